This design comes from an exercise in tuning for small area, a short achievable clock period and few clock cycles per item on the open sky130 flow, not from production work.
RTL that was checked went through simulation tests only; none was proved equivalent to the original.
The runs stand in the order in which they began. Some may have run side by side, so a run need not build on the results above it, and the first need not be the original design.
The series may have gaps, and a smaller design here may also do less where the tests do not look.
Function not checked in run 2: the RTL went through the layout flow alone.

==> flow/design.v <==
package corePkg;
    typedef enum logic [5:0] {
        OP_REG  = 6'h00,  
        OP_ADDI = 6'h08,
        OP_LUI  = 6'h0f
    } opcodeT;
    typedef enum logic [10:0] {
        FN_ADD = 11'h020,
        FN_SUB = 11'h022,
        FN_AND = 11'h024,
        FN_OR  = 11'h025,
        FN_XOR = 11'h026,
        FN_SLT = 11'h02a
    } functT;
    typedef struct packed {
        opcodeT      opcode;
        logic [4:0]  rd;
        logic [4:0]  rs;
        logic [4:0]  rt;
        functT       funct;
    } regFormT;
    typedef struct packed {
        opcodeT      opcode;
        logic [4:0]  rd;
        logic [4:0]  rs;
        logic [15:0] imm;
    } immFormT;
    typedef union packed {
        regFormT rForm;
        immFormT iForm;
    } instrT;
    typedef enum logic [3:0] {
        ALU_ADD = 4'd0,
        ALU_SUB = 4'd1,
        ALU_AND = 4'd2,
        ALU_OR  = 4'd3,
        ALU_XOR = 4'd4,
        ALU_SLT = 4'd5,
        ALU_LUI = 4'd6,  
        ALU_NOP = 4'd15
    } aluOpT;
endpackage
module regBank (
    input  logic                           clk,
    input  logic                           rst,
    input  logic                           wrReg,
    input  logic [4:0]                     rs,
    input  logic [4:0]                     rt,
    input  logic [4:0]                     destReg,
    input  logic [32-1:0]        wrData,
    output logic signed [32-1:0] rdData1,
    output logic signed [32-1:0] rdData2
);
    logic [17-1:1][32-1:0] regs;
    logic rsValid;
    logic rtValid;
    logic wrValid;
    assign rsValid = (rs != 5'd0) && (rs < 17);
    assign rtValid = (rt != 5'd0) && (rt < 17);
    assign wrValid = wrReg && (destReg != 5'd0) && (destReg < 17);
    assign rdData1 = rsValid ? regs[rs] : '0;
    assign rdData2 = rtValid ? regs[rt] : '0;
    always_ff @(posedge clk or posedge rst) begin
        if (rst) begin
            for (int i = 1; i < 17; i++) begin
                if (i == 16) begin
                    regs[i] <= 32'(1023);
                end else begin
                    regs[i] <= '0;
                end
            end
        end else begin
            for (int i = 1; i < 17; i++) begin
                if (wrValid && (destReg == 5'(i))) begin
                    regs[i] <= wrData;
                end
            end
        end
    end
endmodule
import corePkg::*;
module instrDecoder (
    input  logic                    clk,
    input  logic                    rst,
    input  logic                    instrValid,
    input  corePkg::instrT                   instr,
    output logic                    instrCredit,
    output logic [4:0]              rs,
    output logic [4:0]              rt,
    input  logic [32-1:0] rdData1,
    input  logic [32-1:0] rdData2,
    output logic                    exValid,
    output logic [4:0]              exDest,
    output corePkg::aluOpT                   exOp,
    output logic [32-1:0] exOpA,
    output logic [32-1:0] exOpB,
    input  logic                    fwdExValid,
    input  logic [4:0]              fwdExDest,
    input  logic [32-1:0] fwdExData,
    input  logic                    wbValid,
    input  logic [4:0]              wbDest,
    input  logic [32-1:0] wbData
);
    localparam int PtrW = $clog2(4);
    localparam int CntW = $clog2(4 + 1);
    logic [31:0]     fifoMem [0:4-1];
    logic [PtrW-1:0] wrPtr;
    logic [PtrW-1:0] rdPtr;
    logic [CntW-1:0] fill;
    logic            pop;
    corePkg::instrT           head;
    assign pop  = (fill != '0);  
    assign head = fifoMem[rdPtr];
    always_ff @(posedge clk) begin
        if (instrValid) begin
            fifoMem[wrPtr] <= instr;
        end
    end
    always_ff @(posedge clk or posedge rst) begin
        if (rst) begin
            wrPtr       <= '0;
            rdPtr       <= '0;
            fill        <= '0;
            instrCredit <= 1'b0;
        end else begin
            if (instrValid) begin
                wrPtr <= (wrPtr == PtrW'(4 - 1)) ? '0 : wrPtr + 1'b1;
            end
            if (pop) begin
                rdPtr <= (rdPtr == PtrW'(4 - 1)) ? '0 : rdPtr + 1'b1;
            end
            case ({instrValid, pop})
                2'b10:   fill <= fill + 1'b1;
                2'b01:   fill <= fill - 1'b1;
                default: fill <= fill;
            endcase
            instrCredit <= pop;  
        end
    end
    logic                    useImm;
    logic [32-1:0] immVal;
    logic [32-1:0] operandS;
    logic [32-1:0] operandT;
    function automatic logic [32-1:0] pickOperand(
        input logic [4:0]              src,
        input logic [32-1:0] bankData,
        input logic                    exV,
        input logic [4:0]              exD,
        input logic [32-1:0] exData,
        input logic                    wbV,
        input logic [4:0]              wbD,
        input logic [32-1:0] wbRes
    );
        logic live;
        live = (src != 5'd0) && (src < 17);
        if (live && exV && (exD == src)) begin
            pickOperand = exData;
        end else if (live && wbV && (wbD == src)) begin
            pickOperand = wbRes;
        end else begin
            pickOperand = bankData;
        end
    endfunction
    assign rs = head.rForm.rs;
    assign rt = head.rForm.rt;
    assign operandS = pickOperand(rs, rdData1, fwdExValid, fwdExDest, fwdExData,
                                  wbValid, wbDest, wbData);
    assign operandT = pickOperand(rt, rdData2, fwdExValid, fwdExDest, fwdExData,
                                  wbValid, wbDest, wbData);
    always_comb begin
        exOp   = ALU_NOP;
        exDest = 5'd0;
        useImm = 1'b0;
        immVal = '0;
        case (head.rForm.opcode)
            OP_REG: begin
                exDest = head.rForm.rd;
                case (head.rForm.funct)
                    FN_ADD:  exOp = ALU_ADD;
                    FN_SUB:  exOp = ALU_SUB;
                    FN_AND:  exOp = ALU_AND;
                    FN_OR:   exOp = ALU_OR;
                    FN_XOR:  exOp = ALU_XOR;
                    FN_SLT:  exOp = ALU_SLT;
                    default: exDest = 5'd0;  
                endcase
            end
            OP_ADDI: begin
                exOp   = ALU_ADD;
                exDest = head.iForm.rd;
                useImm = 1'b1;
                immVal = {{(32 - 16){head.iForm.imm[15]}}, head.iForm.imm};
            end
            OP_LUI: begin
                exOp   = ALU_LUI;
                exDest = head.iForm.rd;
                useImm = 1'b1;
                immVal = {head.iForm.imm, {(32 - 16){1'b0}}};
            end
            default: ;
        endcase
    end
    assign exValid = pop;
    assign exOpA   = operandS;
    assign exOpB   = useImm ? immVal : operandT;
endmodule
import corePkg::*;
module aluExecute (
    input  logic                    clk,
    input  logic                    rst,
    input  logic                    exValid,
    input  logic [4:0]              exDest,
    input  corePkg::aluOpT                   exOp,
    input  logic [32-1:0] exOpA,
    input  logic [32-1:0] exOpB,
    output logic                    fwdExValid,
    output logic [4:0]              fwdExDest,
    output logic [32-1:0] fwdExData,
    output logic                    wbValid,
    output logic [4:0]              wbDest,
    output logic [32-1:0] wbData
);
    logic                    validQ;
    logic [4:0]              destQ;
    corePkg::aluOpT                   opQ;
    logic [32-1:0] opAQ;
    logic [32-1:0] opBQ;
    logic [32-1:0] aluResult;
    always_ff @(posedge clk or posedge rst) begin
        if (rst) begin
            validQ <= 1'b0;
        end else begin
            validQ <= exValid;
        end
    end
    always_ff @(posedge clk) begin
        destQ <= exDest;
        opQ   <= exOp;
        opAQ  <= exOpA;
        opBQ  <= exOpB;
    end
    always_comb begin
        case (opQ)
            ALU_ADD: aluResult = opAQ + opBQ;  
            ALU_SUB: aluResult = opAQ - opBQ;
            ALU_AND: aluResult = opAQ & opBQ;
            ALU_OR:  aluResult = opAQ | opBQ;
            ALU_XOR: aluResult = opAQ ^ opBQ;
            ALU_SLT: begin
                aluResult = ($signed(opAQ) < $signed(opBQ)) ? 32'(1) : '0;
            end
            ALU_LUI: aluResult = opBQ;  
            default: aluResult = '0;
        endcase
    end
    assign fwdExValid = validQ;
    assign fwdExDest  = destQ;
    assign fwdExData  = aluResult;
    assign wbValid = validQ;
    assign wbDest  = destQ;
    assign wbData  = aluResult;
endmodule
module resultStage (
    input  logic                    clk,
    input  logic                    rst,
    input  logic                    wbValid,
    input  logic [4:0]              wbDest,
    input  logic [32-1:0] wbData,
    output logic                    wrReg,
    output logic [4:0]              destReg,
    output logic [32-1:0] wrData,
    output logic                    resValid,
    output logic [4:0]              resDest,
    output logic [32-1:0] resData
);
    logic                    validQ;
    logic [4:0]              destQ;
    logic [32-1:0] dataQ;
    always_ff @(posedge clk or posedge rst) begin
        if (rst) begin
            validQ <= 1'b0;
        end else begin
            validQ <= wbValid;
        end
    end
    always_ff @(posedge clk) begin
        destQ <= wbDest;
        dataQ <= (wbDest == 5'd0) ? '0 : wbData;
    end
    assign wrReg   = validQ && (destQ != 5'd0);  
    assign destReg = destQ;
    assign wrData  = dataQ;
    assign resValid = validQ;  
    assign resDest  = destQ;
    assign resData  = dataQ;
endmodule
import corePkg::*;
module coreTop (
    input  logic                    clk,
    input  logic                    rst,
    input  logic                    instrValid,
    input  corePkg::instrT                   instr,
    output logic                    instrCredit,
    output logic                    resValid,
    output logic [4:0]              resDest,
    output logic [32-1:0] resData
);
    logic                    exValid;
    logic [4:0]              exDest;
    corePkg::aluOpT                   exOp;
    logic [32-1:0] exOpA;
    logic [32-1:0] exOpB;
    logic [4:0]                     rs;
    logic [4:0]                     rt;
    logic signed [32-1:0] rdData1;
    logic signed [32-1:0] rdData2;
    logic                           wrReg;
    logic [4:0]                     destReg;
    logic [32-1:0]        wrData;
    logic                    fwdExValid;
    logic [4:0]              fwdExDest;
    logic [32-1:0] fwdExData;
    logic                    wbValid;
    logic [4:0]              wbDest;
    logic [32-1:0] wbData;
    instrDecoder decoder_i (
        .clk         (clk),
        .rst         (rst),
        .instrValid  (instrValid),
        .instr       (instr),
        .instrCredit (instrCredit),
        .rs          (rs),
        .rt          (rt),
        .rdData1     (rdData1),
        .rdData2     (rdData2),
        .exValid     (exValid),
        .exDest      (exDest),
        .exOp        (exOp),
        .exOpA       (exOpA),
        .exOpB       (exOpB),
        .fwdExValid  (fwdExValid),
        .fwdExDest   (fwdExDest),
        .fwdExData   (fwdExData),
        .wbValid     (wrReg),  
        .wbDest      (destReg),
        .wbData      (wrData)
    );
    aluExecute execute_i (
        .clk        (clk),
        .rst        (rst),
        .exValid    (exValid),
        .exDest     (exDest),
        .exOp       (exOp),
        .exOpA      (exOpA),
        .exOpB      (exOpB),
        .fwdExValid (fwdExValid),
        .fwdExDest  (fwdExDest),
        .fwdExData  (fwdExData),
        .wbValid    (wbValid),
        .wbDest     (wbDest),
        .wbData     (wbData)
    );
    resultStage result_i (
        .clk      (clk),
        .rst      (rst),
        .wbValid  (wbValid),
        .wbDest   (wbDest),
        .wbData   (wbData),
        .wrReg    (wrReg),
        .destReg  (destReg),
        .wrData   (wrData),
        .resValid (resValid),
        .resDest  (resDest),
        .resData  (resData)
    );
    regBank bank_i (
        .clk     (clk),
        .rst     (rst),
        .wrReg   (wrReg),
        .rs      (rs),
        .rt      (rt),
        .destReg (destReg),
        .wrData  (wrData),
        .rdData1 (rdData1),
        .rdData2 (rdData2)
    );
endmodule
==> flow/run.sh <==
#!/bin/bash
# synth_recipe.tcl (not shown) runs the flow's synth.tcl, then flattens the netlist and writes it again
# the make line also repeats each setting of config.mk as NAME=value (left out here)
make -C /OpenROAD-flow-scripts/flow DESIGN_CONFIG=/design/flow/config.mk WORK_HOME=/design/flow/orfs CLKGATE_MAP_FILE= SYNTH_SCRIPT=/design/flow/synth_recipe.tcl finish
==> flow/config.mk <==
export PLATFORM = sky130hd
export DESIGN_NAME = coreTop
export DESIGN_NICKNAME = coreTop
export VERILOG_FILES = /design/flow/design.v
export SDC_FILE = /design/flow/constraint.sdc
export NUM_CORES = 4
export LEC_CHECK = 0
export CAP_MARGIN = 20
export CORE_MARGIN = 2
export CORE_UTILIZATION = 40
export SLEW_MARGIN = 20
==> flow/constraint.sdc <==
create_clock -name core_clock -period 5.0 [get_ports {clk}]
set_input_delay 1.0000 -clock core_clock [delete_from_list [all_inputs] [get_ports {clk}]]
set_output_delay 1.0000 -clock core_clock [all_outputs]
set_load 0.01 [all_outputs]
==> impl_results.md, run 1 <==
* Status: timing/DRC/antenna clean
* Area grow syn2layout at 12.82%
* Gr busiest metal: met2
* Clock latency (worst-skew pair) at 0.67 ns
* Kind of critical path: reg2reg
* Vias per cell at 6.262
* Drt initial violations at 3400
* CTS buffer count at 85
* CTS tree: built
* EDFF count, synth at 128
* Met2 usage at 38.25%
* Maxcap violations at 0
* Sequential-to-total area share from yosys stat at 45.52%
* Remaining design rule violation count at 0
* Reg-to-Reg End: execute_i.opAQ[14]
* Final std cells w/o fill at 4842
* Die area at 0.1075 mm²
* Min-delay src: execute_i.destQ[2]
* Main flop type after synthesis: dfrtp_1
* Max-slew violations at 0
* Simple-Gate Fraction of Synth Area at 7.122%
* Routed Antenna Nets at 0
* WL/cell at 28.68 µm
* CTS Root Cell: clkbuf_16
* # rows at 118
* Placed Cells at 4684
* Final clock skew at 0.03788 ns
* Die H at 327.9 µm
* # resized after CTS at 0
* Post-detail-place hpwl at 90690 µm
* Compound-Gate Fraction of Synth Area at 9.376%
* Tcrit/Tclk final at 88.61%
* Synth cell types at 85
* WP data required at 5.50 ns
* Core area at 0.1038 mm²
* Largest net degree at the start of global routing at 110
* Worst slew pin tran at 1.152 ns
* Detailed-route wire length at 138900 µm
* Synth async-reset ratio at 68.64%
* Rel. slew slack at 22.92%
* Gr ovfl total at 0
* Worst min-delay path category: reg2reg
* Critical path launch point type: flip-flop
* RD Place Congestion at 0.9451
* # setup viols final at 0
* Seq cells post-synth at 759
* Largest family of logic cells by synthesized area: multiplexers
* FF-to-FF setup slack at 0.57 ns
* Ports at 74
* Worst Setup End Kind: flip-flop
* Initial antenna violation count at 2
* Met1 usage at 37.04%
* Port bufs at 73
* First-pass GRT wire length at 205800 µm
* Longest Clk Path Bufs at 3
* RSZ-0062 raised after global routing: no
* Worst EP arrival at 4.93 ns
* Syn Nets at 3546
* Post-synthesis mux area share at 29.05%
* Clock transition at the registers of the reported paths at 0.07 ns
* Adder-cell share of the synthesized area at 3.811%
* WHS Endpoint: result_i.destQ[2]
* Reg2reg start: decoder_i.rdPtr[0]
* Clock sinks at 759
* Vias at 30323
* GRT met3 Usage at 6.165%
* Die width at 327.9 µm
* Synth warnings at 4
* Fmax at 225.7 MHz
* Setup TNS at 0 ns
* Post-Syn Area at 0.04195 mm²
* Max FO, Critical Path at 66
* DR pass1 iterations at 8
* Post-CTS setup buffers at 0
* Hold path depth at 0
* Share of layout cells above drive strength 1 at 31.46%
* Synthesized instance count at 3385
* Fin. Hold Viols at 0
* Crit path from: decoder_i.rdPtr[0]
* Gr usage total at 25.73%
* CTS H-Tree Depth at 3
* Initial Utilization at 40.42%
* Fin crit period at 4.430 ns
* Syn avg cell area at 12.39 µm²
* Vias in the first global route at 29592
* Worst r2r path cells at 9
* Xor-xnor portion of the synthesized cell area at 1.002%
* Hold_buf cts at 0
* Fin nets at 3552
worst max-delay path, stage by stage (launching register included):
cell and delay [ns]:
dfrtp_2 0.52, buf_4 0.49, mux4_2 0.66, inv_1 0.15, ha_4 0.18, buf_12 0.31, mux4_2 0.39, mux4_2 0.52
a221oi_1 0.79, a21oi_1 0.13
registers in the layout, summed over array words and instances (netlist names), 2 cells and up:
name,cells
decoder_i.fifoMem,128
decoder_i.fill,3
bank_i.regs,512
decoder_i.wrPtr,2
result_i.destQ,5
execute_i.opQ,4
decoder_i.rdPtr,2
result_i.dataQ,32
execute_i.opAQ,32
execute_i.destQ,5
execute_i.opBQ,32
cells in the final DEF (no fill, tap or decap), types with 15 or more instances in the layout:
cell type | synthesis | layout
nand2_1 | 262 | 253
buf_4 | 16 | 110
ha_1 | 123 | 121
a22oi_1 | 25 | 25
a32oi_1 | 27 | 27
nand2b_1 | 21 | 20
inv_1 | 115 | 114
a21oi_1 | 176 | 175
nand3_1 | 57 | 57
and3_1 | 16 | 15
edfxtp_1 | 128 | 128
clkdlybuf4s50_1 | 0 | 73
a21o_1 | 16 | 16
buf_12 | 0 | 16
o21ai_0 | 80 | 80
dfxtp_1 | 110 | 110
nand4_1 | 25 | 25
mux2i_1 | 60 | 60
o211ai_1 | 18 | 18
nor3_1 | 36 | 32
nor2_1 | 132 | 126
xnor2_1 | 42 | 39
dfrtp_1 | 511 | 510
a31oi_1 | 29 | 29
clkbuf_16 | 0 | 85
mux2_2 | 515 | 515
a221oi_1 | 57 | 57
nor4_1 | 18 | 16
clkbuf_1 | 156 | 30
mux4_2 | 257 | 255
a211oi_1 | 22 | 22
nor2b_1 | 18 | 15
area by class of cell:
class	count	area, µm²
flip-flops and latches	759	19100
fillers	9350	56460
diodes	1	2.502
repair buffers	199	1877
multi-input cells	2231	21340
clock inverters	30	452.9
well taps	1380	1727
inverters	115	435.4
clock buffers	127	2405
worst max-delay path by stage:
stage	to	depth (start not counted)
finish	execute_i.opAQ[14]	9
detailed placement	execute_i.opAQ[14]	9
global placement	execute_i.opAQ[13]	9
floorplan	bank_i.regs[0]	1
global route	execute_i.opAQ[14]	9
CTS	execute_i.opAQ[14]	9
synth_stat cells, types with 16 or more instances:
cell	n	area share, %
buf_1	44	0.39
nand3_1	57	0.68
dfxtp_1	110	5.2
a32oi_1	27	0.56
a22oi_1	25	0.45
a21oi_1	176	2.1
o21ai_0	80	0.95
a31oi_1	29	0.43
buf_4	16	0.29
dfrtp_1	511	30
and3_1	16	0.24
nand2_1	262	2.3
nand4_1	25	0.37
mux2i_1	60	1.4
a21o_1	16	0.29
buf_6	17	0.46
nor4_1	18	0.27
mux4_2	257	14
a221oi_1	57	1.2
a211oi_1	22	0.39
edfxtp_1	128	9.2
ha_1	123	3.7
xnor2_1	42	0.88
inv_1	115	1.0
mux2_2	515	14
buf_2	47	0.56
nand2b_1	21	0.31
o211ai_1	18	0.32
nor2_1	132	1.2
clkbuf_1	156	1.4
nor3_1	36	0.43
nor2b_1	18	0.27
stage by stage:
step           worst slack [ns]  utilization (%)  cell area [µm²]  hold slack [ns]
4_1_cts                  0.5358            45.60            47330           0.4547
3_3_place_gp             0.5146            42.85            44470           0.4398
3_5_place_dp             0.5490            42.85            44470           0.4410
2_1_floorplan            -3.070                -            41960           0.3814
6_report                 0.5697            45.60            47330           0.4566
5_1_grt                  0.3585            45.60            47330           0.4623
cell families after synthesis:
logic type / Yosys count
muxes: 832
DFF: 759
buffers and inverters: 395
adders and majority gates: 126
xor gates and xnor gates: 48
AOI/OAI and AO/OA: 586
and+or+nand+nor: 639
metal layers:
metal  share of wire [%]  vias to the layer above
met2                  44                     1506
met1                  43                    15740
met5               0.017                        -
met4                 3.3                        4
met3                 9.9                      289
li1                    -                    12784
Testbench counts, summed over its fixed seeds: cycles 24,016, items 24,000.
Power of run 1 is not shown: the default activity estimate is doubtful for this run.
==> inputs of run 2 (changes only) <==
==> flow/design.v (replaced) <==
module regBank (
    input  logic                    clk,
    input  logic                    rst,
    input  logic                    wrEn,
    input  logic [3:0]              wrIdx,
    input  logic [32-1:0] wrData,
    input  logic [4:0]              rs,
    input  logic                    rsKill,
    input  logic [4:0]              rt,
    input  logic                    rtKill,
    output logic [32-1:0] rdData1,
    output logic [32-1:0] rdData2
);
    logic [15:0][32-1:0] regs;
    logic [15:0]                   written;
    always_ff @(posedge clk or posedge rst) begin
        if (rst) begin
            written <= '0;
        end else if (wrEn) begin
            written[wrIdx] <= 1'b1;
        end
    end
    always_ff @(posedge clk) begin
        for (int i = 0; i < 16; i++) begin
            if (wrEn && (wrIdx == 4'(i))) begin
                regs[i] <= wrData;
            end
        end
    end
    function automatic logic [32-1:0] readPort(input logic [4:0] idx, input logic kill);
        logic [15:0]             hit;
        logic [32-1:0] acc;
        for (int i = 0; i < 16; i++) begin
            hit[i] = (idx == ((i == 0) ? 5'd16 : 5'(i))) && !kill;
        end
        acc = '0;
        for (int i = 0; i < 16; i++) begin
            acc = acc | ({32{hit[i] && written[i]}} & regs[i]);
        end
        acc = acc | {22'd0, {10{hit[0] && !written[0]}}};
        readPort = acc;
    endfunction
    assign rdData1 = readPort(rs, rsKill);
    assign rdData2 = readPort(rt, rtKill);
endmodule
module coreTop (
    input  logic                    clk,
    input  logic                    rst,
    input  logic                    instrValid,
    input  logic [31:0]             instr,
    output logic                    instrCredit,
    output logic                    resValid,
    output logic [4:0]              resDest,
    output logic [32-1:0] resData
);
    logic [5:0]  opcode;
    logic [4:0]  rd;
    logic [10:0] funct;
    assign opcode = instr[31:26];
    assign rd     = instr[25:21];
    assign funct  = instr[10:0];
    logic isReg, isAddi, isLui;
    logic dAdd, dSub, dAnd, dOr, dXor, dSlt;
    logic dArith, dKnown, rdLive;
    assign isReg  = (opcode == 6'h00);
    assign isAddi = (opcode == 6'h08);
    assign isLui  = (opcode == 6'h0f);
    assign dAdd   = isReg && (funct == 11'h020);
    assign dSub   = isReg && (funct == 11'h022);
    assign dAnd   = isReg && (funct == 11'h024);
    assign dOr    = isReg && (funct == 11'h025);
    assign dXor   = isReg && (funct == 11'h026);
    assign dSlt   = isReg && (funct == 11'h02a);
    assign dArith = dAdd || dSub || isAddi || isLui;    
    assign dKnown = dArith || dAnd || dOr || dXor || dSlt;
    assign rdLive = (rd != 5'd0);
    logic                    irValid;
    logic [4:0]              irDest;
    logic                    irArith, irSub, irAnd, irOr, irXor, irSlt;
    logic                    irLui, irImm;
    logic [4:0]              irRs;
    logic [15:0]             irImmVal;  
    always_ff @(posedge clk or posedge rst) begin
        if (rst) begin
            irValid     <= 1'b0;
            instrCredit <= 1'b0;
        end else begin
            irValid     <= instrValid;
            instrCredit <= instrValid;  
        end
    end
    always_ff @(posedge clk) begin
        irDest   <= dKnown ? rd : 5'd0;
        irArith  <= dArith && rdLive;
        irSub    <= dSub || dSlt;
        irAnd    <= dAnd && rdLive;
        irOr     <= dOr && rdLive;
        irXor    <= dXor && rdLive;
        irSlt    <= dSlt && rdLive;
        irLui    <= isLui;
        irImm    <= isLui || isAddi;
        irRs     <= instr[20:16];
        irImmVal <= instr[15:0];
    end
    logic                    exValid;
    logic [4:0]              exDest;
    logic [32-1:0] aluResult;
    logic [4:0]              irRt;
    logic [32-1:0] bankS, bankT;
    logic                    fwdS, fwdT;
    logic [32-1:0] nextA, nextB, immExt;
    assign irRt = irImmVal[15:11];
    assign fwdS = exValid && (exDest == irRs) && (irRs != 5'd0) && (irRs[4] == 1'b0 || irRs[3:0] == 4'd0);
    assign fwdT = exValid && (exDest == irRt) && (irRt != 5'd0) && (irRt[4] == 1'b0 || irRt[3:0] == 4'd0);
    regBank bank_i (
        .clk     (clk),
        .rst     (rst),
        .wrEn    (exValid && (exDest != 5'd0) && (exDest[4] == 1'b0 || exDest[3:0] == 4'd0)),
        .wrIdx   (exDest[3:0]),
        .wrData  (aluResult),
        .rs      (irRs),
        .rsKill  (fwdS || irLui),
        .rt      (irRt),
        .rtKill  (fwdT || irImm),
        .rdData1 (bankS),
        .rdData2 (bankT)
    );
    assign immExt = irLui ? {irImmVal, 16'h0000} : {{16{irImmVal[15]}}, irImmVal};
    assign nextA = bankS | ({32{fwdS && !irLui}} & aluResult);
    assign nextB = bankT | ({32{fwdT && !irImm}} & aluResult)
                         | ({32{irImm}} & immExt);
    logic                    exArith, exSub, exAnd, exOr, exXor, exSlt;
    logic [32-1:0] opA, opB;
    always_ff @(posedge clk or posedge rst) begin
        if (rst) begin
            exValid <= 1'b0;
        end else begin
            exValid <= irValid;
        end
    end
    always_ff @(posedge clk) begin
        exDest  <= irDest;
        exArith <= irArith;
        exSub   <= irSub;
        exAnd   <= irAnd;
        exOr    <= irOr;
        exXor   <= irXor;
        exSlt   <= irSlt;
        opA     <= nextA;
        opB     <= nextB;
    end
    logic [32:0]   sumC;
    logic [32-1:0] sum;
    logic                    less;
    assign sumC = {opA, 1'b1} + {opB ^ {32{exSub}}, exSub};
    assign sum  = sumC[32:1];
    assign less = (opA[31] != opB[31]) ? opA[31] : sum[31];
    assign aluResult = ({32{exArith}} & sum)
                     | ({32{exAnd}} & (opA & opB))
                     | ({32{exOr}}  & (opA | opB))
                     | ({32{exXor}} & (opA ^ opB))
                     | 32'(exSlt && less);
    logic wbValid;
    always_ff @(posedge clk or posedge rst) begin
        if (rst) begin
            wbValid <= 1'b0;
        end else begin
            wbValid <= exValid;
        end
    end
    always_ff @(posedge clk) begin
        resDest <= exDest;
        resData <= aluResult;
    end
    assign resValid = wbValid;
endmodule
==> impl_results.md, run 2 <==
* CTS H-Tree Depth at 3 (unchanged)
* Number of diodes at 0 (was 1)
* Cell breakdown of the critical path: xor2_1, ha_1, nand3_1, o221ai_1, a211oi_2, o31ai_1, a21oi_1, a21oi_1, xnor2_1, o21bai_1 (was buf_4, mux4_2, inv_1, ha_4, buf_12, mux4_2, mux4_2, a221oi_1, a21oi_1)
* Worst slew pin tran at 1.197 ns (was 1.152 ns)
* Hold_buf cts at 0 (unchanged)
* Share of layout cells above drive strength 1 at 11.15% (was 31.46%)
* Fmax at 219.3 MHz (was 225.7 MHz)
* Met3 WL post-DR at 17090 µm (was 13730 µm)
* Die H at 278.2 µm (was 327.9 µm)
* CTS buffer count at 72 (was 85)
* Tcrit/Tclk final at 91.21% (was 88.61%)
* Clock transition at the registers of the reported paths at 0.06 ns (was 0.07 ns)
* Die width at 278.2 µm (was 327.9 µm)
* Initial Utilization at 40.41% (was 40.42%)
* Area grow syn2layout at 15.28% (was 12.82%)
* Drt initial violations at 4686 (was 3400)
* Largest net degree at the start of global routing at 33 (was 110)
* RSZ-0062 raised after global routing: no (unchanged)
* Status: timing/DRC/antenna clean (unchanged)
* CP peak stage delay at 0.86 ns (was 0.79 ns)
* Port bufs at 73 (unchanged)
* Synth area leader: edfxtp_1 (was dfrtp_1)
* Synth top cells by count: 512 x edfxtp_1, 221 x a22oi_1, 146 x dfxtp_1 (was 515 x mux2_2, 511 x dfrtp_1, 262 x nand2_1)
* Kind of critical path: reg2reg (unchanged)
* Worst min-delay path category: reg2reg (unchanged)
* # rows at 100 (was 118)
* Setup TNS at 0 ns (unchanged)
* Longest Clk Path Bufs at 3 (unchanged)
* # setup viols final at 0 (unchanged)
* Commonest cells after routing, fill and taps aside: 512 x edfxtp_1, 221 x a22oi_1, 144 x dfxtp_1, 127 x nand2_1, 114 x a222oi_1 (was 515 x mux2_2, 510 x dfrtp_1, 255 x mux4_2, 253 x nand2_1, 175 x a21oi_1)
* # fillers at 6463 (was 9350)
* Worst Setup End Kind: flip-flop (unchanged)
* Post-DP Area at 0.03212 mm² (was 0.04447 mm²)
* EDFF count, synth at 512 (was 128)
* Biggest register: bank_i.regs (unchanged)
* Synthesized instance count at 2328 (was 3385)
* Detailed-route wire length at 122600 µm (was 138900 µm)
* Met1 Wirelength at 43560 µm (was 59530 µm)
* CP Buf/Inv Count at 0 (was 3)
* Core area at 0.07445 mm² (was 0.1038 mm²)
* WP data required at 5.29 ns (was 5.50 ns)
* Syn avg cell area at 12.92 µm² (was 12.39 µm²)
* Critical path launch point type: flip-flop (unchanged)
* CTS Root Cell: clkbuf_16 (unchanged)
* Fin. Hold Viols at 0 (unchanged)
* Rel. slew slack at 20.03% (was 22.92%)
* Maxcap violations at 0 (unchanged)
* WL/cell at 35.85 µm (was 28.68 µm)
* Metal2 WL at 52300 µm (was 61010 µm)
* CP top delay family: compound AO/OA/AOI/OAI gates (was multiplexers)
* Die area at 0.07741 mm² (was 0.1075 mm²)
* Remaining design rule violation count at 0 (unchanged)
* # resized after CTS at 0 (unchanged)
* Vias at 23919 (was 30323)
* Synth cell types at 78 (was 85)
* Syn Nets at 2463 (was 3546)
* Synth async-reset ratio at 2.806% (was 68.64%)
* Gr usage total at 31.17% (was 25.73%)
* Max reg flops at 512 (unchanged)
* Vias in the first global route at 23380 (was 29592)
* Routed Antenna Nets at 0 (unchanged)
* Final clock skew at 0.03202 ns (was 0.03788 ns)
* Initial antenna violation count at 4 (was 2)
* Most used cell, CP: a21oi_1 (was mux4_2)
* Max FO, Critical Path at 22 (was 66)
* Post-CTS setup buffers at 0 (unchanged)
* Finished Core Util at 46.58% (was 45.60%)
* Clock latency (worst-skew pair) at 0.64 ns (was 0.67 ns)
* Top cells by area, synth: edfxtp_1 51%, dfxtp_1 9.7%, a22oi_1 5.5%, ha_1 4.2%, a222oi_1 3.8% (was dfrtp_1 30%, mux2_2 14%, mux4_2 14%, edfxtp_1 9.2%, dfxtp_1 5.2%)
* Clock sinks at 677 (was 759)
* Synth top area share at 51.11% (was 30.48%)
* Post-Syn Area at 0.03008 mm² (was 0.04195 mm²)
* Final Cell Area at 0.03468 mm² (was 0.04733 mm²)
* Vias per cell at 6.998 (was 6.262)
* Post-detail-place hpwl at 72550 µm (was 90690 µm)
* Main flop type after synthesis: edfxtp_1 (was dfrtp_1)
* First-pass GRT wire length at 171700 µm (was 205800 µm)
* Worst EP arrival at 4.85 ns (was 4.93 ns)
* Max-slew violations at 0 (unchanged)
* Crit-path slowest cell: o21bai_1 (was a221oi_1)
* RD Place Congestion at 0.9631 (was 0.9451)
* Synth warnings at 2 (was 4)
* Sequential-to-total area share from yosys stat at 62.41% (was 45.52%)
* Most common cell in the netlist: edfxtp_1 (was mux2_2)
* Seq cells post-synth at 677 (was 759)
* Fin nets at 2524 (was 3552)
* DR top layer: met5 (unchanged)
* CTS tree: built (unchanged)
* Gr ovfl total at 0 (unchanged)
* Commonest non-fill, non-tap cell in the layout: edfxtp_1 (was mux2_2)
* DR pass1 iterations at 13 (was 8)
* Ports at 74 (unchanged)
* Fin crit period at 4.560 ns (was 4.430 ns)
## run 2: stage by stage
stage | cells | hold slack (ns) | setup slack (ns)
2_1_floorplan | 2328 | 0.3096 | 0.7596
3_3_place_gp | 3284 | 0.3123 | 0.6913
3_5_place_dp | 3284 | 0.3150 | 0.5276
4_1_cts | 3418 | 0.3274 | 0.5264
5_1_grt | 3418 | 0.3349 | 0.1178
6_report | 3418 | 0.3259 | 0.4397
## run 2: area by class of cell
type,instances,area [µm²],share of cell area (%)
repair buffers,151,1441,4.157
flip-flops and latches,677,18780,54.14
well taps,969,1212,3.496
clock inverters,36,444.2,1.281
inverters,96,360.3,1.039
clock buffers,98,2090,6.026
multi-input cells,1391,10350,29.86
## run 2: logic make-up (layout without fill, tap and decap cells)
family          Yosys count  in the layout  share of synthesized area [%]
flops                   677            677                          62.41
xor+xnor                 69             69                          2.009
simple gates            476            476                          8.278
compound gates          742            742                          19.35
buf+inv                 260            381                          3.656
fa+ha+maj               100            100                          4.160
mux                       4              4                         0.1414
## run 2: worst paths after layout
kind	startpoint	endpoint	slack [ns]	cells after the start
max reg2reg	exSub	bank_i.regs[380]	0.44	10
min in group asynchronous	rst	bank_i.written[10]	0.81	2
max in group asynchronous	rst	bank_i.written[2]	3.72	2
min reg2reg	irDest[2]	exDest[2]	0.33	0
min	irDest[2]	exDest[2]	0.33	0
max	exSub	bank_i.regs[380]	0.44	10
## run 2: per-layer routing
metal,vias to the layer above,GRT usage [%]
li1,9495,-
met1,11665,39.49
met4,4,20.22
met2,2131,46.72
met5,-,0
met3,624,8.924
Power of run 2 is not shown: the default activity estimate is doubtful for this run.
==> inputs of run 3 (changes only) <==
--- a/flow/design.v
+++ b/flow/design.v
@@ -104,31 +104,40 @@
     end
     logic                    exValid;
     logic [4:0]              exDest;
+    logic                    wbValid, wbWrite;
     logic [32-1:0] aluResult;
     logic [4:0]              irRt;
     logic [32-1:0] bankS, bankT;
     logic                    fwdS, fwdT;
     logic [32-1:0] nextA, nextB, immExt;
     assign irRt = irImmVal[15:11];
-    assign fwdS = exValid && (exDest == irRs) && (irRs != 5'd0) && (irRs[4] == 1'b0 || irRs[3:0] == 4'd0);
-    assign fwdT = exValid && (exDest == irRt) && (irRt != 5'd0) && (irRt[4] == 1'b0 || irRt[3:0] == 4'd0);
+    logic liveS, liveT, wbFwdS, wbFwdT;
+    assign liveS  = (irRs != 5'd0) && (irRs[4] == 1'b0 || irRs[3:0] == 4'd0);
+    assign liveT  = (irRt != 5'd0) && (irRt[4] == 1'b0 || irRt[3:0] == 4'd0);
+    assign fwdS   = liveS && exValid && (exDest == irRs);
+    assign fwdT   = liveT && exValid && (exDest == irRt);
+    assign wbFwdS = liveS && wbValid && (resDest == irRs) && !fwdS;
+    assign wbFwdT = liveT && wbValid && (resDest == irRt) && !fwdT;
     regBank bank_i (
         .clk     (clk),
         .rst     (rst),
-        .wrEn    (exValid && (exDest != 5'd0) && (exDest[4] == 1'b0 || exDest[3:0] == 4'd0)),
-        .wrIdx   (exDest[3:0]),
-        .wrData  (aluResult),
+        .wrEn    (wbWrite),
+        .wrIdx   (resDest[3:0]),
+        .wrData  (resData),
         .rs      (irRs),
-        .rsKill  (fwdS || irLui),
+        .rsKill  (fwdS || wbFwdS || irLui),
         .rt      (irRt),
-        .rtKill  (fwdT || irImm),
+        .rtKill  (fwdT || wbFwdT || irImm),
         .rdData1 (bankS),
         .rdData2 (bankT)
     );
     assign immExt = irLui ? {irImmVal, 16'h0000} : {{16{irImmVal[15]}}, irImmVal};
-    assign nextA = bankS | ({32{fwdS && !irLui}} & aluResult);
-    assign nextB = bankT | ({32{fwdT && !irImm}} & aluResult)
-                         | ({32{irImm}} & immExt);
+    assign nextA = bankS | ({32{fwdS && !irLui}} & aluResult)
+                         | ({32{wbFwdS && !irLui}} & resData);
+    assign nextB = (bankT | ({32{fwdT && !irImm}} & aluResult)
+                          | ({32{wbFwdT && !irImm}} & resData)
+                          | ({32{irImm}} & immExt))
+                 ^ {32{irSub}};
     logic                    exArith, exSub, exAnd, exOr, exXor, exSlt;
     logic [32-1:0] opA, opB;
     always_ff @(posedge clk or posedge rst) begin
@@ -152,15 +161,14 @@
     logic [32:0]   sumC;
     logic [32-1:0] sum;
     logic                    less;
-    assign sumC = {opA, 1'b1} + {opB ^ {32{exSub}}, exSub};
+    assign sumC = {opA, 1'b1} + {opB, exSub};
     assign sum  = sumC[32:1];
-    assign less = (opA[31] != opB[31]) ? opA[31] : sum[31];
+    assign less = (opA[31] == opB[31]) ? opA[31] : sum[31];
     assign aluResult = ({32{exArith}} & sum)
                      | ({32{exAnd}} & (opA & opB))
                      | ({32{exOr}}  & (opA | opB))
                      | ({32{exXor}} & (opA ^ opB))
                      | 32'(exSlt && less);
-    logic wbValid;
     always_ff @(posedge clk or posedge rst) begin
         if (rst) begin
             wbValid <= 1'b0;
@@ -173,4 +181,5 @@
         resData <= aluResult;
     end
     assign resValid = wbValid;
+    assign wbWrite  = wbValid && (resDest != 5'd0) && (resDest[4] == 1'b0 || resDest[3:0] == 4'd0);
 endmodule
--- a/flow/config.mk
+++ b/flow/config.mk
@@ -8,4 +8,6 @@
 export CAP_MARGIN = 20
 export CORE_MARGIN = 2
 export CORE_UTILIZATION = 40
+export SETUP_SLACK_MARGIN = 2.5
 export SLEW_MARGIN = 20
+export TNS_END_PERCENT = 20
==> impl_results.md, run 3 <==
* Status: timing/DRC/antenna clean (unchanged)
* Drt initial violations at 6056 (was 4686)
* Gr ovfl total at 0 (unchanged)
* CP top delay family: simple AND/OR/NAND/NOR gates (was compound AO/OA/AOI/OAI gates)
* Clock latency (worst-skew pair) at 0.67 ns (was 0.64 ns)
* Worst Setup End Kind: flip-flop (unchanged)
* Setup WS post-layout at 1.576 ns (was 0.4397 ns)
* First-pass GRT wire length at 196300 µm (was 171700 µm)
* Worst slew pin tran at 1.120 ns (was 1.197 ns)
* WP data required at 5.52 ns (was 5.29 ns)
* Core area at 0.07595 mm² (was 0.07445 mm²)
* Remaining design rule violation count at 0 (unchanged)
* Share of layout cells above drive strength 1 at 28.01% (was 11.15%)
* Die H at 280.8 µm (was 278.2 µm)
* RD Place Congestion at 0.9479 (was 0.9631)
* Hold path depth at 0 (unchanged)
* Synth cell types at 83 (was 78)
* Fin crit period at 3.424 ns (was 4.560 ns)
* Biggest register: bank_i.regs (unchanged)
* Fin nets at 2909 (was 2524)
* Clock transition at the registers of the reported paths at 0.06 ns (about the same)
* Main flop type after synthesis: edfxtp_1 (unchanged)
* Post-detail-place hpwl at 78560 µm (was 72550 µm)
* Vias per cell at 7.075 (was 6.998)
* Max reg flops at 512 (unchanged)
* Post-Syn Area at 0.03065 mm² (was 0.03008 mm²)
* Syn Nets at 2551 (was 2463)
* DR pass1 iterations at 12 (was 13)
* Largest net degree at the start of global routing at 34 (was 33)
* Crit-path slowest cell: a222oi_1 (was o21bai_1)
* Kind of critical path: reg2reg (unchanged)
* FF-to-FF setup slack at 1.58 ns (was 0.44 ns)
* Synth top area share at 50.17% (was 51.11%)
* Gr usage total at 35.51% (was 31.17%)
* Worst EP arrival at 3.95 ns (was 4.85 ns)
* CP Buf/Inv Count at 6 (was 0)
* WL/cell at 37.44 µm (was 35.85 µm)
* Initial Utilization at 40.35% (was 40.41%)
* WHS Endpoint: exOr (was exDest[2])
* Sequential-to-total area share from yosys stat at 61.26% (was 62.41%)
* Max-slew violations at 0 (unchanged)
* Seq cells post-synth at 677 (unchanged)
* Initial antenna violation count at 8 (was 4)
* Synthesized instance count at 2444 (was 2328)
* Reg-to-Reg End: opB[0] (was bank_i.regs[380])
* Commonest non-fill, non-tap cell in the layout: edfxtp_1 (unchanged)
* Syn avg cell area at 12.54 µm² (was 12.92 µm²)
* Longest Clk Path Bufs at 3 (unchanged)
* Detailed-route wire length at 145900 µm (was 122600 µm)
* Reg2reg start: irImmVal[13] (was exSub)
* Ports at 74 (unchanged)
* Die width at 280.8 µm (was 278.2 µm)
* Rel. slew slack at 25.16% (was 20.03%)
* Final clock skew at 0.04748 ns (was 0.03202 ns)
* Routed Antenna Nets at 0 (unchanged)
* RSZ-0062 raised after global routing: yes (was no)
* Setup TNS at 0 ns (unchanged)
* # setup viols final at 0 (unchanged)
* CP peak stage delay at 0.47 ns (was 0.86 ns)
* EDFF count, synth at 512 (unchanged)
* Worst min-delay path category: reg2reg (unchanged)
* Vias at 27566 (was 23919)
* Port bufs at 73 (unchanged)
* CTS Root Cell: clkbuf_16 (unchanged)
* Clock sinks at 677 (unchanged)
* Synth top cells by count: 512 x edfxtp_1, 195 x a22oi_1, 191 x nand2_1 (was 512 x edfxtp_1, 221 x a22oi_1, 146 x dfxtp_1)
* Critical path launch point type: flip-flop (unchanged)
* Area grow syn2layout at 32.29% (was 15.28%)
* Vias in the first global route at 26427 (was 23380)
* Synth warnings at 2 (unchanged)
* Max FO, Critical Path at 8 (was 22)
* Min-delay src: irOr (was irDest[2])
* CTS buffer count at 72 (unchanged)
* # rows at 101 (was 100)
* Synth async-reset ratio at 2.806% (unchanged)
* Synth area leader: edfxtp_1 (unchanged)
* Commonest cells after routing, fill and taps aside: 512 x edfxtp_1, 208 x buf_4, 185 x nand2_1, 171 x a22oi_1, 152 x a222oi_1 (was 512 x edfxtp_1, 221 x a22oi_1, 144 x dfxtp_1, 127 x nand2_1, 114 x a222oi_1)
* Tcrit/Tclk final at 68.48% (was 91.21%)
* Die area at 0.07885 mm² (was 0.07741 mm²)
* Cell breakdown of the critical path: nor4_4, ha_1, nor2b_1, nand4_1, o21bai_4, buf_12, buf_12, buf_6, or3_4, buf_6, nor4_4, buf_6, buf_12, a222oi_1, nand4_1, a21oi_1, xnor2_1 (was xor2_1, ha_1, nand3_1, o221ai_1, a211oi_2, o31ai_1, a21oi_1, a21oi_1, xnor2_1, o21bai_1)
* Worst r2r path cells at 17 (was 10)
* Fmax at 292.0 MHz (was 219.3 MHz)
* Top cells by area, synth: edfxtp_1 50%, dfxtp_1 9.5%, a222oi_1 5.0%, a22oi_1 4.8%, ha_1 2.9% (was edfxtp_1 51%, dfxtp_1 9.7%, a22oi_1 5.5%, ha_1 4.2%, a222oi_1 3.8%)
* CTS tree: built (unchanged)
* Pre-CTS WS at 0.6404 ns (was 0.5276 ns)
* CTS H-Tree Depth at 3 (unchanged)
* Fin. Hold Viols at 0 (unchanged)
* Maxcap violations at 0 (unchanged)
* Most common cell in the netlist: edfxtp_1 (unchanged)
==> run 3: cell types whose count changed after synthesis, moves of 28 or more <==
cell      delta
a21oi_1     +32
ha_1        -29
a222oi_1    +38
a22o_1      -30
nand2_1     +64
nand3_1     +28
==> run 3: per-stage QoR <==
step	hold WS [ns]	cells	util [%]	instance area (µm²)
after detailed placement	0.3121	3478	43.53	33060
final	0.3146	3896	53.38	40540
after global routing	0.3296	3892	53.37	40530
after CTS	0.3285	3800	51.30	38960
after floorplan	0.3096	2444	-	30830
after global placement	0.3143	3477	43.52	33050
==> run 3: repair_timing <==
item                                    in CTS  in global routing
endpoints found under the setup margin     656                516
gates resized for setup                    324                218
hold buffers                                 0                  0
setup buffers                              165                 84
pin swaps                                  194                131
gates cloned                                25                  6
==> run 3: worst reg2reg max path: cells and delay by family (launching register included) <==
family,cells,cell delay (ns)
AOI/OAI and AO/OA,3,0.86
xor gates and xnor gates,1,0.09
DFF,1,0.34
adders and majority gates,1,0.28
buffers and inverters,6,0.77
and+or+nand+nor,6,0.97
==> run 3: how the worst max path moves through the flow <==
stage / startpoint / end / cells after the start
after floorplan: irImmVal[11] / opB[10] / 16
after global placement: irImmVal[11] / opB[11] / 12
after detailed placement: irImmVal[11] / opB[11] / 12
after CTS: resData[24] / resData[24] / 1
after global routing: irImmVal[13] / opB[0] / 15
final: irImmVal[13] / opB[0] / 17
==> run 3: cell type report <==
cell class / instances / area, µm²
clock buffer: 96 / 2036
timing repair buffer: 448 / 5315
sequential: 677 / 18930
multi-input combinational: 1507 / 12230
fill: 6213 / 35410
tap: 1030 / 1289
inverter: 96 / 361.6
clock inverter: 36 / 365.4
antenna: 6 / 15.01
==> run 3: cell families (layout without fill, tap and decap cells) <==
family	Yosys count	count (layout)	share of synthesized area (%)
AO/OA/AOI/OAI	783	783	20.25
XOR/XNOR	76	76	2.172
adder cells (fa/ha/maj)	72	72	2.964
buffers and inverters	266	676	3.683
flip-flops	677	677	61.26
multiplexers	4	4	0.1715
other	0	6	0
AND/OR/NAND/NOR	566	572	9.500
==> run 3: per-layer routing <==
layer	GRT usage, %	share of wire, %	vias to the layer above	wire [µm]
li1	-	-	10615	-
met1	42.75	34	13446	49520
met2	51.29	41	2636	59340
met3	13.97	16	861	22810
met4	26.46	9.7	8	14150
met5	0	0.032	-	46
Testbench counts for the RTL of run 3, summed over its fixed seeds: cycles 24,016, items 24,000.
Power of run 3 is not shown: the default activity estimate is doubtful for this run.
==> inputs of run 4 (changes only) <==
--- a/flow/design.v
+++ b/flow/design.v
@@ -4,10 +4,8 @@
     input  logic                    wrEn,
     input  logic [3:0]              wrIdx,
     input  logic [32-1:0] wrData,
-    input  logic [4:0]              rs,
-    input  logic                    rsKill,
-    input  logic [4:0]              rt,
-    input  logic                    rtKill,
+    input  logic [15:0]             rdSel1,
+    input  logic [15:0]             rdSel2,
     output logic [32-1:0] rdData1,
     output logic [32-1:0] rdData2
 );
@@ -27,21 +25,17 @@
             end
         end
     end
-    function automatic logic [32-1:0] readPort(input logic [4:0] idx, input logic kill);
-        logic [15:0]             hit;
+    function automatic logic [32-1:0] readPort(input logic [15:0] sel);
         logic [32-1:0] acc;
-        for (int i = 0; i < 16; i++) begin
-            hit[i] = (idx == ((i == 0) ? 5'd16 : 5'(i))) && !kill;
-        end
         acc = '0;
         for (int i = 0; i < 16; i++) begin
-            acc = acc | ({32{hit[i] && written[i]}} & regs[i]);
+            acc = acc | ({32{sel[i] && written[i]}} & regs[i]);
         end
-        acc = acc | {22'd0, {10{hit[0] && !written[0]}}};
+        acc = acc | {22'd0, {10{sel[0] && !written[0]}}};
         readPort = acc;
     endfunction
-    assign rdData1 = readPort(rs, rsKill);
-    assign rdData2 = readPort(rt, rtKill);
+    assign rdData1 = readPort(rdSel1);
+    assign rdData2 = readPort(rdSel2);
 endmodule
 module coreTop (
     input  logic                    clk,
@@ -54,10 +48,12 @@
     output logic [32-1:0] resData
 );
     logic [5:0]  opcode;
-    logic [4:0]  rd;
+    logic [4:0]  rd, rs, rt;
     logic [10:0] funct;
     assign opcode = instr[31:26];
     assign rd     = instr[25:21];
+    assign rs     = instr[20:16];
+    assign rt     = instr[15:11];
     assign funct  = instr[10:0];
     logic isReg, isAddi, isLui;
     logic dAdd, dSub, dAnd, dOr, dXor, dSlt;
@@ -74,12 +70,31 @@
     assign dArith = dAdd || dSub || isAddi || isLui;    
     assign dKnown = dArith || dAnd || dOr || dXor || dSlt;
     assign rdLive = (rd != 5'd0);
-    logic                    irValid;
-    logic [4:0]              irDest;
+    logic                    irValid, exValid, wbValid;
+    logic [4:0]              irDest, exDest;
+    logic                    useS, useT;
+    logic                    dFwdS, dFwdT, dWbS, dWbT;
+    logic [15:0]             dSelS, dSelT;
+    function automatic logic live(input logic [4:0] r);
+        live = (r != 5'd0) && (r[4] == 1'b0 || r[3:0] == 4'd0);
+    endfunction
+    assign useS  = !isLui && live(rs);
+    assign useT  = !(isLui || isAddi) && live(rt);
+    assign dFwdS = useS && irValid && (irDest == rs);
+    assign dFwdT = useT && irValid && (irDest == rt);
+    assign dWbS  = useS && exValid && (exDest == rs) && !dFwdS;
+    assign dWbT  = useT && exValid && (exDest == rt) && !dFwdT;
+    always_comb begin
+        for (int i = 0; i < 16; i++) begin
+            dSelS[i] = useS && !dFwdS && !dWbS && (rs[3:0] == 4'(i));
+            dSelT[i] = useT && !dFwdT && !dWbT && (rt[3:0] == 4'(i));
+        end
+    end
     logic                    irArith, irSub, irAnd, irOr, irXor, irSlt;
-    logic                    irLui, irImm;
-    logic [4:0]              irRs;
-    logic [15:0]             irImmVal;  
+    logic                    irImm, irLui;
+    logic                    irFwdS, irFwdT, irWbS, irWbT;
+    logic [15:0]             irSelS, irSelT;
+    logic [15:0]             irImmVal;
     always_ff @(posedge clk or posedge rst) begin
         if (rst) begin
             irValid     <= 1'b0;
@@ -99,43 +114,34 @@
         irSlt    <= dSlt && rdLive;
         irLui    <= isLui;
         irImm    <= isLui || isAddi;
-        irRs     <= instr[20:16];
+        irFwdS   <= dFwdS;
+        irFwdT   <= dFwdT;
+        irWbS    <= dWbS;
+        irWbT    <= dWbT;
+        irSelS   <= dSelS;
+        irSelT   <= dSelT;
         irImmVal <= instr[15:0];
     end
-    logic                    exValid;
-    logic [4:0]              exDest;
-    logic                    wbValid, wbWrite;
     logic [32-1:0] aluResult;
-    logic [4:0]              irRt;
     logic [32-1:0] bankS, bankT;
-    logic                    fwdS, fwdT;
     logic [32-1:0] nextA, nextB, immExt;
-    assign irRt = irImmVal[15:11];
-    logic liveS, liveT, wbFwdS, wbFwdT;
-    assign liveS  = (irRs != 5'd0) && (irRs[4] == 1'b0 || irRs[3:0] == 4'd0);
-    assign liveT  = (irRt != 5'd0) && (irRt[4] == 1'b0 || irRt[3:0] == 4'd0);
-    assign fwdS   = liveS && exValid && (exDest == irRs);
-    assign fwdT   = liveT && exValid && (exDest == irRt);
-    assign wbFwdS = liveS && wbValid && (resDest == irRs) && !fwdS;
-    assign wbFwdT = liveT && wbValid && (resDest == irRt) && !fwdT;
+    logic                    wbWrite;
     regBank bank_i (
         .clk     (clk),
         .rst     (rst),
         .wrEn    (wbWrite),
         .wrIdx   (resDest[3:0]),
         .wrData  (resData),
-        .rs      (irRs),
-        .rsKill  (fwdS || wbFwdS || irLui),
-        .rt      (irRt),
-        .rtKill  (fwdT || wbFwdT || irImm),
+        .rdSel1  (irSelS),
+        .rdSel2  (irSelT),
         .rdData1 (bankS),
         .rdData2 (bankT)
     );
     assign immExt = irLui ? {irImmVal, 16'h0000} : {{16{irImmVal[15]}}, irImmVal};
-    assign nextA = bankS | ({32{fwdS && !irLui}} & aluResult)
-                         | ({32{wbFwdS && !irLui}} & resData);
-    assign nextB = (bankT | ({32{fwdT && !irImm}} & aluResult)
-                          | ({32{wbFwdT && !irImm}} & resData)
+    assign nextA = bankS | ({32{irFwdS}} & aluResult)
+                         | ({32{irWbS}} & resData);
+    assign nextB = (bankT | ({32{irFwdT}} & aluResult)
+                          | ({32{irWbT}} & resData)
                           | ({32{irImm}} & immExt))
                  ^ {32{irSub}};
     logic                    exArith, exSub, exAnd, exOr, exXor, exSlt;
@@ -181,5 +187,5 @@
         resData <= aluResult;
     end
     assign resValid = wbValid;
-    assign wbWrite  = wbValid && (resDest != 5'd0) && (resDest[4] == 1'b0 || resDest[3:0] == 4'd0);
+    assign wbWrite  = wbValid && live(resDest);
 endmodule
==> flow/flow/run.sh (new file) <==
#!/bin/bash
# Standard layout, with the port buffers made from buf_4 cells instead of
# the buffer_ports default, so the input and output paths are not slowed by
# delay cells.
set -o pipefail
cp standard.sh standard.sh.txt
export BUFFER_PORTS_ARGS="-buffer_cell sky130_fd_sc_hd__buf_4"
bash standard.sh > standard.log 2>&1
==> flow/standard.sh (new file) <==
#!/bin/bash
# synth_recipe.tcl (not shown) runs the flow's synth.tcl, then flattens the netlist and writes it again
# the make line also repeats each setting of config.mk as NAME=value (left out here)
make -C /OpenROAD-flow-scripts/flow DESIGN_CONFIG=/design/flow/config.mk WORK_HOME=/design/flow/orfs CLKGATE_MAP_FILE= SYNTH_SCRIPT=/design/flow/synth_recipe.tcl "${@:-finish}"
removed: flow/run.sh
==> impl_results.md, run 4 <==
* Status: timing/DRC/antenna clean (unchanged)
* WL/cell at 36.29 µm (was 37.44 µm)
* Die area at 0.07995 mm² (was 0.07885 mm²)
* Sequential-to-total area share from yosys stat at 62.40% (was 61.26%)
* Setup TNS at 0 ns (unchanged)
* Die H at 282.8 µm (was 280.8 µm)
* Fin. Hold Viols at 0 (unchanged)
* Fin crit period at 2.897 ns (was 3.424 ns)
* # fillers at 6622 (was 6213)
* Synth async-reset ratio at 2.684% (was 2.806%)
* Hold_buf cts at 0 (unchanged)
* Share of layout cells above drive strength 1 at 21.74% (was 28.01%)
* Fin nets at 2725 (was 2909)
* Placed Cells at 3500 (was 3478)
* Most common cell in the netlist: edfxtp_1 (unchanged)
* Commonest non-fill, non-tap cell in the layout: edfxtp_1 (unchanged)
* CTS H-Tree Depth at 3 (unchanged)
* EDFF count, synth at 512 (unchanged)
* DR pass1 iterations at 13 (was 12)
* Synthesized instance count at 2507 (was 2444)
* Maxcap violations at 0 (unchanged)
* Clock sinks at 708 (was 677)
* CTS Root Cell: clkbuf_16 (unchanged)
* Tcrit/Tclk final at 57.95% (was 68.48%)
* Drt initial violations at 5648 (was 6056)
* Max-slew violations at 0 (unchanged)
* Kind of critical path: reg2reg (unchanged)
* Port bufs at 73 (unchanged)
* Post-detail-place hpwl at 77230 µm (was 78560 µm)
* Synth top area share at 49.47% (was 50.17%)
* Main flop type after synthesis: edfxtp_1 (unchanged)
* Post-Syn Area at 0.03108 mm² (was 0.03065 mm²)
* Vias per cell at 7.020 (was 7.075)
* Fmax at 345.2 MHz (was 292.0 MHz)
* Worst min-delay path category: reg2reg (unchanged)
* Register area at 0.01946 mm² (was 0.01893 mm²)
* Reg2reg start: bank_i.written[15] (was irImmVal[13])
* Final clock skew at 0.02549 ns (was 0.04748 ns)
* Routed Antenna Nets at 0 (unchanged)
* # setup viols final at 0 (unchanged)
* Largest net degree at the start of global routing at 34 (unchanged)
* CTS tree: built (unchanged)
* First-pass GRT wire length at 185600 µm (was 196300 µm)
* Setup WS post-layout at 2.103 ns (was 1.576 ns)
* Detailed-route wire length at 135100 µm (was 145900 µm)
* # rows at 102 (was 101)
* Synth warnings at 2 (unchanged)
* WP data required at 5.52 ns (about the same)
* Synth area leader: edfxtp_1 (unchanged)
* Final std cells w/o fill at 3722 (was 3896)
* Number of diodes at 0 (was 6)
* Worst r2r path cells at 8 (was 17)
* Initial antenna violation count at 6 (was 8)
* Synth cell types at 69 (was 83)
* Rel. slew slack at 29.03% (was 25.16%)
* Max FO, Critical Path at 19 (was 8)
* Clock transition at the registers of the reported paths at 0.06 ns (about the same)
* Hold path depth at 0 (unchanged)
* Area grow syn2layout at 20.33% (was 32.29%)
* Critical path launch point type: flip-flop (unchanged)
* Max reg flops at 512 (unchanged)
* FF-to-FF setup slack at 2.10 ns (was 1.58 ns)
* Remaining design rule violation count at 0 (unchanged)
* Gr usage total at 33.09% (was 35.51%)
* Die width at 282.8 µm (was 280.8 µm)
* RD Place Congestion at 0.9597 (was 0.9479)
* CTS buffer count at 74 (was 72)
* Vias in the first global route at 25016 (was 26427)
* Initial Utilization at 40.25% (was 40.35%)
* Longest Clk Path Bufs at 3 (unchanged)
* Top cells by area, synth: edfxtp_1 49%, dfxtp_1 11%, a22oi_1 7.9%, ha_1 2.8%, a221oi_1 2.7% (was edfxtp_1 50%, dfxtp_1 9.5%, a222oi_1 5.0%, a22oi_1 4.8%, ha_1 2.9%)
* Worst slew pin tran at 1.062 ns (was 1.120 ns)
* Worst Setup End Kind: flip-flop (unchanged)
* Biggest register: bank_i.regs (unchanged)
* Synth top cells by count: 512 x edfxtp_1, 328 x a22oi_1, 177 x dfxtp_1 (was 512 x edfxtp_1, 195 x a22oi_1, 191 x nand2_1)
* Ports at 74 (unchanged)
* RSZ-0062 raised after global routing: yes (unchanged)
* Syn Nets at 2612 (was 2551)
* Commonest cells after routing, fill and taps aside: 512 x edfxtp_1, 328 x a22oi_1, 195 x buf_4, 144 x dfxtp_1, 118 x nand2_1 (was 512 x edfxtp_1, 208 x buf_4, 185 x nand2_1, 171 x a22oi_1, 152 x a222oi_1)
* Min-delay src: irArith (was irOr)
* Worst EP arrival at 3.41 ns (was 3.95 ns)
* Reg-to-Reg End: opB[31] (was opB[0])
* WHS Endpoint: exArith (was exOr)
* Pre-CTS WS at 1.793 ns (was 0.6404 ns)
* Crit path from: bank_i.written[15] (was irImmVal[13])
* Gr ovfl total at 0 (unchanged)
* Vias at 26128 (was 27566)
* Syn avg cell area at 12.40 µm² (was 12.54 µm²)
* Seq cells post-synth at 708 (was 677)
* Clock latency (worst-skew pair) at 0.65 ns (was 0.67 ns)
* Core area at 0.07721 mm² (was 0.07595 mm²)
* Area of the multi-input gates at 0.01188 mm² (was 0.01223 mm²)
run 4: logic make-up (layout without fill, tap and decap cells):
kind of cell | Yosys count | after routing | synth area share (%)
AO/OA/AOI/OAI | 832 | 832 | 20.39
XOR/XNOR | 77 | 77 | 2.170
adder cells (fa/ha/maj) | 70 | 70 | 2.842
buffers and inverters | 273 | 443 | 3.301
flip-flops | 708 | 708 | 62.40
multiplexers | 1 | 1 | 0.03221
AND/OR/NAND/NOR | 546 | 551 | 8.864
run 4: metrics by stage:
step / utilization (%) / hold WS (ns) / cell area (µm²)
final: 48.44 / 0.3317 / 37400
after global routing: 48.44 / 0.3376 / 37400
after floorplan: - / 0.3096 / 31270
after CTS: 47.46 / 0.3358 / 36640
after global placement: 42.70 / 0.3160 / 32970
after detailed placement: 42.70 / 0.3186 / 32970
run 4: per-layer routing:
| metal | routed length (µm) | GRT usage (%) |
|---|---|---|
| met5 | 51 | 0 |
| met3 | 21590 | 11.31 |
| met4 | 11240 | 21.61 |
| met2 | 55970 | 48.73 |
| met1 | 46210 | 41.44 |
run 4: layout make-up:
cell class | count | area share (%)
clock buffer | 96 | 5.473
timing repair buffer | 218 | 4.754
multi-input combinational | 1531 | 31.75
tap | 1040 | 3.479
sequential | 708 | 52.03
inverter | 87 | 0.8999
clock inverter | 42 | 1.613
run 4: what timing repair did:
action,in CTS,in global routing
endpoints found under the setup margin,604,450
pin swaps,43,47
resized for setup,141,140
gates cloned,4,1
setup buffers,52,26
run 4: worst max-delay path by stage:
stage	end	slack (ns)
after floorplan	opB[29]	2.41
after global placement	bank_i.regs[107]	1.84
after detailed placement	bank_i.regs[107]	1.79
after CTS	opB[29]	2.16
after global routing	opB[27]	2.09
final	opB[31]	2.10
run 4: worst max-delay path, cell delays in order, from the launching register on:
cell       delay (ns)
dfrtp_1          0.40
and2_2           0.38
buf_4            0.40
a22o_1           0.29
a221oi_1         0.20
nand3_1          0.11
a2111oi_0        0.62
nand3_1          0.17
xor2_1           0.18
Testbench counts for the RTL of run 4, summed over its fixed seeds: cycles 24,016, items 24,000.
Power of run 4 is not shown: the default activity estimate is doubtful for this run.
==> inputs of run 5 (changes only) <==
--- a/flow/design.v
+++ b/flow/design.v
@@ -164,11 +164,20 @@
         opA     <= nextA;
         opB     <= nextB;
     end
-    logic [32:0]   sumC;
     logic [32-1:0] sum;
     logic                    less;
-    assign sumC = {opA, 1'b1} + {opB, exSub};
-    assign sum  = sumC[32:1];
+    logic [32:0] gen, prop;
+    always_comb begin
+        gen  = {opA & opB, exSub};
+        prop = {opA ^ opB, 1'b0};
+        for (int d = 1; d <= 32; d = d * 2) begin
+            for (int i = 32; i >= d; i--) begin
+                gen[i]  = gen[i] | (prop[i] & gen[i - d]);
+                prop[i] = prop[i] & prop[i - d];
+            end
+        end
+    end
+    assign sum = (opA ^ opB) ^ gen[32-1:0];
     assign less = (opA[31] == opB[31]) ? opA[31] : sum[31];
     assign aluResult = ({32{exArith}} & sum)
                      | ({32{exAnd}} & (opA & opB))
==> impl_results.md, run 5 <==
* Cell breakdown of the critical path: fa_2, a21o_1, a311o_1, a21o_1, a41oi_4, o21ai_4, a221oi_4, xnor2_2, a211oi_2, xnor2_1 (was and2_2, buf_4, a22o_1, a221oi_1, nand3_1, a2111oi_0, nand3_1, xor2_1)
* Fin crit period at 2.891 ns (was 2.897 ns)
* Seq cells post-synth at 708 (unchanged)
* Drt initial violations at 5017 (was 5648)
* Tcrit/Tclk final at 57.82% (was 57.95%)
* DR pass1 iterations at 9 (was 13)
* Synthesized instance count at 2476 (was 2507)
* Clock sinks at 708 (unchanged)
* Worst min-delay path category: reg2reg (unchanged)
* Adder-cell share of the synthesized area at 2.862% (was 2.842%)
* Kind of critical path: reg2reg (unchanged)
* Gr ovfl total at 0 (unchanged)
* Main flop type after synthesis: edfxtp_1 (unchanged)
* Syn Nets at 2581 (was 2612)
* Synth cell types at 63 (was 69)
* # fillers at 6614 (was 6622)
* Initial antenna violation count at 7 (was 6)
* Syn avg cell area at 12.47 µm² (was 12.40 µm²)
* Routed Antenna Nets at 0 (unchanged)
* Crit-path slowest cell: fa_2 (was a2111oi_0)
* Post-synthesis mux area share at 0.1297% (was 0.03220%)
* Max reg flops at 512 (unchanged)
* Post-Syn Area at 0.03087 mm² (was 0.03108 mm²)
* CP peak stage delay at 0.39 ns (was 0.62 ns)
* Vias per cell at 7.038 (was 7.020)
* Core area at 0.07620 mm² (was 0.07721 mm²)
* Xor-xnor portion of the synthesized cell area at 2.185% (was 2.170%)
* Sequential-to-total area share from yosys stat at 62.82% (was 62.40%)
* Synth top area share at 49.81% (was 49.47%)
* Rel. slew slack at 8.770% (was 29.03%)
* CTS Root Cell: clkbuf_16 (unchanged)
* Top cells by area, synth: edfxtp_1 50%, dfxtp_1 11%, a22oi_1 7.6%, a221oi_1 3.2%, ha_1 2.8% (was edfxtp_1 49%, dfxtp_1 11%, a22oi_1 7.9%, ha_1 2.8%, a221oi_1 2.7%)
* Most used cell, CP: a21o_1 (was nand3_1)
* Clock transition at the registers of the reported paths at 0.06 ns (about the same)
* Initial Utilization at 40.51% (was 40.25%)
* Status: timing/DRC/antenna clean (unchanged)
* Detailed-route wire length at 133000 µm (was 135100 µm)
* Port bufs at 73 (unchanged)
* Area of the multi-input gates at 0.01163 mm² (was 0.01188 mm²)
* # rows at 101 (was 102)
* Share of layout cells above drive strength 1 at 21.24% (was 21.74%)
* CTS buffer count at 75 (was 74)
* Max FO, Critical Path at 3 (was 19)
* Largest net degree at the start of global routing at 33 (was 34)
* Synth area leader: edfxtp_1 (unchanged)
* Remaining design rule violation count at 0 (unchanged)
* Critical path launch point type: flip-flop (unchanged)
* CTS tree: built (unchanged)
* Area grow syn2layout at 19.47% (was 20.33%)
* Fin nets at 2685 (was 2725)
* RSZ-0062 raised after global routing: yes (unchanged)
* Worst EP arrival at 3.37 ns (was 3.41 ns)
* Die H at 281.8 µm (was 282.8 µm)
* Vias in the first global route at 24879 (was 25016)
* Register area at 0.01944 mm² (was 0.01946 mm²)
* Fmax at 345.9 MHz (was 345.2 MHz)
* Vias at 25891 (was 26128)
* Post-detail-place hpwl at 78520 µm (was 77230 µm)
* Max-slew violations at 0 (unchanged)
* Fin. Hold Viols at 0 (unchanged)
* EDFF count, synth at 512 (unchanged)
* WL/cell at 36.14 µm (was 36.29 µm)
* Ports at 74 (unchanged)
* Final clock skew at 0.03100 ns (was 0.02549 ns)
* Synth top cells by count: 512 x edfxtp_1, 312 x a22oi_1, 177 x dfxtp_1 (was 512 x edfxtp_1, 328 x a22oi_1, 177 x dfxtp_1)
* Synth async-reset ratio at 2.684% (unchanged)
* Maxcap violations at 0 (unchanged)
* Gr usage total at 32.65% (was 33.09%)
* Die width at 281.8 µm (was 282.8 µm)
* Setup TNS at 0 ns (unchanged)
* Biggest register: bank_i.regs (unchanged)
* Simple-Gate Fraction of Synth Area at 8.706% (was 8.864%)
* Worst Setup End Kind: flip-flop (unchanged)
* Compound-Gate Fraction of Synth Area at 19.96% (was 20.39%)
* First-pass GRT wire length at 183100 µm (was 185600 µm)
* RD Place Congestion at 0.9739 (was 0.9597)
* Commonest cells after routing, fill and taps aside: 512 x edfxtp_1, 310 x a22oi_1, 185 x buf_4, 149 x dfxtp_1, 131 x nand2_1 (was 512 x edfxtp_1, 328 x a22oi_1, 195 x buf_4, 144 x dfxtp_1, 118 x nand2_1)
* Most common cell in the netlist: edfxtp_1 (unchanged)
* Largest family of logic cells by synthesized area: compound AO/OA/AOI/OAI gates (unchanged)
* # setup viols final at 0 (unchanged)
* Die area at 0.07941 mm² (was 0.07995 mm²)
* Worst slew pin tran at 1.367 ns (was 1.062 ns)
* Clock latency (worst-skew pair) at 0.65 ns (about the same)
* Longest Clk Path Bufs at 3 (unchanged)
* Synth warnings at 2 (unchanged)
* CTS H-Tree Depth at 3 (unchanged)
* Commonest non-fill, non-tap cell in the layout: edfxtp_1 (unchanged)
* WP data required at 5.48 ns (was 5.52 ns)
==> run 5: worst max-delay path, delay by kind of cell, from the launching register on <==
| family | cells | cell delay (ns) |
|---|---|---|
| compound gates | 7 | 1.78 |
| fa+ha+maj | 1 | 0.39 |
| flops | 1 | 0.34 |
| xor+xnor | 2 | 0.23 |
==> run 5: metal layers <==
layer  wire length (µm)  GRT usage [%]
met1              46450          40.57
met2              55740          47.56
met3              20140          11.82
met4              10600          22.07
met5                 22         0.1832
==> run 5: what timing repair did <==
| action | in CTS | in global routing |
|---|---|---|
| pin swaps | 22 | 77 |
| cloned | 6 | 0 |
| resized for setup | 75 | 201 |
| hold buffers | 0 | 0 |
| setup buffers | 35 | 28 |
| setup endpoints to repair | 618 | 380 |
==> run 5: path summary, 6_finish.rpt <==
| path | depth (start not counted) | endpoint | slack [ns] | start |
|---|---|---|---|---|
| max reg2reg | 10 | opB[29] | 2.11 | opB[0] |
| min | 0 | exArith | 0.33 | irArith |
| min in group asynchronous | 2 | exValid | 0.51 | rst |
| max | 10 | opB[29] | 2.11 | opB[0] |
| min reg2reg | 0 | exArith | 0.33 | irArith |
| max in group asynchronous | 2 | bank_i.written[2] | 4.01 | rst |
==> run 5: cells by family (layout without fill, tap and decap cells) <==
logic type               Yosys count  in the layout
adder cells (fa/ha/maj)           70             70
flip-flops                       708            708
multiplexers                       4              4
AND/OR/NAND/NOR                  542            548
XOR/XNOR                          77             77
buffers and inverters            274            433
other                              0              8
AO/OA/AOI/OAI                    801            801
==> run 5: cell type report <==
type	instances	area share (%)
flip-flops and latches	708	52.70
clock inverters	44	1.235
clock buffers	94	5.483
repair buffers	206	4.594
diodes	8	0.05428
multi-input cells	1500	31.53
well taps	1030	3.494
inverters	89	0.9059
==> run 5: metrics by stage <==
stage / utilization, % / cells / area [µm²] / hold slack [ns] / worst slack [ns]
after floorplan: - / 2476 / 30900 / 0.3096 / 2.265
after global placement: 42.83 / 3464 / 32630 / 0.3128 / 1.633
after detailed placement: 42.83 / 3464 / 32630 / 0.3121 / 1.531
after CTS: 46.97 / 3643 / 35790 / 0.3285 / 2.081
after global routing: 48.37 / 3671 / 36860 / 0.3385 / 2.047
final: 48.40 / 3679 / 36880 / 0.3261 / 2.109
Testbench counts for the RTL of run 5, summed over its fixed seeds: cycles 24,016, items 24,000.
Power of run 5 is not shown: the default activity estimate is doubtful for this run.
==> inputs of run 6 (changes only) <==
==> flow/design.v (replaced) <==
module regBank (
    input  logic                    clk,
    input  logic                    rst,
    input  logic [15:0]             wrEn,
    input  logic [32-1:0] wrData,
    output logic [15:0]             written,
    input  logic [15:0]             rdSel1,
    input  logic                    rdRst1,
    input  logic [15:0]             rdSel2,
    input  logic                    rdRst2,
    output logic [32-1:0] rdData1,
    output logic [32-1:0] rdData2
);
    logic [15:0][32-1:0] regs;
    always_ff @(posedge clk or posedge rst) begin
        if (rst) begin
            written <= '0;
        end else begin
            written <= written | wrEn;
        end
    end
    always_ff @(posedge clk) begin
        for (int i = 0; i < 16; i++) begin
            if (wrEn[i]) begin
                regs[i] <= wrData;
            end
        end
    end
    function automatic logic [32-1:0] readPort(input logic [15:0] sel, input logic rstVal);
        logic [32-1:0] acc;
        acc = '0;
        for (int i = 0; i < 16; i++) begin
            acc = acc | ({32{sel[i]}} & regs[i]);
        end
        acc = acc | {22'd0, {10{rstVal}}};
        readPort = acc;
    endfunction
    assign rdData1 = readPort(rdSel1, rdRst1);
    assign rdData2 = readPort(rdSel2, rdRst2);
endmodule
module coreTop (
    input  logic                    clk,
    input  logic                    rst,
    input  logic                    instrValid,
    input  logic [31:0]             instr,
    output logic                    instrCredit,
    output logic                    resValid,
    output logic [4:0]              resDest,
    output logic [32-1:0] resData
);
    logic [5:0]  opcode;
    logic [4:0]  rd, rs, rt;
    logic [10:0] funct;
    assign opcode = instr[31:26];
    assign rd     = instr[25:21];
    assign rs     = instr[20:16];
    assign rt     = instr[15:11];
    assign funct  = instr[10:0];
    logic isReg, isAddi, isLui;
    logic dAdd, dSub, dAnd, dOr, dXor, dSlt;
    logic dArith, dKnown;
    assign isReg  = (opcode == 6'h00);
    assign isAddi = (opcode == 6'h08);
    assign isLui  = (opcode == 6'h0f);
    assign dAdd   = isReg && (funct == 11'h020);
    assign dSub   = isReg && (funct == 11'h022);
    assign dAnd   = isReg && (funct == 11'h024);
    assign dOr    = isReg && (funct == 11'h025);
    assign dXor   = isReg && (funct == 11'h026);
    assign dSlt   = isReg && (funct == 11'h02a);
    assign dArith = dAdd || dSub || isAddi || isLui;    
    assign dKnown = dArith || dAnd || dOr || dXor || dSlt;
    logic                    irValid, exValid, wbValid;
    logic [4:0]              irDest, exDest;
    logic                    useS, useT;
    logic                    dFwdS, dFwdT, dWbS, dWbT;
    logic [15:0]             dSelS, dSelT;
    function automatic logic live(input logic [4:0] r);
        live = (r != 5'd0) && (r[4] == 1'b0 || r[3:0] == 4'd0);
    endfunction
    assign useS  = !isLui && live(rs);
    assign useT  = !(isLui || isAddi) && live(rt);
    assign dFwdS = useS && irValid && (irDest == rs);
    assign dFwdT = useT && irValid && (irDest == rt);
    assign dWbS  = useS && exValid && (exDest == rs) && !dFwdS;
    assign dWbT  = useT && exValid && (exDest == rt) && !dFwdT;
    logic sameReg, zeroDiff, dInvA, dInvB;
    assign sameReg  = (rs == rt);
    assign zeroDiff = (dSub || dSlt) && sameReg;
    assign dInvA    = (dSub || dSlt) && !sameReg && dFwdT;
    assign dInvB    = (dSub || dSlt) && !sameReg && !dFwdT;
    logic [15:0] written, wbWe, writtenNext;
    logic        dRdS, dRdT, dRstS, dRstT;
    assign writtenNext = written | wbWe;
    assign dRdS  = useS && !dFwdS && !dWbS;
    assign dRdT  = useT && !dFwdT && !dWbT;
    assign dRstS = dRdS && rs[4] && !writtenNext[0];
    assign dRstT = dRdT && rt[4] && !writtenNext[0];
    always_comb begin
        for (int i = 0; i < 16; i++) begin
            dSelS[i] = dRdS && (rs[3:0] == 4'(i)) && writtenNext[i];
            dSelT[i] = dRdT && (rt[3:0] == 4'(i)) && writtenNext[i];
        end
    end
    logic                    irArith, irInvA, irInvB, irAnd, irOr, irXor, irSlt;
    logic                    irImm, irLui;
    logic                    irFwdS, irFwdT, irWbS, irWbT;
    logic [15:0]             irSelS, irSelT;
    logic                    irRstS, irRstT;
    logic [15:0]             irImmVal;
    always_ff @(posedge clk or posedge rst) begin
        if (rst) begin
            irValid     <= 1'b0;
            instrCredit <= 1'b0;
        end else begin
            irValid     <= instrValid;
            instrCredit <= instrValid;  
        end
    end
    always_ff @(posedge clk) begin
        irDest   <= dKnown ? rd : 5'd0;
        irArith  <= dArith && !zeroDiff;
        irInvA   <= dInvA;
        irInvB   <= dInvB;
        irAnd    <= dAnd;
        irOr     <= dOr;
        irXor    <= dXor;
        irSlt    <= dSlt && !zeroDiff;
        irLui    <= isLui;
        irImm    <= isLui || isAddi;
        irFwdS   <= dFwdS;
        irFwdT   <= dFwdT;
        irWbS    <= dWbS;
        irWbT    <= dWbT;
        irSelS   <= dSelS;
        irSelT   <= dSelT;
        irRstS   <= dRstS;
        irRstT   <= dRstT;
        irImmVal <= instr[15:0];
    end
    logic [32-1:0] aluResult;
    logic [32-1:0] bankS, bankT;
    logic [32-1:0] nextA, nextB, immExt;
    logic [32-1:0] wbData;
    regBank bank_i (
        .clk     (clk),
        .rst     (rst),
        .wrEn    (wbWe),
        .wrData  (wbData),
        .written (written),
        .rdSel1  (irSelS),
        .rdRst1  (irRstS),
        .rdSel2  (irSelT),
        .rdRst2  (irRstT),
        .rdData1 (bankS),
        .rdData2 (bankT)
    );
    assign immExt = irLui ? {irImmVal, 16'h0000} : {{16{irImmVal[15]}}, irImmVal};
    assign nextA = ((bankS | ({32{irWbS}} & wbData)) ^ {32{irInvA}})
                 | ({32{irFwdS}} & aluResult);
    assign nextB = ((bankT | ({32{irWbT}} & wbData)
                           | ({32{irImm}} & immExt)) ^ {32{irInvB}})
                 | ({32{irFwdT}} & aluResult);
    logic                    exArith, exSub, exInvRes, exAnd, exOr, exXor, exSlt;
    logic [32-1:0] opA, opB;
    always_ff @(posedge clk or posedge rst) begin
        if (rst) begin
            exValid <= 1'b0;
        end else begin
            exValid <= irValid;
        end
    end
    always_ff @(posedge clk) begin
        exDest  <= irDest;
        exArith <= irArith;
        exSub   <= irInvB;
        exInvRes <= irInvA;
        exAnd   <= irAnd;
        exOr    <= irOr;
        exXor   <= irXor;
        exSlt   <= irSlt;
        opA     <= nextA;
        opB     <= nextB;
    end
    logic [32-1:0] sum;
    logic                    less;
    logic [32:0] gen, prop;
    always_comb begin
        gen  = {opA & opB, exSub};
        prop = {opA ^ opB, 1'b0};
        for (int d = 1; d <= 32; d = d * 2) begin
            for (int i = 32; i >= d; i--) begin
                gen[i]  = gen[i] | (prop[i] & gen[i - d]);
                prop[i] = prop[i] & prop[i - d];
            end
        end
    end
    assign sum = (opA ^ opB ^ {32{exInvRes}}) ^ gen[32-1:0];
    assign less = (opA[31] == opB[31]) ? (opA[31] ^ exInvRes) : sum[31];
    assign aluResult = ({32{exArith}} & sum)
                     | ({32{exAnd}} & (opA & opB))
                     | ({32{exOr}}  & (opA | opB))
                     | ({32{exXor}} & (opA ^ opB))
                     | 32'(exSlt && less);
    always_ff @(posedge clk or posedge rst) begin
        if (rst) begin
            wbValid <= 1'b0;
            wbWe    <= '0;
        end else begin
            wbValid <= exValid;
            for (int i = 0; i < 16; i++) begin
                wbWe[i] <= exValid && live(exDest) && (exDest[3:0] == 4'(i));
            end
        end
    end
    always_ff @(posedge clk) begin
        resDest <= exDest;
        resData <= (exDest != 5'd0) ? aluResult : '0;
        wbData  <= aluResult;
    end
    assign resValid = wbValid;
endmodule
--- a/flow/config.mk
+++ b/flow/config.mk
@@ -5,9 +5,10 @@
 export SDC_FILE = /design/flow/constraint.sdc
 export NUM_CORES = 4
 export LEC_CHECK = 0
+export ABC_AREA = 1
 export CAP_MARGIN = 20
 export CORE_MARGIN = 2
 export CORE_UTILIZATION = 40
 export SETUP_SLACK_MARGIN = 2.5
 export SLEW_MARGIN = 20
-export TNS_END_PERCENT = 20
+export TNS_END_PERCENT = 50
==> impl_results.md, run 6 <==
* Reg2reg start: irSelT[5] (was opB[0])
* Main flop type after synthesis: edfxtp_1 (unchanged)
* Worst slew pin tran at 1.185 ns (was 1.367 ns)
* Ports at 74 (unchanged)
* # setup viols final at 0 (unchanged)
* Vias in the first global route at 26654 (was 24879)
* Post-DP Area at 0.03617 mm² (was 0.03263 mm²)
* Detailed-route wire length at 132500 µm (was 133000 µm)
* Die width at 296.7 µm (was 281.8 µm)
* Clock latency (worst-skew pair) at 0.67 ns (was 0.65 ns)
* Core area at 0.08501 mm² (was 0.07620 mm²)
* Max-slew violations at 0 (unchanged)
* WL/cell at 28.05 µm (was 36.14 µm)
* Synthesized instance count at 3429 (was 2476)
* Post-detail-place hpwl at 79990 µm (was 78520 µm)
* WP data required at 5.49 ns (was 5.48 ns)
* Synth top area share at 44.88% (was 49.81%)
* Most common cell in the netlist: nand2_1 (was edfxtp_1)
* CP Buf/Inv Count at 1 (was 0)
* Max reg flops at 512 (unchanged)
* Post-Syn Area at 0.03426 mm² (was 0.03087 mm²)
* Gr usage total at 30.00% (was 32.65%)
* Maxcap violations at 0 (unchanged)
* Fin crit period at 2.588 ns (was 2.891 ns)
* Remaining design rule violation count at 0 (unchanged)
* Commonest non-fill, non-tap cell in the layout: nand2_1 (was edfxtp_1)
* Syn Nets at 3529 (was 2581)
* Worst r2r path cells at 8 (was 10)
* CTS tree: built (unchanged)
* CTS Root Cell: clkbuf_16 (unchanged)
* Worst Setup End Kind: flip-flop (unchanged)
* Max FO, Critical Path at 20 (was 3)
* Final clock skew at 0.05391 ns (was 0.03100 ns)
* Clock transition at the registers of the reported paths at 0.06 ns (about the same)
* Clock sinks at 760 (was 708)
* Final std cells w/o fill at 4724 (was 3679)
* Fin nets at 3611 (was 2685)
* Min-delay src: irArith (unchanged)
* Min Hold Slack at 0.3525 ns (was 0.3261 ns)
* Die H at 296.7 µm (was 281.8 µm)
* Biggest register: bank_i.regs (unchanged)
* Crit-path slowest cell: dfxtp_2 (was fa_2)
* Drt initial violations at 3940 (was 5017)
* Largest net degree at the start of global routing at 36 (was 33)
* Hold_buf cts at 0 (unchanged)
* Routed Antenna Nets at 0 (unchanged)
* Cell depth of the worst setup path at 8 (was 10)
* # fillers at 7927 (was 6614)
* Vias per cell at 5.955 (was 7.038)
* CP peak stage delay at 0.70 ns (was 0.39 ns)
* Seq cells post-synth at 760 (was 708)
* First-pass GRT wire length at 187300 µm (was 183100 µm)
* Worst EP arrival at 3.07 ns (was 3.37 ns)
* Vias at 28132 (was 25891)
* Commonest cells after routing, fill and taps aside: 1008 x nand2_1, 512 x edfxtp_1, 251 x inv_1, 189 x nor2_1, 175 x dfxtp_1 (was 512 x edfxtp_1, 310 x a22oi_1, 185 x buf_4, 149 x dfxtp_1, 131 x nand2_1)
* Kind of critical path: reg2reg (unchanged)
* Number of diodes at 0 (was 8)
* Setup TNS at 0 ns (unchanged)
* EDFF count, synth at 512 (unchanged)
* Port bufs at 73 (unchanged)
* CP top delay family: flip-flops (was compound AO/OA/AOI/OAI gates)
* Synth top cells by count: 1010 x nand2_1, 512 x edfxtp_1, 254 x inv_1 (was 512 x edfxtp_1, 312 x a22oi_1, 177 x dfxtp_1)
* Hold path depth at 0 (unchanged)
* Synth cell types at 56 (was 63)
* Cell breakdown of the critical path: buf_4, nand2_1, nand2_1, a221oi_1, nand3_1, nor2_1, xor2_1, o21ai_0 (was fa_2, a21o_1, a311o_1, a21o_1, a41oi_4, o21ai_4, a221oi_4, xnor2_2, a211oi_2, xnor2_1)
* Placed Cells at 4563 (was 3464)
* Area grow syn2layout at 14.21% (was 19.47%)
* Synth area leader: edfxtp_1 (unchanged)
* RSZ-0062 raised after global routing: yes (unchanged)
* CTS buffer count at 82 (was 75)
* Most used cell, CP: nand2_1 (was a21o_1)
* Syn avg cell area at 9.991 µm² (was 12.47 µm²)
* Synth warnings at 2 (unchanged)
* Crit path from: irSelT[5] (was opB[0])
* Status: timing/DRC/antenna clean (unchanged)
* Synth async-reset ratio at 4.605% (was 2.684%)
* Tcrit/Tclk final at 51.76% (was 57.82%)
* Share of layout cells above drive strength 1 at 13.07% (was 21.24%)
* Final Cell Area at 0.03913 mm² (was 0.03688 mm²)
* CTS H-Tree Depth at 3 (unchanged)
* Worst min-delay path category: reg2reg (unchanged)
* DR pass1 iterations at 6 (was 9)
* Fmax at 386.4 MHz (was 345.9 MHz)
* RD Place Congestion at 0.9153 (was 0.9739)
* Fin. Hold Viols at 0 (unchanged)
* Initial Utilization at 40.30% (was 40.51%)
* Longest Clk Path Bufs at 3 (unchanged)
* Rel. slew slack at 20.93% (was 8.770%)
* Critical path launch point type: flip-flop (unchanged)
* Gr ovfl total at 0 (unchanged)
* Die area at 0.08800 mm² (was 0.07941 mm²)
* Top cells by area, synth: edfxtp_1 45%, dfxtp_1 12%, nand2_1 11%, a221oi_1 3.1%, inv_1 2.8% (was edfxtp_1 50%, dfxtp_1 11%, a22oi_1 7.6%, a221oi_1 3.2%, ha_1 2.8%)
* Initial antenna violation count at 2 (was 7)
* # rows at 107 (was 101)
* Sequential-to-total area share from yosys stat at 59.88% (was 62.82%)
==> run 6: final cells by class <==
type	count	area (µm²)	area share, %
sequential	760	20590	52.62
clock inverter	30	409.1	1.046
clock buffer	123	2379	6.079
inverter	264	994.7	2.542
timing repair buffer	143	1086	2.776
multi-input combinational	2260	12240	31.28
tap	1144	1431	3.658
==> run 6: cells by family (layout without fill, tap and decap cells) <==
group | Yosys count | in the layout | share of synthesized area [%]
AND/OR/NAND/NOR | 1648 | 1648 | 20.93
buffers and inverters | 409 | 560 | 4.653
AO/OA/AOI/OAI | 445 | 445 | 9.547
flip-flops | 760 | 760 | 59.88
adder cells (fa/ha/maj) | 65 | 65 | 2.374
XOR/XNOR | 102 | 102 | 2.608
==> run 6: final timing paths <==
check	slack (ns)	endpoint
max	2.41	opB[9]
min	0.35	exArith
max reg2reg	2.41	opB[9]
min reg2reg	0.35	exArith
max in group asynchronous	4.17	wbWe[9]
min in group asynchronous	0.46	bank_i.written[10]
==> run 6: metrics by stage <==
stage | worst slack (ns) | util [%]
finish | 2.412 | 46.02
global route | 2.366 | 46.02
CTS | 2.525 | 45.82
detailed placement | 2.095 | 42.54
global placement | 2.075 | 42.54
floorplan | 2.793 | -
==> run 6: what timing repair did <==
action                     in CTS  in global routing
gates resized for setup         0                 36
setup endpoints to repair       0                 54
setup buffers                   0                  8
==> run 6: layer usage <==
layer	up-vias	part of all wire, %	GRT usage (%)
met5	-	0.0075	0
met4	2	5.3	13.45
met3	442	15	8.802
met2	2182	43	45.30
met1	13438	37	39.94
li1	12068	-	-
Testbench counts for the RTL of run 6, summed over its fixed seeds: cycles 24,016, items 24,000.
Power of run 6 is not shown: the default activity estimate is doubtful for this run.
==> inputs of run 7 (changes only) <==
--- a/flow/config.mk
+++ b/flow/config.mk
@@ -9,6 +9,9 @@
 export CAP_MARGIN = 20
 export CORE_MARGIN = 2
 export CORE_UTILIZATION = 40
+export CTS_BUF_LIST = sky130_fd_sc_hd__clkbuf_16
+export CTS_CLUSTER_DIAMETER = 80
+export CTS_CLUSTER_SIZE = 25
 export SETUP_SLACK_MARGIN = 2.5
 export SLEW_MARGIN = 20
 export TNS_END_PERCENT = 50
==> impl_results.md, run 7 <==
* Status: timing/DRC/antenna clean (unchanged)
* Port bufs at 73 (unchanged)
* Finished Core Util at 44.35% (was 46.02%)
* CTS Root Cell: clkbuf_16 (unchanged)
* GRT met3 Usage at 8.137% (was 8.802%)
* Sequential-to-total area share from yosys stat at 59.88% (unchanged)
* Syn Nets at 3529 (unchanged)
* DR pass1 iterations at 7 (was 6)
* EDFF count, synth at 512 (unchanged)
* Initial antenna violation count at 1 (was 2)
* Worst Setup End Kind: flip-flop (unchanged)
* Clock latency (worst-skew pair) at 0.65 ns (was 0.67 ns)
* Initial Utilization at 40.30% (unchanged)
* Tcrit/Tclk final at 51.28% (was 51.76%)
* Remaining design rule violation count at 0 (unchanged)
* Fin nets at 3570 (was 3611)
* Top cells by area, synth: edfxtp_1 45%, dfxtp_1 12%, nand2_1 11%, a221oi_1 3.1%, inv_1 2.8% (unchanged)
* CTS tree: built (unchanged)
* WL/cell at 28.27 µm (was 28.05 µm)
* Fin crit period at 2.564 ns (was 2.588 ns)
* RSZ-0062 raised after global routing: yes (unchanged)
* Gr usage total at 29.74% (was 30.00%)
* Max-slew violations at 0 (unchanged)
* Vias at 27629 (was 28132)
* Core area at 0.08501 mm² (unchanged)
* Register area at 0.02059 mm² (about the same)
* Synth top cells by count: 1010 x nand2_1, 512 x edfxtp_1, 254 x inv_1 (unchanged)
* Fin. Hold Viols at 0 (unchanged)
* Setup TNS at 0 ns (unchanged)
* # fillers at 8066 (was 7927)
* Largest net degree at the start of global routing at 36 (unchanged)
* Syn avg cell area at 9.991 µm² (unchanged)
* Routed Antenna Nets at 0 (unchanged)
* Area grow syn2layout at 10.05% (was 14.21%)
* WP data required at 5.48 ns (was 5.49 ns)
* CTS H-Tree Depth at 2 (was 3)
* Number of diodes at 0 (unchanged)
* RD Place Congestion at 0.9153 (unchanged)
* CTS buffer count at 41 (was 82)
* Met2 usage at 44.98% (was 45.30%)
* # setup viols final at 0 (unchanged)
* Seq cells post-synth at 760 (unchanged)
* Synthesized instance count at 3429 (unchanged)
* Synth top area share at 44.88% (unchanged)
* Die width at 296.7 µm (unchanged)
* Final clock skew at 0.04662 ns (was 0.05391 ns)
* Kind of critical path: reg2reg (unchanged)
* Vias in the first global route at 26211 (was 26654)
* Worst EP arrival at 3.04 ns (was 3.07 ns)
* Main flop type after synthesis: edfxtp_1 (unchanged)
* Biggest register: bank_i.regs (unchanged)
* Pre-CTS WS at 2.095 ns (unchanged)
* Rel. slew slack at 27.83% (was 20.93%)
* Worst slew pin tran at 1.081 ns (was 1.185 ns)
* Share of layout cells above drive strength 1 at 11.74% (was 13.07%)
* Max reg flops at 512 (unchanged)
* FF-to-FF setup slack at 2.44 ns (was 2.41 ns)
* Setup WS post-layout at 2.436 ns (was 2.412 ns)
* Clock transition at the registers of the reported paths at 0.11 ns (was 0.06 ns)
* Placed Cells at 4563 (unchanged)
* Gr busiest metal: met2 (unchanged)
* Vias per cell at 5.947 (was 5.955)
* Maxcap violations at 0 (unchanged)
* Worst min-delay path category: reg2reg (unchanged)
* Area of the multi-input gates at 0.01227 mm² (was 0.01224 mm²)
* Max FO, Critical Path at 20 (unchanged)
* Die area at 0.08800 mm² (unchanged)
* Final std cells w/o fill at 4646 (was 4724)
* Commonest non-fill, non-tap cell in the layout: nand2_1 (unchanged)
* First-pass GRT wire length at 186000 µm (was 187300 µm)
* Critical path launch point type: flip-flop (unchanged)
* Most common cell in the netlist: nand2_1 (unchanged)
* Die H at 296.7 µm (unchanged)
* Post-Syn Area at 0.03426 mm² (unchanged)
* Gr ovfl total at 0 (unchanged)
* Commonest cells after routing, fill and taps aside: 1007 x nand2_1, 512 x edfxtp_1, 262 x inv_1, 190 x nor2_1, 172 x dfxtp_1 (was 1008 x nand2_1, 512 x edfxtp_1, 251 x inv_1, 189 x nor2_1, 175 x dfxtp_1)
* Synth area leader: edfxtp_1 (unchanged)
* Longest Clk Path Bufs at 3 (unchanged)
* Post-detail-place hpwl at 79990 µm (unchanged)
* Fmax at 390.0 MHz (was 386.4 MHz)
* Ports at 74 (unchanged)
* Clock sinks at 760 (unchanged)
* Met1 usage at 40.07% (was 39.94%)
* Synth cell types at 56 (unchanged)
* Detailed-route wire length at 131300 µm (was 132500 µm)
* Synth warnings at 2 (unchanged)
* Drt initial violations at 4060 (was 3940)
* # rows at 107 (unchanged)
* Synth async-reset ratio at 4.605% (unchanged)
run 7: cell types whose count changed in the layout (fill, tap and decap cells not counted), moves of 3 or more:
cell,previous run,this run
inv_8,0,3
clkinv_2,12,2
clkbuf_16,84,42
inv_1,251,262
dfxtp_2,36,39
dfxtp_1,175,172
inv_2,10,15
clkbuf_8,13,0
clkbuf_1,26,0
a21oi_1,76,73
bufinv_16,5,0
run 7: cells by family (layout without fill, tap and decap cells):
family	count (synthesis)	count (layout)	share of synthesized area [%]
compound gates	445	445	9.547
xor+xnor	102	102	2.608
fa+ha+maj	65	65	2.374
buf+inv	409	482	4.653
flops	760	760	59.88
simple gates	1648	1648	20.93
run 7: critical path: stages, from the launching register on:
cell and delay, ns:
dfxtp_2 0.74, buf_4 0.56, a22o_1 0.24, nor2_1 0.05
nand3_1 0.07, nor2_1 0.06, xor2_1 0.49, o21ai_0 0.17
run 7: metal layers:
metal / wire length (µm) / share of wire [%]
met1: 50200 / 38
met2: 56170 / 43
met3: 18200 / 14
met4: 6747 / 5.1
met5: 13 / 0.0099
run 7: path summary, 6_finish.rpt:
kind | startpoint | end | depth (start not counted)
worst max-delay path | irSelS[5] | opA[8] | 7
worst min-delay path | irArith | exArith | 0
worst max register to register | irSelS[5] | opA[8] | 7
worst min register to register | irArith | exArith | 0
max in group asynchronous | rst | wbWe[9] | 3
min in group asynchronous | rst | bank_i.written[7] | 3
run 7: final cells by class:
cell class / instances / share of cell area [%]
clock buffer: 42 / 2.788
clock inverter: 33 / 0.7766
inverter: 264 / 2.638
multi-input combinational: 2260 / 32.54
sequential: 760 / 54.61
tap: 1144 / 3.796
timing repair buffer: 143 / 2.847
run 7: what timing repair did:
action | 4_1_cts | 5_1_grt
hold buffers | 0 | 0
resized for setup | 0 | 44
endpoints found under the setup margin | 0 | 58
setup buffers | 0 | 8
run 7: metrics by stage:
| step | instance area [µm²] | hold WS, ns |
|---|---|---|
| after floorplan | 34260 | 0.3096 |
| after global placement | 36170 | 0.3460 |
| after detailed placement | 36170 | 0.3459 |
| after CTS | 37510 | 0.3639 |
| after global routing | 37700 | 0.3561 |
| final | 37700 | 0.3517 |
Power of run 7 is not shown: the default activity estimate is doubtful for this run.
==> inputs of run 8 (changes only) <==
--- a/flow/config.mk
+++ b/flow/config.mk
@@ -12,6 +12,6 @@
 export CTS_BUF_LIST = sky130_fd_sc_hd__clkbuf_16
 export CTS_CLUSTER_DIAMETER = 80
 export CTS_CLUSTER_SIZE = 25
-export SETUP_SLACK_MARGIN = 2.5
+export SETUP_SLACK_MARGIN = 2.7
 export SLEW_MARGIN = 20
 export TNS_END_PERCENT = 50
==> impl_results.md, run 8 <==
* Status: timing/DRC/antenna clean (unchanged)
* Post-detail-place hpwl at 79990 µm (unchanged)
* CTS buffer count at 41 (unchanged)
* # fillers at 8027 (was 8066)
* Worst slew pin tran at 1.019 ns (was 1.081 ns)
* Setup TNS at 0 ns (unchanged)
* Largest family of logic cells by synthesized area: simple AND/OR/NAND/NOR gates (unchanged)
* Routed Antenna Nets at 0 (unchanged)
* Fin nets at 3580 (was 3570)
* CP peak stage delay at 0.71 ns (was 0.74 ns)
* Die width at 296.7 µm (unchanged)
* Number of diodes at 0 (unchanged)
* Port bufs at 73 (unchanged)
* EDFF count, synth at 512 (unchanged)
* Simple-Gate Fraction of Synth Area at 20.93% (unchanged)
* Area of the multi-input gates at 0.01269 mm² (was 0.01227 mm²)
* Rel. slew slack at 32.10% (was 27.83%)
* Top cells by area, synth: edfxtp_1 45%, dfxtp_1 12%, nand2_1 11%, a221oi_1 3.1%, inv_1 2.8% (unchanged)
* Synth async-reset ratio at 4.605% (unchanged)
* Max FO, Critical Path at 19 (was 20)
* Clock sinks at 760 (unchanged)
* Max-slew violations at 0 (unchanged)
* Final std cells w/o fill at 4656 (was 4646)
* Worst Setup End Kind: flip-flop (unchanged)
* Initial Utilization at 40.30% (unchanged)
* Max reg flops at 512 (unchanged)
* CTS tree: built (unchanged)
* Maxcap violations at 0 (unchanged)
* Vias in the first global route at 26365 (was 26211)
* Most common cell in the netlist: nand2_1 (unchanged)
* WL/cell at 28.29 µm (was 28.27 µm)
* Biggest register: bank_i.regs (unchanged)
* Commonest cells after routing, fill and taps aside: 1000 x nand2_1, 512 x edfxtp_1, 255 x inv_1, 178 x nor2_1, 161 x dfxtp_1 (was 1007 x nand2_1, 512 x edfxtp_1, 262 x inv_1, 190 x nor2_1, 172 x dfxtp_1)
* Worst min-delay path category: reg2reg (unchanged)
* Vias at 27631 (was 27629)
* Die area at 0.08800 mm² (unchanged)
* Hold path depth at 0 (unchanged)
* Seq cells post-synth at 760 (unchanged)
* Die H at 296.7 µm (unchanged)
* DR pass1 iterations at 8 (was 7)
* Gr busiest metal: met2 (unchanged)
* Post-synthesis mux area share at 0% (unchanged)
* GRT met3 Usage at 8.204% (was 8.137%)
* Syn avg cell area at 9.991 µm² (unchanged)
* Compound-Gate Fraction of Synth Area at 9.547% (unchanged)
* Post-Syn Area at 0.03426 mm² (unchanged)
* Worst EP arrival at 2.85 ns (was 3.04 ns)
* Crit-path slowest cell: dfxtp_2 (unchanged)
* First-pass GRT wire length at 186300 µm (was 186000 µm)
* Clock transition at the registers of the reported paths at 0.10 ns (was 0.11 ns)
* Placed Cells at 4563 (unchanged)
* Adder-cell share of the synthesized area at 2.374% (unchanged)
* RSZ-0062 raised after global routing: yes (unchanged)
* Finished Core Util at 45.00% (was 44.35%)
* Syn Nets at 3529 (unchanged)
* Remaining design rule violation count at 0 (unchanged)
* Pre-CTS WS at 2.095 ns (unchanged)
* Kind of critical path: reg2reg (unchanged)
* CP top delay family: flip-flops (unchanged)
* Setup WS post-layout at 2.634 ns (was 2.436 ns)
* Synth area leader: edfxtp_1 (unchanged)
* Core area at 0.08501 mm² (unchanged)
* Critical path launch point type: flip-flop (unchanged)
* Gr ovfl total at 0 (unchanged)
* Clock latency (worst-skew pair) at 0.65 ns (about the same)
* Tcrit/Tclk final at 47.33% (was 51.28%)
* # setup viols final at 0 (unchanged)
* Vias per cell at 5.934 (was 5.947)
* Fmax at 422.6 MHz (was 390.0 MHz)
* CTS H-Tree Depth at 2 (unchanged)
* Met1 usage at 40.01% (was 40.07%)
* Fin. Hold Viols at 0 (unchanged)
* Final clock skew at 0.04581 ns (was 0.04662 ns)
* Cell breakdown of the critical path: buf_4, a221oi_1, nand2_1, nor2_1, xor2_1, o21ai_0 (was buf_4, a22o_1, nor2_1, nand3_1, nor2_1, xor2_1, o21ai_0)
* Synth top area share at 44.88% (unchanged)
* Detailed-route wire length at 131700 µm (was 131300 µm)
* Synth cell types at 56 (unchanged)
* Area grow syn2layout at 11.68% (was 10.05%)
* Met2 usage at 45.10% (was 44.98%)
* Synth warnings at 2 (unchanged)
* CP Buf/Inv Count at 1 (unchanged)
* Share of layout cells above drive strength 1 at 14.01% (was 11.74%)
* Cell depth of the worst setup path at 6 (was 7)
* WP data required at 5.48 ns (about the same)
* Drt initial violations at 3768 (was 4060)
* Commonest non-fill, non-tap cell in the layout: nand2_1 (unchanged)
* Register area at 0.02063 mm² (was 0.02059 mm²)
* Largest net degree at the start of global routing at 36 (unchanged)
* Fin crit period at 2.366 ns (was 2.564 ns)
* Longest Clk Path Bufs at 3 (unchanged)
* Initial antenna violation count at 2 (was 1)
* Xor-xnor portion of the synthesized cell area at 2.608% (unchanged)
* CTS Root Cell: clkbuf_16 (unchanged)
* Synth top cells by count: 1010 x nand2_1, 512 x edfxtp_1, 254 x inv_1 (unchanged)
* Ports at 74 (unchanged)
* Main flop type after synthesis: edfxtp_1 (unchanged)
* Worst r2r path cells at 6 (was 7)
* RD Place Congestion at 0.9153 (unchanged)
* Gr usage total at 29.77% (was 29.74%)
* Synthesized instance count at 3429 (unchanged)
* # rows at 107 (unchanged)
* Sequential-to-total area share from yosys stat at 59.88% (unchanged)
## run 8: worst paths after layout
path                                start           endpoint  slack [ns]
max in group asynchronous             rst            wbWe[9]        4.18
worst min-delay path              irArith            exArith        0.36
worst min register to register    irArith            exArith        0.36
min in group asynchronous             rst  bank_i.written[7]        0.46
worst max register to register  irSelS[3]             opA[7]        2.63
worst max-delay path            irSelS[3]             opA[7]        2.63
## run 8: layer usage
| layer | vias up | wire length, µm |
|---|---|---|
| met2 | 1986 | 56550 |
| met3 | 401 | 18490 |
| met5 | - | 13 |
| met1 | 13273 | 49940 |
| li1 | 11969 | - |
| met4 | 2 | 6732 |
## run 8: area by class of cell
cell class                      count  area share [%]
Tap cell                         1144           3.741
Inverter                          264           2.629
Multi-Input combinational cell   2260           33.17
Clock buffer                       42           2.747
Sequential cell                   760           53.92
Clock inverter                     33          0.7653
Timing Repair Buffer              153           3.032
## run 8: repair_timing
item	in CTS	in global routing
hold buffers	0	0
setup endpoints to repair	54	97
gates resized for setup	38	121
pin swaps	5	10
setup buffers	12	6
## run 8: kinds of logic after synthesis
group / Yosys count
compound gates: 445
xor+xnor: 102
fa+ha+maj: 65
buf+inv: 409
flops: 760
simple gates: 1648
## run 8: through the flow
step / cell area, µm² / hold WS (ns)
6_report: 38260 / 0.3579
5_1_grt: 38260 / 0.3561
4_1_cts: 37730 / 0.3566
3_5_place_dp: 36170 / 0.3459
3_3_place_gp: 36170 / 0.3460
2_1_floorplan: 34260 / 0.3096
## run 8: worst register-to-register path, stage by stage, from the launching register on
cell	delay, ns
dfxtp_2	0.71
buf_4	0.56
a221oi_1	0.23
nand2_1	0.09
nor2_1	0.05
xor2_1	0.38
o21ai_0	0.20
Power of run 8 is not shown: the default activity estimate is doubtful for this run.
==> inputs of run 9 (changes only) <==
--- a/flow/config.mk
+++ b/flow/config.mk
@@ -12,6 +12,6 @@
 export CTS_BUF_LIST = sky130_fd_sc_hd__clkbuf_16
 export CTS_CLUSTER_DIAMETER = 80
 export CTS_CLUSTER_SIZE = 25
-export SETUP_SLACK_MARGIN = 2.7
+export SETUP_SLACK_MARGIN = 2.85
 export SLEW_MARGIN = 20
 export TNS_END_PERCENT = 50
==> impl_results.md, run 9 <==
* Worst EP arrival at 2.81 ns (was 2.85 ns)
* Synth top area share at 44.88% (unchanged)
* Fmax at 440.5 MHz (was 422.6 MHz)
* FF-to-FF setup slack at 2.73 ns (was 2.63 ns)
* Vias at 27980 (was 27631)
* Largest net degree at the start of global routing at 36 (unchanged)
* Max FO, Critical Path at 18 (was 19)
* Die width at 296.7 µm (unchanged)
* Vias per cell at 5.990 (was 5.934)
* Fin. Hold Viols at 0 (unchanged)
* Initial Utilization at 40.30% (unchanged)
* RSZ-0062 raised after global routing: yes (unchanged)
* Fin nets at 3595 (was 3580)
* Remaining design rule violation count at 0 (unchanged)
* Commonest non-fill, non-tap cell in the layout: nand2_1 (unchanged)
* Commonest cells after routing, fill and taps aside: 967 x nand2_1, 512 x edfxtp_1, 248 x inv_1, 164 x nor2_1, 152 x buf_4 (was 1000 x nand2_1, 512 x edfxtp_1, 255 x inv_1, 178 x nor2_1, 161 x dfxtp_1)
* Drt initial violations at 3989 (was 3768)
* Post-Syn Area at 0.03426 mm² (unchanged)
* Gr ovfl total at 0 (unchanged)
* Max-slew violations at 0 (unchanged)
* Top cells by area, synth: edfxtp_1 45%, dfxtp_1 12%, nand2_1 11%, a221oi_1 3.1%, inv_1 2.8% (unchanged)
* Clock latency (worst-skew pair) at 0.62 ns (was 0.65 ns)
* Critical path launch point type: flip-flop (unchanged)
* EDFF count, synth at 512 (unchanged)
* Main flop type after synthesis: edfxtp_1 (unchanged)
* Port bufs at 73 (unchanged)
* Setup TNS at 0 ns (unchanged)
* Worst slew pin tran at 0.9534 ns (was 1.019 ns)
* Area grow syn2layout at 14.10% (was 11.68%)
* # setup viols final at 0 (unchanged)
* Tcrit/Tclk final at 45.40% (was 47.33%)
* Die H at 296.7 µm (unchanged)
* Register area at 0.02068 mm² (was 0.02063 mm²)
* Min Hold Slack at 0.3414 ns (was 0.3579 ns)
* Core area at 0.08501 mm² (unchanged)
* Initial antenna violation count at 2 (unchanged)
* Clock transition at the registers of the reported paths at 0.10 ns (about the same)
* Clock sinks at 760 (unchanged)
* Maxcap violations at 0 (unchanged)
* Number of diodes at 0 (unchanged)
* Synth top cells by count: 1010 x nand2_1, 512 x edfxtp_1, 254 x inv_1 (unchanged)
* Status: timing/DRC/antenna clean (unchanged)
* Final clock skew at 0.03710 ns (was 0.04581 ns)
* CTS tree: built (unchanged)
* Gr usage total at 29.66% (was 29.77%)
* DR pass1 iterations at 6 (was 8)
* Syn avg cell area at 9.991 µm² (unchanged)
* Fin crit period at 2.270 ns (was 2.366 ns)
* Sequential-to-total area share from yosys stat at 59.88% (unchanged)
* Rel. slew slack at 36.44% (was 32.10%)
* Seq cells post-synth at 760 (unchanged)
* Synth async-reset ratio at 4.605% (unchanged)
* Biggest register: bank_i.regs (unchanged)
* Kind of critical path: reg2reg (unchanged)
* Share of layout cells above drive strength 1 at 17.15% (was 14.01%)
* RD Place Congestion at 0.9250 (was 0.9153)
* WP data required at 5.54 ns (was 5.48 ns)
* Die area at 0.08800 mm² (unchanged)
* # fillers at 7932 (was 8027)
* Most common cell in the netlist: nand2_1 (unchanged)
* Detailed-route wire length at 132600 µm (was 131700 µm)
* Longest Clk Path Bufs at 3 (unchanged)
* Synthesized instance count at 3429 (unchanged)
* Post-detail-place hpwl at 77210 µm (was 79990 µm)
* Synth warnings at 2 (unchanged)
* WL/cell at 28.39 µm (was 28.29 µm)
* Worst Setup End Kind: flip-flop (unchanged)
* # rows at 107 (unchanged)
* Synth area leader: edfxtp_1 (unchanged)
* Area of the multi-input gates at 0.01326 mm² (was 0.01269 mm²)
* CTS H-Tree Depth at 2 (unchanged)
* Synth cell types at 56 (unchanged)
* Hold_buf cts at 0 (unchanged)
* First-pass GRT wire length at 184700 µm (was 186300 µm)
* CTS Root Cell: clkbuf_16 (unchanged)
* CTS buffer count at 42 (was 41)
* Routed Antenna Nets at 0 (unchanged)
* Worst min-delay path category: reg2reg (unchanged)
* Ports at 74 (unchanged)
* Max reg flops at 512 (unchanged)
* Syn Nets at 3529 (unchanged)
* Vias in the first global route at 26207 (was 26365)
[run 9: metrics by stage]
step / setup slack, ns / cells / utilization (%) / cell area, µm²
final: 2.730 / 4671 / 45.98 / 39090
after CTS: 2.725 / 4647 / 44.91 / 38180
after floorplan: 2.825 / 3429 / - / 34290
after global placement: 2.071 / 4560 / 42.55 / 36170
after global routing: 2.724 / 4671 / 45.98 / 39090
after detailed placement: 2.079 / 4560 / 42.55 / 36170
[run 9: area by class of cell]
cell class | instances | share of cell area [%]
inverters | 264 | 2.583
multi-input cells | 2260 | 33.92
clock inverters | 32 | 0.7170
clock buffers | 44 | 2.817
well taps | 1144 | 3.662
flip-flops and latches | 760 | 52.92
repair buffers | 167 | 3.383
[run 9: timing repair]
item / CTS / global route
gates resized for setup: 132 / 203
endpoints found under the hold margin: 0 / 0
setup buffers: 11 / 24
setup endpoints to repair: 114 / 117
gates cloned: 0 / 0
pin swaps: 7 / 47
[run 9: worst paths after layout]
path	startpoint	to	depth (start not counted)
worst max-delay path	irSelT[11]	opB[10]	6
worst min register to register	irArith	exArith	0
worst max register to register	irSelT[11]	opB[10]	6
max in group asynchronous	rst	wbWe[6]	3
min in group asynchronous	rst	bank_i.written[7]	3
worst min-delay path	irArith	exArith	0
[run 9: routing by layer]
layer | part of all wire (%) | GRT usage (%) | vias up | wire (µm)
li1 | - | - | 11997 | -
met1 | 38 | 40.22 | 13438 | 50390
met2 | 42 | 44.10 | 2110 | 55920
met3 | 15 | 8.592 | 433 | 19290
met4 | 5.3 | 13.12 | 2 | 6989
met5 | 0.011 | 0 | - | 15
[run 9: cell families after synthesis]
family | after synthesis | synth area share [%]
buffers and inverters | 409 | 4.653
adder cells (fa/ha/maj) | 65 | 2.374
XOR/XNOR | 102 | 2.608
AO/OA/AOI/OAI | 445 | 9.547
AND/OR/NAND/NOR | 1648 | 20.93
flip-flops | 760 | 59.88
[run 9: worst max-delay path, cell delays in order, from the launching register on]
cell and delay [ns]:
dfxtp_2 0.87, buf_4 0.46, a22o_1 0.19, a21oi_1 0.05, nand4_1 0.15, xor2_1 0.30, o21bai_1 0.15
Power of run 9 is not shown: the default activity estimate is doubtful for this run.
==> inputs of run 10 (changes only) <==
--- a/flow/config.mk
+++ b/flow/config.mk
@@ -14,4 +14,4 @@
 export CTS_CLUSTER_SIZE = 25
 export SETUP_SLACK_MARGIN = 2.85
 export SLEW_MARGIN = 20
-export TNS_END_PERCENT = 50
+export TNS_END_PERCENT = 100
==> impl_results.md, run 10 <==
* Commonest non-fill, non-tap cell in the layout: nand2_1 (unchanged)
* Drt initial violations at 4082 (was 3989)
* DR pass1 iterations at 5 (was 6)
* Largest net degree at the start of global routing at 36 (unchanged)
* CP Buf/Inv Count at 1 (unchanged)
* Detailed-route wire length at 131200 µm (was 132600 µm)
* First-pass GRT wire length at 184300 µm (was 184700 µm)
* Post-synthesis mux area share at 0% (unchanged)
* Vias in the first global route at 26341 (was 26207)
* Top cells by area, synth: edfxtp_1 45%, dfxtp_1 12%, nand2_1 11%, a221oi_1 3.1%, inv_1 2.8% (unchanged)
* Commonest cells after routing, fill and taps aside: 960 x nand2_1, 512 x edfxtp_1, 245 x inv_1, 167 x nor2_1, 159 x buf_4 (was 967 x nand2_1, 512 x edfxtp_1, 248 x inv_1, 164 x nor2_1, 152 x buf_4)
* Synth top area share at 44.88% (unchanged)
* CP peak stage delay at 0.41 ns (was 0.87 ns)
* Area grow syn2layout at 14.86% (was 14.10%)
* Syn avg cell area at 9.991 µm² (unchanged)
* Die width at 296.7 µm (unchanged)
* Tcrit/Tclk final at 43.97% (was 45.40%)
* Initial antenna violation count at 5 (was 2)
* Initial Utilization at 40.30% (unchanged)
* Worst Setup End Kind: output pin (was flip-flop)
* GRT met3 Usage at 7.367% (was 8.592%)
* Synth async-reset ratio at 4.605% (unchanged)
* Clock sinks at 760 (unchanged)
* Max FO, Critical Path at 2 (was 18)
* Crit-path slowest cell: dfrtp_1 (was dfxtp_2)
* RD Place Congestion at 0.9316 (was 0.9250)
* Adder-cell share of the synthesized area at 2.374% (unchanged)
* Port bufs at 73 (unchanged)
* Worst slew pin tran at 0.9702 ns (was 0.9534 ns)
* Gr usage total at 29.44% (was 29.66%)
* Longest Clk Path Bufs at 3 (unchanged)
* CTS tree: built (unchanged)
* CTS buffer count at 43 (was 42)
* Max-slew violations at 0 (unchanged)
* Synth warnings at 2 (unchanged)
* Vias per cell at 5.957 (was 5.990)
* Met2 usage at 43.59% (was 44.10%)
* Biggest register: bank_i.regs (unchanged)
* Met1 usage at 40.90% (was 40.22%)
* Setup TNS at 0 ns (unchanged)
* Simple-Gate Fraction of Synth Area at 20.93% (unchanged)
* Cell breakdown of the critical path: buf_6 (was buf_4, a22o_1, a21oi_1, nand4_1, xor2_1, o21bai_1)
* WP data required at 4.00 ns (was 5.54 ns)
* Clock latency (worst-skew pair) at 0.66 ns (was 0.62 ns)
* Routed Antenna Nets at 0 (unchanged)
* Die area at 0.08800 mm² (unchanged)
* RSZ-0062 raised after global routing: yes (unchanged)
* Fin nets at 3608 (was 3595)
* Most common cell in the netlist: nand2_1 (unchanged)
* Sequential-to-total area share from yosys stat at 59.88% (unchanged)
* Core area at 0.08501 mm² (unchanged)
* Status: timing/DRC/antenna clean (unchanged)
* Remaining design rule violation count at 0 (unchanged)
* Synth area leader: edfxtp_1 (unchanged)
* Critical path launch point type: flip-flop (unchanged)
* Finished Core Util at 46.29% (was 45.98%)
* Max reg flops at 512 (unchanged)
* Worst EP arrival at 1.20 ns (was 2.81 ns)
* Largest family of logic cells by synthesized area: simple AND/OR/NAND/NOR gates (unchanged)
* Synth top cells by count: 1010 x nand2_1, 512 x edfxtp_1, 254 x inv_1 (unchanged)
* Maxcap violations at 0 (unchanged)
* CTS H-Tree Depth at 2 (unchanged)
* # rows at 107 (unchanged)
* Fin. Hold Viols at 0 (unchanged)
* Compound-Gate Fraction of Synth Area at 9.547% (unchanged)
* Post-detail-place hpwl at 76780 µm (was 77210 µm)
* Xor-xnor portion of the synthesized cell area at 2.608% (unchanged)
* FF-to-FF setup slack at 2.83 ns (was 2.73 ns)
* Final clock skew at 0.05522 ns (was 0.03710 ns)
* Seq cells post-synth at 760 (unchanged)
* Synthesized instance count at 3429 (unchanged)
* Share of layout cells above drive strength 1 at 18.20% (was 17.15%)
* Vias at 27937 (was 27980)
* Main flop type after synthesis: edfxtp_1 (unchanged)
* Gr busiest metal: met2 (unchanged)
* WL/cell at 27.97 µm (was 28.39 µm)
* Post-Syn Area at 0.03426 mm² (unchanged)
* CTS Root Cell: clkbuf_16 (unchanged)
* # setup viols final at 0 (unchanged)
* Kind of critical path: reg2out (was reg2reg)
* Clock transition at the registers of the reported paths at 0.10 ns (about the same)
* CP top delay family: flip-flops (unchanged)
* EDFF count, synth at 512 (unchanged)
* Die H at 296.7 µm (unchanged)
* Fmax at 454.8 MHz (was 440.5 MHz)
* Rel. slew slack at 35.32% (was 36.44%)
* Ports at 74 (unchanged)
* Fin crit period at 2.199 ns (was 2.270 ns)
* Gr ovfl total at 0 (unchanged)
* Worst min-delay path category: reg2reg (unchanged)
* Synth cell types at 56 (unchanged)
* Syn Nets at 3529 (unchanged)
==> run 10: cell counts after synthesis <==
Identical to the previous run, type by type.
==> run 10: per-layer routing <==
metal | vias up | part of all wire [%]
li1 | 12033 | -
met1 | 13466 | 39
met2 | 2022 | 42
met3 | 414 | 14
met4 | 2 | 5.2
met5 | - | 0.0099
==> run 10: metrics by stage <==
| stage | cell area (µm²) | hold WS, ns | instances | setup slack (ns) |
|---|---|---|---|---|
| floorplan | 34290 | 0.3096 | 3429 | 2.825 |
| global placement | 36180 | 0.3118 | 4563 | 2.090 |
| detailed placement | 36180 | 0.3143 | 4563 | 2.137 |
| CTS | 38310 | 0.3361 | 4658 | 2.762 |
| global route | 39340 | 0.3435 | 4687 | 2.763 |
| finish | 39350 | 0.3397 | 4690 | 2.801 |
==> run 10: final timing paths <==
| kind | startpoint | to | cells past startpoint |
|---|---|---|---|
| setup reg to reg | opB[12] | opB[21] | 15 |
| setup / recovery | irValid | instrCredit | 1 |
| hold reg to reg | irXor | exXor | 0 |
| hold / removal | irXor | exXor | 0 |
| max in group asynchronous | rst | wbWe[5] | 3 |
| min in group asynchronous | rst | bank_i.written[7] | 3 |
==> run 10: timing repair <==
action	4_1_cts	5_1_grt
pin swaps	13	56
endpoints found under the setup margin	113	100
gates resized for setup	142	218
hold buffers	0	0
setup buffers	15	29
endpoints found under the hold margin	0	0
==> run 10: layout make-up <==
class | instances | area [µm²]
fillers | 7881 | 45660
clock inverters | 36 | 339.1
multi-input cells | 2260 | 13360
repair buffers | 179 | 1436
well taps | 1144 | 1431
flip-flops and latches | 760 | 20660
clock buffers | 44 | 1101
inverters | 264 | 1017
diodes | 3 | 7.507
==> run 10: kinds of logic after synthesis <==
kind of cell | after synthesis
simple gates | 1648
flops | 760
compound gates | 445
buf+inv | 409
xor+xnor | 102
fa+ha+maj | 65
Power of run 10 is not shown: the default activity estimate is doubtful for this run.
==> inputs of run 11 (changes only) <==
--- a/flow/config.mk
+++ b/flow/config.mk
@@ -12,6 +12,6 @@
 export CTS_BUF_LIST = sky130_fd_sc_hd__clkbuf_16
 export CTS_CLUSTER_DIAMETER = 80
 export CTS_CLUSTER_SIZE = 25
-export SETUP_SLACK_MARGIN = 2.85
+export SETUP_SLACK_MARGIN = 3.0
 export SLEW_MARGIN = 20
-export TNS_END_PERCENT = 100
+export TNS_END_PERCENT = 50
==> impl_results.md, run 11 <==
* Worst EP arrival at 1.18 ns (was 1.20 ns)
* First-pass GRT wire length at 185800 µm (was 184300 µm)
* Post-DP Area at 0.03619 mm² (was 0.03618 mm²)
* Worst Setup End Kind: output pin (unchanged)
* Kind of critical path: reg2out (unchanged)
* Post-synthesis mux area share at 0% (unchanged)
* RSZ-0062 raised after global routing: yes (unchanged)
* # setup viols final at 0 (unchanged)
* Number of diodes at 0 (was 3)
* Adder-cell share of the synthesized area at 2.374% (unchanged)
* FF-to-FF setup slack at 2.82 ns (was 2.83 ns)
* Largest family of logic cells by synthesized area: simple AND/OR/NAND/NOR gates (unchanged)
* Synth top area share at 44.88% (unchanged)
* CTS buffer count at 41 (was 43)
* Sequential-to-total area share from yosys stat at 59.88% (unchanged)
* Gr ovfl total at 0 (unchanged)
* Gr usage total at 29.63% (was 29.44%)
* Pre-CTS WS at 2.122 ns (was 2.137 ns)
* Routed Antenna Nets at 0 (unchanged)
* Area grow syn2layout at 20.00% (was 14.86%)
* Critical path launch point type: flip-flop (unchanged)
* Worst min-delay path category: reg2reg (unchanged)
* CP top delay family: flip-flops (unchanged)
* Commonest cells after routing, fill and taps aside: 897 x nand2_1, 512 x edfxtp_1, 215 x inv_1, 189 x buf_4, 140 x nor2_1 (was 960 x nand2_1, 512 x edfxtp_1, 245 x inv_1, 167 x nor2_1, 159 x buf_4)
* Maxcap violations at 0 (unchanged)
* Fin. Hold Viols at 0 (unchanged)
* Share of layout cells above drive strength 1 at 24.61% (was 18.20%)
* Die width at 296.7 µm (unchanged)
* CTS tree: built (unchanged)
* Max reg flops at 512 (unchanged)
* Simple-Gate Fraction of Synth Area at 20.93% (unchanged)
* Main flop type after synthesis: edfxtp_1 (unchanged)
* Setup WS post-layout at 2.816 ns (was 2.801 ns)
* Fmax at 458.0 MHz (was 454.8 MHz)
* Max-slew violations at 0 (unchanged)
* Clock sinks at 760 (unchanged)
* Final clock skew at 0.05330 ns (was 0.05522 ns)
* Synthesized instance count at 3429 (unchanged)
* Final Cell Area at 0.04111 mm² (was 0.03935 mm²)
* Fin crit period at 2.184 ns (was 2.199 ns)
* Port bufs at 73 (unchanged)
* Syn Nets at 3529 (unchanged)
* Top cells by area, synth: edfxtp_1 45%, dfxtp_1 12%, nand2_1 11%, a221oi_1 3.1%, inv_1 2.8% (unchanged)
* Post-detail-place hpwl at 78660 µm (was 76780 µm)
* Longest Clk Path Bufs at 3 (unchanged)
* Setup TNS at 0 ns (unchanged)
* CTS Root Cell: clkbuf_16 (unchanged)
* DR pass1 iterations at 6 (was 5)
* Core area at 0.08501 mm² (unchanged)
* Drt initial violations at 3799 (was 4082)
* CTS H-Tree Depth at 2 (unchanged)
* WL/cell at 28.08 µm (was 27.97 µm)
* Synth top cells by count: 1010 x nand2_1, 512 x edfxtp_1, 254 x inv_1 (unchanged)
* Syn avg cell area at 9.991 µm² (unchanged)
* Max FO, Critical Path at 2 (unchanged)
* Cell breakdown of the critical path: buf_6 (unchanged)
* Detailed-route wire length at 133500 µm (was 131200 µm)
* Vias per cell at 5.973 (was 5.957)
* Tcrit/Tclk final at 43.67% (was 43.97%)
* # rows at 107 (unchanged)
* Die area at 0.08800 mm² (unchanged)
* Initial antenna violation count at 0 (was 5)
* Worst slew pin tran at 1.061 ns (was 0.9702 ns)
* Synth area leader: edfxtp_1 (unchanged)
* Xor-xnor portion of the synthesized cell area at 2.608% (unchanged)
* Crit-path slowest cell: dfrtp_1 (unchanged)
* RD Place Congestion at 0.9482 (was 0.9316)
* Biggest register: bank_i.regs (unchanged)
* Synth cell types at 56 (unchanged)
* CP peak stage delay at 0.41 ns (about the same)
* Ports at 74 (unchanged)
* Area of the multi-input gates at 0.01433 mm² (was 0.01336 mm²)
* Clock latency (worst-skew pair) at 0.66 ns (about the same)
* Most common cell in the netlist: nand2_1 (unchanged)
* Synth warnings at 2 (unchanged)
* Post-Syn Area at 0.03426 mm² (unchanged)
* Vias at 28385 (was 27937)
* Clock transition at the registers of the reported paths at 0.10 ns (about the same)
* Remaining design rule violation count at 0 (unchanged)
* WP data required at 4.00 ns (about the same)
* Initial Utilization at 40.30% (unchanged)
* Synth async-reset ratio at 4.605% (unchanged)
* Fin nets at 3675 (was 3608)
* Compound-Gate Fraction of Synth Area at 9.547% (unchanged)
* Commonest non-fill, non-tap cell in the layout: nand2_1 (unchanged)
* Largest net degree at the start of global routing at 36 (unchanged)
* CP Buf/Inv Count at 1 (unchanged)
* # fillers at 7604 (was 7881)
* Die H at 296.7 µm (unchanged)
* Status: timing/DRC/antenna clean (unchanged)
* Vias in the first global route at 26450 (was 26341)
* Rel. slew slack at 29.26% (was 35.32%)
* Register area at 0.02075 mm² (was 0.02066 mm²)
* EDFF count, synth at 512 (unchanged)
* Seq cells post-synth at 760 (unchanged)
## run 11: cell counts after synthesis
Identical to the previous run, type by type.
## run 11: logic make-up (layout without fill, tap and decap cells)
kind of cell,Yosys count,count (layout)
AND/OR/NAND/NOR,1648,1648
flip-flops,760,760
AO/OA/AOI/OAI,445,445
buffers and inverters,409,588
XOR/XNOR,102,102
adder cells (fa/ha/maj),65,65
## run 11: worst paths after layout
| check | end | depth (start not counted) | from |
|---|---|---|---|
| max | instrCredit | 1 | irValid |
| min | exOr | 0 | irOr |
| max reg2reg | opA[21] | 7 | opB[21] |
| min reg2reg | exOr | 0 | irOr |
| max in group asynchronous | wbWe[6] | 3 | rst |
| min in group asynchronous | bank_i.written[14] | 3 | rst |
## run 11: cell type report
class                           instances  area share, %
Clock buffer                           42          2.557
Clock inverter                         34         0.8035
Inverter                              264          2.569
Multi-Input combinational cell       2260          34.86
Sequential cell                       760          50.47
Tap cell                             1144          3.482
Timing Repair Buffer                  247          5.244
Timing Repair inverter                  1        0.01522
## run 11: what timing repair did
item,in CTS,in global routing
pin swaps,86,144
hold buffers,0,0
setup buffers,67,47
setup endpoints to repair,185,186
gates cloned,0,1
resized for setup,383,337
## run 11: routing by layer
layer	vias to the layer above	track usage (%)	part of all wire, %
met5	-	0	0
met4	0	12.42	5.0
met3	393	7.367	13
met2	2057	44.59	43
met1	13766	40.79	39
li1	12169	-	-
## run 11: stage by stage
stage                     hold WS [ns]  utilization [%]  cells
after global routing            0.3395            48.36   4752
after global placement          0.3118            42.57   4561
after CTS                       0.3342            46.47   4704
final                           0.3350            48.36   4752
after floorplan                 0.3096                -   3429
after detailed placement        0.3121            42.57   4561
Power of run 11 is not shown: the default activity estimate is doubtful for this run.
==> inputs of run 12 (changes only) <==
--- a/flow/config.mk
+++ b/flow/config.mk
@@ -14,4 +14,4 @@
 export CTS_CLUSTER_SIZE = 25
 export SETUP_SLACK_MARGIN = 3.0
 export SLEW_MARGIN = 20
-export TNS_END_PERCENT = 50
+export TNS_END_PERCENT = 100
==> impl_results.md, run 12 <==
* Max reg flops at 512 (unchanged)
* Vias per cell at 5.990 (was 5.973)
* Vias in the first global route at 26774 (was 26450)
* Top cells by area, synth: edfxtp_1 45%, dfxtp_1 12%, nand2_1 11%, a221oi_1 3.1%, inv_1 2.8% (unchanged)
* Die H at 296.7 µm (unchanged)
* Synth async-reset ratio at 4.605% (unchanged)
* Status: timing/DRC/antenna clean (unchanged)
* Setup TNS at 0 ns (unchanged)
* Worst min-delay path category: reg2reg (unchanged)
* Drt initial violations at 3865 (was 3799)
* Core area at 0.08501 mm² (unchanged)
* CTS H-Tree Depth at 2 (unchanged)
* Post-detail-place hpwl at 78060 µm (was 78660 µm)
* Post-Syn Area at 0.03426 mm² (unchanged)
* WP data required at 5.52 ns (was 4.00 ns)
* Final clock skew at 0.03479 ns (was 0.05330 ns)
* # fillers at 7694 (was 7604)
* Clock sinks at 760 (unchanged)
* Worst slew pin tran at 0.9529 ns (was 1.061 ns)
* CP peak stage delay at 0.36 ns (was 0.41 ns)
* Vias at 28356 (was 28385)
* Initial Utilization at 40.30% (unchanged)
* Main flop type after synthesis: edfxtp_1 (unchanged)
* Register area at 0.02074 mm² (was 0.02075 mm²)
* Fin nets at 3656 (was 3675)
* Maxcap violations at 0 (unchanged)
* Detailed-route wire length at 135200 µm (was 133500 µm)
* # setup viols final at 0 (unchanged)
* Clock transition at the registers of the reported paths at 0.10 ns (about the same)
* Ports at 74 (unchanged)
* CTS buffer count at 42 (was 41)
* Synth area leader: edfxtp_1 (unchanged)
* Syn avg cell area at 9.991 µm² (unchanged)
* WL/cell at 28.56 µm (was 28.08 µm)
* Die area at 0.08800 mm² (unchanged)
* Commonest non-fill, non-tap cell in the layout: nand2_1 (unchanged)
* Kind of critical path: reg2reg (was reg2out)
* CTS tree: built (unchanged)
* Gr ovfl total at 0 (unchanged)
* Port bufs at 73 (unchanged)
* Syn Nets at 3529 (unchanged)
* Area of the multi-input gates at 0.01430 mm² (was 0.01433 mm²)
* EDFF count, synth at 512 (unchanged)
* CP top delay family: compound AO/OA/AOI/OAI gates (was flip-flops)
* Fin. Hold Viols at 0 (unchanged)
* Biggest register: bank_i.regs (unchanged)
* Most used cell, CP: nand2_4
* FF-to-FF setup slack at 2.76 ns (was 2.82 ns)
* CP Buf/Inv Count at 1 (unchanged)
* Synthesized instance count at 3429 (unchanged)
* Area grow syn2layout at 20.01% (was 20.00%)
* Sequential-to-total area share from yosys stat at 59.88% (unchanged)
* Synth warnings at 2 (unchanged)
* CTS Root Cell: clkbuf_16 (unchanged)
* Largest net degree at the start of global routing at 36 (unchanged)
* Seq cells post-synth at 760 (unchanged)
* Routed Antenna Nets at 0 (unchanged)
* Cell breakdown of the critical path: inv_2, ha_4, a21oi_4, o21ai_2, a21oi_2, nand2_4, or2_1, nand3_2, nand2_4, a21o_4 (was buf_6)
* Most common cell in the netlist: nand2_1 (unchanged)
* Die width at 296.7 µm (unchanged)
* Synth cell types at 56 (unchanged)
* # rows at 107 (unchanged)
* Fin crit period at 2.238 ns (was 2.184 ns)
* Gr usage total at 30.09% (was 29.63%)
* Longest Clk Path Bufs at 3 (unchanged)
* Fmax at 446.8 MHz (was 458.0 MHz)
* Crit-path slowest cell: dfxtp_2 (was dfrtp_1)
* Initial antenna violation count at 6 (was 0)
* Clock latency (worst-skew pair) at 0.64 ns (was 0.66 ns)
* Max FO, Critical Path at 4 (was 2)
* Critical path launch point type: flip-flop (unchanged)
* Max-slew violations at 0 (unchanged)
* Share of layout cells above drive strength 1 at 24.27% (was 24.61%)
* RD Place Congestion at 0.9217 (was 0.9482)
* First-pass GRT wire length at 188400 µm (was 185800 µm)
* Worst EP arrival at 2.75 ns (was 1.18 ns)
* Remaining design rule violation count at 0 (unchanged)
* RSZ-0062 raised after global routing: yes (unchanged)
* Tcrit/Tclk final at 44.76% (was 43.67%)
* Commonest cells after routing, fill and taps aside: 921 x nand2_1, 512 x edfxtp_1, 219 x inv_1, 143 x nor2_1, 135 x nand3_1 (was 897 x nand2_1, 512 x edfxtp_1, 215 x inv_1, 189 x buf_4, 140 x nor2_1)
* Rel. slew slack at 36.47% (was 29.26%)
* Worst Setup End Kind: flip-flop (was output pin)
* DR pass1 iterations at 6 (unchanged)
* Synth top cells by count: 1010 x nand2_1, 512 x edfxtp_1, 254 x inv_1 (unchanged)
* Synth top area share at 44.88% (unchanged)
-- run 12: cell count changes in the layout (fill, tap and decap cells not counted), sizes merged --
cell / delta
clkinvlp: +2
bufinv: -2
buf: -20
clkinv: -3
diode: +1
clkbuf: +4
-- run 12: cell families after synthesis --
| kind of cell | count (synthesis) | synth area share (%) |
|---|---|---|
| AND/OR/NAND/NOR | 1648 | 20.93 |
| XOR/XNOR | 102 | 2.608 |
| adder cells (fa/ha/maj) | 65 | 2.374 |
| buffers and inverters | 409 | 4.653 |
| AO/OA/AOI/OAI | 445 | 9.547 |
| flip-flops | 760 | 59.88 |
-- run 12: repair_timing --
| item | CTS | global route |
|---|---|---|
| setup buffers | 55 | 40 |
| resized for setup | 451 | 288 |
| hold buffers | 0 | 0 |
| pin swaps | 99 | 106 |
| setup endpoints to repair | 161 | 190 |
-- run 12: worst paths after layout --
kind                            startpoint  depth (start not counted)                 end
worst max-delay path               opA[11]                         10             opA[12]
worst max register to register     opA[11]                         10             opA[12]
max in group asynchronous              rst                          3             wbWe[7]
worst min-delay path               irArith                          0             exArith
worst min register to register     irArith                          0             exArith
min in group asynchronous              rst                          3  bank_i.written[13]
-- run 12: through the flow --
stage	worst slack, ns	hold WS (ns)	cells	area [µm²]	util (%)
after floorplan	2.826	0.3096	3429	34330	-
after global placement	2.313	0.3146	4561	36200	42.58
after detailed placement	2.318	0.3135	4561	36200	42.58
after CTS	2.811	0.3325	4693	39780	46.80
after global routing	2.713	0.3421	4733	41110	48.36
final	2.762	0.3339	4734	41110	48.36
-- run 12: layer usage --
| layer | global-route usage (%) | wire, µm |
|---|---|---|
| met1 | 41.28 | 52370 |
| met5 | 0 | 14 |
| met4 | 12.15 | 6549 |
| met2 | 45.25 | 58270 |
| met3 | 8.047 | 17990 |
-- run 12: area by class of cell --
class	count	share of cell area [%]
timing repair buffer	228	5.311
inverter	264	2.538
multi-input combinational	2260	34.78
clock inverter	32	0.6878
tap	1144	3.482
clock buffer	45	2.739
sequential	760	50.45
antenna	1	0.006087
-- run 12: worst register-to-register path: cells and delay by family (launching register included) --
family          cells  cell delay, ns
simple gates        4            0.57
flops               1            0.36
fa+ha+maj           1            0.28
compound gates      4            0.85
buf+inv             1            0.05
Power of run 12 is not shown: the default activity estimate is doubtful for this run.
==> inputs of run 13 (changes only) <==
--- a/flow/config.mk
+++ b/flow/config.mk
@@ -8,10 +8,10 @@
 export ABC_AREA = 1
 export CAP_MARGIN = 20
 export CORE_MARGIN = 2
-export CORE_UTILIZATION = 40
+export CORE_UTILIZATION = 50
 export CTS_BUF_LIST = sky130_fd_sc_hd__clkbuf_16
 export CTS_CLUSTER_DIAMETER = 80
 export CTS_CLUSTER_SIZE = 25
-export SETUP_SLACK_MARGIN = 3.0
+export SETUP_SLACK_MARGIN = 2.85
 export SLEW_MARGIN = 20
 export TNS_END_PERCENT = 100
==> impl_results.md, run 13 <==
* Most common cell in the netlist: nand2_1 (unchanged)
* Synth cell types at 56 (unchanged)
* Main flop type after synthesis: edfxtp_1 (unchanged)
* Synth top cells by count: 1010 x nand2_1, 512 x edfxtp_1, 254 x inv_1 (unchanged)
* Syn Nets at 3529 (unchanged)
* Max FO, Critical Path at 23 (was 4)
* Setup TNS at 0 ns (unchanged)
* Die width at 265.8 µm (was 296.7 µm)
* CTS Root Cell: clkbuf_16 (unchanged)
* CTS buffer count at 42 (unchanged)
* Worst Setup End Kind: flip-flop (unchanged)
* Most used cell, CP: nor2_1 (was nand2_4)
* Crit-path slowest cell: dfxtp_2 (unchanged)
* Share of layout cells above drive strength 1 at 18.32% (was 24.27%)
* Worst min-delay path category: reg2reg (unchanged)
* Status: timing/DRC/antenna clean (unchanged)
* Vias in the first global route at 27128 (was 26774)
* Gr usage total at 37.32% (was 30.09%)
* Detailed-route wire length at 133700 µm (was 135200 µm)
* Biggest register: bank_i.regs (unchanged)
* Core area at 0.06751 mm² (was 0.08501 mm²)
* First-pass GRT wire length at 188500 µm (was 188400 µm)
* Commonest non-fill, non-tap cell in the layout: nand2_1 (unchanged)
* Die H at 265.8 µm (was 296.7 µm)
* Routed Antenna Nets at 0 (unchanged)
* Area of the multi-input gates at 0.01341 mm² (was 0.01430 mm²)
* Synth top area share at 44.88% (unchanged)
* Worst EP arrival at 2.66 ns (was 2.75 ns)
* Synth area leader: edfxtp_1 (unchanged)
* CTS tree: built (unchanged)
* Kind of critical path: reg2reg (unchanged)
* Die area at 0.07063 mm² (was 0.08800 mm²)
* Post-Syn Area at 0.03426 mm² (unchanged)
* Top cells by area, synth: edfxtp_1 45%, dfxtp_1 12%, nand2_1 11%, a221oi_1 3.1%, inv_1 2.8% (unchanged)
* Hold path depth at 0 (unchanged)
* Worst slew pin tran at 0.9347 ns (was 0.9529 ns)
* Maxcap violations at 0 (unchanged)
* # rows at 95 (was 107)
* Fin crit period at 2.193 ns (was 2.238 ns)
* Register area at 0.02068 mm² (was 0.02074 mm²)
* Clock sinks at 760 (unchanged)
* Commonest cells after routing, fill and taps aside: 967 x nand2_1, 512 x edfxtp_1, 241 x inv_1, 165 x nor2_1, 165 x buf_4 (was 921 x nand2_1, 512 x edfxtp_1, 219 x inv_1, 143 x nor2_1, 135 x nand3_1)
* CP peak stage delay at 0.64 ns (was 0.36 ns)
* Longest Clk Path Bufs at 3 (unchanged)
* Fin. Hold Viols at 0 (unchanged)
* Seq cells post-synth at 760 (unchanged)
* Synth async-reset ratio at 4.605% (unchanged)
* Hold_buf cts at 0 (unchanged)
* Sequential-to-total area share from yosys stat at 59.88% (unchanged)
* Worst r2r path cells at 7 (was 10)
* Initial antenna violation count at 4 (was 6)
* Synth warnings at 2 (unchanged)
* Gr ovfl total at 0 (unchanged)
* Fmax at 456.1 MHz (was 446.8 MHz)
* RD Place Congestion at 0.9529 (was 0.9217)
* Clock transition at the registers of the reported paths at 0.10 ns (about the same)
* Tcrit/Tclk final at 43.85% (was 44.76%)
* Post-detail-place hpwl at 80180 µm (was 78060 µm)
* Vias per cell at 6.442 (was 5.990)
* Initial Utilization at 50.74% (was 40.30%)
* Ports at 74 (unchanged)
* Clock latency (worst-skew pair) at 0.63 ns (was 0.64 ns)
* Critical path launch point type: flip-flop (unchanged)
* # setup viols final at 0 (unchanged)
* RSZ-0062 raised after global routing: yes (unchanged)
* Final clock skew at 0.02974 ns (was 0.03479 ns)
* Area grow syn2layout at 13.90% (was 20.01%)
* Fin nets at 3610 (was 3656)
* WP data required at 5.47 ns (was 5.52 ns)
* DR pass1 iterations at 6 (unchanged)
* Finished Core Util at 57.79% (was 48.36%)
* # fillers at 5702 (was 7694)
* CTS H-Tree Depth at 2 (unchanged)
* Vias at 28462 (was 28356)
* Synthesized instance count at 3429 (unchanged)
* WL/cell at 30.25 µm (was 28.56 µm)
* Syn avg cell area at 9.991 µm² (unchanged)
* Remaining design rule violation count at 0 (unchanged)
* Drt initial violations at 4325 (was 3865)
* Largest net degree at the start of global routing at 36 (unchanged)
* Rel. slew slack at 37.60% (was 36.47%)
* Cell breakdown of the critical path: buf_4, a22o_1, nor2_1, nand3_1, nor2_1, xor2_1, o21ai_0 (was inv_2, ha_4, a21oi_4, o21ai_2, a21oi_2, nand2_4, or2_1, nand3_2, nand2_4, a21o_4)
* Max-slew violations at 0 (unchanged)
* Max reg flops at 512 (unchanged)
* Port bufs at 73 (unchanged)
* EDFF count, synth at 512 (unchanged)
[run 13: cell count changes in the layout (fill, tap and decap cells not counted), sizes merged]
cell	before	now
buf	227	182
clkinv	9	10
diode	1	2
clkbuf	46	45
clkinvlp	6	5
[run 13: repair_timing]
| action | CTS | global route |
|---|---|---|
| setup buffers | 22 | 26 |
| resized for setup | 177 | 201 |
| pin swaps | 23 | 50 |
| endpoints found under the setup margin | 110 | 121 |
[run 13: critical path, delay by kind of cell, from the launching register on]
family / cells / cell delay [ns]
AO/OA/AOI/OAI: 2 / 0.39
XOR/XNOR: 1 / 0.23
buffers and inverters: 1 / 0.57
flip-flops: 1 / 0.64
AND/OR/NAND/NOR: 3 / 0.20
[run 13: through the flow]
step / setup slack [ns] / hold WS [ns] / area (µm²) / instances
after floorplan: 2.825 / 0.3096 / 34290 / 3429
after global placement: 2.157 / 0.3178 / 35840 / 4291
after detailed placement: 2.041 / 0.3121 / 35840 / 4291
after CTS: 2.811 / 0.3345 / 38100 / 4390
after global routing: 2.762 / 0.3320 / 39010 / 4416
final: 2.807 / 0.3254 / 39020 / 4418
[run 13: final cells by class]
type / instances / share of cell area, %
flip-flops and latches: 760 / 53.01
inverters: 264 / 2.604
repair buffers: 182 / 3.697
clock inverters: 32 / 0.6317
multi-input cells: 2260 / 34.36
diodes: 2 / 0.01283
clock buffers: 45 / 2.886
well taps: 873 / 2.799
[run 13: cell families after synthesis]
family | Yosys count | share of synthesized area [%]
AO/OA/AOI/OAI | 445 | 9.547
buffers and inverters | 409 | 4.653
flip-flops | 760 | 59.88
adder cells (fa/ha/maj) | 65 | 2.374
AND/OR/NAND/NOR | 1648 | 20.93
XOR/XNOR | 102 | 2.608
[run 13: metal layers]
metal	wire length (µm)	global-route usage, %	share of wire (%)
met1	49650	50.29	37
met2	57610	56.31	43
met3	18760	10.03	14
met4	7639	17.46	5.7
met5	0	0.4158	0
[run 13: worst paths after layout]
path                           start  slack, ns  endpoint
max in group asynchronous        rst       4.17   wbWe[0]
setup reg to reg           irSelS[5]       2.81    opA[8]
min in group asynchronous        rst       0.47   irValid
setup / recovery           irSelS[5]       2.81    opA[8]
hold reg to reg                 irOr       0.33      exOr
hold / removal                  irOr       0.33      exOr
Power of run 13 is not shown: the default activity estimate is doubtful for this run.
==> inputs of run 14 (changes only) <==
--- a/flow/config.mk
+++ b/flow/config.mk
@@ -8,10 +8,10 @@
 export ABC_AREA = 1
 export CAP_MARGIN = 20
 export CORE_MARGIN = 2
-export CORE_UTILIZATION = 50
+export CORE_UTILIZATION = 40
 export CTS_BUF_LIST = sky130_fd_sc_hd__clkbuf_16
 export CTS_CLUSTER_DIAMETER = 80
 export CTS_CLUSTER_SIZE = 25
-export SETUP_SLACK_MARGIN = 2.85
+export SETUP_SLACK_MARGIN = 2.7
 export SLEW_MARGIN = 20
 export TNS_END_PERCENT = 100
==> impl_results.md, run 14 <==
* Fin nets at 3583 (was 3610)
* Worst EP arrival at 2.93 ns (was 2.66 ns)
* Crit-path slowest cell: dfxtp_2 (unchanged)
* Post-Syn Area at 0.03426 mm² (unchanged)
* Biggest register: bank_i.regs (unchanged)
* Detailed-route wire length at 131600 µm (was 133700 µm)
* CTS Root Cell: clkbuf_16 (unchanged)
* Worst min-delay path category: reg2reg (unchanged)
* Cell depth of the worst setup path at 6 (was 7)
* Vias per cell at 5.948 (was 6.442)
* Register area at 0.02063 mm² (was 0.02068 mm²)
* Syn avg cell area at 9.991 µm² (unchanged)
* RSZ-0062 raised after global routing: yes (unchanged)
* Reg-to-Reg End: opA[26] (was opA[8])
* # rows at 107 (was 95)
* CP top delay family: flip-flops (unchanged)
* Synth async-reset ratio at 4.605% (unchanged)
* Reg2reg start: irSelS[7] (was irSelS[5])
* Pre-CTS WS at 2.095 ns (was 2.041 ns)
* # fillers at 8000 (was 5702)
* Sequential-to-total area share from yosys stat at 59.88% (unchanged)
* # setup viols final at 0 (unchanged)
* Gr ovfl total at 0 (unchanged)
* First-pass GRT wire length at 186400 µm (was 188500 µm)
* Routed Antenna Nets at 0 (unchanged)
* Worst Setup End Kind: flip-flop (unchanged)
* DR pass1 iterations at 5 (was 6)
* Final clock skew at 0.04715 ns (was 0.02974 ns)
* Die width at 296.7 µm (was 265.8 µm)
* Initial Utilization at 40.30% (was 50.74%)
* Clock sinks at 760 (unchanged)
* Syn Nets at 3529 (unchanged)
* Longest Clk Path Bufs at 3 (unchanged)
* Die area at 0.08800 mm² (was 0.07063 mm²)
* CTS H-Tree Depth at 2 (unchanged)
* Ports at 74 (unchanged)
* Worst slew pin tran at 1.012 ns (was 0.9347 ns)
* Kind of critical path: reg2reg (unchanged)
* FF-to-FF setup slack at 2.65 ns (was 2.81 ns)
* Status: timing/DRC/antenna clean (unchanged)
* CP Buf/Inv Count at 2 (was 1)
* Synth warnings at 2 (unchanged)
* Drt initial violations at 4058 (was 4325)
* Worst r2r path cells at 6 (was 7)
* Top cells by area, synth: edfxtp_1 45%, dfxtp_1 12%, nand2_1 11%, a221oi_1 3.1%, inv_1 2.8% (unchanged)
* Fin. Hold Viols at 0 (unchanged)
* Seq cells post-synth at 760 (unchanged)
* Critical path launch point type: flip-flop (unchanged)
* Main flop type after synthesis: edfxtp_1 (unchanged)
* Synth top cells by count: 1010 x nand2_1, 512 x edfxtp_1, 254 x inv_1 (unchanged)
* Hold path depth at 0 (unchanged)
* Number of diodes at 0 (was 2)
* Commonest non-fill, non-tap cell in the layout: nand2_1 (unchanged)
* Remaining design rule violation count at 0 (unchanged)
* Fmax at 425.6 MHz (was 456.1 MHz)
* Max FO, Critical Path at 20 (was 23)
* WP data required at 5.58 ns (was 5.47 ns)
* Cell breakdown of the critical path: buf_4, a221oi_1, nand4_1, xor2_1, inv_1, nand2_1 (was buf_4, a22o_1, nor2_1, nand3_1, nor2_1, xor2_1, o21ai_0)
* Initial antenna violation count at 2 (was 4)
* Gr usage total at 29.78% (was 37.32%)
* Core area at 0.08501 mm² (was 0.06751 mm²)
* Setup WS post-layout at 2.651 ns (was 2.807 ns)
* EDFF count, synth at 512 (unchanged)
* Clock transition at the registers of the reported paths at 0.11 ns (was 0.10 ns)
* Maxcap violations at 0 (unchanged)
* Hold_buf cts at 0 (unchanged)
* Port bufs at 73 (unchanged)
* Commonest cells after routing, fill and taps aside: 994 x nand2_1, 512 x edfxtp_1, 253 x inv_1, 178 x nor2_1, 158 x dfxtp_1 (was 967 x nand2_1, 512 x edfxtp_1, 241 x inv_1, 165 x nor2_1, 165 x buf_4)
* Vias in the first global route at 26388 (was 27128)
* Clock latency (worst-skew pair) at 0.65 ns (was 0.63 ns)
* Synth top area share at 44.88% (unchanged)
* CP peak stage delay at 0.75 ns (was 0.64 ns)
* Finished Core Util at 45.13% (was 57.79%)
* Synth cell types at 56 (unchanged)
* Setup TNS at 0 ns (unchanged)
* CTS tree: built (unchanged)
* Max reg flops at 512 (unchanged)
* Vias at 27712 (was 28462)
* Rel. slew slack at 32.53% (was 37.60%)
* Synthesized instance count at 3429 (unchanged)
* RD Place Congestion at 0.9153 (was 0.9529)
* Max-slew violations at 0 (unchanged)
* Post-detail-place hpwl at 79990 µm (was 80180 µm)
* Min-delay src: irArith (was irOr)
* WHS Endpoint: exArith (was exOr)
* Tcrit/Tclk final at 46.99% (was 43.85%)
* Area grow syn2layout at 12.00% (was 13.90%)
* Fin crit period at 2.349 ns (was 2.193 ns)
* CTS buffer count at 41 (was 42)
* Synth area leader: edfxtp_1 (unchanged)
* Die H at 296.7 µm (was 265.8 µm)
* Area of the multi-input gates at 0.01276 mm² (was 0.01341 mm²)
* Largest net degree at the start of global routing at 36 (unchanged)
* Most common cell in the netlist: nand2_1 (unchanged)
* Share of layout cells above drive strength 1 at 14.59% (was 18.32%)
* WL/cell at 28.26 µm (was 30.25 µm)
-- run 14: cell counts after synthesis --
No cell type changed its count.
-- run 14: logic make-up after synthesis --
family	synth area share, %
XOR/XNOR	2.608
flip-flops	59.88
buffers and inverters	4.653
AND/OR/NAND/NOR	20.93
adder cells (fa/ha/maj)	2.374
AO/OA/AOI/OAI	9.547
-- run 14: routing by layer --
metal / track usage, % / wire length (µm) / vias to the layer above
li1: - / - / 11970
met1: 39.95 / 50180 / 13308
met2: 45.12 / 56450 / 2020
met3: 8.323 / 18270 / 412
met4: 12.90 / 6734 / 2
met5: 0.1663 / 13 / -
-- run 14: worst max path at each step --
stage,end,slack (ns),start
3_5_place_dp,irDest[0],2.10,instr[28]
3_3_place_gp,irSelS[5],2.08,instr[19]
5_1_grt,opB[9],2.64,irSelT[5]
6_report,opA[26],2.65,irSelS[7]
2_1_floorplan,irSelT[2],2.79,instr[11]
4_1_cts,opB[9],2.66,irSelT[0]
-- run 14: area by class of cell --
class	count	area share, %
sequential	760	53.78
timing repair buffer	156	3.101
tap	1144	3.731
clock buffer	42	2.739
inverter	264	2.622
clock inverter	33	0.7631
multi-input combinational	2260	33.27
-- run 14: through the flow --
stage | std cells | hold WS [ns] | area (µm²)
floorplan | 3429 | 0.3096 | 34260
global placement | 4563 | 0.3460 | 36170
detailed placement | 4563 | 0.3459 | 36170
CTS | 4652 | 0.3566 | 37750
global route | 4659 | 0.3561 | 38370
finish | 4659 | 0.3537 | 38370
-- run 14: repair_timing --
item	4_1_cts	5_1_grt
gates resized for setup	39	145
setup buffers	14	7
pin swaps	5	16
gates cloned	0	0
setup endpoints to repair	54	97
Power of run 14 is not shown: the default activity estimate is doubtful for this run.

==> separate check: timing with driven ports <==
In the flow no input, the clock included, has a driving cell. The finished layouts below were timed again as built, in two steps.
Step 1 (the two cells are an assumption about what drives the block):
set clk [get_ports {clk}]
set_driving_cell -lib_cell sky130_fd_sc_hd__clkbuf_16 $clk
set_driving_cell -lib_cell sky130_fd_sc_hd__buf_2 [delete_from_list [all_inputs] $clk]
Step 2 moves the port delays by t, midway between the first and last clock arrival at a register: inputs arrive t later, outputs are due t later. That takes back most of the time a late clock gives input paths.
Three values: no drivers, after step 1, after step 2; two values: the first two.
run	shift t [ns]	slack for setup (ns)	worst data-port slew with drivers (ns)	cell pins on the clock port's net
run 1	0.722	0.570 / 0.570 / 0.570	0.07	1
run 2	0.687	0.440 / 0.440 / 0.440	0.05	1
run 3	0.717	1.576 / 1.576 / 1.403	0.05	1
run 4	0.710	2.103 / 2.103 / 1.943	0.04	1
run 5	0.697	2.109 / 2.109 / 2.109	0.04	1
run 6	0.709	2.412 / 2.412 / 2.099	0.06	1
run 7	0.697	2.436 / 2.436 / 2.070	0.06	1
run 8	0.695	2.634 / 2.634 / 2.062	0.06	1
run 9	0.675	2.730 / 2.721 / 2.289	0.05	1
run 10	0.703	2.801 / 2.735 / 2.265	0.04	1
run 11	0.702	2.816 / 2.750 / 2.220	0.05	1
run 12	0.696	2.762 / 2.762 / 2.279	0.05	1
run 13	0.684	2.807 / 2.775 / 2.264	0.04	1
run 14	0.702	2.651 / 2.651 / 2.051	0.06	1
After both steps every run listed still meets setup and hold. For run 14, which loses most, drivers alone change the setup slack by 0.000 ns; drivers and shift together by -0.600 ns.
